Background: an optimization exercise with open tools, aiming at small area, a short achievable clock period and few clock cycles. Do not read the settings as production practice. Where RTL was checked, it was by simulation tests only, not by an equivalence proof against the original. Runs are listed by start time; runs that overlapped did not see each other's results, and the first one shown may already differ from the original design. The series may have gaps, and a smaller design here may also do less where the tests do not look. The RTL of runs 2 to 5 was laid out without a check of its function. Power and IR drop assume default switching activity.

**flow/config.mk**
```make
export PLATFORM = sky130hd
export DESIGN_NAME = comp_step_engine
export DESIGN_NICKNAME = comp_step_engine
export VERILOG_FILES = /design/flow/design.v
export SDC_FILE = /design/flow/constraint.sdc
export NUM_CORES = 4
export LEC_CHECK = 0
export CAP_MARGIN = 20
export CORE_MARGIN = 2
export CORE_UTILIZATION = 20
export SLEW_MARGIN = 20
```
**flow/constraint.sdc**
```tcl
create_clock -name core_clock -period 10.0 [get_ports {clk}]
set_input_delay 2.0000 -clock core_clock [delete_from_list [all_inputs] [get_ports {clk}]]
set_output_delay 2.0000 -clock core_clock [all_outputs]
set_load 0.01 [all_outputs]
```
**flow/design.v**
```verilog
module comp_step_engine #(
    parameter int STATE_BYTES = 16,
    parameter int ROM_BYTES   = 82,
    parameter int ADDR_W      = 8,
    parameter int CNT_W       = 8
) (
    input  logic                     clk,
    input  logic                     rst,
    input  logic [8*ROM_BYTES-1:0]   rom,
    input  logic                     cmd_valid,
    output logic                     cmd_ready,
    input  logic [1:0]               cmd_op,
    input  logic                     cmd_rule,
    input  logic [ADDR_W-1:0]        cmd_addr,
    input  logic [CNT_W-1:0]         cmd_count,
    output logic                     busy,
    output logic                     done,
    output logic                     match,
    output logic                     err,
    output logic [8*STATE_BYTES-1:0] state_out
);
    localparam int N = 8 * STATE_BYTES;
    localparam logic [1:0] OP_LOAD    = 2'd0;
    localparam logic [1:0] OP_STEP    = 2'd1;
    localparam logic [1:0] OP_COMPARE = 2'd2;
    typedef enum logic {IDLE = 1'b0, RUN = 1'b1} fsm_t;
    fsm_t             fsm_q, fsm_d;
    logic [N-1:0]     cells_q, cells_d;
    logic [CNT_W-1:0] cnt_q, cnt_d;
    logic             rule_q, rule_d;
    logic             match_q, match_d;
    logic             done_q, done_d;
    logic             err_q, err_d;
    logic [N-1:0]     window;
    logic [N-1:0]     next_gen;
    logic             accept;
    assign cmd_ready = (fsm_q == IDLE);
    assign busy      = (fsm_q == RUN);
    assign accept    = cmd_valid & cmd_ready;
    assign done      = done_q;
    assign err       = err_q;
    assign match     = match_q;
    assign state_out = cells_q;
    always_comb begin : rom_window
        logic [31:0] idx;
        window = '0;
        for (int j = 0; j < STATE_BYTES; j++) begin
            idx = 32'(cmd_addr) + 32'(j);
            if (idx < 32'(ROM_BYTES)) begin
                window[8*j +: 8] = rom[idx*8 +: 8];
            end
        end
    end
    always_comb begin
        next_gen = '0;
        for (int i = 0; i < N; i++) begin
            if (rule_q) begin
                next_gen[i] = cells_q[(i + N - 1) % N] ^ cells_q[(i + 1) % N];
            end else begin
                next_gen[i] = cells_q[(i + N - 1) % N] ^ (cells_q[i] & cells_q[(i + 1) % N]);
            end
        end
    end
    always_comb begin
        fsm_d   = fsm_q;
        cells_d = cells_q;
        cnt_d   = cnt_q;
        rule_d  = rule_q;
        match_d = match_q;
        done_d  = 1'b0;
        err_d   = 1'b0;
        unique case (fsm_q)
            IDLE: begin
                if (accept) begin
                    unique case (cmd_op)
                        OP_LOAD: begin
                            cells_d = window;
                            done_d  = 1'b1;
                        end
                        OP_STEP: begin
                            if (cmd_count == '0) begin
                                done_d = 1'b1;
                            end else begin
                                fsm_d  = RUN;
                                cnt_d  = cmd_count;
                                rule_d = cmd_rule;
                            end
                        end
                        OP_COMPARE: begin
                            match_d = (cells_q == window);
                            done_d  = 1'b1;
                        end
                        default: begin
                            done_d = 1'b1;
                            err_d  = 1'b1;
                        end
                    endcase
                end
            end
            RUN: begin
                cells_d = next_gen;
                cnt_d   = cnt_q - 1'b1;
                if (cnt_q == CNT_W'(1)) begin
                    fsm_d  = IDLE;
                    done_d = 1'b1;
                end
            end
            default: fsm_d = IDLE;
        endcase
    end
    always_ff @(posedge clk or posedge rst) begin
        if (rst) begin
            fsm_q   <= IDLE;
            cells_q <= '0;
            cnt_q   <= '0;
            rule_q  <= 1'b0;
            match_q <= 1'b0;
            done_q  <= 1'b0;
            err_q   <= 1'b0;
        end else begin
            fsm_q   <= fsm_d;
            cells_q <= cells_d;
            cnt_q   <= cnt_d;
            rule_q  <= rule_d;
            match_q <= match_d;
            done_q  <= done_d;
            err_q   <= err_d;
        end
    end
endmodule
```
**flow/run.sh**
```bash
#!/bin/bash
# synth_recipe.tcl (not shown) runs the flow's synth.tcl, then flattens the netlist and writes it again
# the make line also repeats each setting of config.mk as NAME=value (left out here)
make -C /OpenROAD-flow-scripts/flow DESIGN_CONFIG=/design/flow/config.mk WORK_HOME=/design/flow/orfs CLKGATE_MAP_FILE= SYNTH_SCRIPT=/design/flow/synth_recipe.tcl finish
```
==> results list, run 1 <==
* Routed via count: 73660
- Number of nets in the final layout: about 7500
- TritonCTS built the clock tree.
- Max Buffers Root-to-Sink: 2
- Deepest level of the CTS H-tree: 4
- Largest net degree at the start of global routing: 150
* Total clock sinks: 141
- Counting flops with an async set or reset pin after synthesis yields a share of 100.0%.
* Via count of the first global-routing pass: 66870
- For this design the ratio of total power to cell area is ~170 nW/um2.
* Minimum clock period after layout: 8238 ps
- Seq/Total Area, Yosys: 6.651%
* Number of input and output port buffers inserted: slightly above 800
- Per-instance average area after synthesis: 8.415 um2
* Worst EP arrival: 8640 ps
* Core region area: ~260000 um2
* Syn nets: between 6000 and 7000
- After clock tree synthesis, the repair step resized 0 gates.
- After technology mapping, the gate count stands at 6304.
- Die area: 269400 um2
- Relative contribution of combinational cells to total power: 76.3%
- The share of total power dissipated in the clock network is 6.7%.
- The clock reaches the later pin of the worst-skew pair after 520 ps.
* Count of state elements after synthesis: 141
- In this run the vertical extent of the chip is 519.0 um.
- The layout has around 29000 filler cells.
- For this configuration, the core starts out at a cell density of 20.07%.
* Hold Fails Final Rpt: 0
* Max-cap viol count: 0
- Number of iterations in the first detailed-routing pass: 12
* DRC violations left: 0
- Relative slew margins: approximately 6.4%
* RSZ-0062 raised after global routing: false
- Compared with the post-synthesis result, the final layout area differs by 25.33%.
- In this run the power spent charging and discharging nets is 0.007000 W.
- In this run the horizontal extent of the chip is 519.0 um.
- For this design, the CTS-stage hold fixing added 0 buffers.
- Via-per-instance ratio: ~7.0
* Synthesis Warnings: 1
* Sequential share of power: between 15 and 20%
* Worst Path Max Fanout: 120
- After legalization and detailed placement, the total HPWL measured 473100 um.
- CTS Root Buffer Type: sky130_fd_sc_hd__clkbuf_16
* Drt initial violations: 14050
* Total routing usage reported by global routing: 41.80%
- Category of the most critical setup path: primary input to flip-flop
* Least-Margin Pin Slew: 1365 ps
- Yosys mapped a number of flops with a built-in enable equal to 0.
- Post-Place Cells: 10370
- Post-synth design cell area: about 53000 um2
- Yosys cell types: 104
* Sort of element at the start of the critical path: primary input
* Overflow left after global routing: 0
* Static Leakage: 23.41 nW
- Antenna-violating nets left: 0
* Prevailing post-synth register cell: sky130_fd_sc_hd__dfrtp_1
- Final standard cell count with taps included and fillers excluded: 10480
* Int Pwr: 0.004369 W
* Number of endpoints failing setup at the final stage: 0
* Peak supply drop: roughly 0.15 mV
- Of the total power, the share spent switching nets is 61.57%.
* FP Rows: 189
* Required time worst endpoint: ~10000 ps
- Number of setup buffers added after CTS: 0
- DR WL/cell: 56.32 um
- Share of the core filled with cells: 25.15%
* Fin Clk Skew: 28.95 ps
- In the finished design, the share of the clock period the worst path needs comes to 82.38%.
- After clock tree synthesis, the clock-pin slew on the worst setup and hold paths is 70 ps.
- Number of pins exceeding their max-slew limit in the final report: 0
- The number of antenna violations at the first check in global routing came to 130.
* Outcome: complete, no violations
* Routability Congestion: around 1.1
- First-pass GRT wire length: ~750000 um
* Maximum frequency from static timing analysis: 121.4 MHz
- STA classifies the critical path endpoint as a flip-flop.
- The post-route netlist has 21.62% of its cells at a drive strength greater than 1.
* Number of clock buffers inserted by TritonCTS: 17
- Min-delay worst type: flip-flop to flip-flop
- Summed over all layers, the routed wires come to 590500 um.
* Number of placed I/O pins: 811
- Aggregate negative setup slack: 0 ps
## cell families (layout without fill, tap and decap cells)
group,count (synthesis),in the layout,share of synthesized area [%]
simple gates,1748,1748,15.63
fa+ha+maj,12,12,0.2830
other cells,0,81,0
buf+inv,745,1311,8.081
mux,1523,1523,41.09
flops,141,141,6.651
xor+xnor,147,147,2.427
compound gates,1988,1988,25.83
## sequential cells by signal (all words and copies together) (netlist names)
signal   cells
done_q       1
rule_q       1
match_q      1
err_q        1
cells_q    128
fsm_q        1
cnt_q        8
## worst max-delay path, stage by stage
cell and delay (ps):
sky130_fd_sc_hd__buf_8 550, sky130_fd_sc_hd__buf_12 310, sky130_fd_sc_hd__buf_16 500, sky130_fd_sc_hd__buf_4 650, sky130_fd_sc_hd__mux2_2 450, sky130_fd_sc_hd__mux2i_1 730, sky130_fd_sc_hd__o22ai_1 290, sky130_fd_sc_hd__nor3_1 200
sky130_fd_sc_hd__o221ai_1 580, sky130_fd_sc_hd__nand3_1 470, sky130_fd_sc_hd__nor2_1 160, sky130_fd_sc_hd__or4_1 550, sky130_fd_sc_hd__nor4_1 350, sky130_fd_sc_hd__nand4_1 200, sky130_fd_sc_hd__o31ai_1 260
## metrics by stage
step | power, W | hold slack [ps] | instance area (um2) | worst slack [ps]
after floorplan | 0.005329 | 473.9 | 53050 | 3395
after global placement | 0.01010 | 498.8 | 65390 | 867.4
after detailed placement | 0.01008 | 532.3 | 65550 | 1709
after CTS | 0.01087 | 542.3 | 66180 | 2221
after global routing | 0.01139 | 574.0 | 66300 | 1881
final | 0.01137 | 540.9 | 66490 | 1762
## cell usage after synthesis, types with 26 or more instances
master | count | area share [%]
sky130_fd_sc_hd__mux2i_1 | 694 | 13
sky130_fd_sc_hd__nand2_1 | 545 | 3.9
sky130_fd_sc_hd__mux4_2 | 489 | 21
sky130_fd_sc_hd__nor2_1 | 445 | 3.1
sky130_fd_sc_hd__o21ai_0 | 427 | 4.0
sky130_fd_sc_hd__mux2_2 | 335 | 7.1
sky130_fd_sc_hd__clkbuf_1 | 293 | 2.1
sky130_fd_sc_hd__a21oi_1 | 277 | 2.6
sky130_fd_sc_hd__o22ai_1 | 230 | 2.7
sky130_fd_sc_hd__a22oi_1 | 175 | 2.5
sky130_fd_sc_hd__nor3_1 | 168 | 1.6
sky130_fd_sc_hd__buf_2 | 145 | 1.4
sky130_fd_sc_hd__dfrtp_1 | 141 | 6.7
sky130_fd_sc_hd__nand3_1 | 135 | 1.3
sky130_fd_sc_hd__xnor2_1 | 128 | 2.1
sky130_fd_sc_hd__a211oi_1 | 105 | 1.5
sky130_fd_sc_hd__buf_4 | 92 | 1.3
sky130_fd_sc_hd__a221oi_1 | 86 | 1.4
sky130_fd_sc_hd__buf_6 | 86 | 1.8
sky130_fd_sc_hd__o211ai_1 | 68 | 0.96
sky130_fd_sc_hd__nor2b_1 | 64 | 0.75
sky130_fd_sc_hd__inv_1 | 56 | 0.40
sky130_fd_sc_hd__or3_1 | 50 | 0.59
sky130_fd_sc_hd__a31oi_1 | 49 | 0.58
sky130_fd_sc_hd__nand2b_1 | 49 | 0.58
sky130_fd_sc_hd__a22o_1 | 47 | 0.78
sky130_fd_sc_hd__nand4_1 | 44 | 0.52
sky130_fd_sc_hd__buf_1 | 43 | 0.30
sky130_fd_sc_hd__nor4_1 | 42 | 0.50
sky130_fd_sc_hd__o221ai_1 | 42 | 0.69
sky130_fd_sc_hd__and2_1 | 37 | 0.44
sky130_fd_sc_hd__and3_1 | 36 | 0.42
sky130_fd_sc_hd__or2_2 | 35 | 0.41
sky130_fd_sc_hd__a2111oi_0 | 33 | 0.54
sky130_fd_sc_hd__o22a_1 | 33 | 0.54
sky130_fd_sc_hd__o31ai_1 | 31 | 0.44
sky130_fd_sc_hd__a211o_1 | 28 | 0.46
sky130_fd_sc_hd__a32oi_1 | 26 | 0.43
## placed cells by master, fill, tap and decap left out, drive strengths merged, types with 50 or more instances in the layout
| cell type | instances |
|---|---|
| o21ai | 441 |
| mux2i | 695 |
| nor2 | 446 |
| mux4 | 489 |
| a211oi | 106 |
| buf | 417 |
| o22ai | 230 |
| a221oi | 88 |
| a22oi | 175 |
| diode | 81 |
| o211ai | 68 |
| nor3 | 168 |
| nor2b | 64 |
| xnor2 | 128 |
| mux2 | 339 |
| or3 | 50 |
| nand2 | 545 |
| dfrtp | 141 |
| clkdlybuf4s50 | 802 |
| inv | 66 |
| a21oi | 277 |
| nand3 | 135 |
## power groups by stage
stage               clock network, W  registers (W)  logic [W]
finish                      0.000766        0.00193    0.00868
global route                0.000786        0.00188    0.00873
CTS                         0.000771        0.00186    0.00824
global placement                   0        0.00187    0.00822
floorplan                          0        0.00136    0.00397
detailed placement                 0        0.00187    0.00821
## cell type report
cell class              count  area [um2]  area share, %
clock inverters            14       200.2         0.3011
multi-input cells        5418       45900          69.04
repair buffers           1219       11550          17.37
flip-flops and latches    141        3533          5.314
inverters                  60       242.7         0.3651
clock buffers              18       439.2         0.6605
diodes                     81       202.7         0.3049
well taps                3533        4420          6.649
## worst paths after layout
path | start | to | slack [ps] | cells after the start
min | cnt_q[4]$_DFFE_PP0P_ | cnt_q[4]$_DFFE_PP0P_ | 540 | 1
max | cmd_addr[0] | match_q$_DFFE_PP0P_ | 1760 | 15
max in group asynchronous | rst | cells_q[109]$_DFFE_PP0P_ | 6380 | 3
max reg2reg | fsm_q$_DFF_PP0_ | match_q$_DFFE_PP0P_ | 5610 | 10
min in group asynchronous | rst | cnt_q[6]$_DFFE_PP0P_ | 2070 | 2
min reg2reg | cnt_q[4]$_DFFE_PP0P_ | cnt_q[4]$_DFFE_PP0P_ | 540 | 1
## layer usage
layer	vias up	global-route usage, %	routed length, um
met5	-	0.7112	537
met1	37470	51.84	226800
li1	26380	-	-
met2	7820	57.81	231700
met3	1927	17.30	78690
met4	69	29.48	52670
Testbench counts, summed over its fixed seeds: cycles 51,166.
==> inputs of run 2 (changes only) <==
==> flow/design.v (replaced) <==
module comp_step_engine #(
    parameter int STATE_BYTES = 16,
    parameter int ROM_BYTES   = 82,
    parameter int ADDR_W      = 8,
    parameter int CNT_W       = 8
) (
    input  logic                     clk,
    input  logic                     rst,
    input  logic [8*ROM_BYTES-1:0]   rom,
    input  logic                     cmd_valid,
    output logic                     cmd_ready,
    input  logic [1:0]               cmd_op,
    input  logic                     cmd_rule,
    input  logic [ADDR_W-1:0]        cmd_addr,
    input  logic [CNT_W-1:0]         cmd_count,
    output logic                     busy,
    output logic                     done,
    output logic                     match,
    output logic                     err,
    output logic [8*STATE_BYTES-1:0] state_out
);
    localparam int N     = 8 * STATE_BYTES;
    localparam int KGEN  = 7;
    localparam int FIRST = 3;
    localparam logic [1:0] OP_LOAD    = 2'd0;
    localparam logic [1:0] OP_STEP    = 2'd1;
    localparam logic [1:0] OP_COMPARE = 2'd2;
    logic             run_q;
    logic [N-1:0]     cells_q, cells_d;
    logic [CNT_W-1:0] rem_q, rem_d;
    logic             rule_q;
    logic             match_q;
    logic             done_q, done_d;
    logic             err_q;
    logic             accept, acc_load, acc_step, acc_cmp;
    logic [N-1:0]     window;
    assign cmd_ready = ~run_q;
    assign busy      = run_q;
    assign accept    = cmd_valid & ~run_q;
    assign acc_load  = accept & (cmd_op == OP_LOAD);
    assign acc_step  = accept & (cmd_op == OP_STEP);
    assign acc_cmp   = accept & (cmd_op == OP_COMPARE);
    assign done      = done_q;
    assign err       = err_q;
    assign match     = match_q;
    assign state_out = cells_q;
    localparam int W65 = 47, W4 = 31, W3 = 23, W2 = 19, W1 = 17;
    logic [8*W65-1:0] t65_n;
    logic [8*W4-1:0]  t4;
    logic [8*W3-1:0]  t3_n;
    logic [8*W2-1:0]  t2;
    logic [8*W1-1:0]  t1_n;
    logic [STATE_BYTES-1:0] inrange;
    wire a6 = cmd_addr[6], a5 = cmd_addr[5];
    cse_aoi3 #(.W(8*18)) u_s65a (
        .a(rom[0 +: 8*18]), .b(rom[8*32 +: 8*18]), .c(rom[8*64 +: 8*18]),
        .sa(~a6 & ~a5), .sb(~a6 & a5), .sc(a6), .yn(t65_n[0 +: 8*18]));
    cse_aoi2 #(.W(8*29)) u_s65b (
        .a(rom[8*18 +: 8*29]), .b(rom[8*50 +: 8*29]),
        .sa(~a5), .sb(a5), .yn(t65_n[8*18 +: 8*29]));
    cse_oai2 #(.W(8*W4)) u_s4 (
        .an(t65_n[0 +: 8*W4]), .bn(t65_n[8*16 +: 8*W4]),
        .sa(cmd_addr[4]), .sb(~cmd_addr[4]), .y(t4));
    cse_aoi2 #(.W(8*W3)) u_s3 (
        .a(t4[0 +: 8*W3]), .b(t4[8*8 +: 8*W3]),
        .sa(~cmd_addr[3]), .sb(cmd_addr[3]), .yn(t3_n));
    cse_oai2 #(.W(8*W2)) u_s2 (
        .an(t3_n[0 +: 8*W2]), .bn(t3_n[8*4 +: 8*W2]),
        .sa(cmd_addr[2]), .sb(~cmd_addr[2]), .y(t2));
    cse_aoi2 #(.W(8*W1)) u_s1 (
        .a(t2[0 +: 8*W1]), .b(t2[8*2 +: 8*W1]),
        .sa(~cmd_addr[1]), .sb(cmd_addr[1]), .yn(t1_n));
    always_comb
        for (int j = 0; j < STATE_BYTES; j++)
            inrange[j] = (cmd_addr < 8'(ROM_BYTES - j));
    for (genvar j = 0; j < STATE_BYTES; j++) begin : g_s0
        cse_oai2 #(.W(8)) u_s0 (
            .an(t1_n[8*j +: 8]), .bn(t1_n[8*(j+1) +: 8]),
            .sa(~(inrange[j] & ~cmd_addr[0])), .sb(~(inrange[j] & cmd_addr[0])),
            .y(window[8*j +: 8]));
    end
    logic [2:0] gsel;
    logic       grule;
    always_comb begin
        if (run_q) begin
            gsel  = (|rem_q[CNT_W-1:3]) ? 3'd7 : rem_q[2:0];
            grule = rule_q;
        end else begin
            gsel  = (~acc_step) ? 3'd0 :
                    (|cmd_count[CNT_W-1:2] || cmd_count[1:0] == 2'd3) ? 3'd3 : {1'b0, cmd_count[1:0]};
            grule = cmd_rule;
        end
    end
    logic [N-1:0] g1, g2, g3, g4, x4_n, g5, g6_n, x2, g7, x1_n;
    cse_gen #(.N(N), .IN_N(0), .OUT_N(0)) u_g1 (.c(cells_q), .rl(rule_q), .y(g1));
    cse_gen #(.N(N), .IN_N(0), .OUT_N(0)) u_g2 (.c(g1),      .rl(rule_q), .y(g2));
    cse_gen #(.N(N), .IN_N(0), .OUT_N(0)) u_g3 (.c(g2),      .rl(rule_q), .y(g3));
    cse_gen #(.N(N), .IN_N(0), .OUT_N(0)) u_g4 (.c(g3),      .rl(rule_q), .y(g4));
    cse_aoi2 #(.W(N)) u_x4 (.a(g4), .b(cells_q), .sa(gsel[2]), .sb(~gsel[2]), .yn(x4_n));
    cse_gen #(.N(N), .IN_N(1), .OUT_N(0)) u_g5 (.c(x4_n), .rl(grule), .y(g5));
    cse_gen #(.N(N), .IN_N(0), .OUT_N(1)) u_g6 (.c(g5),   .rl(grule), .y(g6_n));
    cse_oai2 #(.W(N)) u_x2 (.an(g6_n), .bn(x4_n), .sa(~gsel[1]), .sb(gsel[1]), .y(x2));
    cse_gen #(.N(N), .IN_N(0), .OUT_N(0)) u_g7 (.c(x2),   .rl(grule), .y(g7));
    cse_aoi2 #(.W(N)) u_x1 (.a(g7), .b(x2), .sa(gsel[0]), .sb(~gsel[0]), .yn(x1_n));
    cse_ldmux #(.W(N)) u_ld (.w(window), .ld(acc_load), .xn(x1_n), .y(cells_d));
    always_comb begin
        if (run_q) begin
            rem_d  = (|rem_q[CNT_W-1:3]) ? rem_q - CNT_W'(KGEN) : '0;
            done_d = ~|rem_q[CNT_W-1:3];
        end else begin
            rem_d  = cmd_count - CNT_W'(FIRST);
            done_d = accept & ~(acc_step & (cmd_count > CNT_W'(FIRST)));
        end
    end
    always_ff @(posedge clk or posedge rst) begin
        if (rst) begin
            run_q   <= 1'b0;
            cells_q <= '0;
            rem_q   <= '0;
            rule_q  <= 1'b0;
            match_q <= 1'b0;
            done_q  <= 1'b0;
            err_q   <= 1'b0;
        end else begin
            run_q   <= run_q ? ~done_d : (acc_step & ~done_d);
            cells_q <= cells_d;
            if (run_q || acc_step) rem_q <= rem_d;
            if (acc_step) rule_q <= cmd_rule;
            if (acc_cmp) match_q <= (cells_q == window);
            done_q  <= done_d;
            err_q   <= accept & (cmd_op == 2'd3);
        end
    end
endmodule
module cse_aoi2 #(parameter int W = 8) (
    input  logic [W-1:0] a, b,
    input  logic         sa, sb,
    output logic [W-1:0] yn
);
    assign yn = ~((a & {W{sa}}) | (b & {W{sb}}));
endmodule
module cse_aoi3 #(parameter int W = 8) (
    input  logic [W-1:0] a, b, c,
    input  logic         sa, sb, sc,
    output logic [W-1:0] yn
);
    assign yn = ~((a & {W{sa}}) | (b & {W{sb}}) | (c & {W{sc}}));
endmodule
module cse_oai2 #(parameter int W = 8) (
    input  logic [W-1:0] an, bn,
    input  logic         sa, sb,
    output logic [W-1:0] y
);
    assign y = ~((an | {W{sa}}) & (bn | {W{sb}}));
endmodule
module cse_ldmux #(parameter int W = 8) (
    input  logic [W-1:0] w, xn,
    input  logic         ld,
    output logic [W-1:0] y
);
    assign y = (w & {W{ld}}) | (~xn & {W{~ld}});
endmodule
module cse_gen #(parameter int N = 128, parameter bit IN_N = 0, parameter bit OUT_N = 0) (
    input  logic [N-1:0] c,
    input  logic         rl,
    output logic [N-1:0] y
);
    logic [N-1:0] s;
    assign s = IN_N ? ~c : c;
    always_comb
        for (int i = 0; i < N; i++)
            y[i] = OUT_N ^ s[(i + N - 1) % N] ^ (s[(i + 1) % N] & (s[i] | rl));
endmodule
--- a/flow/config.mk
+++ b/flow/config.mk
@@ -7,5 +7,6 @@
 export LEC_CHECK = 0
 export CAP_MARGIN = 20
 export CORE_MARGIN = 2
-export CORE_UTILIZATION = 20
+export CORE_UTILIZATION = 50
 export SLEW_MARGIN = 20
+export SYNTH_HIERARCHICAL = 1
==> run 2 against run 1 <==
Still clean. Area after synthesis is 23% lower. First-iteration DRC count is 51% lower. Register-to-register slack worse by 1800 ps. Final area is 29% lower. Sequential share of layout area is 2.2 points higher. Setup slack better by 930 ps.
==> results list, run 2 <==
* Per-instance average area after synthesis: 8.888 um2 (was 8.415 um2)
- Largest reg by FF count: cells_q (unchanged)
* Area share of the largest cell type after synthesis: 19.21% (was 20.76%)
- Maximum frequency from static timing analysis: 136.9 MHz (was 121.4 MHz)
* Number of placed I/O pins: 811 (unchanged)
* Async set-reset flop share out of synthesis: 100.0% (unchanged)
- Deepest level of the CTS H-tree: 4 (unchanged)
- The number of cells on the worst hold path was 2 (was 1).
* Die area: 84290 um2 (was 269400 um2)
- The post-route worst setup slack was 2697 ps (was 1762 ps).
- Detail Placement HPWL: 176200 um (was 473100 um)
- The iteration count of the initial detailed-routing pass came to 13 (was 12).
- The count of endpoints failing hold in the final timing report was 0 (unchanged).
- Minimum clock period after layout: 7303 ps (was 8238 ps)
* Worst reg2reg path startpoint: rule_q$_DFFE_PP0P_ (was fsm_q$_DFF_PP0_)
- Required time worst endpoint: 10410 ps (was 10400 ps)
- The cell type with the largest total area after synthesis is sky130_fd_sc_hd__xnor2_1 (was sky130_fd_sc_hd__mux4_2).
- Outcome: complete, no violations (unchanged).
* Hold buffers post-CTS: 0 (unchanged)
- Sort of element at the start of the critical path: primary input (unchanged)
* Gate count of the mapped netlist: 4612 (was 6304)
- Routed via count: 44180 (was 73660)
- The buffer cell driving the clock tree root was sky130_fd_sc_hd__clkbuf_16 (unchanged).
- Count of state elements after synthesis: 141 (unchanged)
- The maximum clock path buffer count is 2 (unchanged).
* Number of clock buffers inserted by TritonCTS: 17 (unchanged)
- The TritonCTS clock tree is done (unchanged).
* DRT Wirelength: 215800 um (was 590500 um)
* DRC violations left: 0 (unchanged)
- Most used standard cell by instance count after synthesis: sky130_fd_sc_hd__xnor2_1 (was sky130_fd_sc_hd__mux2i_1)
- Commonest non-fill, non-tap cells in the layout: sky130_fd_sc_hd__xnor2_1 (899), sky130_fd_sc_hd__clkdlybuf4s50_1 (804), sky130_fd_sc_hd__a22oi_2 (500) (was sky130_fd_sc_hd__clkdlybuf4s50_1 (802), sky130_fd_sc_hd__mux2i_1 (688), sky130_fd_sc_hd__nand2_1 (538)).
- The number of input and output port buffers inserted is 810 (unchanged).
* Flip-flop count of the largest register, all copies and words added: 128 (unchanged)
* DR WL/cell: 35.14 um (was 56.32 um)
- The class of the most critical setup path is primary input to flip-flop (unchanged).
* Initial antenna violation count: 73 (was 130)
- Post-synth top cells: sky130_fd_sc_hd__xnor2_1 (899), sky130_fd_sc_hd__a22oi_2 (500), sky130_fd_sc_hd__o22ai_1 (477) (was sky130_fd_sc_hd__mux2i_1 (694), sky130_fd_sc_hd__nand2_1 (545), sky130_fd_sc_hd__mux4_2 (489)).
- The register-to-register setup slack came to 3770 ps (was 5610 ps).
* Worst hold path endpoint: rem_q[5]$_DFFE_PP0P_ (was cnt_q[4]$_DFFE_PP0P_)
- Prevailing post-synth register cell: sky130_fd_sc_hd__dfrtp_1 (unchanged)
- Via-per-instance ratio: 7.193 (was 7.026)
- Most common cell after layout, fill and taps aside: sky130_fd_sc_hd__xnor2_1 (was sky130_fd_sc_hd__clkdlybuf4s50_1)
- Pre-CTS WS: 2668 ps (was 1709 ps)
* FP Rows: 105 (was 189)
* Worst Path Max Fanout: 88 (was 120)
- The total of cells resized after clock tree synthesis is 0 (unchanged).
- First-pass GRT wire length: 298300 um (was 745800 um)
- Yosys cell types: 51 (was 104)
- Hold_sp: rem_q[5]$_DFFE_PP0P_ (was cnt_q[4]$_DFFE_PP0P_)
- Max-cap viol count: 0 (unchanged)
- The area growth from synthesis to layout is 14.56% (was 25.33%).
- The source-to-sink clock delay at the later pin of the worst-skew pair was 500 ps (was 520 ps).
- Synthesis Warnings: 10 (was 1)
* Number of nets in the final layout: 5675 (was 7547)
- The placeable core region came to 81580 um2 (was 264400 um2).
- Syn nets: 5292 (was 6994)
* Number of endpoints failing setup at the final stage: 0 (unchanged)
- The total congestion overflow after global routing came to 0 (unchanged).
- The transition time at the pin with the least slew margin came to 1328 ps (was 1365 ps).
* Largest net degree at the start of global routing: 157 (was 150)
- The setup TNS came to 0 ps (unchanged).
* Period utilization: 73.03% (was 82.38%)
- Cell types with the largest area share after synthesis: sky130_fd_sc_hd__xnor2_1 (19%), sky130_fd_sc_hd__a22oi_2 (15%), sky130_fd_sc_hd__o21ai_2 (9.6%), sky130_fd_sc_hd__dfrtp_1 (8.6%), sky130_fd_sc_hd__o22ai_1 (7.3%) (was sky130_fd_sc_hd__mux4_2 (21%), sky130_fd_sc_hd__mux2i_1 (13%), sky130_fd_sc_hd__mux2_2 (7.1%), sky130_fd_sc_hd__dfrtp_1 (6.7%), sky130_fd_sc_hd__o21ai_0 (4.0%)).
- The width of the die came to 290.3 um (was 519.0 um).
- RSZ-0062 raised after global routing: false (unchanged)
* Number of setup buffers added after CTS: 0 (unchanged)
* Register clock-pin slew on the reported worst setup and hold paths: 80 ps (was 70 ps)
* Total routing usage reported by global routing: 48.65% (was 41.80%)
- Min-delay worst type: flip-flop to flip-flop (unchanged)
* Routability Congestion: 1.098 (was 1.112)
* Relative slew margins: 11.50% (was 6.422%)
- The overall die height was 290.3 um (was 519.0 um).
- Share of final-layout standard cells stronger than drive strength 1: 25.00% (was 21.62%)
- The cell count of the worst reg-to-reg path was 19 (was 10).
- Via count of the first global-routing pass: 39590 (was 66870)
- Capture point of the worst reg-to-reg path: cells_q[93]$_DFF_PP0_ (was match_q$_DFFE_PP0P_)
* Number of pins exceeding their max-slew limit in the final report: 0 (unchanged)
* Antenna-violating nets left: 0 (unchanged)
* Regs by FF count: cells_q (128), rem_q (8) (was cells_q (128), cnt_q (8))
* Total clock sinks: 141 (unchanged)
- Capturing element type of the critical path: flip-flop (unchanged)
* Seq/Total Area, Yosys: 8.608% (was 6.651%)
* Fin Clk Skew: 16.91 ps (was 28.95 ps)
- The count of flip-flops with a built-in enable after synthesis came to 0 (unchanged).
- Post-synth design cell area: 40990 um2 (was 53050 um2)
- Drt initial violations: 6883 (was 14050)
- The starting density of the core is 50.24% (was 20.07%).
- Worst EP arrival: 7710 ps (was 8640 ps)
==> run 2: cell count changes in the layout (fill, tap and decap cells not counted), sizes merged, moves of 392 or more <==
cell,before,now
a22oi,175,808
mux2i,695,1
mux4,489,0
nand2,545,153
nor2,446,13
o21ai,441,912
o22ai,230,657
xnor2,128,899
==> run 2: cell families after synthesis <==
logic type | count (synthesis) | share of synthesized area, %
AO/OA/AOI/OAI | 2672 | 54.47
XOR/XNOR | 1030 | 22.01
adder cells (fa/ha/maj) | 2 | 0.06104
buffers and inverters | 522 | 12.08
flip-flops | 141 | 8.608
multiplexers | 3 | 0.07936
AND/OR/NAND/NOR | 242 | 2.692
==> run 2: worst max-delay path by stage <==
stage / from / end / slack (ps) / depth (start not counted)
3_3_place_gp: cmd_addr[5] / match_q$_DFFE_PP0P_ / 2670 / 15
3_5_place_dp: cmd_addr[5] / match_q$_DFFE_PP0P_ / 2670 / 15
4_1_cts: cmd_addr[5] / match_q$_DFFE_PP0P_ / 3190 / 15
6_report: cmd_addr[5] / match_q$_DFFE_PP0P_ / 2700 / 15
5_1_grt: cmd_valid / cells_q[127]$_DFF_PP0_ / 2660 / 12
2_1_floorplan: rst / cells_q[0]$_DFF_PP0_ / 4220 / 1
==> run 2: critical path, stage by stage <==
cell and delay (ps):
sky130_fd_sc_hd__buf_8 260, sky130_fd_sc_hd__inv_8 530, sky130_fd_sc_hd__nor2_4 350, sky130_fd_sc_hd__buf_12 290, sky130_fd_sc_hd__a222oi_1 930, sky130_fd_sc_hd__o22ai_1 220
sky130_fd_sc_hd__a22oi_1 790, sky130_fd_sc_hd__o22ai_1 320, sky130_fd_sc_hd__a22oi_2 380, sky130_fd_sc_hd__o22ai_2 160, sky130_fd_sc_hd__xnor2_1 350, sky130_fd_sc_hd__nand4_1 150
sky130_fd_sc_hd__nor4_1 490, sky130_fd_sc_hd__nand4_1 170, sky130_fd_sc_hd__o31ai_1 210
==> run 2: final cells by class <==
type                    instances  area [um2]
clock inverters                15       197.7
flip-flops and latches        141        3532
clock buffers                  17       425.4
fillers                      7476       34630
well taps                    1070        1339
diodes                         64       160.2
multi-input cells            3949       32580
repair buffers                869        8620
inverters                      17       106.4
==> run 2: per-layer routing <==
metal	global-route usage, %	vias to the layer above	wire, um
met5	0	-	74
met4	38.71	12	20270
met3	14.87	671	24700
met2	71.26	2856	90560
met1	58.96	21490	80200
li1	-	19150	-
==> run 2: through the flow <==
step	util, %	hold WS (ps)	cells	area, um2
floorplan	-	465.8	4612	40990
global placement	56.60	495.5	6046	46170
detailed placement	56.60	496.7	6046	46170
CTS	57.36	516.1	6078	46800
global route	57.54	552.6	6137	46940
finish	57.56	516.4	6142	46960
Power of run 2 is not shown: the default activity estimate is doubtful for this run.
==> inputs of run 3 (changes only) <==
==> flow/flow/run.sh (new file) <==
#!/bin/bash
set -euo pipefail
work=$(pwd)
export FLOW_WORK="$work"
export FLOW_ABC_SCRIPT="$work/flow/area.abc"
bash "$work/standard.sh" SYNTH_SCRIPT="$work/flow/synth_wrap.tcl" finish > "$work/flow_make.log" 2>&1
==> flow/flow/area.abc (new file) <==
&get -n
&st
&dch
&nf -R 1000
&put
==> flow/flow/synth_wrap.tcl (new file) <==
proc abc {args} {
  set i [lsearch -exact $args -script]
  if { $i >= 0 } { lset args [expr {$i + 1}] $::env(FLOW_ABC_SCRIPT) }
  yosys abc {*}$args
}
source $::env(FLOW_WORK)/synth_recipe.tcl
==> flow/standard.sh (new file) <==
#!/bin/bash
# synth_recipe.tcl (not shown) runs the flow's synth.tcl, then flattens the netlist and writes it again
# the make line also repeats each setting of config.mk as NAME=value (left out here)
make -C /OpenROAD-flow-scripts/flow DESIGN_CONFIG=/design/flow/config.mk WORK_HOME=/design/flow/orfs CLKGATE_MAP_FILE= SYNTH_SCRIPT=/design/flow/synth_recipe.tcl "${@:-finish}"
removed: flow/run.sh
==> run 3 against run 2 <==
Hold slack improved by 7.2 ps. Utilization up 10 points. Critical path depth down 2. First-iteration DRC count shrank 11%. Non-clock buffer count is 17 lower. Synthesized cell count decreased by 11%. Clock skew down 3.0 ps. Critical path type unchanged. Critical endpoint unchanged.
==> results list, run 3 <==
- Routed via count: 41470 (was 44180)
* Hold Fails Final Rpt: 0 (unchanged)
- The TritonCTS clock tree is done (unchanged).
* Deepest level of the CTS H-tree: 4 (unchanged)
- The max-slew violation count is 0 (unchanged).
* Category of the most critical setup path: primary input to flip-flop (unchanged)
- The largest net degree at the start of global routing is 257 (was 157).
- Share of final-layout standard cells stronger than drive strength 1: 1.923% (was 25.00%)
- Gate count of the mapped netlist: 4109 (was 4612)
- Most used standard cell by instance count after synthesis: sky130_fd_sc_hd__o21ai_0 (was sky130_fd_sc_hd__xnor2_1)
- The starting density of the core is 50.79% (was 50.24%).
- The startpoint of the most critical setup path is cmd_addr[4] (was cmd_addr[5]).
* Most common cell after layout, fill and taps aside: sky130_fd_sc_hd__o21ai_0 (was sky130_fd_sc_hd__xnor2_1)
- The required arrival time at the worst endpoint came to 10370 ps (was 10410 ps).
* Per-instance average area after synthesis: 7.488 um2 (was 8.888 um2)
* Async set-reset flop share out of synthesis: 100.0% (unchanged)
- Flip-flop count of the largest register, all copies and words added: 128 (unchanged)
- Via-per-instance ratio: 7.174 (was 7.193)
- Count of state elements after synthesis: 141 (unchanged)
* Filler instances: 5509 (was 7476)
* Outcome: complete, no violations (unchanged)
- Least-Margin Pin Slew: 1074 ps (was 1328 ps)
- The clock-pin slew reported for the worst setup and hold paths after clock tree synthesis is 60 ps (was 80 ps).
- The total of cells resized after clock tree synthesis is 0 (unchanged).
- The count of final setup violators is 0 (unchanged).
- The clock tree skew after final layout is 13.91 ps (was 16.91 ps).
- Drt initial violations: 6129 (was 6883)
* Die area: 63540 um2 (was 84290 um2)
- The width of the die came to 252.1 um (was 290.3 um).
- Cell types with the largest area share after synthesis: sky130_fd_sc_hd__xnor2_1 (22%), sky130_fd_sc_hd__a22oi_1 (20%), sky130_fd_sc_hd__o21ai_0 (15%), sky130_fd_sc_hd__o22ai_1 (13%), sky130_fd_sc_hd__dfrtp_1 (11%) (was sky130_fd_sc_hd__xnor2_1 (19%), sky130_fd_sc_hd__a22oi_2 (15%), sky130_fd_sc_hd__o21ai_2 (9.6%), sky130_fd_sc_hd__dfrtp_1 (8.6%), sky130_fd_sc_hd__o22ai_1 (7.3%)).
* Via count of the first global-routing pass: 36830 (was 39590)
- Post-synth top cells: sky130_fd_sc_hd__o21ai_0 (905), sky130_fd_sc_hd__a22oi_1 (810), sky130_fd_sc_hd__xnor2_1 (769) (was sky130_fd_sc_hd__xnor2_1 (899), sky130_fd_sc_hd__a22oi_2 (500), sky130_fd_sc_hd__o22ai_1 (477)).
- Worst EP arrival: 7060 ps (was 7710 ps)
- Seq/Total Area, Yosys: 11.47% (was 8.608%)
- The critical path endpoint category is a flip-flop (unchanged).
- Core region area: 60580 um2 (was 81580 um2)
- The highest attainable clock frequency was 149.4 MHz (was 136.9 MHz).
* Number of setup buffers added after CTS: 0 (unchanged)
- The worst min-delay path startpoint was match_q$_DFFE_PP0P_ (was rem_q[5]$_DFFE_PP0P_).
- The number of hold buffers added after CTS was 0 (unchanged).
- The number of antenna violations at the first check in global routing came to 8 (was 73).
- Parity-gate share of the synthesized area counting xor and xnor cells: 29.35% (was 22.01%)
- Yosys cell types: 34 (was 51)
- Basic-gate share of the synthesized area counting and, or, nand and nor cells: 3.701% (was 2.692%)
- Area taken by multi-input logic gates: 27250 um2 (was 32580 um2)
- The number of remaining DRC errors came to 0 (unchanged).
- Post-synth design cell area: 30770 um2 (was 40990 um2)
- The fraction of the mapped netlist area in compound gates was 55.19% (was 54.47%).
- The wire length of the first global-routing pass is 220100 um (was 298300 um).
- Sort of element at the start of the critical path: primary input (unchanged)
- CTS Root Buffer Type: sky130_fd_sc_hd__clkbuf_16 (unchanged)
- The maximum clock path buffer count is 2 (unchanged).
- The highest fanout seen on the critical path came to 134 (was 88).
- FP Rows: 90 (was 105)
- Largest area contributor in the synthesized netlist: sky130_fd_sc_hd__xnor2_1 (unchanged)
* Overflow left after global routing: 0 (unchanged)
- The number of input and output port buffers inserted came to 810 (unchanged).
* Number of clock buffers inserted by TritonCTS: 17 (unchanged)
* Max-cap viol count: 0 (unchanged)
* Insertion delay of the later-clocked pin in the worst-skew pair: 450 ps (was 500 ps)
- Antenna-violating nets left: 0 (unchanged)
- Number of enable flip-flop cells after synthesis: 0 (unchanged)
* Number of nets in the final layout: 5660 (was 5675)
- The area taken by flip-flops and latches came to 3532 um2 (unchanged).
* Min-delay worst type: flip-flop to flip-flop (unchanged)
- The overall die height is 252.1 um (was 290.3 um).
* Main combinational cell family by area after synthesis: compound AO/OA/AOI/OAI gates (unchanged)
- The count of warnings emitted by yosys came to 10 (unchanged).
* Syn nets: 4789 (was 5292)
* Total clock sinks: 141 (unchanged)
- The top-level port count was 811 (unchanged).
- Prevailing post-synth register cell: sky130_fd_sc_hd__dfrtp_1 (unchanged)
- DRT Wirelength: 147300 um (was 215800 um)
- The final period demand of the worst path came to 6695 ps (was 7303 ps).
- Routability Congestion: 1.059 (was 1.098)
- The share of the synthesized area in the top cell type came to 21.89% (was 19.21%).
- Largest reg by FF count: cells_q (unchanged)
- The iteration count of the initial detailed-routing pass came to 15 (was 13).
- DR WL/cell: 25.48 um (was 35.14 um)
- The headroom to the max-slew limit was 28.42% (was 11.50%).
* Worst reg2reg path startpoint: rule_q$_DFFE_PP0P_ (unchanged)
- The HPWL after detailed placement came to 113800 um (was 176200 um).
- Commonest non-fill, non-tap cells in the layout: sky130_fd_sc_hd__o21ai_0 (905), sky130_fd_sc_hd__a22oi_1 (810), sky130_fd_sc_hd__clkdlybuf4s50_1 (804) (was sky130_fd_sc_hd__xnor2_1 (899), sky130_fd_sc_hd__clkdlybuf4s50_1 (804), sky130_fd_sc_hd__a22oi_2 (500)).
- Regs by FF count: cells_q (128), rem_q (8) (unchanged)
* Mux contribution to synthesized area: 0.07320% (was 0.07937%)
- Total routing usage reported by global routing: 43.76% (was 48.65%)
- Period utilization: 66.95% (was 73.03%)
* RSZ-0062 raised after global routing: false (unchanged)
* Aggregate negative setup slack: 0 ps (unchanged)
- The area growth from synthesis to layout is 33.05% (was 14.56%).
- The synthesized-area fraction occupied by adder cells was 0.08133% (was 0.06105%).
==> run 3: worst paths after layout <==
path	end	slack (ps)	cells after the start
setup / recovery	match_q$_DFFE_PP0P_	3310	13
min in group asynchronous	cells_q[46]$_DFF_PP0_	2070	2
setup reg to reg	cells_q[49]$_DFF_PP0_	3570	19
hold / removal	match_q$_DFFE_PP0P_	520	2
hold reg to reg	match_q$_DFFE_PP0P_	520	2
max in group asynchronous	rule_q$_DFFE_PP0P_	6340	3
==> run 3: critical path: stages <==
cell and delay [ps]:
sky130_fd_sc_hd__clkbuf_8 300, sky130_fd_sc_hd__inv_8 690, sky130_fd_sc_hd__nand2_1 200, sky130_fd_sc_hd__a21oi_1 680, sky130_fd_sc_hd__nand2b_1 520, sky130_fd_sc_hd__or2_0 610, sky130_fd_sc_hd__o22ai_1 550, sky130_fd_sc_hd__xor2_1 120
sky130_fd_sc_hd__nor4_1 440, sky130_fd_sc_hd__nand4_1 210, sky130_fd_sc_hd__nor4_1 340, sky130_fd_sc_hd__nand2_1 80, sky130_fd_sc_hd__o21ai_0 170
==> run 3: per-layer routing <==
metal	vias to the layer above	share of wire, %	global-route usage (%)
li1	18920	-	-
met1	19760	39	55.93
met2	2405	44	68.37
met3	384	12	12.46
met4	4	5.0	19.39
met5	-	0.016	0
==> run 3: logic make-up after synthesis <==
group,after synthesis
AOI/OAI and AO/OA,2672
adders and majority gates,2
muxes,2
and+or+nand+nor,250
xor gates and xnor gates,1031
DFF,141
buffers and inverters,11
==> run 3: layout make-up <==
class	count	area share, %
inverters	11	0.1864
clock buffers	22	1.158
clock inverters	10	0.2751
repair buffers	852	20.75
diodes	6	0.03668
multi-input cells	3957	66.58
well taps	782	2.390
flip-flops and latches	141	8.628
==> run 3: metrics by stage <==
stage | setup slack (ps) | util (%) | hold slack [ps] | instance area, um2 | instances
floorplan | -820.8 | - | 463.8 | 30790 | 4109
global placement | 3102 | 66.58 | 484.5 | 40340 | 5743
detailed placement | 3061 | 66.58 | 508.6 | 40340 | 5743
CTS | 3522 | 67.55 | 520.1 | 40920 | 5775
global route | 3110 | 67.57 | 558.9 | 40940 | 5780
finish | 3305 | 67.57 | 523.6 | 40940 | 5781
Power of run 3 is not shown: default switching activity piles up to over one toggle a cycle in this logic, so the estimate is an artifact.
==> inputs of run 4 (changes only) <==
--- a/flow/design.v
+++ b/flow/design.v
@@ -21,7 +21,6 @@
 );
     localparam int N     = 8 * STATE_BYTES;
     localparam int KGEN  = 7;
-    localparam int FIRST = 3;
     localparam logic [1:0] OP_LOAD    = 2'd0;
     localparam logic [1:0] OP_STEP    = 2'd1;
     localparam logic [1:0] OP_COMPARE = 2'd2;
@@ -70,46 +69,62 @@
     cse_aoi2 #(.W(8*W1)) u_s1 (
         .a(t2[0 +: 8*W1]), .b(t2[8*2 +: 8*W1]),
         .sa(~cmd_addr[1]), .sb(cmd_addr[1]), .yn(t1_n));
+    logic clr_in;
+    assign clr_in = (cmd_op == OP_STEP) & cmd_rule & (|cmd_count[CNT_W-1:6]);
     always_comb
         for (int j = 0; j < STATE_BYTES; j++)
-            inrange[j] = (cmd_addr < 8'(ROM_BYTES - j));
+            inrange[j] = (cmd_addr < 8'(ROM_BYTES - j)) & ~clr_in;
     for (genvar j = 0; j < STATE_BYTES; j++) begin : g_s0
         cse_oai2 #(.W(8)) u_s0 (
             .an(t1_n[8*j +: 8]), .bn(t1_n[8*(j+1) +: 8]),
             .sa(~(inrange[j] & ~cmd_addr[0])), .sb(~(inrange[j] & cmd_addr[0])),
             .y(window[8*j +: 8]));
     end
+    logic             acc_clr, jump, same_rule;
+    logic [CNT_W-1:0] t0, a0;
+    assign acc_clr   = acc_step & clr_in;
+    assign jump      = cmd_rule & (cmd_count[CNT_W-1:5] == 3'b001);
+    assign same_rule = (cmd_rule == rule_q) & ~jump;
+    always_comb begin
+        t0 = jump ? {3'b000, cmd_count[4:0]} : cmd_count;
+        if (same_rule) a0 = (|t0[CNT_W-1:3]) ? CNT_W'(7) : {5'b0, t0[2:0]};
+        else           a0 = (|t0[CNT_W-1:2] || t0[1:0] == 2'd3) ? CNT_W'(3) : {6'b0, t0[1:0]};
+    end
     logic [2:0] gsel;
+    logic       gjump;
     logic       grule;
     always_comb begin
         if (run_q) begin
             gsel  = (|rem_q[CNT_W-1:3]) ? 3'd7 : rem_q[2:0];
+            gjump = 1'b0;
             grule = rule_q;
         end else begin
-            gsel  = (~acc_step) ? 3'd0 :
-                    (|cmd_count[CNT_W-1:2] || cmd_count[1:0] == 2'd3) ? 3'd3 : {1'b0, cmd_count[1:0]};
+            gsel  = acc_step ? a0[2:0] : 3'd0;
+            gjump = acc_step & jump;
             grule = cmd_rule;
         end
     end
-    logic [N-1:0] g1, g2, g3, g4, x4_n, g5, g6_n, x2, g7, x1_n;
+    logic [N-1:0] g1, g2, g3, g4, j32, x4_n, g5, g6_n, x2, g7, x1_n;
     cse_gen #(.N(N), .IN_N(0), .OUT_N(0)) u_g1 (.c(cells_q), .rl(rule_q), .y(g1));
     cse_gen #(.N(N), .IN_N(0), .OUT_N(0)) u_g2 (.c(g1),      .rl(rule_q), .y(g2));
     cse_gen #(.N(N), .IN_N(0), .OUT_N(0)) u_g3 (.c(g2),      .rl(rule_q), .y(g3));
     cse_gen #(.N(N), .IN_N(0), .OUT_N(0)) u_g4 (.c(g3),      .rl(rule_q), .y(g4));
-    cse_aoi2 #(.W(N)) u_x4 (.a(g4), .b(cells_q), .sa(gsel[2]), .sb(~gsel[2]), .yn(x4_n));
+    cse_jump #(.N(N), .D(32)) u_j32 (.c(cells_q), .y(j32));
+    cse_aoi3 #(.W(N)) u_x4 (.a(g4), .b(j32), .c(cells_q),
+                            .sa(gsel[2]), .sb(gjump), .sc(~gsel[2] & ~gjump), .yn(x4_n));
     cse_gen #(.N(N), .IN_N(1), .OUT_N(0)) u_g5 (.c(x4_n), .rl(grule), .y(g5));
     cse_gen #(.N(N), .IN_N(0), .OUT_N(1)) u_g6 (.c(g5),   .rl(grule), .y(g6_n));
     cse_oai2 #(.W(N)) u_x2 (.an(g6_n), .bn(x4_n), .sa(~gsel[1]), .sb(gsel[1]), .y(x2));
     cse_gen #(.N(N), .IN_N(0), .OUT_N(0)) u_g7 (.c(x2),   .rl(grule), .y(g7));
     cse_aoi2 #(.W(N)) u_x1 (.a(g7), .b(x2), .sa(gsel[0]), .sb(~gsel[0]), .yn(x1_n));
-    cse_ldmux #(.W(N)) u_ld (.w(window), .ld(acc_load), .xn(x1_n), .y(cells_d));
+    cse_ldmux #(.W(N)) u_ld (.w(window), .ld(acc_load | acc_clr), .xn(x1_n), .y(cells_d));
     always_comb begin
         if (run_q) begin
             rem_d  = (|rem_q[CNT_W-1:3]) ? rem_q - CNT_W'(KGEN) : '0;
             done_d = ~|rem_q[CNT_W-1:3];
         end else begin
-            rem_d  = cmd_count - CNT_W'(FIRST);
-            done_d = accept & ~(acc_step & (cmd_count > CNT_W'(FIRST)));
+            rem_d  = t0 - a0;
+            done_d = accept & ~(acc_step & ~acc_clr & (t0 != a0));
         end
     end
     always_ff @(posedge clk or posedge rst) begin
@@ -171,3 +186,11 @@
         for (int i = 0; i < N; i++)
             y[i] = OUT_N ^ s[(i + N - 1) % N] ^ (s[(i + 1) % N] & (s[i] | rl));
 endmodule
+module cse_jump #(parameter int N = 128, parameter int D = 32) (
+    input  logic [N-1:0] c,
+    output logic [N-1:0] y
+);
+    always_comb
+        for (int i = 0; i < N; i++)
+            y[i] = c[(i + N - D) % N] ^ c[(i + D) % N];
+endmodule
==> flow/flow/run.sh (replaced) <==
#!/bin/bash
set -euo pipefail
work=$(pwd)
export FLOW_WORK="$work"
export FLOW_ABC_SCRIPT="$work/flow/area.abc"
bash "$work/standard.sh" SYNTH_SCRIPT="$work/flow/synth_wrap.tcl" \
  BUFFER_PORTS_ARGS="-buffer_cell sky130_fd_sc_hd__buf_1" finish > "$work/flow_make.log" 2>&1
--- a/flow/config.mk
+++ b/flow/config.mk
@@ -8,5 +8,6 @@
 export CAP_MARGIN = 20
 export CORE_MARGIN = 2
 export CORE_UTILIZATION = 50
+export SETUP_SLACK_MARGIN = 5
 export SLEW_MARGIN = 20
 export SYNTH_HIERARCHICAL = 1
==> run 4 against run 3 <==
The flow now stops in global routing. Area after synthesis rose by 4.8%. Synthesized cell count grew 3.7%.
==> results list, run 4 <==
* Largest net degree at the start of global routing: 170
- Cell types with the largest area share after synthesis: sky130_fd_sc_hd__xnor2_1 (24%), sky130_fd_sc_hd__a22oi_1 (16%), sky130_fd_sc_hd__o21ai_0 (14%), sky130_fd_sc_hd__o22ai_1 (13%), sky130_fd_sc_hd__dfrtp_1 (11%) (was sky130_fd_sc_hd__xnor2_1 (22%), sky130_fd_sc_hd__a22oi_1 (20%), sky130_fd_sc_hd__o21ai_0 (15%), sky130_fd_sc_hd__o22ai_1 (13%), sky130_fd_sc_hd__dfrtp_1 (11%))
- Number of input and output port buffers inserted: 810 (unchanged)
* Overall die width: 257.9 um (was 252.1 um)
- Deepest level of the CTS H-tree: 4 (unchanged)
- The share of the synthesized area in the top cell type came to 24.47% (was 21.89%).
- Overflow left after global routing: 1406
- Largest area contributor in the synthesized netlist: sky130_fd_sc_hd__xnor2_1 (unchanged)
- The buffer cell driving the clock tree root is sky130_fd_sc_hd__clkbuf_16 (unchanged).
- Syn nets: 4945 (was 4789)
- Number of placed I/O pins: 811 (unchanged)
* Seq/Total Area, Yosys: 10.94% (was 11.47%)
- Total routing usage reported by global routing: about nine tenths
* Most used standard cell by instance count after synthesis: sky130_fd_sc_hd__o21ai_0 (unchanged)
- The number of distinct library cell variants in the gate-level netlist after synthesis is 40 (was 34).
- The async set-reset flop share out of synthesis is 100.0% (unchanged).
- Outcome: aborted with a tool error (was complete, no violations).
* Hold buffers post-CTS: 0 (unchanged)
* Via count of the first global-routing pass: 62940
- Count of state elements after synthesis: 141 (unchanged)
- First-pass GRT wire length: 451100 um
* Total clock sinks: 141 (unchanged)
* Die H: 257.9 um (was 252.1 um)
- The per-instance average area after synthesis came to 7.566 um2 (was 7.488 um2).
- Initial standard-cell utilization of the core: 50.29% (was 50.79%)
- The first error in the log reads "[ERROR GRT-0116] Global routing finished with congestion. Check the congestion regions in the DRC Viewer".
- Prevailing post-synth register cell: sky130_fd_sc_hd__dfrtp_1 (unchanged)
- The final estimated routing congestion in global placement came to 1.244 (was 1.059).
* Gate count of the mapped netlist: 4262 (was 4109)
- Number of enable flip-flop cells after synthesis: 0 (unchanged)
* Post-detailed-placement cell area: 36620 um2 (was 40340 um2)
* Number of clock buffers inserted by TritonCTS: 17 (unchanged)
- The maximum clock path buffer count came to 2 (unchanged).
- The HPWL after detailed placement was 177200 um (was 113800 um).
- Post-synth top cells: sky130_fd_sc_hd__o21ai_0 (907), sky130_fd_sc_hd__xnor2_1 (901), sky130_fd_sc_hd__a22oi_1 (684) (was sky130_fd_sc_hd__o21ai_0 (905), sky130_fd_sc_hd__a22oi_1 (810), sky130_fd_sc_hd__xnor2_1 (769)).
* FP Rows: 93 (was 90)
- The post-synth design cell area is 32240 um2 (was 30770 um2).
* Synthesis Warnings: 11 (was 10)
- It got as far as global routing and failed there.
## run 4: changes by cell type after synthesis, moves of 8 or more
cell / previous run / this run
sky130_fd_sc_hd__a22oi_1: 810 / 684
sky130_fd_sc_hd__xor2_1: 262 / 197
sky130_fd_sc_hd__nor2_1: 14 / 22
sky130_fd_sc_hd__nand2b_1: 17 / 1
sky130_fd_sc_hd__nand4_1: 8 / 36
sky130_fd_sc_hd__xnor2_1: 769 / 901
sky130_fd_sc_hd__buf_4: 0 / 64
sky130_fd_sc_hd__nand2_1: 153 / 175
sky130_fd_sc_hd__nor4_1: 35 / 8
sky130_fd_sc_hd__a222oi_1: 144 / 272
## run 4: kinds of logic after synthesis
logic type	share of synthesized area (%)
muxes	0.03492
adders and majority gates	0.2173
xor gates and xnor gates	29.82
and+or+nand+nor	3.651
DFF	10.94
buffers and inverters	1.676
AOI/OAI and AO/OA	53.65
## run 4: repair_timing
action                                  CTS
pin swaps                               396
cloned                                   40
setup buffers                           657
endpoints found under the hold margin     0
gates resized for setup                 661
endpoints found under the setup margin  129
## run 4: layer usage
layer,global-route usage [%],overflow
met2,101.3,596
met4,88.94,304
met5,63.89,39
met1,90.21,220
met3,80.84,247
## run 4: per-stage QoR
| stage | std cells | worst slack [ps] |
|---|---|---|
| floorplan | 4262 | -1853 |
| global placement | 5923 | 1829 |
| detailed placement | 5923 | 1730 |
| CTS | 6651 | 4158 |
## run 4: worst max path at each step
stage                            start                     end  depth (start not counted)
CTS                        cmd_addr[5]     match_q$_DFFE_PP0P_                         18
detailed placement         cmd_addr[5]     match_q$_DFFE_PP0P_                         17
global placement           cmd_addr[5]     match_q$_DFFE_PP0P_                         17
floorplan           rule_q$_DFFE_PP0P_  cells_q[125]$_DFF_PP0_                         14
==> inputs of run 5 (changes only) <==
--- a/flow/design.v
+++ b/flow/design.v
@@ -80,51 +80,68 @@
             .sa(~(inrange[j] & ~cmd_addr[0])), .sb(~(inrange[j] & cmd_addr[0])),
             .y(window[8*j +: 8]));
     end
-    logic             acc_clr, jump, same_rule;
-    logic [CNT_W-1:0] t0, a0;
-    assign acc_clr   = acc_step & clr_in;
-    assign jump      = cmd_rule & (cmd_count[CNT_W-1:5] == 3'b001);
-    assign same_rule = (cmd_rule == rule_q) & ~jump;
-    always_comb begin
-        t0 = jump ? {3'b000, cmd_count[4:0]} : cmd_count;
-        if (same_rule) a0 = (|t0[CNT_W-1:3]) ? CNT_W'(7) : {5'b0, t0[2:0]};
-        else           a0 = (|t0[CNT_W-1:2] || t0[1:0] == 2'd3) ? CNT_W'(3) : {6'b0, t0[1:0]};
-    end
-    logic [2:0] gsel;
-    logic       gjump;
-    logic       grule;
+    logic             acc_clr;
+    logic [CNT_W-1:0] a0;
+    assign acc_clr = acc_step & clr_in;
+    assign a0      = (|cmd_count[CNT_W-1:3]) ? CNT_W'(7) : {5'b0, cmd_count[2:0]};
+    logic       s4g_q, s4j_q, s4h_q, s2_q, s1_q;       
+    logic       s4g, s4j, s4h, s2, s1, grule;
     always_comb begin
         if (run_q) begin
-            gsel  = (|rem_q[CNT_W-1:3]) ? 3'd7 : rem_q[2:0];
-            gjump = 1'b0;
+            {s4g, s4j, s4h, s2, s1} = {s4g_q, s4j_q, s4h_q, s2_q, s1_q};
             grule = rule_q;
         end else begin
-            gsel  = acc_step ? a0[2:0] : 3'd0;
-            gjump = acc_step & jump;
+            s4g   = a0[2] & ~cmd_rule;
+            s4j   = a0[2] & cmd_rule;
+            s4h   = ~a0[2];
+            s2    = a0[1];
+            s1    = a0[0];
             grule = cmd_rule;
         end
     end
-    logic [N-1:0] g1, g2, g3, g4, j32, x4_n, g5, g6_n, x2, g7, x1_n;
-    cse_gen #(.N(N), .IN_N(0), .OUT_N(0)) u_g1 (.c(cells_q), .rl(rule_q), .y(g1));
-    cse_gen #(.N(N), .IN_N(0), .OUT_N(0)) u_g2 (.c(g1),      .rl(rule_q), .y(g2));
-    cse_gen #(.N(N), .IN_N(0), .OUT_N(0)) u_g3 (.c(g2),      .rl(rule_q), .y(g3));
-    cse_gen #(.N(N), .IN_N(0), .OUT_N(0)) u_g4 (.c(g3),      .rl(rule_q), .y(g4));
-    cse_jump #(.N(N), .D(32)) u_j32 (.c(cells_q), .y(j32));
-    cse_aoi3 #(.W(N)) u_x4 (.a(g4), .b(j32), .c(cells_q),
-                            .sa(gsel[2]), .sb(gjump), .sc(~gsel[2] & ~gjump), .yn(x4_n));
-    cse_gen #(.N(N), .IN_N(1), .OUT_N(0)) u_g5 (.c(x4_n), .rl(grule), .y(g5));
-    cse_gen #(.N(N), .IN_N(0), .OUT_N(1)) u_g6 (.c(g5),   .rl(grule), .y(g6_n));
-    cse_oai2 #(.W(N)) u_x2 (.an(g6_n), .bn(x4_n), .sa(~gsel[1]), .sb(gsel[1]), .y(x2));
-    cse_gen #(.N(N), .IN_N(0), .OUT_N(0)) u_g7 (.c(x2),   .rl(grule), .y(g7));
-    cse_aoi2 #(.W(N)) u_x1 (.a(g7), .b(x2), .sa(gsel[0]), .sb(~gsel[0]), .yn(x1_n));
-    cse_ldmux #(.W(N)) u_ld (.w(window), .ld(acc_load | acc_clr), .xn(x1_n), .y(cells_d));
+    logic [N-1:0] g1, g2, g3, g4, j4, x4, g5, g6, x2_n, g7_n, x1;
+    cse_gen0 #(.N(N)) u_g1 (.c(cells_q), .y(g1));
+    cse_gen0 #(.N(N)) u_g2 (.c(g1),      .y(g2));
+    cse_gen0 #(.N(N)) u_g3 (.c(g2),      .y(g3));
+    cse_gen0 #(.N(N)) u_g4 (.c(g3),      .y(g4));
+    cse_jump #(.N(N), .D(4))  u_j4  (.c(cells_q), .y(j4));
+    cse_nao3 #(.W(N)) u_x4 (.a(g4), .b(j4), .c(cells_q), .sa(s4g), .sb(s4j), .sc(s4h), .y(x4));
+    cse_gen #(.N(N), .IN_N(0), .OUT_N(0)) u_g5 (.c(x4), .rl(grule), .y(g5));
+    cse_gen #(.N(N), .IN_N(0), .OUT_N(0)) u_g6 (.c(g5), .rl(grule), .y(g6));
+    cse_aoi2 #(.W(N)) u_x2 (.a(g6), .b(x4), .sa(s2), .sb(~s2), .yn(x2_n));
+    cse_gen #(.N(N), .IN_N(1), .OUT_N(1)) u_g7 (.c(x2_n), .rl(grule), .y(g7_n));
+    cse_oai2 #(.W(N)) u_x1 (.an(g7_n), .bn(x2_n), .sa(~s1), .sb(s1), .y(x1));
+    logic sel_ld, sel_step;
+    assign sel_ld   = acc_load | acc_clr;
+    assign sel_step = (run_q | acc_step) & ~acc_clr;
+    cse_nao3 #(.W(N)) u_ld (.a(window), .b(x1), .c(cells_q),
+                           .sa(sel_ld), .sb(sel_step), .sc(~(sel_ld | sel_step)), .y(cells_d));
     always_comb begin
         if (run_q) begin
             rem_d  = (|rem_q[CNT_W-1:3]) ? rem_q - CNT_W'(KGEN) : '0;
             done_d = ~|rem_q[CNT_W-1:3];
         end else begin
-            rem_d  = t0 - a0;
-            done_d = accept & ~(acc_step & ~acc_clr & (t0 != a0));
+            rem_d  = cmd_count - a0;
+            done_d = accept & ~(acc_step & ~acc_clr & (|cmd_count[CNT_W-1:3]));
+        end
+    end
+    logic [2:0] nsel;
+    logic       nrule;
+    assign nsel  = (|rem_d[CNT_W-1:3]) ? 3'd7 : rem_d[2:0];
+    assign nrule = run_q ? rule_q : cmd_rule;
+    always_ff @(posedge clk or posedge rst) begin
+        if (rst) begin
+            s4g_q   <= 1'b0;
+            s4j_q   <= 1'b0;
+            s4h_q   <= 1'b1;
+            s2_q    <= 1'b0;
+            s1_q    <= 1'b0;
+        end else begin
+            s4g_q   <= nsel[2] & ~nrule;
+            s4j_q   <= nsel[2] & nrule;
+            s4h_q   <= ~nsel[2];
+            s2_q    <= nsel[1];
+            s1_q    <= nsel[0];
         end
     end
     always_ff @(posedge clk or posedge rst) begin
@@ -168,12 +185,29 @@
 );
     assign y = ~((an | {W{sa}}) & (bn | {W{sb}}));
 endmodule
-module cse_ldmux #(parameter int W = 8) (
-    input  logic [W-1:0] w, xn,
-    input  logic         ld,
-    output logic [W-1:0] y
-);
-    assign y = (w & {W{ld}}) | (~xn & {W{~ld}});
+module cse_nao3 #(parameter int W = 8) (
+    input  logic [W-1:0] a, b, c,
+    input  logic         sa, sb, sc,
+    output logic [W-1:0] y
+);
+    logic [W-1:0] an, bn, cn;
+    cse_nand2 #(.W(W)) u_a (.a(a), .s(sa), .y(an));
+    cse_nand2 #(.W(W)) u_b (.a(b), .s(sb), .y(bn));
+    cse_nand2 #(.W(W)) u_c (.a(c), .s(sc), .y(cn));
+    cse_nand3 #(.W(W)) u_y (.a(an), .b(bn), .c(cn), .y(y));
+endmodule
+module cse_nand2 #(parameter int W = 8) (
+    input  logic [W-1:0] a,
+    input  logic         s,
+    output logic [W-1:0] y
+);
+    assign y = ~(a & {W{s}});
+endmodule
+module cse_nand3 #(parameter int W = 8) (
+    input  logic [W-1:0] a, b, c,
+    output logic [W-1:0] y
+);
+    assign y = ~(a & b & c);
 endmodule
 module cse_gen #(parameter int N = 128, parameter bit IN_N = 0, parameter bit OUT_N = 0) (
     input  logic [N-1:0] c,
@@ -186,6 +220,14 @@
         for (int i = 0; i < N; i++)
             y[i] = OUT_N ^ s[(i + N - 1) % N] ^ (s[(i + 1) % N] & (s[i] | rl));
 endmodule
+module cse_gen0 #(parameter int N = 128) (
+    input  logic [N-1:0] c,
+    output logic [N-1:0] y
+);
+    always_comb
+        for (int i = 0; i < N; i++)
+            y[i] = c[(i + N - 1) % N] ^ (c[i] & c[(i + 1) % N]);
+endmodule
 module cse_jump #(parameter int N = 128, parameter int D = 32) (
     input  logic [N-1:0] c,
     output logic [N-1:0] y
==> flow/flow/run.sh (replaced) <==
#!/bin/bash
set -euo pipefail
work=$(pwd)
export FLOW_WORK="$work"
export FLOW_ABC_SCRIPT="$work/flow/area.abc"
bash "$work/standard.sh" SYNTH_SCRIPT="$work/flow/synth_wrap.tcl" \
  BUFFER_PORTS_ARGS="-buffer_cell sky130_fd_sc_hd__buf_1" MATCH_CELL_FOOTPRINT=0 finish > "$work/flow_make.log" 2>&1
==> flow/flow/synth_wrap.tcl (replaced) <==
proc abc {args} {
  set i [lsearch -exact $args -script]
  set area $args
  if { $i >= 0 } { lset area [expr {$i + 1}] $::env(FLOW_ABC_SCRIPT) }
  yosys abc {*}$args $::env(FLOW_TOP)
  yosys abc {*}$area $::env(FLOW_TOP) %n
}
source $::env(FLOW_WORK)/synth_recipe.tcl
--- a/flow/config.mk
+++ b/flow/config.mk
@@ -7,7 +7,7 @@
 export LEC_CHECK = 0
 export CAP_MARGIN = 20
 export CORE_MARGIN = 2
-export CORE_UTILIZATION = 50
-export SETUP_SLACK_MARGIN = 5
+export CORE_UTILIZATION = 40
+export SETUP_SLACK_MARGIN = 4
 export SLEW_MARGIN = 20
 export SYNTH_HIERARCHICAL = 1
==> run 5 against run 4 <==
The run now finishes clean. Area after synthesis increased by 4.7%. Synthesized cell count up 16%.
==> results list, run 5 <==
- The buffer cell driving the clock tree root is sky130_fd_sc_hd__clkbuf_16 (unchanged).
* Hold buffers post-CTS: 0 (unchanged)
- Using the TritonRoute via totals, the vias-per-cell ratio works out to 6.891.
* Total routing usage reported by global routing: between 50% and 60%
* DR WL/cell: roughly 34 um
* Hold Fails Final Rpt: 0
- The HPWL after detailed placement is 187100 um (was 177200 um).
* Prevailing post-synth register cell: sky130_fd_sc_hd__dfrtp_1 (unchanged)
- Async set-reset flop share out of synthesis: 100.0% (unchanged)
- The tool flagged a number of max-cap violations equal to 0.
* Antenna-violating nets left: 0
- Setup repair after global routing could not meet its margin everywhere.
* DRC violations left: 0
- Main combinational cell family by area after synthesis: compound AO/OA/AOI/OAI gates (unchanged)
- Counting flops per register, the top entry is cells_q.
* FP Rows: 106 (was 93)
- Gate count of the mapped netlist: 4936 (was 4262)
* Number of pins exceeding their max-slew limit in the final report: 0
* Worst reg2reg path startpoint: cells_q[20]$_DFF_PP0_
- Setup slack on the worst reg-to-reg path comes out at ~5000 ps.
- Family with the most delay on the worst path: compound AO/OA/AOI/OAI gates
- Worst-path cell with the longest stage delay: sky130_fd_sc_hd__a221oi_1
- Along the worst path, the maximum fanout reaches 83.
* Min-Delay Path Depth: 1
- Number of enable flip-flop cells after synthesis: 0 (unchanged)
- Count of state elements after synthesis: 146 (was 141)
- Number of input and output port buffers inserted: 810 (unchanged)
- Syn nets: 5616 (was 4945)
- Overall die width: 294.5 um (was 257.9 um)
- Required time worst endpoint: 10400 ps
* Most common cell after layout, fill and taps aside: sky130_fd_sc_hd__nand2_1
- First-pass GRT wire length: about 320000 um
- The critical path contains buffers and inverters numbering 4 combined.
- Post-synth top cells: sky130_fd_sc_hd__nand2_1 (1313), sky130_fd_sc_hd__xnor2_1 (803), sky130_fd_sc_hd__a22oi_1 (681) (was sky130_fd_sc_hd__o21ai_0 (907), sky130_fd_sc_hd__xnor2_1 (901), sky130_fd_sc_hd__a22oi_1 (684)).
* Number of iterations in the first detailed-routing pass: 14
- The share of the synthesized area in the top cell type was 20.83% (was 24.47%).
* Number of placed I/O pins: 811 (unchanged)
- Least-Margin Pin Slew: 1047 ps
* Fin Clk Skew: 13.70 ps
- Regs by FF count: cells_q (128), rem_q (8)
* Cell types with the largest area share after synthesis: sky130_fd_sc_hd__xnor2_1 (21%), sky130_fd_sc_hd__a22oi_1 (15%), sky130_fd_sc_hd__nand2_1 (15%), sky130_fd_sc_hd__o22ai_1 (12%), sky130_fd_sc_hd__dfrtp_1 (11%) (was sky130_fd_sc_hd__xnor2_1 (24%), sky130_fd_sc_hd__a22oi_1 (16%), sky130_fd_sc_hd__o21ai_0 (14%), sky130_fd_sc_hd__o22ai_1 (13%), sky130_fd_sc_hd__dfrtp_1 (11%))
- Drt initial violations: 8300
- The worst hold path begins at rule_q$_DFFE_PP0P_.
- The die covers 86740 um2.
- Die H: 294.5 um (was 257.9 um)
- Per-instance average area after synthesis: 6.840 um2 (was 7.566 um2)
- Worst hold path endpoint: rule_q$_DFFE_PP0P_
- Parity-gate share of the synthesized area counting xor and xnor cells: 29.70% (was 29.82%)
- Post-synth design cell area: 33760 um2 (was 32240 um2)
- The worst path in the final design needs a cycle of 6372 ps, including I/O delays and setup.
- Max Buffers Root-to-Sink: 2 (unchanged)
- Initial standard-cell utilization of the core: 40.41% (was 50.29%)
- The share of synthesized area occupied by flip-flops and latches was 10.83% (was 10.94%).
- For this run, the top clock speed supported by timing is between 150 and 200 MHz.
- Post-synthesis share of cell area spent on full adders, half adders and majority gates: 0.07412% (was 0.2173%)
* Flip-flop count of the largest register, all copies and words added: between 100 and 150
- Walking the worst path, the cells encountered are clkbuf_4 -> buf_16 -> nor2_4 -> buf_12 -> a222oi_1 -> o22ai_1 -> a22oi_1 -> o22ai_1 -> a22oi_1 -> o22ai_2 -> inv_1 -> a22o_1 -> a221oi_1 -> nand3_1 -> nor4_1 -> a32o_1.
* Largest net degree at the start of global routing: 158
* Worst EP arrival: around 6800 ps
- Measured in cells, the most critical reg-to-reg path has a length of 19.
- Insertion delay of the later-clocked pin in the worst-skew pair: about 460 ps
* Category of the most critical setup path: primary input to flip-flop
- TritonCTS built the clock tree.
- Mux contribution to synthesized area: 0.1890% (was 0.03492%)
- Setup violations remaining at the end of the flow were counted as 0.
- The area growth from synthesis to layout is 18.26%.
- The worst register-to-register path ends at cells_q[21]$_DFF_PP0_.
- Overflow left after global routing: 0
- Min-delay worst type: flip-flop to flip-flop
- The simple-gate share of the synthesized area is 19.94% (was 3.651%).
- The count of warnings emitted by yosys was 11 (unchanged).
- The most common cell in the netlist is sky130_fd_sc_hd__nand2_1 (was sky130_fd_sc_hd__o21ai_0).
- STA classifies the critical path endpoint as a flip-flop.
- Via count of the first global-routing pass: 40770
* Sort of element at the start of the critical path: primary input
- Initial antenna violation count: 80
* Core region area: 83560 um2
- Deepest level of the CTS H-tree: 4 (unchanged)
- The clock sink total is 146 (was 141).
- Largest area contributor in the synthesized netlist: sky130_fd_sc_hd__xnor2_1 (unchanged)
- DRT Wirelength: 234800 um
- Clock-pin slew was measured on the worst setup and hold paths at 70 ps.
* Number of nets in the final layout: 6509
* Crit-path max cell delay: 460 ps
- Post-synthesis compound-gate area fraction: 38.80% (was 53.65%)
- Critical path startpoint: cmd_addr[5]
* Commonest non-fill, non-tap cells in the layout: sky130_fd_sc_hd__nand2_1 (1310), sky130_fd_sc_hd__xnor2_1 (803), sky130_fd_sc_hd__buf_1 (803)
- Outcome: complete, no violations (was aborted with a tool error).
* Filler instances: 9016
* Routability Congestion: 1.139 (was 1.244)
- Cells fill 47.78% of the core in the end.
- Relative slew margins: between 30% and 40%
* Number of clock buffers inserted by TritonCTS: 17 (unchanged)
- In the final layout, the share of cells above drive strength 1 is between 2 and 3%.
- Routed via count: ~48000
- Yosys cell types: 58 (was 40)
- Dividing the final minimum period by the clock period gives 63.72%.
-- run 5: cell types whose count changed after synthesis, sizes merged, moves of 30 or more --
cell    delta
a222oi   -128
buf       -60
inv       +30
nand2   +1138
nand3    +254
o21ai    -630
xnor2     -98
xor2     +145
-- run 5: repair_timing --
item,in CTS,in global routing
endpoints found under the setup margin,78,48
gates resized for setup,6,55
gates cloned,0,3
setup buffers,0,8
pin swaps,0,6
-- run 5: per-layer routing --
metal / vias to the layer above / GRT usage (%) / share of wire [%]
li1: 20920 / - / -
met1: 22710 / 59.10 / 36
met2: 3544 / 73.00 / 40
met3: 896 / 21.34 / 13
met4: 32 / 46.78 / 11
met5: - / 0.6239 / 0.11
-- run 5: through the flow --
stage	area, um2	cells	setup slack [ps]	hold WS [ps]	TNS, ps
2_1_floorplan	33790	4936	-1857	458.5	-140430
3_3_place_gp	38820	6879	2817	470.5	0
3_5_place_dp	38820	6879	2847	489.8	0
4_1_cts	39460	6911	3641	508.5	0
5_1_grt	39860	6954	3915	538.8	0
6_report	39930	6981	3628	524.9	0
-- run 5: worst max path at each step --
stage                                      to  slack [ps]  cells after the start
after floorplan           match_q$_DFFE_PP0P_       -1860                     13
after global placement    match_q$_DFFE_PP0P_        2820                     16
after detailed placement  match_q$_DFFE_PP0P_        2850                     16
after CTS                 match_q$_DFFE_PP0P_        3640                     16
after global routing      match_q$_DFFE_PP0P_        3910                     16
final                     match_q$_DFFE_PP0P_        3630                     16
-- run 5: kinds of logic (layout without fill, tap and decap cells) --
| group | after synthesis | in the layout |
|---|---|---|
| flops | 146 | 146 |
| xor+xnor | 1145 | 1145 |
| fa+ha+maj | 2 | 2 |
| simple gates | 1656 | 1658 |
| other cells | 0 | 59 |
| compound gates | 1941 | 1941 |
| buf+inv | 40 | 944 |
| mux | 6 | 6 |
-- run 5: layout make-up --
type                    instances  area (um2)  area share (%)
diodes                         59       147.6          0.3698
inverters                      31       165.2          0.4137
multi-input cells            4752       30200           75.63
clock buffers                  17       425.4           1.065
flip-flops and latches        146        3655           9.154
repair buffers                881        3796           9.508
clock inverters                15       187.7          0.4701
well taps                    1080        1351           3.385
Power of run 5 is left out for the same reason.
==> inputs of run 6 (changes only) <==
--- a/flow/design.v
+++ b/flow/design.v
@@ -20,7 +20,6 @@
     output logic [8*STATE_BYTES-1:0] state_out
 );
     localparam int N     = 8 * STATE_BYTES;
-    localparam int KGEN  = 7;
     localparam logic [1:0] OP_LOAD    = 2'd0;
     localparam logic [1:0] OP_STEP    = 2'd1;
     localparam logic [1:0] OP_COMPARE = 2'd2;
@@ -80,32 +79,40 @@
             .sa(~(inrange[j] & ~cmd_addr[0])), .sb(~(inrange[j] & cmd_addr[0])),
             .y(window[8*j +: 8]));
     end
+    function automatic logic [3:0] gens(input logic [CNT_W-1:0] r, input logic rl);
+        if (rl) gens = (r >= CNT_W'(11)) ? 4'd11 : r[3:0];
+        else    gens = (r >= CNT_W'(7))  ? 4'd7  : r[3:0];
+    endfunction
     logic             acc_clr;
-    logic [CNT_W-1:0] a0;
+    logic [3:0]       a0, ar;
     assign acc_clr = acc_step & clr_in;
-    assign a0      = (|cmd_count[CNT_W-1:3]) ? CNT_W'(7) : {5'b0, cmd_count[2:0]};
-    logic       s4g_q, s4j_q, s4h_q, s2_q, s1_q;       
-    logic       s4g, s4j, s4h, s2, s1, grule;
+    assign a0      = gens(cmd_count, cmd_rule);
+    assign ar      = gens(rem_q, rule_q);
+    logic       s4g_q, s4j_q, s8j_q, s4h_q, s2_q, s1_q;    
+    logic       s4g, s4j, s8j, s4h, s2, s1, grule;
     always_comb begin
         if (run_q) begin
-            {s4g, s4j, s4h, s2, s1} = {s4g_q, s4j_q, s4h_q, s2_q, s1_q};
+            {s4g, s4j, s8j, s4h, s2, s1} = {s4g_q, s4j_q, s8j_q, s4h_q, s2_q, s1_q};
             grule = rule_q;
         end else begin
             s4g   = a0[2] & ~cmd_rule;
             s4j   = a0[2] & cmd_rule;
-            s4h   = ~a0[2];
+            s8j   = a0[3];
+            s4h   = ~a0[2] & ~a0[3];
             s2    = a0[1];
             s1    = a0[0];
             grule = cmd_rule;
         end
     end
-    logic [N-1:0] g1, g2, g3, g4, j4, x4, g5, g6, x2_n, g7_n, x1;
+    logic [N-1:0] g1, g2, g3, g4, j4, j8, x4, g5, g6, x2_n, g7_n, x1;
     cse_gen0 #(.N(N)) u_g1 (.c(cells_q), .y(g1));
     cse_gen0 #(.N(N)) u_g2 (.c(g1),      .y(g2));
     cse_gen0 #(.N(N)) u_g3 (.c(g2),      .y(g3));
     cse_gen0 #(.N(N)) u_g4 (.c(g3),      .y(g4));
     cse_jump #(.N(N), .D(4))  u_j4  (.c(cells_q), .y(j4));
-    cse_nao3 #(.W(N)) u_x4 (.a(g4), .b(j4), .c(cells_q), .sa(s4g), .sb(s4j), .sc(s4h), .y(x4));
+    cse_jump #(.N(N), .D(8))  u_j8  (.c(cells_q), .y(j8));
+    cse_nao4 #(.W(N)) u_x4 (.a(g4), .b(j4), .c(j8), .d(cells_q),
+                            .sa(s4g), .sb(s4j), .sc(s8j), .sd(s4h), .y(x4));
     cse_gen #(.N(N), .IN_N(0), .OUT_N(0)) u_g5 (.c(x4), .rl(grule), .y(g5));
     cse_gen #(.N(N), .IN_N(0), .OUT_N(0)) u_g6 (.c(g5), .rl(grule), .y(g6));
     cse_aoi2 #(.W(N)) u_x2 (.a(g6), .b(x4), .sa(s2), .sb(~s2), .yn(x2_n));
@@ -118,28 +125,30 @@
                            .sa(sel_ld), .sb(sel_step), .sc(~(sel_ld | sel_step)), .y(cells_d));
     always_comb begin
         if (run_q) begin
-            rem_d  = (|rem_q[CNT_W-1:3]) ? rem_q - CNT_W'(KGEN) : '0;
-            done_d = ~|rem_q[CNT_W-1:3];
-        end else begin
-            rem_d  = cmd_count - a0;
-            done_d = accept & ~(acc_step & ~acc_clr & (|cmd_count[CNT_W-1:3]));
-        end
-    end
-    logic [2:0] nsel;
+            rem_d  = rem_q - CNT_W'(ar);
+            done_d = (rem_q == CNT_W'(ar));
+        end else begin
+            rem_d  = cmd_count - CNT_W'(a0);
+            done_d = accept & ~(acc_step & ~acc_clr & (cmd_count != CNT_W'(a0)));
+        end
+    end
     logic       nrule;
-    assign nsel  = (|rem_d[CNT_W-1:3]) ? 3'd7 : rem_d[2:0];
+    logic [3:0] nsel;
     assign nrule = run_q ? rule_q : cmd_rule;
+    assign nsel  = gens(rem_d, nrule);
     always_ff @(posedge clk or posedge rst) begin
         if (rst) begin
             s4g_q   <= 1'b0;
             s4j_q   <= 1'b0;
+            s8j_q   <= 1'b0;
             s4h_q   <= 1'b1;
             s2_q    <= 1'b0;
             s1_q    <= 1'b0;
         end else begin
             s4g_q   <= nsel[2] & ~nrule;
             s4j_q   <= nsel[2] & nrule;
-            s4h_q   <= ~nsel[2];
+            s8j_q   <= nsel[3];
+            s4h_q   <= ~nsel[2] & ~nsel[3];
             s2_q    <= nsel[1];
             s1_q    <= nsel[0];
         end
@@ -196,6 +205,24 @@
     cse_nand2 #(.W(W)) u_c (.a(c), .s(sc), .y(cn));
     cse_nand3 #(.W(W)) u_y (.a(an), .b(bn), .c(cn), .y(y));
 endmodule
+module cse_nao4 #(parameter int W = 8) (
+    input  logic [W-1:0] a, b, c, d,
+    input  logic         sa, sb, sc, sd,
+    output logic [W-1:0] y
+);
+    logic [W-1:0] an, bn, cn, dn;
+    cse_nand2 #(.W(W)) u_a (.a(a), .s(sa), .y(an));
+    cse_nand2 #(.W(W)) u_b (.a(b), .s(sb), .y(bn));
+    cse_nand2 #(.W(W)) u_c (.a(c), .s(sc), .y(cn));
+    cse_nand2 #(.W(W)) u_d (.a(d), .s(sd), .y(dn));
+    cse_nand4 #(.W(W)) u_y (.a(an), .b(bn), .c(cn), .d(dn), .y(y));
+endmodule
+module cse_nand4 #(parameter int W = 8) (
+    input  logic [W-1:0] a, b, c, d,
+    output logic [W-1:0] y
+);
+    assign y = ~(a & b & c & d);
+endmodule
 module cse_nand2 #(parameter int W = 8) (
     input  logic [W-1:0] a,
     input  logic         s,
--- a/flow/config.mk
+++ b/flow/config.mk
@@ -6,8 +6,9 @@
 export NUM_CORES = 4
 export LEC_CHECK = 0
 export CAP_MARGIN = 20
+export CELL_PAD_IN_SITES_DETAIL_PLACEMENT = 1
 export CORE_MARGIN = 2
-export CORE_UTILIZATION = 40
-export SETUP_SLACK_MARGIN = 4
+export CORE_UTILIZATION = 35
+export SETUP_SLACK_MARGIN = 5
 export SLEW_MARGIN = 20
 export SYNTH_HIERARCHICAL = 1
==> run 6 against run 5 <==
The run now fails in global routing. Synthesized cell count rose by 6.4%. Area after synthesis rose by 6.4%.
==> results list, run 6 <==
- Outcome: aborted with a tool error (was complete, no violations).
- Failing step: global routing
- The first error in the log reads "[ERROR GRT-0232] Routing congestion too high. Check the congestion heatmap in the GUI".
- The starting density of the core came to 35.31% (was 40.41%).
* Largest net degree at the start of global routing: 161
* Number of placed I/O pins: 811 (unchanged)
* Number of input and output port buffers inserted: 810 (unchanged)
- Pre-CTS WS: 3007 ps (was 2847 ps)
* Total clock sinks: 147 (was 146)
* Overflow left after global routing: 75
- Max Buffers Root-to-Sink: 2 (unchanged)
- Largest area contributor in the synthesized netlist: sky130_fd_sc_hd__xnor2_1 (unchanged)
* Area share of the largest cell type after synthesis: 21.16% (was 20.83%)
* Yosys cell types: 57 (was 58)
- The count of warnings emitted by yosys was 12 (was 11).
* Async set-reset flop share out of synthesis: 100.0% (unchanged)
- The share of synthesized area occupied by flip-flops and latches came to 10.24% (was 10.83%).
* Prevailing post-synth register cell: sky130_fd_sc_hd__dfrtp_1 (unchanged)
* Number of enable flip-flop cells after synthesis: 0 (unchanged)
- The per-instance average area after synthesis was 6.842 um2 (was 6.840 um2).
- The net count of the mapped netlist was 5937 (was 5616).
- Deepest level of the CTS H-tree: 4 (unchanged)
- Most used standard cell by instance count after synthesis: sky130_fd_sc_hd__nand2_1 (unchanged)
- The HPWL after detailed placement came to 195700 um (was 187100 um).
- The post-synth design cell area was 35920 um2 (was 33760 um2).
- Routability Congestion: 1.055 (was 1.139)
* Number of clock buffers inserted by TritonCTS: 17 (unchanged)
- Post-synth top cells: sky130_fd_sc_hd__nand2_1 (1448), sky130_fd_sc_hd__xnor2_1 (868), sky130_fd_sc_hd__a22oi_1 (680) (was sky130_fd_sc_hd__nand2_1 (1313), sky130_fd_sc_hd__xnor2_1 (803), sky130_fd_sc_hd__a22oi_1 (681))
* Die H: 324.4 um (was 294.5 um)
- The number of cells produced by synthesis is 5250 (was 4936).
- Cell types with the largest area share after synthesis: sky130_fd_sc_hd__xnor2_1 (21%), sky130_fd_sc_hd__nand2_1 (15%), sky130_fd_sc_hd__a22oi_1 (14%), sky130_fd_sc_hd__o22ai_1 (11%), sky130_fd_sc_hd__xor2_1 (10%) (was sky130_fd_sc_hd__xnor2_1 (21%), sky130_fd_sc_hd__a22oi_1 (15%), sky130_fd_sc_hd__nand2_1 (15%), sky130_fd_sc_hd__o22ai_1 (12%), sky130_fd_sc_hd__dfrtp_1 (11%))
* FP Rows: 117 (was 106)
* CTS Root Buffer Type: sky130_fd_sc_hd__clkbuf_16 (unchanged)
- The width of the die came to 324.4 um (was 294.5 um).
* Count of state elements after synthesis: 147 (was 146)
- Total routing usage reported by global routing: 70.05%
==> run 6: worst max path at each step <==
stage	from	end	slack, ps	depth (start not counted)
2_1_floorplan	cmd_addr[5]	match_q$_DFFE_PP0P_	-1850	14
3_5_place_dp	cmd_addr[5]	match_q$_DFFE_PP0P_	3010	15
3_3_place_gp	cmd_addr[5]	match_q$_DFFE_PP0P_	3070	15
4_1_cts	cmd_addr[5]	match_q$_DFFE_PP0P_	4670	19
==> run 6: cell families after synthesis <==
| logic type | Yosys count | share of synthesized area [%] |
|---|---|---|
| adders and majority gates | 9 | 0.3344 |
| muxes | 4 | 0.1219 |
| xor gates and xnor gates | 1288 | 31.40 |
| and+or+nand+nor | 1805 | 20.79 |
| AOI/OAI and AO/OA | 1951 | 36.55 |
| buffers and inverters | 46 | 0.5538 |
| DFF | 147 | 10.24 |
==> run 6: metal layers <==
metal,GRT usage [%],GRT overflow
met5,28.53,1
met3,52.58,7
met1,73.61,5
met4,62.10,28
met2,86.84,34
==> run 6: through the flow <==
step                      cell area [um2]  std cells  hold slack [ps]
after global placement              41490       7496            472.4
after detailed placement            41490       7496            485.5
after CTS                           51250       8183            505.1
after floorplan                     35950       5250            449.8
==> run 6: repair_timing <==
action                                  in CTS
setup buffers                              611
gates resized for setup                    972
cloned                                      45
endpoints found under the hold margin        0
hold buffers                                 0
pin swaps                                  669
endpoints found under the setup margin     129
Testbench counts for the RTL of run 6, summed over its fixed seeds: cycles 7,108.
==> inputs of run 7 (changes only) <==
--- a/flow/config.mk
+++ b/flow/config.mk
@@ -5,10 +5,10 @@
 export SDC_FILE = /design/flow/constraint.sdc
 export NUM_CORES = 4
 export LEC_CHECK = 0
-export CAP_MARGIN = 20
+export CAP_MARGIN = 30
 export CELL_PAD_IN_SITES_DETAIL_PLACEMENT = 1
 export CORE_MARGIN = 2
 export CORE_UTILIZATION = 35
-export SETUP_SLACK_MARGIN = 5
-export SLEW_MARGIN = 20
+export SETUP_SLACK_MARGIN = 4
+export SLEW_MARGIN = 30
 export SYNTH_HIERARCHICAL = 1
==> run 7 against run 6 <==
The run now finishes clean. Area after synthesis did not move. Synthesized cell count did not move.
==> results list, run 7 <==
* Outcome: complete, no violations (was aborted with a tool error)
- The critical path is of the primary input to flip-flop type.
- Relative slew margins: 27.98%
- The count of warnings emitted by yosys came to 12 (unchanged).
- After detailed routing, the number of remaining DRC violations is 0.
* Overflow left after global routing: 0
- For this run, the slowest stage of the critical path takes 540 ps.
* Hold Fails Final Rpt: 0
* Per-instance average area after synthesis: 6.842 um2 (unchanged)
- In the final layout, the registers with the most flip-flops are cells_q (128), rem_q (8).
* Synth-to-layout area growth: 18.69%
- The width of the die came to 324.4 um (unchanged).
* Worst EP arrival: 6550 ps
- The most common cell in the netlist was sky130_fd_sc_hd__nand2_1 (unchanged).
- The sequential cells in the finished layout cover a total of 3682 um2.
- Setup repair after global routing could not meet its margin everywhere.
- Core region area: about 100000 um2
- Filler instances: 13640
- Maximum frequency from static timing analysis: 163.9 MHz
* Minimum clock period after layout: between 6000 and 7000 ps
* Family with the most delay on the worst path: compound AO/OA/AOI/OAI gates
- Number of endpoints failing setup at the final stage: 0
- Commonest non-fill, non-tap cells in the layout: sky130_fd_sc_hd__nand2_1 (1447), sky130_fd_sc_hd__xnor2_1 (865), sky130_fd_sc_hd__buf_1 (803)
- The maximum clock path buffer count is 2 (unchanged).
- The worst setup path is launched from a primary input.
- The cell type with the largest total area after synthesis is sky130_fd_sc_hd__xnor2_1 (unchanged).
* Most common cell after layout, fill and taps aside: sky130_fd_sc_hd__nand2_1
- Detailed routing inserted a total of 51780 vias.
- Least-Margin Pin Slew: 1080 ps
- Via-per-instance ratio: 6.828
- Post-synth design cell area: 35920 um2 (unchanged)
- The detail route stage leaves a number of antenna-violating nets equal to 0.
- Clock tree from TritonCTS: done
- Required time worst endpoint: 10450 ps
- Cell types with the largest area share after synthesis: sky130_fd_sc_hd__xnor2_1 (21%), sky130_fd_sc_hd__nand2_1 (15%), sky130_fd_sc_hd__a22oi_1 (14%), sky130_fd_sc_hd__o22ai_1 (11%), sky130_fd_sc_hd__xor2_1 (10%) (unchanged)
- Gate count of the mapped netlist: 5250 (unchanged)
- Post-Place Cells: 7505 (was 7496)
- Fin Clk Skew: between 20 and 25 ps
* Max-cap viol count: 0
- Register clock-pin slew on the reported worst setup and hold paths: 80 ps
- Count of state elements after synthesis: 147 (unchanged)
- Syn nets: 5937 (unchanged)
- The total number of placement rows is 117 (unchanged).
* Total routing usage reported by global routing: between 40 and 50%
- Entering global routing, the biggest net connects 188 pins.
* Number of pins exceeding their max-slew limit in the final report: 0
- Once layout is complete, the cells apart from fillers number between 7000 and 8000.
* Number of iterations in the first detailed-routing pass: 14
- First-pass GRT wire length: 351300 um
- Initial standard-cell utilization of the core: 35.31% (unchanged)
- The number of levels the H-tree was split into is 4 (unchanged).
- The HPWL after detailed placement came to 199100 um (was 195700 um).
- Post-synth top cells: sky130_fd_sc_hd__nand2_1 (1448), sky130_fd_sc_hd__xnor2_1 (868), sky130_fd_sc_hd__a22oi_1 (680) (unchanged).
* Number of clock buffers inserted by TritonCTS: 17 (unchanged)
* Flip-flop count of the largest register, all copies and words added: 128
- Counting flops per register, the top entry is cells_q.
* Min-delay worst type: flip-flop to flip-flop
- Drt initial violations: 7983
- Of the available clock period, the critical path in the final layout requires 61.01%.
- CTS Root Buffer Type: sky130_fd_sc_hd__clkbuf_16 (unchanged)
- Share of final-layout standard cells stronger than drive strength 1: about 3.6%
* DRT Wirelength: 252100 um
- The share of synthesized area occupied by flip-flops and latches is 10.24% (unchanged).
- Area taken by multi-input logic gates: around 32000 um2
- Number of placed I/O pins: 811 (unchanged)
* Total clock sinks: 147 (unchanged)
- At the end of the flow, the number of nets in the layout was 6848.
* Insertion delay of the later-clocked pin in the worst-skew pair: 520 ps
- Once layout is complete, the utilization of the core stands at 41.91%.
- The number of antenna violations at the first check in global routing was 53.
- Global-route layer with the greatest usage: met2
* Worst Path Buf+Inv: 4
- Aggregate negative setup slack: 0 ps
* Sequence of cells on the critical path: clkbuf_4 -> clkinvlp_4 -> clkbuf_8 -> buf_8 -> a22oi_1 -> o22ai_1 -> a22oi_1 -> o22ai_1 -> a22oi_1 -> o22ai_1 -> xor2_1 -> nor4_1 -> nand4_1 -> nor4_1 -> a32o_1
- Met1 capacity usage during global routing: between 50 and 60%
* Via count of the first global-routing pass: 47330
- Area share of the largest cell type after synthesis: 21.16% (unchanged)
* Worst Path Max Fanout: 74
- Async set-reset flop share out of synthesis: 100.0% (unchanged)
- Met3 Use GR: between 10% and 20%
- The slowest stage of the critical path is the sky130_fd_sc_hd__nor4_1 cell.
- Die area: 105200 um2
* Routability Congestion: 1.126 (was 1.055)
- Number of input and output port buffers inserted: 810 (unchanged)
* Die H: 324.4 um (unchanged)
- Number of enable flip-flop cells after synthesis: 0 (unchanged)
- Yosys cell types: 57 (unchanged)
- Prevailing post-synth register cell: sky130_fd_sc_hd__dfrtp_1 (unchanged)
- DR WL/cell: 33.25 um
* Met2 Use GR: 67.20%
- STA classifies the critical path endpoint as a flip-flop.
-- run 7: cell counts after synthesis --
Identical to the previous run, type by type.
-- run 7: metal layers --
metal	up-vias	wire length, um
li1	22000	-
met1	25660	95420
met2	3367	106000
met3	737	29620
met4	14	20970
met5	-	147
-- run 7: area by class of cell --
type	instances	share of cell area [%]
multi-input cells	5057	76.08
repair buffers	904	9.209
flip-flops and latches	147	8.637
well taps	1368	4.015
clock buffers	17	0.9978
clock inverters	15	0.4167
inverters	34	0.4079
diodes	41	0.2406
-- run 7: per-stage QoR --
step	hold WS [ps]	area (um2)	setup slack (ps)
floorplan	449.8	35950	-1854
finish	495.1	42640	3899
CTS	493.1	42150	3832
global route	545.4	42610	3936
detailed placement	475.9	41510	2698
global placement	469.6	41510	2661
-- run 7: repair_timing --
action | CTS | global route
setup buffers | 0 | 3
resized for setup | 9 | 70
setup endpoints to repair | 85 | 98
hold buffers | 0 | 0
endpoints found under the hold margin | 0 | 0
pin swaps | 0 | 3
-- run 7: logic make-up after synthesis --
group           after synthesis  synth area share, %
mux                           4               0.1219
buf+inv                      46               0.5538
compound gates             1951                36.55
flops                       147                10.24
fa+ha+maj                     9               0.3344
xor+xnor                   1288                31.40
simple gates               1805                20.79
-- run 7: path summary, 6_finish.rpt --
path / startpoint / endpoint / slack [ps] / depth (start not counted)
worst max-delay path: cmd_addr[5] / match_q$_DFFE_PP0P_ / 3900 / 15
worst min-delay path: rem_q[0]$_DFFE_PP0P_ / rem_q[0]$_DFFE_PP0P_ / 500 / 2
worst max register to register: cells_q[1]$_DFF_PP0_ / cells_q[126]$_DFF_PP0_ / 4140 / 20
worst min register to register: rem_q[0]$_DFFE_PP0P_ / rem_q[0]$_DFFE_PP0P_ / 500 / 2
max in group asynchronous: rst / cells_q[75]$_DFF_PP0_ / 7090 / 3
min in group asynchronous: rst / s4g_q$_DFF_PP0_ / 1660 / 2
-- run 7: tightest hold or removal path, delay by kind of cell, from the launching register on --
kind	cells	cell delay (ps)
flip-flops	1	350
AO/OA/AOI/OAI	1	60
AND/OR/NAND/NOR	1	50
Power of run 7 is left out for the same reason.
==> inputs of run 8 (changes only) <==
--- a/flow/design.v
+++ b/flow/design.v
@@ -42,20 +42,21 @@
     assign err       = err_q;
     assign match     = match_q;
     assign state_out = cells_q;
-    localparam int W65 = 47, W4 = 31, W3 = 23, W2 = 19, W1 = 17;
+    localparam int W6 = 79, W65 = 47, W4 = 31, W3 = 23, W2 = 19, W1 = 17;
+    logic [8*W6-1:0]  t6;
     logic [8*W65-1:0] t65_n;
     logic [8*W4-1:0]  t4;
     logic [8*W3-1:0]  t3_n;
     logic [8*W2-1:0]  t2;
     logic [8*W1-1:0]  t1_n;
     logic [STATE_BYTES-1:0] inrange;
-    wire a6 = cmd_addr[6], a5 = cmd_addr[5];
-    cse_aoi3 #(.W(8*18)) u_s65a (
-        .a(rom[0 +: 8*18]), .b(rom[8*32 +: 8*18]), .c(rom[8*64 +: 8*18]),
-        .sa(~a6 & ~a5), .sb(~a6 & a5), .sc(a6), .yn(t65_n[0 +: 8*18]));
-    cse_aoi2 #(.W(8*29)) u_s65b (
-        .a(rom[8*18 +: 8*29]), .b(rom[8*50 +: 8*29]),
-        .sa(~a5), .sb(a5), .yn(t65_n[8*18 +: 8*29]));
+    cse_ao2 #(.W(8*18)) u_s6 (
+        .a(rom[0 +: 8*18]), .b(rom[8*64 +: 8*18]),
+        .sa(~cmd_addr[6]), .sb(cmd_addr[6]), .y(t6[0 +: 8*18]));
+    assign t6[8*18 +: 8*61] = rom[8*18 +: 8*61];
+    cse_aoi2 #(.W(8*W65)) u_s5 (
+        .a(t6[0 +: 8*W65]), .b(t6[8*32 +: 8*W65]),
+        .sa(~cmd_addr[5]), .sb(cmd_addr[5]), .yn(t65_n));
     cse_oai2 #(.W(8*W4)) u_s4 (
         .an(t65_n[0 +: 8*W4]), .bn(t65_n[8*16 +: 8*W4]),
         .sa(cmd_addr[4]), .sb(~cmd_addr[4]), .y(t4));
@@ -180,6 +181,13 @@
 );
     assign yn = ~((a & {W{sa}}) | (b & {W{sb}}));
 endmodule
+module cse_ao2 #(parameter int W = 8) (
+    input  logic [W-1:0] a, b,
+    input  logic         sa, sb,
+    output logic [W-1:0] y
+);
+    assign y = (a & {W{sa}}) | (b & {W{sb}});
+endmodule
 module cse_aoi3 #(parameter int W = 8) (
     input  logic [W-1:0] a, b, c,
     input  logic         sa, sb, sc,
==> run 8 against run 7 <==
Still clean. Sequential cell count unchanged. Routed wire length fell by 2.0%. Cell count rose by 2.3%. Maximum frequency fell by 3.7%. Register-to-register slack better by 180 ps. Utilization is 0.17 points lower. Final area rose by 2.6%. First-iteration DRC count decreased by 25%. Hold slack improved by 4.5 ps. Critical path depth unchanged. Count of clock-buffer cells in the layout up 1. Setup slack got worse by 230 ps. Highest routed layer unchanged.
==> results list, run 8 <==
- The clock-pin slew reported for the worst setup and hold paths after clock tree synthesis is 80 ps (about the same).
- Least-Margin Pin Slew: 1106 ps (was 1080 ps)
- The total number of placement rows is 119 (was 117).
* Initial standard-cell utilization of the core: 35.16% (was 35.31%)
* Drt initial violations: 6019 (was 7983)
- The width of the die is 328.5 um (was 324.4 um).
- Crit-path max cell delay: 640 ps (was 540 ps)
- The overall die height is 328.5 um (was 324.4 um).
* Number of enable flip-flop cells after synthesis: 0 (unchanged)
- Met2 Use GR: 66.37% (was 67.20%)
- The required arrival time at the worst endpoint is 10410 ps (was 10450 ps).
- Cell types with the largest area share after synthesis: sky130_fd_sc_hd__xnor2_1 (21%), sky130_fd_sc_hd__a22oi_1 (17%), sky130_fd_sc_hd__nand2_1 (15%), sky130_fd_sc_hd__o22ai_1 (11%), sky130_fd_sc_hd__xor2_1 (10%) (was sky130_fd_sc_hd__xnor2_1 (21%), sky130_fd_sc_hd__nand2_1 (15%), sky130_fd_sc_hd__a22oi_1 (14%), sky130_fd_sc_hd__o22ai_1 (11%), sky130_fd_sc_hd__xor2_1 (10%))
- Flip-flop count of the largest register, all copies and words added: 128 (unchanged)
* Via-per-instance ratio: 6.666 (was 6.828)
- Via count of the first global-routing pass: 49160 (was 47330)
- The number of input and output port buffers inserted is 810 (unchanged).
- The total wire length is 247000 um (was 252100 um).
- Non-Filler Cell Area, Final: 43750 um2 (was 42640 um2)
- The largest net degree at the start of global routing was 199 (was 188).
- Met1 capacity usage during global routing: 53.05% (was 55.45%)
* Total routing usage reported by global routing: 43.14% (was 44.98%)
- The source-to-sink clock delay at the later pin of the worst-skew pair was 500 ps (was 520 ps).
* Share of final-layout standard cells stronger than drive strength 1: 3.446% (was 3.563%)
- Min-delay worst type: flip-flop to flip-flop (unchanged)
- DRC violations left: 0 (unchanged)
- The most heavily used metal layer in global routing was met2 (unchanged).
- The synthesized flop and latch total came to 147 (unchanged).
* Category of the most critical setup path: primary input to flip-flop (unchanged)
- Most common cell after layout, fill and taps aside: sky130_fd_sc_hd__nand2_1 (unchanged)
- Maximum frequency from static timing analysis: 157.9 MHz (was 163.9 MHz)
* Syn nets: 6081 (was 5937)
- Routed via count: 51700 (was 51780)
- The critical-path cell with the highest stage delay is sky130_fd_sc_hd__a22oi_1 (was sky130_fd_sc_hd__nor4_1).
- The number of distinct library cell variants in the gate-level netlist after synthesis was 61 (was 57).
- Async set-reset flop share out of synthesis: 100.0% (unchanged)
* Area share of the largest cell type after synthesis: 20.63% (was 21.16%)
- The worst endpoint data arrival time was 6740 ps (was 6550 ps).
- Deepest level of the CTS H-tree: 4 (unchanged)
* Total clock sinks: 147 (unchanged)
- Die area: 107900 um2 (was 105200 um2)
* Seq/Total Area, Yosys: 9.986% (was 10.24%)
- The count of warnings emitted by yosys was 12 (unchanged).
- Aggregate negative setup slack: 0 ps (unchanged)
* Post-detailed-placement cell area: 42580 um2 (was 41510 um2)
* Prevailing post-synth register cell: sky130_fd_sc_hd__dfrtp_1 (unchanged)
- The clock tree skew after final layout is 16.27 ps (was 21.36 ps).
- Outcome: complete, no violations (unchanged)
* Core region area: 104800 um2 (was 101700 um2)
- Detail Placement HPWL: 189900 um (was 199100 um)
* Gate count of the mapped netlist: 5396 (was 5250)
* Worst Path Max Fanout: 75 (was 74)
* Post-synth top cells: sky130_fd_sc_hd__nand2_1 (1448), sky130_fd_sc_hd__xnor2_1 (868), sky130_fd_sc_hd__a22oi_1 (825) (was sky130_fd_sc_hd__nand2_1 (1448), sky130_fd_sc_hd__xnor2_1 (868), sky130_fd_sc_hd__a22oi_1 (680))
- Initial antenna violation count: 63 (was 53)
* Number of iterations in the first detailed-routing pass: 6 (was 14)
- The fraction of met3 tracks used by global routing was 10.41% (was 13.29%).
- Synth-to-layout area growth: 18.72% (was 18.69%)
- Number of nets in the final layout: 6998 (was 6848)
- First-pass GRT wire length: 346500 um (was 351300 um)
- Share of the core filled with cells: 41.74% (was 41.91%)
- Number of clock buffers inserted by TritonCTS: 17 (unchanged)
- Largest reg by FF count: cells_q (unchanged)
* Routability Congestion: 1.145 (was 1.126)
* Sequence of cells on the critical path: buf_8 -> inv_12 -> buf_12 -> a22o_1 -> a22oi_1 -> o22ai_1 -> a22oi_1 -> o22ai_1 -> a22oi_1 -> o22ai_1 -> xnor2_1 -> nand4_1 -> nor4_1 -> nand4_1 -> o2bb2ai_1 (was clkbuf_4 -> clkinvlp_4 -> clkbuf_8 -> buf_8 -> a22oi_1 -> o22ai_1 -> a22oi_1 -> o22ai_1 -> a22oi_1 -> o22ai_1 -> xor2_1 -> nor4_1 -> nand4_1 -> nor4_1 -> a32o_1)
- Number of pins exceeding their max-slew limit in the final report: 0 (unchanged)
* Number of endpoints failing setup at the final stage: 0 (unchanged)
* Per-instance average area after synthesis: 6.829 um2 (was 6.842 um2)
- The cell class contributing the biggest share of worst-path delay is compound AO/OA/AOI/OAI gates (unchanged).
* Largest area contributor in the synthesized netlist: sky130_fd_sc_hd__xnor2_1 (unchanged)
* Antenna-violating nets left: 0 (unchanged)
* Period utilization: 63.33% (was 61.01%)
* Number of placed I/O pins: 811 (unchanged)
- The most common cell in the netlist is sky130_fd_sc_hd__nand2_1 (unchanged).
- RSZ-0062 raised after global routing: true (unchanged).
- Commonest non-fill, non-tap cells in the layout: sky130_fd_sc_hd__nand2_1 (1445), sky130_fd_sc_hd__xnor2_1 (866), sky130_fd_sc_hd__a22oi_1 (819) (was sky130_fd_sc_hd__nand2_1 (1447), sky130_fd_sc_hd__xnor2_1 (865), sky130_fd_sc_hd__buf_1 (803)).
* Overflow left after global routing: 0 (unchanged)
* Sort of element at the start of the critical path: primary input (unchanged)
* Regs by FF count: cells_q (128), rem_q (8) (unchanged)
- The number of hold buffers added after CTS came to 0 (unchanged).
- Hold Fails Final Rpt: 0 (unchanged)
- The average routed wire per standard cell was 31.85 um (was 33.25 um).
* Worst Path Buf+Inv: 3 (was 4)
* Max-cap viol count: 0 (unchanged)
- The maximum clock path buffer count is 2 (unchanged).
- Post-synth design cell area: 36850 um2 (was 35920 um2)
- The headroom to the max-slew limit is 26.27% (was 27.98%).
* Minimum clock period after layout: 6333 ps (was 6101 ps)
* Clock tree from TritonCTS: done (unchanged)
- Capturing element type of the critical path: flip-flop (unchanged)
- The buffer cell driving the clock tree root was sky130_fd_sc_hd__clkbuf_16 (unchanged).
run 8: cell types whose count changed in the layout (fill, tap and decap cells not counted), sizes merged, moves of 4 or more:
cell and change:
or4 +4, clkinv +4, a222oi -144, clkbuf +4
clkinvlp +4, o211ai -4, inv -17, nor3 +6
a21oi -7, a22oi +146, a22o +143
run 8: per-stage QoR:
step	hold slack (ps)	cells	worst slack, ps
after CTS	497.5	7711	3960
after global routing	533.2	7749	3821
after detailed placement	479.9	7673	2751
after floorplan	449.8	5396	1153
final	499.6	7756	3667
after global placement	471.6	7672	2763
run 8: layer usage:
layer,routed length [um],vias to the layer above,share of wire (%)
met1,95660,25750,39
li1,-,22430,-
met3,24010,686,9.7
met4,19160,30,7.8
met2,108000,2809,44
met5,199,-,0.081
run 8: worst reg2reg max path, cell delays in order, from the launching register on:
cell and delay (ps):
sky130_fd_sc_hd__dfrtp_1 950, sky130_fd_sc_hd__nand2_1 150, sky130_fd_sc_hd__xnor2_1 530, sky130_fd_sc_hd__nand2_1 130
sky130_fd_sc_hd__xnor2_1 470, sky130_fd_sc_hd__nand2_1 170, sky130_fd_sc_hd__xnor2_1 370, sky130_fd_sc_hd__nand2_1 120
sky130_fd_sc_hd__xnor2_1 150, sky130_fd_sc_hd__nand2_1 70, sky130_fd_sc_hd__nand4_1 220, sky130_fd_sc_hd__o21ai_0 150
sky130_fd_sc_hd__xnor2_1 300, sky130_fd_sc_hd__o21ai_0 170, sky130_fd_sc_hd__xnor2_1 170, sky130_fd_sc_hd__a22oi_1 390
sky130_fd_sc_hd__a21oi_1 150, sky130_fd_sc_hd__xor2_1 180, sky130_fd_sc_hd__o22ai_1 540, sky130_fd_sc_hd__nand2_1 130
sky130_fd_sc_hd__nand3_1 90
run 8: repair_timing:
action	CTS	global route
resized for setup	32	38
gates cloned	2	3
setup buffers	4	3
endpoints found under the hold margin	0	0
setup endpoints to repair	3	36
pin swaps	0	1
run 8: final cells by class:
type | instances | area, um2
multi-input cells | 5211 | 33390
repair inverters | 1 | 5.005
flip-flops and latches | 147 | 3682
diodes | 39 | 97.59
clock inverters | 14 | 150.1
well taps | 1391 | 1740
clock buffers | 18 | 429.2
inverters | 25 | 163.9
repair buffers | 910 | 4093
fillers | 13920 | 61070
run 8: path summary, 6_finish.rpt:
kind | to | startpoint | slack (ps) | cells after the start
max | match_q$_DFFE_PP0P_ | cmd_addr[6] | 3670 | 15
min | rem_q[0]$_DFFE_PP0P_ | rem_q[0]$_DFFE_PP0P_ | 500 | 2
max reg2reg | cells_q[113]$_DFF_PP0_ | cells_q[116]$_DFF_PP0_ | 4320 | 20
min reg2reg | rem_q[0]$_DFFE_PP0P_ | rem_q[0]$_DFFE_PP0P_ | 500 | 2
max in group asynchronous | cells_q[62]$_DFF_PP0_ | rst | 7030 | 3
min in group asynchronous | rem_q[3]$_DFFE_PP0P_ | rst | 1630 | 2
run 8: logic make-up (layout without fill, tap and decap cells):
| family | after synthesis | in the layout | synth area share [%] |
|---|---|---|---|
| buffers and inverters | 38 | 968 | 0.4312 |
| AND/OR/NAND/NOR | 1824 | 1824 | 20.64 |
| other | 0 | 39 | 0 |
| multiplexers | 4 | 4 | 0.1154 |
| AO/OA/AOI/OAI | 2089 | 2089 | 37.98 |
| XOR/XNOR | 1287 | 1287 | 30.59 |
| adder cells (fa/ha/maj) | 7 | 7 | 0.2580 |
| flip-flops | 147 | 147 | 9.986 |
Testbench counts for the RTL of run 8, summed over its fixed seeds: cycles 7,108.
Power of run 8 is left out for the same reason.
==> inputs of run 9 (changes only) <==
--- a/flow/design.v
+++ b/flow/design.v
@@ -133,6 +133,20 @@
             done_d = accept & ~(acc_step & ~acc_clr & (cmd_count != CNT_W'(a0)));
         end
     end
+    logic [N-1:0]   eqb;
+    logic [N/4-1:0] eq4_n;
+    logic [N/8-1:0] eq8;
+    logic [N/32-1:0] eq32_n;
+    logic [N/64-1:0] eq64;
+    logic           same;
+    cse_xnor  #(.W(N))    u_eq   (.a(cells_q), .b(window), .y(eqb));
+    cse_nand4 #(.W(N/4))  u_eq4  (.a(eqb[0 +: N/4]), .b(eqb[N/4 +: N/4]),
+                                  .c(eqb[N/2 +: N/4]), .d(eqb[3*N/4 +: N/4]), .y(eq4_n));
+    cse_nor2  #(.W(N/8))  u_eq8  (.a(eq4_n[0 +: N/8]), .b(eq4_n[N/8 +: N/8]), .y(eq8));
+    cse_nand4 #(.W(N/32)) u_eq32 (.a(eq8[0 +: N/32]), .b(eq8[N/32 +: N/32]),
+                                  .c(eq8[N/16 +: N/32]), .d(eq8[3*N/32 +: N/32]), .y(eq32_n));
+    cse_nor2  #(.W(N/64)) u_eq64 (.a(eq32_n[0 +: N/64]), .b(eq32_n[N/64 +: N/64]), .y(eq64));
+    assign same = &eq64;
     logic       nrule;
     logic [3:0] nsel;
     assign nrule = run_q ? rule_q : cmd_rule;
@@ -168,7 +182,7 @@
             cells_q <= cells_d;
             if (run_q || acc_step) rem_q <= rem_d;
             if (acc_step) rule_q <= cmd_rule;
-            if (acc_cmp) match_q <= (cells_q == window);
+            if (acc_cmp) match_q <= same;
             done_q  <= done_d;
             err_q   <= accept & (cmd_op == 2'd3);
         end
@@ -231,6 +245,18 @@
 );
     assign y = ~(a & b & c & d);
 endmodule
+module cse_xnor #(parameter int W = 8) (
+    input  logic [W-1:0] a, b,
+    output logic [W-1:0] y
+);
+    assign y = ~(a ^ b);
+endmodule
+module cse_nor2 #(parameter int W = 8) (
+    input  logic [W-1:0] a, b,
+    output logic [W-1:0] y
+);
+    assign y = ~(a | b);
+endmodule
 module cse_nand2 #(parameter int W = 8) (
     input  logic [W-1:0] a,
     input  logic         s,
==> run 9 against run 8 <==
Synthesized cell count rose by 0.50%. Non-clock buffer count is 47 higher. Clock skew grew 3.3 ps. Count of clock-buffer cells in the layout did not move. Still clean on timing, DRC and antenna. Maximum frequency up 4.8%. Final area grew 1.1%. Via count shrank 0.16%. Global-route usage is 0.52 points lower.
==> results list, run 9 <==
* Outcome: complete, no violations (unchanged)
- Minimum clock period after layout: 6044 ps (was 6333 ps)
- Worst EP arrival: 6470 ps (was 6740 ps)
* Detail Placement HPWL: 190400 um (was 189900 um)
* Die H: 328.9 um (was 328.5 um)
* FP Rows: 119 (unchanged)
- The setup TNS is 0 ps (unchanged).
- Routability Congestion: 1.068 (was 1.145)
- Hold Fails Final Rpt: 0 (unchanged)
- Logic depth of the worst register-to-register path: 21 (was 20)
- Regs by FF count: cells_q (128), rem_q (8) (unchanged)
- The TritonCTS clock tree is done (unchanged).
- Total routing usage reported by global routing: 42.62% (was 43.14%)
- Crit-path max cell delay: 650 ps (was 640 ps)
- The die footprint is 108200 um2 (was 107900 um2).
- Largest area contributor in the synthesized netlist: sky130_fd_sc_hd__xnor2_1 (unchanged)
- Overflow left after global routing: 0 (unchanged)
- The most frequently used flop master after synthesis was sky130_fd_sc_hd__dfrtp_1 (unchanged).
- The placed cell count came to 7742 (was 7673).
- The end of the worst register-to-register path was cells_q[9]$_DFF_PP0_ (was cells_q[113]$_DFF_PP0_).
- Via count of the first global-routing pass: 49080 (was 49160)
- The iteration count of the initial detailed-routing pass came to 6 (unchanged).
- Worst hold path endpoint: cells_q[102]$_DFF_PP0_ (was rem_q[0]$_DFFE_PP0P_)
- Cell types with the largest area share after synthesis: sky130_fd_sc_hd__xnor2_1 (21%), sky130_fd_sc_hd__a22oi_1 (17%), sky130_fd_sc_hd__nand2_1 (15%), sky130_fd_sc_hd__o22ai_1 (11%), sky130_fd_sc_hd__dfrtp_1 (9.9%) (was sky130_fd_sc_hd__xnor2_1 (21%), sky130_fd_sc_hd__a22oi_1 (17%), sky130_fd_sc_hd__nand2_1 (15%), sky130_fd_sc_hd__o22ai_1 (11%), sky130_fd_sc_hd__xor2_1 (10%))
* Syn nets: 6108 (was 6081)
- The number of cells on the worst hold path is 2 (unchanged).
* Deepest level of the CTS H-tree: 4 (unchanged)
- The total CTS buffers is 17 (unchanged).
* First-pass GRT wire length: 343700 um (was 346500 um)
- Number of input and output port buffers inserted: 810 (unchanged)
- Period utilization: 60.44% (was 63.33%)
- Number of placed I/O pins: 811 (unchanged)
* DRC violations left: 0 (unchanged)
- The source-to-sink clock delay at the later pin of the worst-skew pair is 520 ps (was 500 ps).
- The antenna violation net count after detailed routing was 0 (unchanged).
* DR WL/cell: 31.39 um (was 31.85 um)
- Worst reg2reg path startpoint: cells_q[13]$_DFF_PP0_ (was cells_q[116]$_DFF_PP0_)
- The net total in the final layout is 7071 (was 6998).
* RSZ-0062 raised after global routing: true (unchanged)
- The async set-reset flop share out of synthesis was 100.0% (unchanged).
* Count of state elements after synthesis: 147 (unchanged)
* Fin Clk Skew: 19.56 ps (was 16.27 ps)
- The number of distinct library cell variants in the gate-level netlist after synthesis is 56 (was 61).
* Post-detailed-placement cell area: 42970 um2 (was 42580 um2)
- The post-layout instance area came to 44240 um2 (was 43750 um2).
- Max Buffers Root-to-Sink: 2 (unchanged)
- The max-slew violation count came to 0 (unchanged).
* Per-instance average area after synthesis: 6.815 um2 (was 6.829 um2)
* Max-cap viol count: 0 (unchanged)
- Overall die width: 328.9 um (was 328.5 um)
- Maximum frequency from static timing analysis: 165.5 MHz (was 157.9 MHz)
* Number of endpoints failing setup at the final stage: 0 (unchanged)
* Worst reg2reg setup slack: 4560 ps (was 4320 ps)
* Relative slew margins: 30.83% (was 26.27%)
- The critical path endpoint category is a flip-flop (unchanged).
* CTS Root Buffer Type: sky130_fd_sc_hd__clkbuf_16 (unchanged)
- Core region area: 105000 um2 (was 104800 um2)
- The number of flip-flops under the largest register name came to 128 (unchanged).
* Min-delay worst type: flip-flop to flip-flop (unchanged)
- The cell class contributing the biggest share of worst-path delay was compound AO/OA/AOI/OAI gates (unchanged).
* Register clock-pin slew on the reported worst setup and hold paths: 80 ps (about the same)
- Hold buffers post-CTS: 0 (unchanged)
- Worst Path Max Fanout: 61 (was 75)
* Gate count of the mapped netlist: 5423 (was 5396)
- Area share of the largest cell type after synthesis: 21.31% (was 20.63%)
* Final standard cell count with taps included and fillers excluded: 7815 (was 7756)
- Commonest non-fill, non-tap cells in the layout: sky130_fd_sc_hd__nand2_1 (1442), sky130_fd_sc_hd__xnor2_1 (897), sky130_fd_sc_hd__a22oi_1 (805) (was sky130_fd_sc_hd__nand2_1 (1445), sky130_fd_sc_hd__xnor2_1 (866), sky130_fd_sc_hd__a22oi_1 (819)).
* Total clock sinks: 147 (unchanged)
- Least-Margin Pin Slew: 1037 ps (was 1106 ps)
- The area growth from synthesis to layout is 19.71% (was 18.72%).
- Most used standard cell by instance count after synthesis: sky130_fd_sc_hd__nand2_1 (unchanged)
- The most common library cell in the layout ignoring fill and taps is sky130_fd_sc_hd__nand2_1 (unchanged).
- Routed via count: 51620 (was 51700)
- Number of enable flip-flop cells after synthesis: 0 (unchanged)
* Seq/Total Area, Yosys: 9.957% (was 9.986%)
- The critical-path cell with the highest stage delay is sky130_fd_sc_hd__a22oi_1 (unchanged).
- Initial antenna violation count: 35 (was 63)
- Hold_sp: cells_q[102]$_DFF_PP0_ (was rem_q[0]$_DFFE_PP0P_)
- Initial standard-cell utilization of the core: 35.21% (was 35.16%)
- Required time worst endpoint: 10420 ps (was 10410 ps)
* Largest net degree at the start of global routing: 200 (was 199)
* Share of final-layout standard cells stronger than drive strength 1: 4.204% (was 3.446%)
* Drt initial violations: 5959 (was 6019)
- Post-synth top cells: sky130_fd_sc_hd__nand2_1 (1443), sky130_fd_sc_hd__xnor2_1 (899), sky130_fd_sc_hd__a22oi_1 (826) (was sky130_fd_sc_hd__nand2_1 (1448), sky130_fd_sc_hd__xnor2_1 (868), sky130_fd_sc_hd__a22oi_1 (825))
- Worst Path Buf+Inv: 4 (was 3)
- Sequence of cells on the critical path: clkbuf_4 -> clkinvlp_4 -> buf_4 -> buf_4 -> a22oi_1 -> o22ai_1 -> a22oi_1 -> o22ai_1 -> a22oi_1 -> o22ai_1 -> xnor2_1 -> nand4_1 -> nor2_1 -> nand4_1 -> nor2_1 -> nand2_1 -> o31ai_1 (was buf_8 -> inv_12 -> buf_12 -> a22o_1 -> a22oi_1 -> o22ai_1 -> a22oi_1 -> o22ai_1 -> a22oi_1 -> o22ai_1 -> xnor2_1 -> nand4_1 -> nor4_1 -> nand4_1 -> o2bb2ai_1).
* Via-per-instance ratio: 6.605 (was 6.666)
* Synthesis Warnings: 12 (unchanged)
- DRT Wirelength: 245300 um (was 247000 um)
- Post-synth design cell area: 36960 um2 (was 36850 um2)
- The sort of element at the start of the critical path is a primary input (unchanged).
- The register with the highest flop count is cells_q (unchanged).
- The class of the most critical setup path is primary input to flip-flop (unchanged).
-- run 9: cell count changes after synthesis, moves of 4 or more --
cell                      delta
sky130_fd_sc_hd__a21oi_1    +10
sky130_fd_sc_hd__xnor2_1    +31
sky130_fd_sc_hd__xor2_1     -33
sky130_fd_sc_hd__mux2i_1     +4
sky130_fd_sc_hd__nor4_1     -13
sky130_fd_sc_hd__nor3_1      -5
sky130_fd_sc_hd__nor2_1     +25
sky130_fd_sc_hd__nand4_1     +5
sky130_fd_sc_hd__nand2_1     -5
-- run 9: cell families (layout without fill, tap and decap cells) --
kind of cell | after synthesis | after routing | share of synthesized area, %
adder cells (fa/ha/maj) | 7 | 7 | 0.2573
multiplexers | 10 | 10 | 0.2844
buffers and inverters | 44 | 1019 | 0.4672
AND/OR/NAND/NOR | 1829 | 1829 | 20.52
flip-flops | 147 | 147 | 9.957
XOR/XNOR | 1285 | 1285 | 30.45
AO/OA/AOI/OAI | 2101 | 2101 | 38.06
other | 0 | 26 | 0
-- run 9: metal layers --
layer | vias to the layer above | wire length (um) | global-route usage, %
li1 | 22600 | - | -
met5 | - | 84 | 0
met1 | 25680 | 97170 | 53.62
met2 | 2722 | 107600 | 65.77
met4 | 12 | 18240 | 28.41
met3 | 606 | 22210 | 8.660
-- run 9: worst min-delay path: stages, from the launching register on --
cell                      delay (ps)
sky130_fd_sc_hd__dfrtp_1         350
sky130_fd_sc_hd__nand2_1          60
sky130_fd_sc_hd__nand3_1          70
-- run 9: metrics by stage --
step	setup slack [ps]	util (%)	hold slack [ps]
detailed placement	2871	40.93	488.1
global placement	2882	40.91	483.3
global route	3961	42.12	531.4
finish	3956	42.15	515.2
floorplan	984.4	-	505.3
CTS	3954	41.63	505.9
-- run 9: area by class of cell --
type / count / area [um2]
Fill cell: 13860 / 60730
Multi-Input combinational cell: 5232 / 33480
Timing Repair Buffer: 957 / 4477
Sequential cell: 147 / 3680
Tap cell: 1391 / 1740
Clock buffer: 18 / 429.2
Clock inverter: 13 / 183.9
Inverter: 29 / 172.7
Antenna cell: 26 / 65.06
Timing Repair inverter: 2 / 10.01
-- run 9: repair_timing --
action                                  4_1_cts  5_1_grt
cloned                                        2        5
endpoints found under the setup margin       72       73
resized for setup                            23       67
setup buffers                                 0        8
endpoints found under the hold margin         0        0
pin swaps                                     0        4
-- run 9: worst max path at each step --
stage            startpoint  slack (ps)                endpoint  cells after the start
2_1_floorplan  cmd_count[4]         980    cells_q[0]$_DFF_PP0_                     11
3_3_place_gp    cmd_addr[4]        2880     match_q$_DFFE_PP0P_                     15
3_5_place_dp    cmd_addr[5]        2870     match_q$_DFFE_PP0P_                     17
4_1_cts         cmd_addr[5]        3950     match_q$_DFFE_PP0P_                     17
5_1_grt        cmd_count[3]        3960  cells_q[108]$_DFF_PP0_                     17
6_report        cmd_addr[5]        3960     match_q$_DFFE_PP0P_                     17
Testbench counts for the RTL of run 9, summed over its fixed seeds: cycles 7,108.
Power of run 9 is left out for the same reason.
==> inputs of run 10 (changes only) <==
--- a/flow/config.mk
+++ b/flow/config.mk
@@ -9,6 +9,6 @@
 export CELL_PAD_IN_SITES_DETAIL_PLACEMENT = 1
 export CORE_MARGIN = 2
 export CORE_UTILIZATION = 35
-export SETUP_SLACK_MARGIN = 4
+export SETUP_SLACK_MARGIN = 4.5
 export SLEW_MARGIN = 30
 export SYNTH_HIERARCHICAL = 1
==> run 10 against run 9 <==
Sequential cell count stayed put. Count of clock-buffer cells in the layout up 1. Setup slack improved by 450 ps. Critical endpoint unchanged. Non-clock buffer count up 15. Sequential share of layout area fell by 0.27 points. Highest routed layer unchanged. Global-route usage is 0.49 points higher. Synthesized cell count stayed put. Critical path type unchanged. Die area stayed put. Utilization increased by 1.4 points.
==> results list, run 10 <==
- Max-cap viol count: 0 (unchanged)
* Hold Fails Final Rpt: 0 (unchanged)
* Maximum frequency from static timing analysis: 178.9 MHz (was 165.5 MHz)
- Die H: 328.9 um (unchanged)
* Non-Filler Cell Area, Final: 45720 um2 (was 44240 um2)
* Crit-path max cell delay: 380 ps (was 650 ps)
- The required arrival time at the worst endpoint is 10400 ps (was 10420 ps).
- Routability Congestion: 1.106 (was 1.068)
- Post-detailed-placement cell area: 42580 um2 (was 42970 um2)
- Via count of the first global-routing pass: 50130 (was 49080)
- The most common cell in the netlist is sky130_fd_sc_hd__nand2_1 (unchanged).
- Area share of the largest cell type after synthesis: 21.31% (unchanged)
- Post-synth top cells: sky130_fd_sc_hd__nand2_1 (1443), sky130_fd_sc_hd__xnor2_1 (899), sky130_fd_sc_hd__a22oi_1 (826) (unchanged).
* First-pass GRT wire length: 348300 um (was 343700 um)
- Antenna-violating nets left: 0 (unchanged)
- Detail Placement HPWL: 185100 um (was 190400 um)
- The class of the most critical setup path is primary input to flip-flop (unchanged).
* Drt initial violations: 6605 (was 5959)
- The count of flip-flops with a built-in enable after synthesis is 0 (unchanged).
- Flip-flop count of the largest register, all copies and words added: 128 (unchanged)
* Least-Margin Pin Slew: 1089 ps (was 1037 ps)
- CTS Root Buffer Type: sky130_fd_sc_hd__clkbuf_16 (unchanged)
- The total CTS buffers came to 17 (unchanged).
- Synthesis Warnings: 12 (unchanged)
- Cell types with the largest area share after synthesis: sky130_fd_sc_hd__xnor2_1 (21%), sky130_fd_sc_hd__a22oi_1 (17%), sky130_fd_sc_hd__nand2_1 (15%), sky130_fd_sc_hd__o22ai_1 (11%), sky130_fd_sc_hd__dfrtp_1 (9.9%) (unchanged)
* Count of state elements after synthesis: 147 (unchanged)
- RSZ-0062 raised after global routing: true (unchanged).
- The async set-reset flop share out of synthesis was 100.0% (unchanged).
- The setup TNS is 0 ps (unchanged).
- Minimum clock period after layout: 5591 ps (was 6044 ps)
- The total via count after detailed routing is 52960 (was 51620).
- Via-per-instance ratio: 6.771 (was 6.605)
- The count of final setup violators is 0 (unchanged).
- Overall die width: 328.9 um (unchanged)
* Clock tree from TritonCTS: done (unchanged)
- Prevailing post-synth register cell: sky130_fd_sc_hd__dfrtp_1 (unchanged)
- The number of levels the H-tree was split into was 4 (unchanged).
- The placeable core region was 105000 um2 (unchanged).
- Initial antenna violation count: 24 (was 35)
- The clock sink total came to 147 (unchanged).
- Largest area contributor in the synthesized netlist: sky130_fd_sc_hd__xnor2_1 (unchanged)
* Sequence of cells on the critical path: buf_6 -> clkinvlp_4 -> buf_12 -> buf_16 -> a22oi_1 -> o22ai_1 -> a22oi_1 -> o22ai_1 -> a22oi_1 -> o22ai_1 -> xnor2_1 -> nand4_1 -> nor2_1 -> nand4_1 -> nor2_2 -> nand2_1 -> o31ai_1 (was clkbuf_4 -> clkinvlp_4 -> buf_4 -> buf_4 -> a22oi_1 -> o22ai_1 -> a22oi_1 -> o22ai_1 -> a22oi_1 -> o22ai_1 -> xnor2_1 -> nand4_1 -> nor2_1 -> nand4_1 -> nor2_1 -> nand2_1 -> o31ai_1)
- The clock tree skew after final layout was 18.32 ps (was 19.56 ps).
* Overflow left after global routing: 0 (unchanged)
- FP Rows: 119 (unchanged)
- The critical-path cell with the highest stage delay is sky130_fd_sc_hd__a22oi_1 (unchanged).
* Worst Path Max Fanout: 88 (was 61)
- Min-delay worst type: flip-flop to flip-flop (unchanged)
* Number of placed I/O pins: 811 (unchanged)
* Largest net degree at the start of global routing: 129 (was 200)
- Hold buffers post-CTS: 0 (unchanged)
* Post-synth design cell area: 36960 um2 (unchanged)
- Worst Path Buf+Inv: 4 (unchanged)
- DR WL/cell: 31.92 um (was 31.39 um)
- Sort of element at the start of the critical path: primary input (unchanged)
- Register clock-pin slew on the reported worst setup and hold paths: 70 ps (was 80 ps)
- The global router's overall resource usage is 43.11% (was 42.62%).
- The max-slew violation count came to 0 (unchanged).
- The critical path endpoint category is a flip-flop (unchanged).
- The number of cells produced by synthesis came to 5423 (unchanged).
- Relative slew margins: 27.38% (was 30.83%)
- The most common library cell in the layout ignoring fill and taps is sky130_fd_sc_hd__nand2_1 (unchanged).
- Commonest non-fill, non-tap cells in the layout: sky130_fd_sc_hd__nand2_1 (1422), sky130_fd_sc_hd__xnor2_1 (886), sky130_fd_sc_hd__buf_1 (798) (was sky130_fd_sc_hd__nand2_1 (1442), sky130_fd_sc_hd__xnor2_1 (897), sky130_fd_sc_hd__a22oi_1 (805)).
- Initial standard-cell utilization of the core: 35.21% (unchanged)
- The worst endpoint data arrival time is 5990 ps (was 6470 ps).
- The share of synthesized area occupied by flip-flops and latches came to 9.957% (unchanged).
- The net count of the mapped netlist was 6108 (unchanged).
- The iteration count of the initial detailed-routing pass came to 6 (unchanged).
* Die area: 108200 um2 (unchanged)
- Insertion delay of the later-clocked pin in the worst-skew pair: 500 ps (was 520 ps)
* Pre-CTS WS: 2973 ps (was 2871 ps)
- DRC violations left: 0 (unchanged)
- Worst reg2reg setup slack: 4830 ps (was 4560 ps)
* Per-instance average area after synthesis: 6.815 um2 (unchanged)
- DRT Wirelength: 249700 um (was 245300 um)
- The area growth from synthesis to layout was 23.70% (was 19.71%).
- Max Buffers Root-to-Sink: 2 (unchanged)
* Regs by FF count: cells_q (128), rem_q (8) (unchanged)
* Yosys cell types: 56 (unchanged)
- The net total in the final layout came to 7087 (was 7071).
- The register with the highest flop count was cells_q (unchanged).
* Least setup slack across all paths after layout: 4409 ps (was 3956 ps)
* Period utilization: 55.91% (was 60.44%)
- Number of input and output port buffers inserted: 810 (unchanged)
* Family with the most delay on the worst path: compound AO/OA/AOI/OAI gates (unchanged)
* Outcome: complete, no violations (unchanged)
* Share of final-layout standard cells stronger than drive strength 1: 7.903% (was 4.204%)
==> run 10: cell types whose count changed in the layout (fill, tap and decap cells not counted), moves of 6 or more <==
cell,delta
sky130_fd_sc_hd__xnor2_2,+11
sky130_fd_sc_hd__diode_2,-10
sky130_fd_sc_hd__xnor2_1,-11
sky130_fd_sc_hd__o21ai_1,+9
sky130_fd_sc_hd__nand2_1,-20
sky130_fd_sc_hd__a22oi_2,+151
sky130_fd_sc_hd__buf_6,+6
sky130_fd_sc_hd__o21ai_0,-12
sky130_fd_sc_hd__o22ai_1,-27
sky130_fd_sc_hd__buf_12,+6
sky130_fd_sc_hd__o22ai_2,+27
sky130_fd_sc_hd__nand2_2,+19
sky130_fd_sc_hd__a22oi_1,-151
sky130_fd_sc_hd__clkbuf_16,+6
==> run 10: final timing paths <==
check                                   endpoint  depth (start not counted)                  start
max                          match_q$_DFFE_PP0P_                         17            cmd_addr[5]
max in group asynchronous  cells_q[77]$_DFF_PP0_                          4                    rst
max reg2reg                cells_q[80]$_DFF_PP0_                         20  cells_q[83]$_DFF_PP0_
min in group asynchronous       done_q$_DFF_PP0_                          2                    rst
min                          match_q$_DFFE_PP0P_                          2    match_q$_DFFE_PP0P_
min reg2reg                  match_q$_DFFE_PP0P_                          2    match_q$_DFFE_PP0P_
==> run 10: layout make-up <==
class,instances,area [um2]
Clock buffer,19,452.9
Antenna cell,16,40.04
Multi-Input combinational cell,5232,34580
Fill cell,13780,59250
Clock inverter,13,146.4
Sequential cell,147,3681
Tap cell,1391,1740
Inverter,29,203.9
Timing Repair inverter,3,23.77
Timing Repair Buffer,972,4843
==> run 10: routing by layer <==
layer  GRT usage [%]  part of all wire, %
met3           10.45                   11
met5               0                0.039
met4           27.46                  7.3
met2           65.77                   44
met1           54.28                   39
==> run 10: worst min-delay path, delay by kind of cell (launching register included) <==
family	cells	cell delay, ps
DFF	1	360
AOI/OAI and AO/OA	2	140
==> run 10: logic make-up after synthesis <==
logic type,synth area share [%]
compound gates,38.06
xor+xnor,30.45
fa+ha+maj,0.2573
buf+inv,0.4672
flops,9.957
mux,0.2844
simple gates,20.52
==> run 10: per-stage QoR <==
step / hold slack (ps) / cells / utilization [%]
6_report: 543.7 / 7822 / 43.55
3_5_place_dp: 507.1 / 7690 / 40.57
4_1_cts: 527.1 / 7747 / 42.09
3_3_place_gp: 520.0 / 7690 / 40.57
2_1_floorplan: 505.3 / 5423 / -
5_1_grt: 578.9 / 7817 / 43.54
==> run 10: what timing repair did <==
| item | 4_1_cts | 5_1_grt |
|---|---|---|
| gates resized for setup | 149 | 223 |
| hold endpoints to repair | 0 | 0 |
| cloned | 13 | 3 |
| setup buffers | 12 | 55 |
| pin swaps | 10 | 56 |
| setup endpoints to repair | 129 | 129 |
Power of run 10 is left out for the same reason.
==> inputs of run 11 (changes only) <==
--- a/flow/design.v
+++ b/flow/design.v
@@ -42,21 +42,20 @@
     assign err       = err_q;
     assign match     = match_q;
     assign state_out = cells_q;
-    localparam int W6 = 79, W65 = 47, W4 = 31, W3 = 23, W2 = 19, W1 = 17;
-    logic [8*W6-1:0]  t6;
+    localparam int W65 = 47, W4 = 31, W3 = 23, W2 = 19, W1 = 17;
     logic [8*W65-1:0] t65_n;
     logic [8*W4-1:0]  t4;
     logic [8*W3-1:0]  t3_n;
     logic [8*W2-1:0]  t2;
     logic [8*W1-1:0]  t1_n;
     logic [STATE_BYTES-1:0] inrange;
-    cse_ao2 #(.W(8*18)) u_s6 (
-        .a(rom[0 +: 8*18]), .b(rom[8*64 +: 8*18]),
-        .sa(~cmd_addr[6]), .sb(cmd_addr[6]), .y(t6[0 +: 8*18]));
-    assign t6[8*18 +: 8*61] = rom[8*18 +: 8*61];
-    cse_aoi2 #(.W(8*W65)) u_s5 (
-        .a(t6[0 +: 8*W65]), .b(t6[8*32 +: 8*W65]),
-        .sa(~cmd_addr[5]), .sb(cmd_addr[5]), .yn(t65_n));
+    wire a6 = cmd_addr[6], a5 = cmd_addr[5];
+    cse_aoi3 #(.W(8*18)) u_s65a (
+        .a(rom[0 +: 8*18]), .b(rom[8*32 +: 8*18]), .c(rom[8*64 +: 8*18]),
+        .sa(~a6 & ~a5), .sb(~a6 & a5), .sc(a6), .yn(t65_n[0 +: 8*18]));
+    cse_aoi2 #(.W(8*29)) u_s65b (
+        .a(rom[8*18 +: 8*29]), .b(rom[8*50 +: 8*29]),
+        .sa(~a5), .sb(a5), .yn(t65_n[8*18 +: 8*29]));
     cse_oai2 #(.W(8*W4)) u_s4 (
         .an(t65_n[0 +: 8*W4]), .bn(t65_n[8*16 +: 8*W4]),
         .sa(cmd_addr[4]), .sb(~cmd_addr[4]), .y(t4));
@@ -195,13 +194,6 @@
 );
     assign yn = ~((a & {W{sa}}) | (b & {W{sb}}));
 endmodule
-module cse_ao2 #(parameter int W = 8) (
-    input  logic [W-1:0] a, b,
-    input  logic         sa, sb,
-    output logic [W-1:0] y
-);
-    assign y = (a & {W{sa}}) | (b & {W{sb}});
-endmodule
 module cse_aoi3 #(parameter int W = 8) (
     input  logic [W-1:0] a, b, c,
     input  logic         sa, sb, sc,
--- a/flow/config.mk
+++ b/flow/config.mk
@@ -9,6 +9,6 @@
 export CELL_PAD_IN_SITES_DETAIL_PLACEMENT = 1
 export CORE_MARGIN = 2
 export CORE_UTILIZATION = 35
-export SETUP_SLACK_MARGIN = 4.5
+export SETUP_SLACK_MARGIN = 4
 export SLEW_MARGIN = 30
 export SYNTH_HIERARCHICAL = 1
==> run 11 against run 10 <==
Still clean on timing, DRC and antenna. Hold slack worse by 32 ps. Cell count is 2.6% lower. Die area is 2.5% lower. First-iteration DRC count is 10% higher. Critical path type unchanged. Critical endpoint unchanged. Largest cell class unchanged.
==> results list, run 11 <==
* Worst EP arrival: 6550 ps (was 5990 ps)
- The most frequently used flop master after synthesis was sky130_fd_sc_hd__dfrtp_1 (unchanged).
- The startpoint of the most critical setup path is cmd_addr[6] (was cmd_addr[5]).
* Category of the most critical setup path: primary input to flip-flop (unchanged)
- Sequence of cells on the critical path: buf_4 -> nor2_4 -> buf_12 -> a222oi_1 -> o22ai_1 -> a22oi_1 -> o22ai_1 -> a22oi_1 -> o22ai_1 -> xnor2_1 -> nand4_1 -> nor2_1 -> nand4_1 -> nor2_1 -> nand2_1 -> o31ai_1 (was buf_6 -> clkinvlp_4 -> buf_12 -> buf_16 -> a22oi_1 -> o22ai_1 -> a22oi_1 -> o22ai_1 -> a22oi_1 -> o22ai_1 -> xnor2_1 -> nand4_1 -> nor2_1 -> nand4_1 -> nor2_2 -> nand2_1 -> o31ai_1).
- Regs by FF count: cells_q (128), rem_q (8) (unchanged).
- Async set-reset flop share out of synthesis: 100.0% (unchanged)
- The clock-pin slew reported for the worst setup and hold paths after clock tree synthesis was 80 ps (was 70 ps).
- The placeable core region is 101900 um2 (was 105000 um2).
- The cell type with the largest total area after synthesis is sky130_fd_sc_hd__xnor2_1 (unchanged).
- Filler instances: 13610 (was 13780)
- Outcome: complete, no violations (unchanged)
* DRT Wirelength: 244900 um (was 249700 um)
- The number of remaining DRC errors came to 0 (unchanged).
- Number of input and output port buffers inserted: 810 (unchanged)
- Total clock sinks: 147 (unchanged)
- Initial standard-cell utilization of the core: 35.35% (was 35.21%)
* Flip-flop count of the largest register, all copies and words added: 128 (unchanged)
- Most common cell after layout, fill and taps aside: sky130_fd_sc_hd__nand2_1 (unchanged)
* Commonest non-fill, non-tap cells in the layout: sky130_fd_sc_hd__nand2_1 (1442), sky130_fd_sc_hd__xnor2_1 (898), sky130_fd_sc_hd__buf_1 (802) (was sky130_fd_sc_hd__nand2_1 (1422), sky130_fd_sc_hd__xnor2_1 (886), sky130_fd_sc_hd__buf_1 (798))
* Critical path depth: 16 (was 17)
* Deepest level of the CTS H-tree: 4 (unchanged)
- Per-instance average area after synthesis: 6.840 um2 (was 6.815 um2)
- Number of enable flip-flop cells after synthesis: 0 (unchanged)
- Die H: 324.8 um (was 328.9 um)
* Worst-path cell with the longest stage delay: sky130_fd_sc_hd__a222oi_1 (was sky130_fd_sc_hd__a22oi_1)
* Minimum clock period after layout: 6149 ps (was 5591 ps)
- The share of the synthesized area in the top cell type came to 21.86% (was 21.31%).
* Share of final-layout standard cells stronger than drive strength 1: 4.126% (was 7.903%)
- Number of placed I/O pins: 811 (unchanged)
* Largest reg by FF count: cells_q (unchanged)
* Via count of the first global-routing pass: 48840 (was 50130)
- The cell count of the worst reg-to-reg path was 20 (unchanged).
- Antenna-violating nets left: 0 (unchanged)
- Required time worst endpoint: 10410 ps (was 10400 ps)
- The maximum clock path buffer count was 2 (unchanged).
* Min-Delay Path Depth: 2 (unchanged)
* Max-cap viol count: 0 (unchanged)
- Sort of element at the start of the critical path: primary input (unchanged)
* Worst Path Max Fanout: 113 (was 88)
* Hold buffers post-CTS: 0 (unchanged)
- Gate count of the mapped netlist: 5266 (was 5423)
* Overflow left after global routing: 0 (unchanged)
* CTS Root Buffer Type: sky130_fd_sc_hd__clkbuf_16 (unchanged)
- Drt initial violations: 7279 (was 6605)
* Die area: 105500 um2 (was 108200 um2)
* Insertion delay of the later-clocked pin in the worst-skew pair: 500 ps (about the same)
- Capturing element type of the critical path: flip-flop (unchanged)
- Total routing usage reported by global routing: 43.48% (was 43.11%)
* Synthesis Warnings: 12 (unchanged)
* Most used standard cell by instance count after synthesis: sky130_fd_sc_hd__nand2_1 (unchanged)
- Least-Margin Pin Slew: 1080 ps (was 1089 ps)
- Number of clock buffers inserted by TritonCTS: 17 (unchanged)
- Number of pins exceeding their max-slew limit in the final report: 0 (unchanged)
- The net count of the mapped netlist came to 5951 (was 6108).
- Routability Congestion: 1.060 (was 1.106)
- Number of endpoints failing setup at the final stage: 0 (unchanged)
- The delay of the slowest cell on the worst path came to 750 ps (was 380 ps).
- The width of the die is 324.8 um (was 328.9 um).
- The register-to-register setup slack came to 4050 ps (was 4830 ps).
- FP Rows: 117 (was 119)
- The iteration count of the initial detailed-routing pass was 13 (was 6).
* Hold_sp: rem_q[0]$_DFFE_PP0P_ (was match_q$_DFFE_PP0P_)
- RSZ-0062 raised after global routing: true (unchanged).
- The headroom to the max-slew limit is 28.00% (was 27.38%).
* Clock tree from TritonCTS: done (unchanged)
- The largest net degree at the start of global routing is 183 (was 129).
- Family with the most delay on the worst path: compound AO/OA/AOI/OAI gates (unchanged)
* Min-delay worst type: flip-flop to flip-flop (unchanged)
- Worst reg2reg path startpoint: cells_q[7]$_DFF_PP0_ (was cells_q[83]$_DFF_PP0_)
- Post-synth top cells: sky130_fd_sc_hd__nand2_1 (1451), sky130_fd_sc_hd__xnor2_1 (899), sky130_fd_sc_hd__a22oi_1 (680) (was sky130_fd_sc_hd__nand2_1 (1443), sky130_fd_sc_hd__xnor2_1 (899), sky130_fd_sc_hd__a22oi_1 (826)).
- The number of antenna violations at the first check in global routing was 34 (was 24).
- The via-per-instance ratio is 6.768 (was 6.771).
* Maximum frequency from static timing analysis: 162.6 MHz (was 178.9 MHz)
- Worst Path Buf+Inv: 2 (was 4)
- Cell types with the largest area share after synthesis: sky130_fd_sc_hd__xnor2_1 (22%), sky130_fd_sc_hd__nand2_1 (15%), sky130_fd_sc_hd__a22oi_1 (14%), sky130_fd_sc_hd__o22ai_1 (11%), sky130_fd_sc_hd__dfrtp_1 (10%) (was sky130_fd_sc_hd__xnor2_1 (21%), sky130_fd_sc_hd__a22oi_1 (17%), sky130_fd_sc_hd__nand2_1 (15%), sky130_fd_sc_hd__o22ai_1 (11%), sky130_fd_sc_hd__dfrtp_1 (9.9%)).
* Least setup slack across all paths after layout: 3851 ps (was 4409 ps)
* Pre-CTS WS: 2738 ps (was 2973 ps)
- The total via count after detailed routing is 51570 (was 52960).
* First-pass GRT wire length: 344000 um (was 348300 um)
- The most numerous cell type found on the critical path is sky130_fd_sc_hd__o22ai_1.
- The average routed wire per standard cell came to 32.14 um (was 31.92 um).
- Hold Fails Final Rpt: 0 (unchanged)
- The post-synth design cell area was 36020 um2 (was 36960 um2).
- Yosys cell types: 64 (was 56)
- The HPWL after detailed placement came to 187000 um (was 185100 um).
* Number of nets in the final layout: 6901 (was 7087)
- Fin Clk Skew: 16.12 ps (was 18.32 ps)
* Count of state elements after synthesis: 147 (unchanged)
* Synth-to-layout area growth: 19.53% (was 23.70%)
* Seq/Total Area, Yosys: 10.22% (was 9.957%)
- Period utilization: 61.49% (was 55.91%)
-- run 11: path summary, 6_finish.rpt --
| path | endpoint |
|---|---|
| max | match_q$_DFFE_PP0P_ |
| max in group asynchronous | cells_q[6]$_DFF_PP0_ |
| min | rem_q[0]$_DFFE_PP0P_ |
| max reg2reg | cells_q[2]$_DFF_PP0_ |
| min in group asynchronous | s4j_q$_DFF_PP0_ |
| min reg2reg | rem_q[0]$_DFFE_PP0P_ |
-- run 11: metrics by stage --
stage	cell area, um2	hold WS [ps]	utilization [%]	cells	TNS [ps]
after floorplan	36050	449.8	-	5266	-162810
after detailed placement	41960	479.7	41.19	7546	0
final	43060	512.1	42.26	7620	0
after global routing	43030	558.4	42.23	7608	0
after global placement	41880	471.8	41.11	7539	0
after CTS	42580	507.9	41.80	7583	0
-- run 11: layout make-up --
| class | instances | area [um2] | area share (%) |
|---|---|---|---|
| clock inverter | 14 | 117.6 | 0.2732 |
| multi-input combinational | 5084 | 32560 | 75.62 |
| clock buffer | 18 | 439.2 | 1.020 |
| inverter | 22 | 127.6 | 0.2964 |
| timing repair buffer | 943 | 4357 | 10.12 |
| antenna | 23 | 57.56 | 0.1337 |
| sequential | 147 | 3681 | 8.550 |
| timing repair inverter | 1 | 5.005 | 0.01162 |
| tap | 1368 | 1712 | 3.975 |
-- run 11: logic make-up after synthesis --
group	after synthesis	share of synthesized area (%)
mux	7	0.2154
xor+xnor	1285	31.25
simple gates	1831	21.13
buf+inv	36	0.4064
compound gates	1953	36.52
fa+ha+maj	7	0.2640
flops	147	10.22
-- run 11: routing by layer --
metal	GRT usage, %	vias to the layer above	part of all wire [%]
li1	-	22100	-
met1	55.39	25620	39
met2	66.17	3154	43
met3	10.85	680	11
met4	25.70	16	6.9
met5	0	-	0.042
-- run 11: worst min-delay path, stage by stage (launching register included) --
cell,delay [ps]
sky130_fd_sc_hd__dfrtp_1,360
sky130_fd_sc_hd__nand2_1,50
sky130_fd_sc_hd__o21ai_0,70
-- run 11: repair_timing --
| action | 4_1_cts | 5_1_grt |
|---|---|---|
| gates resized for setup | 7 | 50 |
| endpoints found under the setup margin | 56 | 93 |
| pin swaps | 2 | 7 |
| setup buffers | 2 | 11 |
| endpoints found under the hold margin | 0 | 0 |
| gates cloned | 3 | 3 |
Testbench counts for the RTL of run 11, summed over its fixed seeds: cycles 7,108.
Power of run 11 is left out for the same reason.
==> inputs of run 12 (changes only) <==
--- a/flow/config.mk
+++ b/flow/config.mk
@@ -9,6 +9,6 @@
 export CELL_PAD_IN_SITES_DETAIL_PLACEMENT = 1
 export CORE_MARGIN = 2
 export CORE_UTILIZATION = 35
-export SETUP_SLACK_MARGIN = 4
+export SETUP_SLACK_MARGIN = 4.5
 export SLEW_MARGIN = 30
 export SYNTH_HIERARCHICAL = 1
==> run 12 against run 11 <==
Final area is 10% higher. Still clean on timing, DRC and antenna. Cell count is 2.7% higher. Setup slack better by 270 ps. Largest cell class unchanged. Non-clock buffer count is 204 higher. Sequential share of layout area is 0.81 points lower. Utilization is 4.4 points higher.
==> results list, run 12 <==
* Worst Path Buf+Inv: 3 (was 2)
* Period utilization: 58.84% (was 61.49%)
- The clock tree skew after final layout is 24.98 ps (was 16.12 ps).
- The highest attainable clock frequency was 170.0 MHz (was 162.6 MHz).
* Deepest level of the CTS H-tree: 4 (unchanged)
* Per-instance average area after synthesis: 6.840 um2 (unchanged)
* Clock tree from TritonCTS: done (unchanged)
* Core region area: 101900 um2 (unchanged)
* Antenna-violating nets left: 0 (unchanged)
- DRT Wirelength: 259200 um (was 244900 um)
- Min-Delay Path Depth: 2 (unchanged)
- Least-Margin Pin Slew: 1079 ps (was 1080 ps)
- The count of final setup violators was 0 (unchanged).
- Worst-path cell with the longest stage delay: sky130_fd_sc_hd__nor4_4 (was sky130_fd_sc_hd__a222oi_1)
- RSZ-0062 raised after global routing: true (unchanged)
* Largest reg by FF count: cells_q (unchanged)
- The worst endpoint data arrival time was 6310 ps (was 6550 ps).
- Outcome: complete, no violations (unchanged).
- The synthesized flop and latch total came to 147 (unchanged).
* Number of placed I/O pins: 811 (unchanged)
* Initial standard-cell utilization of the core: 35.35% (unchanged)
* Total area of sequential cells: 3680 um2 (was 3681 um2)
- Prevailing post-synth register cell: sky130_fd_sc_hd__dfrtp_1 (unchanged)
- The net total in the final layout is 7108 (was 6901).
* Register clock-pin slew on the reported worst setup and hold paths: 90 ps (was 80 ps)
- Share of final-layout standard cells stronger than drive strength 1: 14.29% (was 4.126%)
- The multi-input gate area in the final layout came to 35140 um2 (was 32560 um2).
- Hold_sp: cells_q[98]$_DFF_PP0_ (was rem_q[0]$_DFFE_PP0P_)
- The count of endpoints failing hold in the final timing report was 0 (unchanged).
- Minimum clock period after layout: 5884 ps (was 6149 ps)
* Non-Filler Cell Area, Final: 47560 um2 (was 43060 um2)
- The critical path endpoint category is a flip-flop (unchanged).
- Yosys cell types: 64 (unchanged)
- Cell types with the largest area share after synthesis: sky130_fd_sc_hd__xnor2_1 (22%), sky130_fd_sc_hd__nand2_1 (15%), sky130_fd_sc_hd__a22oi_1 (14%), sky130_fd_sc_hd__o22ai_1 (11%), sky130_fd_sc_hd__dfrtp_1 (10%) (unchanged).
* Insertion delay of the later-clocked pin in the worst-skew pair: 490 ps (was 500 ps)
* Die area: 105500 um2 (unchanged)
- The number of violations reported at the end of detailed-routing iteration 0 was 7351 (was 7279).
- The total number of placement rows was 117 (unchanged).
* Via-per-instance ratio: 6.878 (was 6.768)
* Family with the most delay on the worst path: simple AND/OR/NAND/NOR gates (was compound AO/OA/AOI/OAI gates)
* Sort of element at the start of the critical path: primary input (unchanged)
* Flip-flop count of the largest register, all copies and words added: 128 (unchanged)
- First-pass GRT wire length: 342900 um (was 344000 um)
- The number of cells produced by synthesis was 5266 (unchanged).
- Max Buffers Root-to-Sink: 2 (unchanged)
- The terminating pin of the worst hold path was cells_q[98]$_DFF_PP0_ (was rem_q[0]$_DFFE_PP0P_).
- Worst Path Max Fanout: 64 (was 113)
- Share of the core filled with cells: 46.68% (was 42.26%)
- The total congestion overflow after global routing is 0 (unchanged).
- Number of iterations in the first detailed-routing pass: 10 (was 13)
* CTS Root Buffer Type: sky130_fd_sc_hd__clkbuf_16 (unchanged)
- Critical path depth: 18 (was 16)
* Synth-to-layout area growth: 32.04% (was 19.53%)
* Number of clock buffers inserted by TritonCTS: 17 (unchanged)
- The most common library cell in the layout ignoring fill and taps is sky130_fd_sc_hd__nand2_1 (unchanged).
- The share of synthesized area occupied by flip-flops and latches is 10.22% (unchanged).
- Min-delay worst type: flip-flop to flip-flop (unchanged)
- Largest net degree at the start of global routing: 151 (was 183)
- The share of the synthesized area in the top cell type came to 21.86% (unchanged).
- The global router's overall resource usage is 43.16% (was 43.48%).
- Largest area contributor in the synthesized netlist: sky130_fd_sc_hd__xnor2_1 (unchanged)
- Sequence of cells on the critical path: clkbuf_2 -> nor4_4 -> nand2_2 -> o31ai_4 -> buf_4 -> clkbuf_16 -> nand2_1 -> nand4_1 -> o21ai_1 -> xnor2_1 -> o21ai_0 -> xnor2_1 -> a22oi_2 -> a21oi_1 -> xor2_1 -> o22ai_1 -> nand2_1 -> nand3_1 (was buf_4 -> nor2_4 -> buf_12 -> a222oi_1 -> o22ai_1 -> a22oi_1 -> o22ai_1 -> a22oi_1 -> o22ai_1 -> xnor2_1 -> nand4_1 -> nor2_1 -> nand4_1 -> nor2_1 -> nand2_1 -> o31ai_1)
- The max-slew violation count came to 0 (unchanged).
- Commonest non-fill, non-tap cells in the layout: sky130_fd_sc_hd__nand2_1 (1426), sky130_fd_sc_hd__xnor2_1 (874), sky130_fd_sc_hd__buf_1 (801) (was sky130_fd_sc_hd__nand2_1 (1442), sky130_fd_sc_hd__xnor2_1 (898), sky130_fd_sc_hd__buf_1 (802))
- The required arrival time at the worst endpoint was 10430 ps (was 10410 ps).
- The overall die height is 324.8 um (unchanged).
- Most used standard cell by instance count after synthesis: sky130_fd_sc_hd__nand2_1 (unchanged)
- The number of input and output port buffers inserted came to 810 (unchanged).
- Crit-path max cell delay: 420 ps (was 750 ps)
* Post-detailed-placement cell area: 41950 um2 (was 41960 um2)
* DRC violations left: 0 (unchanged)
- Number of enable flip-flop cells after synthesis: 0 (unchanged)
- The average routed wire per standard cell is 33.12 um (was 32.14 um).
- The number of antenna violations at the first check in global routing is 26 (was 34).
- Regs by FF count: cells_q (128), rem_q (8) (unchanged).
- The width of the die is 324.8 um (unchanged).
- The register-to-register setup slack was 4730 ps (was 4050 ps).
* Final standard cell count with taps included and fillers excluded: 7826 (was 7620)
- The cell count of the worst reg-to-reg path was 20 (unchanged).
- The total via count after detailed routing is 53830 (was 51570).
- Synthesis Warnings: 12 (unchanged)
- Capture point of the worst reg-to-reg path: cells_q[5]$_DFF_PP0_ (was cells_q[2]$_DFF_PP0_)
- The number of inserted filler cells in the final layout is 13240 (was 13610).
- The clock sink total was 147 (unchanged).
- Async set-reset flop share out of synthesis: 100.0% (unchanged)
- Worst hold-check slack: 505.1 ps (was 512.1 ps)
- The launching point of the worst reg2reg path is cells_q[8]$_DFF_PP0_ (was cells_q[7]$_DFF_PP0_).
* Category of the most critical setup path: primary input to flip-flop (unchanged)
- Post-synth top cells: sky130_fd_sc_hd__nand2_1 (1451), sky130_fd_sc_hd__xnor2_1 (899), sky130_fd_sc_hd__a22oi_1 (680) (unchanged)
* Via count of the first global-routing pass: 49080 (was 48840)
- Detail Placement HPWL: 183000 um (was 187000 um)
- Max-cap viol count: 0 (unchanged)
- Routability Congestion: 1.068 (was 1.060)
- The net count of the mapped netlist was 5951 (unchanged).
- Post-Place Cells: 7551 (was 7546)
- The post-synth design cell area is 36020 um2 (unchanged).
- The headroom to the max-slew limit was 28.08% (was 28.00%).
run 12: changes by cell type in the layout (fill, tap and decap cells not counted), sizes merged:
| cell | previous run | this run |
|---|---|---|
| clkbuf | 27 | 38 |
| nand2 | 1451 | 1453 |
| clkinvlp | 4 | 10 |
| diode | 23 | 22 |
| buf | 934 | 1128 |
| clkinv | 7 | 4 |
| nor2 | 38 | 37 |
| inv | 25 | 22 |
| o21ai | 290 | 291 |
run 12: stage by stage:
| stage | worst slack, ps | TNS, ps |
|---|---|---|
| floorplan | -1670 | -162810 |
| global placement | 2848 | 0 |
| detailed placement | 2790 | 0 |
| CTS | 4473 | 0 |
| global route | 4024 | 0 |
| finish | 4116 | 0 |
run 12: worst max-delay path by stage:
| stage | start | end |
|---|---|---|
| 2_1_floorplan | cmd_addr[5] | match_q$_DFFE_PP0P_ |
| 3_3_place_gp | cmd_rule | cells_q[1]$_DFF_PP0_ |
| 3_5_place_dp | cmd_rule | cells_q[1]$_DFF_PP0_ |
| 4_1_cts | cmd_count[4] | cells_q[31]$_DFF_PP0_ |
| 5_1_grt | cmd_count[7] | cells_q[97]$_DFF_PP0_ |
| 6_report | cmd_count[7] | cells_q[41]$_DFF_PP0_ |
run 12: logic make-up after synthesis:
group | count (synthesis) | synth area share [%]
AND/OR/NAND/NOR | 1831 | 21.13
XOR/XNOR | 1285 | 31.25
buffers and inverters | 36 | 0.4064
adder cells (fa/ha/maj) | 7 | 0.2640
multiplexers | 7 | 0.2154
flip-flops | 147 | 10.22
AO/OA/AOI/OAI | 1953 | 36.52
run 12: layout make-up:
| type | instances | share of cell area [%] |
|---|---|---|
| multi-input cells | 5086 | 73.88 |
| repair inverters | 2 | 0.03420 |
| flip-flops and latches | 147 | 7.737 |
| diodes | 22 | 0.1157 |
| clock inverters | 13 | 0.2631 |
| clock buffers | 19 | 0.9313 |
| repair buffers | 1147 | 13.12 |
| well taps | 1368 | 3.599 |
| inverters | 22 | 0.3183 |
run 12: per-layer routing:
layer  wire length [um]  global-route usage, %
met2             111200                  65.97
met5                267                 0.9511
met1              98090                  54.62
met3              30380                  11.47
met4              19280                  24.48
run 12: timing repair:
item / in CTS / in global routing
cloned: 8 / 13
hold buffers: 0 / 0
setup endpoints to repair: 129 / 129
gates resized for setup: 176 / 504
setup buffers: 25 / 174
pin swaps: 26 / 190
run 12: worst min-delay path, cell delays in order, from the launching register on:
cell and delay (ps):
sky130_fd_sc_hd__dfrtp_1 350, sky130_fd_sc_hd__nand2_1 60, sky130_fd_sc_hd__nand3_1 70
Power of run 12 is left out for the same reason.
==> inputs of run 13 (changes only) <==
--- a/flow/design.v
+++ b/flow/design.v
@@ -42,20 +42,21 @@
     assign err       = err_q;
     assign match     = match_q;
     assign state_out = cells_q;
-    localparam int W65 = 47, W4 = 31, W3 = 23, W2 = 19, W1 = 17;
+    localparam int W6 = 79, W65 = 47, W4 = 31, W3 = 23, W2 = 19, W1 = 17;
+    logic [8*W6-1:0]  t6;
     logic [8*W65-1:0] t65_n;
     logic [8*W4-1:0]  t4;
     logic [8*W3-1:0]  t3_n;
     logic [8*W2-1:0]  t2;
     logic [8*W1-1:0]  t1_n;
     logic [STATE_BYTES-1:0] inrange;
-    wire a6 = cmd_addr[6], a5 = cmd_addr[5];
-    cse_aoi3 #(.W(8*18)) u_s65a (
-        .a(rom[0 +: 8*18]), .b(rom[8*32 +: 8*18]), .c(rom[8*64 +: 8*18]),
-        .sa(~a6 & ~a5), .sb(~a6 & a5), .sc(a6), .yn(t65_n[0 +: 8*18]));
-    cse_aoi2 #(.W(8*29)) u_s65b (
-        .a(rom[8*18 +: 8*29]), .b(rom[8*50 +: 8*29]),
-        .sa(~a5), .sb(a5), .yn(t65_n[8*18 +: 8*29]));
+    cse_ao2 #(.W(8*18)) u_s6 (
+        .a(rom[0 +: 8*18]), .b(rom[8*64 +: 8*18]),
+        .sa(~cmd_addr[6]), .sb(cmd_addr[6]), .y(t6[0 +: 8*18]));
+    assign t6[8*18 +: 8*61] = rom[8*18 +: 8*61];
+    cse_aoi2 #(.W(8*W65)) u_s5 (
+        .a(t6[0 +: 8*W65]), .b(t6[8*32 +: 8*W65]),
+        .sa(~cmd_addr[5]), .sb(cmd_addr[5]), .yn(t65_n));
     cse_oai2 #(.W(8*W4)) u_s4 (
         .an(t65_n[0 +: 8*W4]), .bn(t65_n[8*16 +: 8*W4]),
         .sa(cmd_addr[4]), .sb(~cmd_addr[4]), .y(t4));
@@ -194,6 +195,13 @@
 );
     assign yn = ~((a & {W{sa}}) | (b & {W{sb}}));
 endmodule
+module cse_ao2 #(parameter int W = 8) (
+    input  logic [W-1:0] a, b,
+    input  logic         sa, sb,
+    output logic [W-1:0] y
+);
+    assign y = (a & {W{sa}}) | (b & {W{sb}});
+endmodule
 module cse_aoi3 #(parameter int W = 8) (
     input  logic [W-1:0] a, b, c,
     input  logic         sa, sb, sc,
--- a/flow/config.mk
+++ b/flow/config.mk
@@ -12,3 +12,4 @@
 export SETUP_SLACK_MARGIN = 4.5
 export SLEW_MARGIN = 30
 export SYNTH_HIERARCHICAL = 1
+export TNS_END_PERCENT = 10
==> run 13 against run 12 <==
Utilization decreased by 2.5 points. Register-to-register slack improved by 20 ps. First-iteration DRC count shrank 4.7%. Maximum frequency rose by 4.9%. Routed wire length down 0.67%. Final area is 2.4% lower. Hold slack better by 60 ps. Die area grew 2.6%. Area after synthesis is 2.6% higher. Clock skew fell by 1.8 ps. Sequential cell count unchanged. Highest routed layer unchanged. Synthesized cell count up 3.0%.
==> results list, run 13 <==
- Outcome: complete, no violations (unchanged)
- The most frequently used flop master after synthesis is sky130_fd_sc_hd__dfrtp_1 (unchanged).
- The final period demand of the worst path was 5611 ps (was 5884 ps).
- The startpoint of the most critical setup path is cmd_count[3] (was cmd_count[7]).
- Logic depth of the worst register-to-register path: 19 (was 20)
* Min-delay worst type: flip-flop to flip-flop (unchanged)
* First-pass GRT wire length: 349300 um (was 342900 um)
- The critical path endpoint category is a flip-flop (unchanged).
- Post-synth top cells: sky130_fd_sc_hd__nand2_1 (1443), sky130_fd_sc_hd__xnor2_1 (899), sky130_fd_sc_hd__a22oi_1 (826) (was sky130_fd_sc_hd__nand2_1 (1451), sky130_fd_sc_hd__xnor2_1 (899), sky130_fd_sc_hd__a22oi_1 (680)).
- The highest fanout seen on the critical path is 128 (was 64).
- Post-detailed-placement cell area: 42810 um2 (was 41950 um2)
* Via-per-instance ratio: 6.757 (was 6.878)
- The sort of element at the start of the critical path is a primary input (unchanged).
* Least-Margin Pin Slew: 1083 ps (was 1079 ps)
- Total routing usage reported by global routing: 43.48% (was 43.16%)
* Drt initial violations: 7006 (was 7351)
- Number of placed I/O pins: 811 (unchanged)
* Number of endpoints failing setup at the final stage: 0 (unchanged)
* Number of pins exceeding their max-slew limit in the final report: 0 (unchanged)
- Initial antenna violation count: 36 (was 26)
* Flip-flop count of the largest register, all copies and words added: 128 (unchanged)
- Cell types with the largest area share after synthesis: sky130_fd_sc_hd__xnor2_1 (21%), sky130_fd_sc_hd__a22oi_1 (17%), sky130_fd_sc_hd__nand2_1 (15%), sky130_fd_sc_hd__o22ai_1 (11%), sky130_fd_sc_hd__dfrtp_1 (9.9%) (was sky130_fd_sc_hd__xnor2_1 (22%), sky130_fd_sc_hd__nand2_1 (15%), sky130_fd_sc_hd__a22oi_1 (14%), sky130_fd_sc_hd__o22ai_1 (11%), sky130_fd_sc_hd__dfrtp_1 (10%)).
- The maximum clock path buffer count came to 2 (unchanged).
- Largest area contributor in the synthesized netlist: sky130_fd_sc_hd__xnor2_1 (unchanged)
- Per-instance average area after synthesis: 6.815 um2 (was 6.840 um2)
* Filler instances: 13770 (was 13240)
* Initial standard-cell utilization of the core: 35.21% (was 35.35%)
- Share of final-layout standard cells stronger than drive strength 1: 9.142% (was 14.29%)
- The synthesized flop and latch total is 147 (unchanged).
- Routed via count: 53280 (was 53830)
- Core region area: 105000 um2 (was 101900 um2)
- Register clock-pin slew on the reported worst setup and hold paths: 80 ps (was 90 ps)
* Gate count of the mapped netlist: 5423 (was 5266)
- The total wire length was 257500 um (was 259200 um).
- Detail Placement HPWL: 190300 um (was 183000 um)
- Insertion delay of the later-clocked pin in the worst-skew pair: 500 ps (was 490 ps)
- The launching point of the worst reg2reg path was cells_q[9]$_DFF_PP0_ (was cells_q[8]$_DFF_PP0_).
* DR WL/cell: 32.66 um (was 33.12 um)
- Regs by FF count: cells_q (128), rem_q (8) (unchanged)
- Share of the core filled with cells: 44.21% (was 46.68%)
* Commonest non-fill, non-tap cells in the layout: sky130_fd_sc_hd__nand2_1 (1420), sky130_fd_sc_hd__xnor2_1 (891), sky130_fd_sc_hd__buf_1 (798) (was sky130_fd_sc_hd__nand2_1 (1426), sky130_fd_sc_hd__xnor2_1 (874), sky130_fd_sc_hd__buf_1 (801))
- The width of the die was 328.9 um (was 324.8 um).
- Overflow left after global routing: 0 (unchanged)
- The most common cell in the netlist was sky130_fd_sc_hd__nand2_1 (unchanged).
- The required arrival time at the worst endpoint was 10360 ps (was 10430 ps).
* Antenna-violating nets left: 0 (unchanged)
- Maximum frequency from static timing analysis: 178.2 MHz (was 170.0 MHz)
- RSZ-0062 raised after global routing: true (unchanged).
- The total CTS buffers was 17 (unchanged).
- Worst EP arrival: 5970 ps (was 6310 ps)
* Syn nets: 6108 (was 5951)
- The die footprint is 108200 um2 (was 105500 um2).
- Number of enable flip-flop cells after synthesis: 0 (unchanged)
- The largest net degree at the start of global routing is 188 (was 151).
* Number of nets in the final layout: 7137 (was 7108)
* Relative slew margins: 27.80% (was 28.08%)
- Final standard cell count with taps included and fillers excluded: 7884 (was 7826)
- The number of cells on the worst hold path came to 2 (unchanged).
* Category of the most critical setup path: primary input to flip-flop (unchanged)
* Deepest level of the CTS H-tree: 4 (unchanged)
- Fin Clk Skew: 23.14 ps (was 24.98 ps)
* Yosys cell types: 56 (was 64)
* Area share of the largest cell type after synthesis: 21.31% (was 21.86%)
- Hold_sp: rem_q[0]$_DFFE_PP0P_ (was cells_q[98]$_DFF_PP0_)
- Via count of the first global-routing pass: 49800 (was 49080)
- The ratio of final minimum period to clock period came to 56.11% (was 58.84%).
- The total number of placement rows is 119 (was 117).
* Die H: 328.9 um (was 324.8 um)
* Number of input and output port buffers inserted: 810 (unchanged)
* Post-Place Cells: 7717 (was 7551)
* Total clock sinks: 147 (unchanged)
- The post-layout instance area was 46410 um2 (was 47560 um2).
- The max-capacitance violation count is 0 (unchanged).
- The register with the highest flop count is cells_q (unchanged).
- The final estimated routing congestion in global placement came to 1.079 (was 1.068).
- The count of warnings emitted by yosys is 12 (unchanged).
- Hold Fails Final Rpt: 0 (unchanged)
- The share of synthesized area occupied by flip-flops and latches is 9.957% (was 10.22%).
- The post-synth design cell area is 36960 um2 (was 36020 um2).
* Number of iterations in the first detailed-routing pass: 6 (was 10)
- The area growth from synthesis to layout was 25.58% (was 32.04%).
- The TritonCTS clock tree is done (unchanged).
- CTS Root Buffer Type: sky130_fd_sc_hd__clkbuf_16 (unchanged)
- The async set-reset flop share out of synthesis was 100.0% (unchanged).
- Most common cell after layout, fill and taps aside: sky130_fd_sc_hd__nand2_1 (unchanged)
- Aggregate negative setup slack: 0 ps (unchanged)
* DRC violations left: 0 (unchanged)
## run 13: cell count changes in the layout (fill, tap and decap cells not counted), moves of 47 or more
| cell | before | now |
|---|---|---|
| sky130_fd_sc_hd__o22ai_1 | 490 | 590 |
| sky130_fd_sc_hd__o22ai_2 | 155 | 61 |
| sky130_fd_sc_hd__a22oi_2 | 245 | 179 |
| sky130_fd_sc_hd__a22oi_1 | 435 | 647 |
| sky130_fd_sc_hd__a22o_1 | 0 | 144 |
| sky130_fd_sc_hd__buf_4 | 279 | 161 |
| sky130_fd_sc_hd__a222oi_1 | 144 | 0 |
| sky130_fd_sc_hd__o21ai_0 | 212 | 259 |
## run 13: through the flow
step | hold WS, ps | setup slack, ps
2_1_floorplan | 505.3 | 965.1
3_3_place_gp | 538.6 | 2952
3_5_place_dp | 544.0 | 2890
4_1_cts | 564.2 | 4465
5_1_grt | 597.3 | 4194
6_report | 564.6 | 4389
## run 13: worst max-delay path: stages
cell,delay [ps]
sky130_fd_sc_hd__clkbuf_4,190
sky130_fd_sc_hd__or3_1,460
sky130_fd_sc_hd__o21ai_2,200
sky130_fd_sc_hd__o21ai_4,70
sky130_fd_sc_hd__buf_12,250
sky130_fd_sc_hd__nand2_1,240
sky130_fd_sc_hd__nand4_1,270
sky130_fd_sc_hd__o21ai_0,350
sky130_fd_sc_hd__xnor2_1,230
sky130_fd_sc_hd__o21ai_0,200
sky130_fd_sc_hd__xnor2_1,170
sky130_fd_sc_hd__a22oi_1,360
sky130_fd_sc_hd__xor2_1,200
sky130_fd_sc_hd__o22ai_1,110
sky130_fd_sc_hd__nand2_1,320
sky130_fd_sc_hd__nand3_1,110
## run 13: repair_timing
action / 4_1_cts / 5_1_grt
hold buffers: 0 / 0
gates resized for setup: 149 / 267
endpoints found under the setup margin: 129 / 129
setup buffers: 12 / 73
cloned: 9 / 12
pin swaps: 13 / 93
## run 13: cell families (layout without fill, tap and decap cells)
group           count (synthesis)  in the layout  synth area share (%)
compound gates               2101           2101                 38.06
xor+xnor                     1285           1285                 30.45
fa+ha+maj                       7              7                0.2573
buf+inv                        44           1086                0.4672
flops                         147            147                 9.957
mux                            10             10                0.2844
other cells                     0             28                     0
simple gates                 1829           1829                 20.52
## run 13: path summary, 6_finish.rpt
path                       slack [ps]                     to
setup / recovery                 4390  cells_q[31]$_DFF_PP0_
hold / removal                    560   rem_q[0]$_DFFE_PP0P_
setup reg to reg                 4750   cells_q[7]$_DFF_PP0_
min in group asynchronous        1450        err_q$_DFF_PP0_
hold reg to reg                   560   rem_q[0]$_DFFE_PP0P_
max in group asynchronous        7130  cells_q[56]$_DFF_PP0_
## run 13: cell type report
| cell class | count | area, um2 | share of cell area, % |
|---|---|---|---|
| flip-flops and latches | 147 | 3684 | 7.937 |
| repair inverters | 2 | 10.01 | 0.02157 |
| clock buffers | 21 | 480.5 | 1.035 |
| clock inverters | 11 | 77.57 | 0.1671 |
| repair buffers | 1023 | 5350 | 11.53 |
| diodes | 28 | 70.07 | 0.1510 |
| multi-input cells | 5232 | 34810 | 75.01 |
| well taps | 1391 | 1740 | 3.750 |
| inverters | 29 | 187.7 | 0.4044 |
## run 13: layer usage
layer | vias up | GRT usage [%] | share of wire [%]
li1 | 22720 | - | -
met1 | 26400 | 54.62 | 39
met2 | 3291 | 66.92 | 43
met3 | 848 | 8.419 | 9.5
met4 | 16 | 30.22 | 8.5
met5 | - | 0 | 0.045
Testbench counts for the RTL of run 13, summed over its fixed seeds: cycles 7,108.
Power of run 13 is left out for the same reason.

## static timing again, ports no longer ideal
The flow's constraints put no driver on any port. The routed layouts listed below were extracted and timed again, unchanged, in two steps.
Step 1 (the two cells are an assumption about what drives the block):
set clk [get_ports {clk}]
set_driving_cell -lib_cell sky130_fd_sc_hd__clkbuf_16 $clk
set_driving_cell -lib_cell sky130_fd_sc_hd__buf_2 [delete_from_list [all_inputs] $clk]
Step 2 also shifts input and output timing later by t, the mid clock arrival at the registers, as if the neighbouring blocks saw the same clock.
a / b / c = ideal ports / drivers / drivers and shift; a / b = the first two.
| run | shift t [ns] | setup WS [ns] | worst data-port slew with drivers (ns) |
|---|---|---|---|
| run 1 | 0.554 | 1.762 / 1.739 / 1.184 | 0.27 |
| run 2 | 0.561 | 2.697 / 2.731 / 2.170 | 0.38 |
| run 3 | 0.503 | 3.305 / 3.332 / 2.829 | 0.21 |
| run 5 | 0.523 | 3.628 / 3.672 / 3.149 | 0.53 |
| run 7 | 0.568 | 3.899 / 3.897 / 3.329 | 0.36 |
| run 8 | 0.557 | 3.667 / 3.684 / 3.127 | 0.49 |
| run 9 | 0.577 | 3.956 / 3.995 / 3.419 | 0.31 |
| run 10 | 0.562 | 4.409 / 4.440 / 3.878 | 0.29 |
| run 11 | 0.564 | 3.851 / 3.891 / 3.327 | 0.31 |
| run 12 | 0.547 | 4.116 / 4.144 / 3.597 | 0.36 |
| run 13 | 0.550 | 4.389 / 4.425 / 3.874 | 0.30 |
After both steps setup and hold are still met in every run listed. For run 1, which loses most, drivers alone change the setup slack by -0.023 ns; drivers and shift together by -0.578 ns.
